What follows belongs to an exercise in optimizing a design on an open flow for small area, a short achievable clock period and few clock cycles; a production flow would make more cautious choices. At most, simulation tests tie the RTL to the original design; equivalence was not proved. Runs are listed by start time; runs that overlapped did not see each other's results, and the first one shown may already differ from the original design. The series may have gaps, and a smaller design here may also do less where the tests do not look. No functional check of the RTL was part of runs 8 and 9. Power and IR drop assume default switching activity.

File: flow/run.sh
#!/bin/bash
# synth_recipe.tcl (not shown) runs the flow's synth.tcl, then flattens the netlist and writes it again
# the make line also repeats each setting of config.mk as NAME=value (left out here)
make -C /OpenROAD-flow-scripts/flow DESIGN_CONFIG=/design/flow/config.mk WORK_HOME=/design/flow/orfs CLKGATE_MAP_FILE= SYNTH_SCRIPT=/design/flow/synth_recipe.tcl finish
File: flow/config.mk
export PLATFORM = sky130hd
export DESIGN_NAME = segmax_stream
export DESIGN_NICKNAME = segmax_stream
export VERILOG_FILES = /design/flow/design.v
export SDC_FILE = /design/flow/constraint.sdc
export NUM_CORES = 4
export LEC_CHECK = 0
export CAP_MARGIN = 20
export CORE_MARGIN = 2
export CORE_UTILIZATION = 40
export SLEW_MARGIN = 20
File: flow/constraint.sdc
create_clock -name core_clock -period 10.0 [get_ports {clk}]
set_input_delay 2.0000 -clock core_clock [delete_from_list [all_inputs] [get_ports {clk}]]
set_output_delay 2.0000 -clock core_clock [all_outputs]
set_load 0.01 [all_outputs]
File: flow/design.v
package segmax_pkg;
   localparam int DATA_W_DEF = 32;
   typedef enum logic [1:0] {SEG1 = 2'd0, SEG2 = 2'd1, SEG4 = 2'd2} seg_mode_e;
   typedef enum logic [1:0] {IDLE = 2'd0, ACCUM = 2'd1, DONE = 2'd2} state_e;
   function automatic int seg_count(input logic [1:0] mode, input int lanes);
      case (mode)
         2'd1:    seg_count = 2;
         2'd2:    seg_count = (lanes >= 8) ? 4 : 2;
         default: seg_count = 1;
      endcase
   endfunction
endpackage
module segmax_tree
#(
   parameter int DATA_W = segmax_pkg::DATA_W_DEF,
   parameter int LANES  = 8
) (
   input  logic [LANES*DATA_W-1:0] data_i,
   input  logic [1:0]              seg_lg_i,
   output logic [LANES*DATA_W-1:0] seg_max_o
);
   logic [DATA_W-1:0] node [1:2*LANES-1];
   for (genvar i = 0; i < LANES; i++) begin : g_leaf
      assign node[LANES+i] = data_i[i*DATA_W +: DATA_W];
   end
   for (genvar n = 1; n < LANES; n++) begin : g_node
      assign node[n] = ($signed(node[2*n]) > $signed(node[2*n+1])) ? node[2*n] : node[2*n+1];
   end
   for (genvar k = 0; k < LANES; k++) begin : g_tap
      localparam int  N2   = (k < 2) ? 2 + k : 1;
      localparam bit  USE4 = (k < 4) && (4 + k < 2*LANES);
      localparam int  N4   = USE4 ? 4 + k : 1;
      assign seg_max_o[k*DATA_W +: DATA_W] =
         (seg_lg_i == 2'd2) ? (USE4   ? node[N4] : '0) :
         (seg_lg_i == 2'd1) ? ((k < 2) ? node[N2] : '0) :
                              ((k == 0) ? node[1] : '0);
   end
endmodule
module segmax_stream
#(
   parameter int DATA_W = segmax_pkg::DATA_W_DEF,
   parameter int LANES  = 8,
   parameter int CNT_W  = 16
) (
   input  logic                    clk,
   input  logic                    rst,
   input  logic [1:0]              seg_mode,
   input  logic                    in_valid,
   output logic                    in_ready,
   input  logic [LANES*DATA_W-1:0] in_data,
   input  logic                    in_last,
   output logic                    out_valid,
   input  logic                    out_ready,
   output logic [LANES*DATA_W-1:0] out_max,
   output logic [CNT_W-1:0]        out_beats
);
   function automatic logic [1:0] lg_of(input logic [1:0] mode);
      int n;
      n = segmax_pkg::seg_count(mode, LANES);
      lg_of = (n == 4) ? 2'd2 : (n == 2) ? 2'd1 : 2'd0;
   endfunction
   segmax_pkg::state_e                         state_q, state_d;
   logic [1:0]                     mode_lg_q, cur_lg;
   logic                           s1_valid_q, s1_last_q, s1_first_q;
   logic [LANES-1:0][DATA_W-1:0]   s1_data_q, tree_max;
   logic [LANES-1:0][DATA_W-1:0]   acc_q, acc_d;
   logic [CNT_W-1:0]               cnt_q, cnt_d;
   logic                           out_valid_q, last_inflight_q;
   logic [LANES-1:0][DATA_W-1:0]   out_max_q;
   logic [CNT_W-1:0]               out_beats_q;
   logic                           accept, first;
   assign in_ready  = !out_valid_q && !last_inflight_q;
   assign accept    = in_valid && in_ready;
   assign first     = (state_q == segmax_pkg::IDLE);
   assign cur_lg    = first ? lg_of(seg_mode) : mode_lg_q;
   assign out_valid = out_valid_q;
   assign out_max   = out_max_q;
   assign out_beats = out_beats_q;
   segmax_tree #(.DATA_W(DATA_W), .LANES(LANES)) u_tree (
      .data_i    (in_data),
      .seg_lg_i  (cur_lg),
      .seg_max_o (tree_max)
   );
   always_comb begin
      for (int k = 0; k < LANES; k++) begin
         if (s1_first_q || ($signed(s1_data_q[k]) > $signed(acc_q[k]))) acc_d[k] = s1_data_q[k];
         else                                                           acc_d[k] = acc_q[k];
      end
      if (s1_first_q)  cnt_d = CNT_W'(1);
      else if (&cnt_q) cnt_d = cnt_q;
      else             cnt_d = cnt_q + 1'b1;
   end
   always_comb begin
      state_d = state_q;
      case (state_q)
         segmax_pkg::IDLE:    if (accept) state_d = segmax_pkg::ACCUM;
         segmax_pkg::ACCUM:   if (s1_valid_q && s1_last_q) state_d = segmax_pkg::DONE;
         segmax_pkg::DONE:    if (out_valid_q && out_ready) state_d = segmax_pkg::IDLE;
         default: state_d = segmax_pkg::IDLE;
      endcase
   end
   always_ff @(posedge clk) begin
      if (rst) begin
         state_q         <= segmax_pkg::IDLE;
         mode_lg_q       <= 2'd0;
         s1_valid_q      <= 1'b0;
         s1_last_q       <= 1'b0;
         s1_first_q      <= 1'b0;
         s1_data_q       <= '0;
         acc_q           <= '0;
         cnt_q           <= '0;
         out_valid_q     <= 1'b0;
         out_max_q       <= '0;
         out_beats_q     <= '0;
         last_inflight_q <= 1'b0;
      end else begin
         state_q    <= state_d;
         s1_valid_q <= accept;
         if (accept) begin
            s1_data_q  <= tree_max;
            s1_last_q  <= in_last;
            s1_first_q <= first;
            if (first) mode_lg_q <= cur_lg;
            if (in_last) last_inflight_q <= 1'b1;
         end
         if (s1_valid_q) begin
            acc_q <= acc_d;
            cnt_q <= cnt_d;
         end
         if (s1_valid_q && s1_last_q) begin
            out_valid_q     <= 1'b1;
            out_max_q       <= acc_d;
            out_beats_q     <= cnt_d;
            last_inflight_q <= 1'b0;
         end else if (out_valid_q && out_ready) begin
            out_valid_q <= 1'b0;
         end
      end
   end
endmodule
==> key figures, run 1 <==
Pwr
  – Peak VDD IR: 0.162 mV
  – P_leak: 19.9 nW
  – P per Cell Area: 199 mW/mm^2

Synth
  – Mapped Area: 0.0359 mm^2
  – Post-synth ARST share: 0%
  – Largest cells by area after synthesis: dfxtp_1 38%, ha_1 12%, mux2i_1 8.0%, nor2_1 5.7%, a22oi_1 4.6%
  – Count of state elements after synthesis: 681
  – Synth Flop Type: dfxtp_1
  – Distinct cells, synth: 75
  – Top cell type's share of synthesized area: 38.0%
  – Post-synthesis sequential area ratio: 38.0%
  – Number of synthesized flops with an enable pin: 0
  – Mapped Avg Cell Area: 8.78 um^2
  – Area leader, netlist: dfxtp_1
  – Post-synthesis instance total: 4,087
  – Synth Warn #: 3

Clock tree
  – Clock sinks: 681
  – Setup Fix Bufs, Post-CTS: 0
  – CTS Hold Bufs: 0
  – H-tree levels: 3
  – Bufs on Longest Clock Path: 3
  – TritonCTS Buffers: 76
  – Clock latency (worst-skew pair): 0.64 ns
  – CTS tree: built
  – Worst-path clk slew: 0.06 ns
  – Clock root cell: clkbuf_16
  – Post-CTS sizing: 0

Critical path
  – Critical path data arrival time: 10.10 ns
  – Crit end category: flip-flop
  – Critical path endpoint: s1_data_q[10]
  – Worst reg2reg setup slack: 5.50 ns
  – Setup CP Type: primary input to flip-flop
  – Crit Path Max Fanout: 16
  – Crit path largest cell delay: 0.50 ns
  – Worst r2r src: s1_data_q[33]
  – Worst setup SP type: primary input
  – Slowest CP cell: clkdlybuf4s50_1
  – CP dominant cell by count: buf_4
  – Critical Path RT: 10.56 ns
  – R2R depth: 17
  – Crit. Startpoint: in_data[254]
  – Critical R2R Capture: acc_q[57]

Timing
  – Crit path time final: 9.54 ns
  – Final setup vio count: 0
  – Worst-Margin Slew: 1.12 ns
  – Slew headroom: 25.5%
  – Final hold slack: 0.451 ns
  – Post-route clock skew: 0.0325 ns
  – Max-slew violations: 0
  – RSZ-0062 raised after global routing: no
  – Hold violation count in the final report: 0
  – Tcrit/Tclk final: 95.4%
  – F_max: 0.105 GHz

Floorplanning
  – Core area: 0.0886 mm^2
  – Die Ht: 304 um
  – Core Rows: 109
  – Top Ports: 537
  – DIE AREA: 0.0922 mm^2
  – Die X: 304 um
  – Starting Density: 40.5%

Layout
  – Final #Nets: 5,348
  – Area growth syn-to-layout: 30.6%
  – Proportion of layout cells with a drive suffix above 1: 11.2%
  – Post-Layout Cell Count: 5,972
  – Post-Route Utilization: 52.9%

Placed design
  – Cell Count Post-Placement: 5,824
  – RePlAce Congestion: 0.951
  – IO buf count: 536
  – Detail Placement HPWL: 94,400 um

Route
  – Highest metal used: met4
  – Detailed Route WL: 123,000 um
  – DR vias/cell: 5.34
  – WL met3: 8190 um
  – WL met1: 54,000 um
  – Drt drc: 0
  – Final ANT Viol Nets: 0
  – Via count: 31,870
  – Met2 WL post-DR: 56,700 um
  – WL/cell: 20.6 um
  – Number of DRC markers in iteration 0: 2,398
  – First-pass DRT Iterations: 5

Status
  – Status: complete, no violations

Global routing
  – Global-route wire length before repair: 183,000 um
  – Vias in the first global route: 30,363
  – GRT Total Usage: 25.8%
  – Pin count of the biggest net entering global routing: 192
  – GR Overflow Total: 0
  – Initial antenna violation count: 9

Job
  – Max-cap violation count: 0

Worst hold path
  – Hold Path Class: flip-flop to flip-flop
==> cells by family (layout without fill, tap and decap cells) <==
kind of cell	Yosys count	in the layout	share of synthesized area (%)
fa+ha+maj	349	349	12.2
mux	380	380	11.3
xor+xnor	11	11	0.268
simple gates	1111	1111	14.2
buf+inv	600	1309	6.39
other cells	0	11	0
compound gates	955	955	17.7
flops	681	681	38.0
==> through the flow <==
step           worst slack, ns  cell area, um^2  setup TNS [ns]  total power [W]
3_3_place_gp            -0.120            44100           -3.28          0.00626
3_5_place_dp            -0.238            44100           -6.74          0.00628
5_1_grt               0.000560            46900               0          0.00976
2_1_floorplan            0.204            35900               0          0.00503
4_1_cts                  0.389            46800               0          0.00937
6_report                 0.457            46900               0          0.00933
==> state kept, by name (all words and copies together) (netlist names) <==
register / count
acc_q: 256
cnt_q: 16
last_inflight_q: 1
mode_lg_q: 2
out_beats_q: 16
out_max_q: 256
out_valid_q: 1
s1_data_q: 128
s1_first_q: 1
s1_last_q: 1
s1_valid_q: 1
state_q: 2
==> placed cells by master (no fill, tap or decap), types with 60 or more instances in the layout <==
cell	synthesis	final
inv_1	365	365
nor2_1	549	542
a211oi_1	171	171
ha_1	348	348
mux2i_1	288	286
a22oi_1	220	220
a21o_1	76	76
dfxtp_1	681	679
nand2_1	177	174
o21ai_0	103	102
mux2_2	60	60
buf_4	0	265
clkbuf_16	0	76
a21oi_1	210	208
and2_1	136	135
nand4_1	90	90
clkdlybuf4s50_1	0	535
==> critical path: cells and delay by family <==
family	cells	cell delay [ns]
XOR/XNOR	1	0.21
multiplexers	3	1.04
buffers and inverters	10	2.12
AO/OA/AOI/OAI	18	3.47
adder cells (fa/ha/maj)	3	0.70
AND/OR/NAND/NOR	4	0.55
==> routing by layer <==
metal | vias to the layer above | global-route usage (%)
met5 | - | 0
met4 | 0 | 9.33
met3 | 209 | 4.89
met2 | 906 | 42.2
met1 | 15033 | 33.9
li1 | 15722 | -
==> how the worst min path moves through the flow <==
stage | start | end | slack, ns | depth (start not counted)
4_1_cts | out_beats_q[6] | out_beats_q[6] | 0.46 | 2
3_3_place_gp | out_max_q[191] | out_max_q[191] | 0.44 | 1
6_report | out_beats_q[4] | out_beats_q[4] | 0.45 | 2
5_1_grt | out_beats_q[6] | out_beats_q[6] | 0.47 | 2
2_1_floorplan | acc_q[128] | acc_q[128] | 0.43 | 1
3_5_place_dp | acc_q[193] | acc_q[193] | 0.44 | 1
==> synth_stat cells (13+ instances only) <==
| cell | n |
|---|---|
| nand2b_1 | 21 |
| clkbuf_1 | 204 |
| ha_1 | 348 |
| buf_1 | 13 |
| a22oi_1 | 220 |
| nand2_1 | 177 |
| mux2i_1 | 288 |
| nor2b_1 | 25 |
| nand3_1 | 30 |
| a211oi_1 | 171 |
| and2_1 | 136 |
| o21ai_0 | 103 |
| mux2_2 | 60 |
| mux2_4 | 29 |
| nor3_1 | 26 |
| a21oi_1 | 210 |
| or3_1 | 15 |
| nor2_1 | 549 |
| dfxtp_1 | 681 |
| o21a_1 | 34 |
| o22ai_1 | 32 |
| buf_2 | 15 |
| o21ai_1 | 35 |
| nand4_1 | 90 |
| inv_1 | 365 |
| a21o_1 | 76 |
| o211ai_1 | 17 |
==> layout make-up <==
| cell class | count | area, um^2 |
|---|---|---|
| inverters | 365 | 1370 |
| diodes | 11 | 27.5 |
| clock inverters | 35 | 631 |
| clock buffers | 102 | 2120 |
| fillers | 8289 | 41700 |
| flip-flops and latches | 681 | 13600 |
| well taps | 1165 | 1460 |
| multi-input cells | 2806 | 20200 |
| repair buffers | 807 | 7480 |
==> power by group <==
part	internal, W	switching (W)	total [W]
registers	0.00282	0.000149	0.00296
clock network	0.00185	0.00122	0.00306
logic	0.00157	0.00174	0.00330
Testbench counts, summed over its fixed seeds: cycles 23,661.
==> run 2: changes to the inputs <==
==> flow/design.v (replaced) <==
package segmax_pkg;
   localparam int DATA_W_DEF = 32;
endpackage
module segmax_tree
#(
   parameter int DATA_W = segmax_pkg::DATA_W_DEF
) (
   input  logic [DATA_W-1:0] a_i,
   input  logic [DATA_W-1:0] b_i,
   output logic [DATA_W-1:0] max_o
);
   assign max_o = ($signed(a_i) > $signed(b_i)) ? a_i : b_i;
endmodule
module segmax_stream
#(
   parameter int DATA_W = segmax_pkg::DATA_W_DEF,
   parameter int LANES  = 8,
   parameter int CNT_W  = 16
) (
   input  logic                    clk,
   input  logic                    rst,
   input  logic [1:0]              seg_mode,
   input  logic                    in_valid,
   output logic                    in_ready,
   input  logic [LANES*DATA_W-1:0] in_data,
   input  logic                    in_last,
   output logic                    out_valid,
   input  logic                    out_ready,
   output logic [LANES*DATA_W-1:0] out_max,
   output logic [CNT_W-1:0]        out_beats
);
   logic                  in_row_q, out_valid_q;
   logic                  m2_q, m4_q, m2, m4;    
   logic [DATA_W-1:0]     acc_q [4];
   logic [DATA_W-1:0]     seg   [4];
   logic [DATA_W-1:0]     upd   [4];
   logic [DATA_W-1:0]     lane  [8];
   logic [DATA_W-1:0]     p     [4];
   logic [DATA_W-1:0]     q     [2];
   logic [DATA_W-1:0]     all_max;
   logic [CNT_W-1:0]      cnt_q;
   logic                  accept, first;
   assign first     = !in_row_q;
   assign in_ready  = !out_valid_q || out_ready;
   assign accept    = in_valid && in_ready;
   assign m2        = first ? (seg_mode == 2'd1) : m2_q;
   assign m4        = first ? (seg_mode == 2'd2) : m4_q;
   for (genvar i = 0; i < 8; i++) begin : g_lane
      assign lane[i] = in_data[i*DATA_W +: DATA_W];
   end
   for (genvar i = 0; i < 4; i++) begin : g_p
      segmax_tree #(.DATA_W(DATA_W)) u_p (.a_i(lane[2*i]), .b_i(lane[2*i+1]), .max_o(p[i]));
   end
   for (genvar i = 0; i < 2; i++) begin : g_q
      segmax_tree #(.DATA_W(DATA_W)) u_q (.a_i(p[2*i]), .b_i(p[2*i+1]), .max_o(q[i]));
   end
   segmax_tree #(.DATA_W(DATA_W)) u_all (.a_i(q[0]), .b_i(q[1]), .max_o(all_max));
   assign seg[0] = m4 ? p[0] : m2 ? q[0] : all_max;
   assign seg[1] = m4 ? p[1] : m2 ? q[1] : '0;
   assign seg[2] = m4 ? p[2] : '0;
   assign seg[3] = m4 ? p[3] : '0;
   for (genvar k = 0; k < 4; k++) begin : g_acc
      segmax_tree #(.DATA_W(DATA_W)) u_acc (.a_i(acc_q[k]), .b_i(seg[k]), .max_o(upd[k]));
      always_ff @(posedge clk) begin
         if (accept) acc_q[k] <= first ? seg[k] : upd[k];
      end
      assign out_max[k*DATA_W +: DATA_W] = acc_q[k];
   end
   assign out_max[LANES*DATA_W-1:4*DATA_W] = '0;
   assign out_valid = out_valid_q;
   assign out_beats = cnt_q;
   always_ff @(posedge clk) begin
      if (accept) begin
         if (first) begin
            m2_q  <= m2;
            m4_q  <= m4;
            cnt_q <= CNT_W'(1);
         end else if (!(&cnt_q)) begin
            cnt_q <= cnt_q + 1'b1;
         end
      end
   end
   always_ff @(posedge clk) begin
      if (rst) begin
         in_row_q    <= 1'b0;
         out_valid_q <= 1'b0;
      end else begin
         if (accept) in_row_q <= !in_last;
         if (accept && in_last) out_valid_q <= 1'b1;
         else if (out_ready)    out_valid_q <= 1'b0;
      end
   end
endmodule
==> run 2 against run 1 <==
Effect of this change:
- first-iteration DRC count fell by 51%
- worst setup slack got worse by 2.6 ns
- highest routed layer unchanged
- design area fell by 33%
- now fails the layout checks on negative setup slack
==> key figures, run 2 <==
Synth
  – Post-synth top cells: 347 x ha_1, 327 x inv_1, 203 x a21oi_1, 160 x nor2_1, 146 x edfxtp_1
  – Mapped Avg Cell Area: 8.42 um^2
  – Distinct cells, synth: 64
  – Simple-gate share of the synthesized area: 15.5%
  – Mapped Area: 0.0186 mm^2
  – Post-synthesis xor/xnor area fraction: 1.04%
  – Post-synth ARST share: 0%
  – Number of synthesized flops with an enable pin: 146
  – Post-synthesis instance total: 2,208
  – Mux cell area share after synthesis: 6.91%
  – Largest family of logic cells by synthesized area: adder cells
  – Area leader, netlist: edfxtp_1
  – Adder-Cell Fraction of Synth Area: 23.4%
  – Synth Warn #: 10
  – Largest cells by area after synthesis: edfxtp_1 24%, ha_1 23%, mux2i_1 6.7%, inv_1 6.6%, a21oi_1 5.5%
  – Complex-gate fraction of the synthesized area: 16.0%
  – Count leader, synth: ha_1
  – Post-synthesis sequential area ratio: 23.8%
  – Count of state elements after synthesis: 148
  – Top cell type's share of synthesized area: 23.6%
  – Synth Flop Type: edfxtp_1

Timing
  – RSZ-0062 raised after global routing: yes
  – Worst-Margin Slew: 0.989 ns
  – Slew headroom: 34.1%
  – Tcrit/Tclk final: 121%
  – Crit path time final: 12.12 ns
  – Post-route clock skew: 0.0131 ns
  – Hold violation count in the final report: 0
  – Final WS setup: -2.12 ns
  – Max-slew violations: 0
  – F_max: 0.0825 GHz
  – Final setup vio count: 32
  – Total negative slack: -65.82 ns

Route
  – Number of DRC markers in iteration 0: 1,172
  – DR vias/cell: 5.20
  – First-pass DRT Iterations: 5
  – Detailed Route WL: 74,500 um
  – WL/cell: 19.3 um
  – Via count: 20,080
  – Final ANT Viol Nets: 0
  – Drt drc: 0

Critical path
  – WP buf/inv: 9
  – Setup CP Type: primary input to flip-flop
  – Worst setup SP type: primary input
  – Critical R2R Capture: acc_q[1][22]
  – Crit path largest cell delay: 0.59 ns
  – R2R depth: 24
  – Critical Path RT: 10.24 ns
  – Worst reg2reg setup slack: 4.42 ns
  – CP dominant cell by count: a21o_1
  – Crit end category: flip-flop
  – Worst r2r src: in_row_q
  – Slowest CP cell: or4_4
  – Delay-heaviest family, CP: compound AO/OA/AOI/OAI gates
  – Crit Path Max Fanout: 9
  – Critical path data arrival time: 12.36 ns

Layout
  – Largest register FFs: 128
  – Commonest non-fill, non-tap cells in the layout: 619 x buf_4, 269 x ha_1, 268 x inv_1
  – Proportion of layout cells with a drive suffix above 1: 33.7%
  – Commonest non-fill, non-tap cell in the layout: buf_4
  – Final #Nets: 3,847
  – Post-Route Utilization: 68.1%
  – Register name with the most flops: acc_q
  – Area growth syn-to-layout: 69.3%
  – Regs by FF count: acc_q x128, cnt_q x16

Job
  – Max-cap violation count: 0

Global routing
  – Global-route wire length before repair: 106,000 um
  – GR Overflow Total: 0
  – GRT Total Usage: 28.5%
  – Pin count of the biggest net entering global routing: 92
  – Initial antenna violation count: 2
  – Vias in the first global route: 19,683

Placed design
  – Dpl ws: -3.19 ns
  – Detail Placement HPWL: 57,600 um
  – IO buf count: 408
  – RePlAce Congestion: 0.927

Status
  – Fail Reasons: negative setup slack
  – Status: complete, but fails checks

Pwr
  – Peak VDD IR: 0.104 mV
  – P_leak: 16.2 nW
  – P per Cell Area: 160 mW/mm^2

Worst hold path
  – Hold path startpoint: out_valid_q
  – Hold Path End: out_valid_q
  – Hold Path Class: flip-flop to flip-flop
  – Hold path depth: 2

Clock tree
  – Clock root cell: clkbuf_16
  – Bufs on Longest Clock Path: 2
  – Worst-path clk slew: 0.07 ns
  – Clock sinks: 148
  – CTS tree: built
  – Clock latency (worst-skew pair): 0.47 ns
  – TritonCTS Buffers: 17
  – H-tree levels: 4
  – CTS Hold Bufs: 0

Floorplanning
  – Die Ht: 220 um
  – Core area: 0.0463 mm^2
  – Starting Density: 40.2%
  – Die X: 220 um
  – DIE AREA: 0.0482 mm^2
  – Top Ports: 537
  – Core Rows: 79
-- run 2: layout make-up --
cell class	instances	area, um^2
fillers	3648	14800
multi-input cells	1664	14500
repair buffers	1078	9940
flip-flops and latches	148	4420
inverters	328	1260
well taps	607	759
clock buffers	18	429
clock inverters	13	183
diodes	4	10.0
-- run 2: cell families (layout without fill, tap and decap cells) --
group | after synthesis | count (layout)
simple gates | 575 | 575
buf+inv | 523 | 1437
compound gates | 463 | 463
fa+ha+maj | 348 | 348
flops | 148 | 148
mux | 128 | 128
xor+xnor | 22 | 22
other cells | 1 | 132
-- run 2: repair_timing --
| item | 4_1_cts | 5_1_grt |
|---|---|---|
| gates resized for setup | 134 | 494 |
| gates cloned | 4 | 8 |
| setup buffers | 68 | 40 |
| pin swaps | 43 | 96 |
| endpoints found under the setup margin | 96 | 129 |
-- run 2: power breakdown --
part | switching, W | leakage, nW | total (W) | internal, W
clock | 0.000293 | 0.290 | 0.000709 | 0.000416
sequential | 0.0000856 | 1.47 | 0.000916 | 0.000830
combinational | 0.00163 | 14.4 | 0.00340 | 0.00177
total | 0.00201 | 16.2 | 0.00503 | 0.00302
-- run 2: layer usage --
metal | share of wire, % | up-vias | global-route usage, %
li1 | - | 9705 | -
met1 | 41 | 9588 | 34.5
met2 | 51 | 651 | 51.7
met3 | 4.7 | 136 | 3.45
met4 | 3.3 | 0 | 10.0
met5 | 0 | - | 0
-- run 2: worst max-delay path by stage --
stage / startpoint / endpoint / depth (start not counted)
floorplan: in_data[255] / acc_q[0][0] / 57
global placement: in_data[175] / acc_q[0][9] / 58
detailed placement: in_data[170] / acc_q[0][12] / 58
CTS: in_data[47] / acc_q[0][8] / 59
global route: in_data[4] / acc_q[0][0] / 58
finish: in_data[6] / acc_q[0][18] / 57
-- run 2: worst register-to-register path, cell delays in order, from the launching register on --
cell and delay, ns:
dfxtp_1 0.31, buf_4 0.33, nor2_1 0.14, a22oi_2 0.21, inv_4 0.38, nor2_2 0.71
buf_4 0.35, a21oi_1 0.11, buf_4 0.16, ha_1 0.28, a21oi_1 0.16, nor2b_1 0.06
o21ai_0 0.15, nand2b_1 0.08, a21oi_1 0.14, nor2b_1 0.05, o21ai_0 0.17, nand2b_1 0.09
a21oi_1 0.15, nor2_1 0.10, a2111oi_4 0.34, nand3b_1 0.22, a41oi_4 0.29, buf_12 0.16
buf_12 0.15
-- run 2: metrics by stage --
step	total power, W	cells	hold slack (ns)	cell area (um^2)
finish	0.00503	3860	0.539	31500
global route	0.00533	3858	0.573	31500
CTS	0.00468	3829	0.541	29300
detailed placement	0.00379	3726	0.533	27500
global placement	0.00372	3726	0.521	27500
floorplan	0.00243	2335	0.596	19500
Testbench counts for the RTL of run 2, summed over its fixed seeds: cycles 21,109.
==> run 3: changes to the inputs <==
--- a/flow/design.v
+++ b/flow/design.v
@@ -31,7 +31,5 @@
 );
-   logic                  in_row_q, out_valid_q;
-   logic                  m2_q, m4_q, m2, m4;    
-   logic [DATA_W-1:0]     acc_q [4];
-   logic [DATA_W-1:0]     seg   [4];
-   logic [DATA_W-1:0]     upd   [4];
+   logic                  in_row_q, out_valid_q, stall, accept, first;
+   logic                  m2_q, m4_q, m2, m4;         
+   logic                  v1_q, first1_q, last1_q, one1_q, m4_1_q;
    logic [DATA_W-1:0]     lane  [8];
@@ -39,8 +37,12 @@
    logic [DATA_W-1:0]     q     [2];
+   logic [DATA_W-1:0]     r_q   [4];
    logic [DATA_W-1:0]     all_max;
+   logic [DATA_W-1:0]     seg   [4];
+   logic [DATA_W-1:0]     upd   [4];
+   logic [DATA_W-1:0]     acc_q [4];
    logic [CNT_W-1:0]      cnt_q;
-   logic                  accept, first;
+   assign stall     = out_valid_q && !out_ready;
+   assign in_ready  = !stall;
+   assign accept    = in_valid && !stall;
    assign first     = !in_row_q;
-   assign in_ready  = !out_valid_q || out_ready;
-   assign accept    = in_valid && in_ready;
    assign m2        = first ? (seg_mode == 2'd1) : m2_q;
@@ -56,7 +58,23 @@
    end
-   segmax_tree #(.DATA_W(DATA_W)) u_all (.a_i(q[0]), .b_i(q[1]), .max_o(all_max));
-   assign seg[0] = m4 ? p[0] : m2 ? q[0] : all_max;
-   assign seg[1] = m4 ? p[1] : m2 ? q[1] : '0;
-   assign seg[2] = m4 ? p[2] : '0;
-   assign seg[3] = m4 ? p[3] : '0;
+   always_ff @(posedge clk) begin
+      if (!stall) begin
+         first1_q <= first;
+         last1_q  <= in_last;
+         one1_q   <= !m2 && !m4;
+         m4_1_q   <= m4;
+         r_q[0]   <= m4 ? p[0] : q[0];
+         r_q[1]   <= m4 ? p[1] : q[1];
+         r_q[2]   <= m4 ? p[2] : '0;
+         r_q[3]   <= m4 ? p[3] : '0;
+         if (accept && first) begin
+            m2_q <= m2;
+            m4_q <= m4;
+         end
+      end
+   end
+   segmax_tree #(.DATA_W(DATA_W)) u_all (.a_i(r_q[0]), .b_i(r_q[1]), .max_o(all_max));
+   assign seg[0] = one1_q ? all_max : r_q[0];
+   assign seg[1] = one1_q ? '0      : r_q[1];
+   assign seg[2] = r_q[2];
+   assign seg[3] = r_q[3];
    for (genvar k = 0; k < 4; k++) begin : g_acc
@@ -64,3 +82,3 @@
       always_ff @(posedge clk) begin
-         if (accept) acc_q[k] <= first ? seg[k] : upd[k];
+         if (v1_q && !stall) acc_q[k] <= first1_q ? seg[k] : upd[k];
       end
@@ -72,10 +90,5 @@
    always_ff @(posedge clk) begin
-      if (accept) begin
-         if (first) begin
-            m2_q  <= m2;
-            m4_q  <= m4;
-            cnt_q <= CNT_W'(1);
-         end else if (!(&cnt_q)) begin
-            cnt_q <= cnt_q + 1'b1;
-         end
+      if (v1_q && !stall) begin
+         if (first1_q)          cnt_q <= CNT_W'(1);
+         else if (!(&cnt_q))    cnt_q <= cnt_q + 1'b1;
       end
@@ -85,7 +98,8 @@
          in_row_q    <= 1'b0;
+         v1_q        <= 1'b0;
          out_valid_q <= 1'b0;
-      end else begin
+      end else if (!stall) begin
          if (accept) in_row_q <= !in_last;
-         if (accept && in_last) out_valid_q <= 1'b1;
-         else if (out_ready)    out_valid_q <= 1'b0;
+         v1_q        <= accept;
+         out_valid_q <= v1_q && last1_q;
       end
==> run 3 against run 2 <==
Effect of this change:
- now clean on timing, DRC and antenna
- combinational power down 45%
- non-clock buffer count down 616
- sequential power increased by 89%
- sequential share of layout area grew 16 points
- first-iteration DRC count up 13%
- worst hold slack worse by 0.096 ns
- global-route usage is 3.6 points lower
- flip-flop and latch count up 132
- via count down 13%
- critical endpoint is now r_q[1][20]
- largest power group unchanged
==> key figures, run 3 <==
Layout
  – Post-Layout Cell Count: 3,310
  – Commonest non-fill, non-tap cell in the layout: clkdlybuf4s50_1
  – Proportion of layout cells with a drive suffix above 1: 5.85%
  – Final #Nets: 3,195
  – Regs by FF count: acc_q x128, r_q x128, cnt_q x16
  – Area growth syn-to-layout: 25.8%
  – Commonest non-fill, non-tap cells in the layout: 408 x clkdlybuf4s50_1, 353 x ha_1, 333 x inv_1
  – Post-Route Utilization: 50.6%

Timing
  – Total negative slack: 0 ns
  – Crit path time final: 8.27 ns
  – Worst-Margin Slew: 1.00 ns
  – Tcrit/Tclk final: 82.7%
  – RSZ-0062 raised after global routing: no
  – Final setup vio count: 0
  – Slew headroom: 32.4%
  – F_max: 0.121 GHz
  – Hold violation count in the final report: 0
  – Post-route clock skew: 0.0150 ns
  – Max-slew violations: 0

Floorplanning
  – Core Rows: 86
  – Die X: 239 um
  – DIE AREA: 0.0571 mm^2
  – Top Ports: 537
  – Die Ht: 239 um
  – Core area: 0.0549 mm^2
  – Starting Density: 40.3%

Synth
  – Post-synthesis instance total: 2,129
  – Simple-gate share of the synthesized area: 9.57%
  – Largest family of logic cells by synthesized area: adder cells
  – Post-synthesis sequential area ratio: 37.9%
  – Number of synthesized flops with an enable pin: 277
  – Adder-Cell Fraction of Synth Area: 20.0%
  – Area leader, netlist: edfxtp_1
  – Count of state elements after synthesis: 280
  – Mapped Area: 0.0221 mm^2
  – Largest cells by area after synthesis: edfxtp_1 38%, ha_1 20%, mux2i_1 8.7%, inv_1 5.7%, buf_4 4.4%
  – Synth Warn #: 12
  – Mux cell area share after synthesis: 10.4%
  – Post-synth ARST share: 0%
  – Post-synth top cells: 353 x ha_1, 333 x inv_1, 277 x edfxtp_1, 191 x mux2i_1, 130 x buf_4
  – Complex-gate fraction of the synthesized area: 10.2%
  – Top cell type's share of synthesized area: 37.7%
  – Synth Flop Type: edfxtp_1
  – Mapped Avg Cell Area: 10.4 um^2
  – Post-synthesis xor/xnor area fraction: 0.595%
  – Distinct cells, synth: 67
  – Count leader, synth: ha_1

Critical path
  – Crit Path Max Fanout: 20
  – Slowest CP cell: nor4b_1
  – Crit path largest cell delay: 0.62 ns
  – Delay-heaviest family, CP: simple AND/OR/NAND/NOR gates
  – WP buf/inv: 4
  – Critical Path RT: 10.25 ns
  – Worst reg2reg setup slack: 3.64 ns
  – Worst setup SP type: primary input
  – Crit end category: flip-flop
  – CP cell instances: clkdlybuf4s50_1 -> inv_1 -> ha_1 -> nand4_1 -> or4_1 -> a21oi_1 -> a211oi_1 -> nor3_2 -> a2bb2oi_4 -> buf_4 -> mux2i_1 -> ha_1 -> a21oi_1 -> o21ai_0 -> and3_1 -> nor4b_1 -> o211ai_1 -> o221a_2 -> nor2_2 -> buf_4 -> a222oi_1
  – Critical path data arrival time: 8.51 ns
  – Setup CP Type: primary input to flip-flop

Route
  – Detailed Route WL: 72,800 um
  – Via count: 17,564
  – DR vias/cell: 5.31
  – WL/cell: 22.0 um
  – Drt drc: 0
  – Final ANT Viol Nets: 0
  – Number of DRC markers in iteration 0: 1,329
  – First-pass DRT Iterations: 14

Pwr
  – Power, Total: 0.00476 W
  – P per Cell Area: 171 mW/mm^2
  – P_leak: 12.7 nW
  – Peak VDD IR: 0.105 mV

Global routing
  – GRT Total Usage: 24.9%
  – Pin count of the biggest net entering global routing: 68
  – GR Overflow Total: 0
  – Vias in the first global route: 17,502
  – Global-route wire length before repair: 105,000 um
  – Initial antenna violation count: 11

Worst hold path
  – Hold Path Class: flip-flop to flip-flop

Clock tree
  – CTS tree: built
  – CTS Hold Bufs: 0
  – H-tree levels: 2
  – Post-CTS sizing: 0
  – TritonCTS Buffers: 35
  – Clock root cell: clkbuf_16
  – Bufs on Longest Clock Path: 3
  – Clock sinks: 280
  – Setup Fix Bufs, Post-CTS: 0
  – Clock latency (worst-skew pair): 0.54 ns
  – Worst-path clk slew: 0.06 ns

Placed design
  – IO buf count: 408
  – Cell Count Post-Placement: 3,246
  – RePlAce Congestion: 0.936
  – Detail Placement HPWL: 61,300 um

Job
  – Max-cap violation count: 0

Status
  – Status: complete, no violations
run 3: changes by cell type in the layout (fill, tap and decap cells not counted), moves of 52 or more:
cell	delta
inv_1	+65
ha_4	-74
dlymetal6s2s_1	-129
buf_4	-565
inv_2	-52
edfxtp_1	+131
clkdlybuf4s50_1	+159
a21oi_1	-63
ha_1	+84
mux2i_1	+123
run 3: layout make-up:
type / count / area (um^2)
antenna: 7 / 17.5
multi-input combinational: 1466 / 11700
sequential: 280 / 8380
tap: 704 / 881
inverter: 334 / 1250
clock inverter: 16 / 73.8
fill: 5000 / 27100
clock buffer: 41 / 941
timing repair buffer: 462 / 4490
run 3: path summary, 6_finish.rpt:
path	from	to	depth (start not counted)
setup reg to reg	r_q[1][6]	acc_q[0][4]	20
setup / recovery	in_data[239]	r_q[1][20]	21
hold / removal	r_q[2][17]	acc_q[2][17]	0
hold reg to reg	r_q[2][17]	acc_q[2][17]	0
run 3: worst reg2reg max path, delay by kind of cell (launching register included):
| kind | cells | cell delay (ns) |
|---|---|---|
| AOI/OAI and AO/OA | 8 | 2.26 |
| buffers and inverters | 3 | 1.21 |
| muxes | 2 | 0.67 |
| DFF | 1 | 0.48 |
| and+or+nand+nor | 5 | 0.80 |
| adders and majority gates | 2 | 0.56 |
run 3: cells by family after synthesis:
family,count (synthesis)
other,1
XOR/XNOR,15
multiplexers,226
buffers and inverters,510
AO/OA/AOI/OAI,329
AND/OR/NAND/NOR,415
adder cells (fa/ha/maj),353
flip-flops,280
run 3: per-stage QoR:
step                      setup slack (ns)  instance area [um^2]  hold WS [ns]
final                                 1.73                 27800         0.442
after global routing                  1.36                 27800         0.449
after CTS                             1.80                 27800         0.440
after detailed placement              1.23                 26700         0.432
after global placement                1.27                 26700         0.429
after floorplan                       1.94                 22600         0.426
run 3: power by group:
| group | internal (W) | total (W) | switching [W] |
|---|---|---|---|
| Clock | 0.000666 | 0.00116 | 0.000490 |
| Combinational | 0.000884 | 0.00187 | 0.000987 |
| Sequential | 0.00154 | 0.00173 | 0.000187 |
run 3: layer usage:
metal	part of all wire (%)	vias up	track usage (%)
met4	3.4	8	9.11
li1	-	8366	-
met5	0.067	-	0
met2	47	683	42.2
met3	8.2	118	5.82
met1	41	8389	31.0
Testbench counts for the RTL of run 3, summed over its fixed seeds: cycles 21,117.
==> run 4: changes to the inputs <==
--- a/flow/design.v
+++ b/flow/design.v
@@ -33,12 +33,13 @@
    logic                  m2_q, m4_q, m2, m4;         
-   logic                  v1_q, first1_q, last1_q, one1_q, m4_1_q;
+   logic                  v1_q, first1_q, last1_q, m2_1_q, m4_1_q;
+   logic                  v2_q, first2_q, last2_q, one2_q;
    logic [DATA_W-1:0]     lane  [8];
    logic [DATA_W-1:0]     p     [4];
+   logic [DATA_W-1:0]     p_q   [4];
    logic [DATA_W-1:0]     q     [2];
    logic [DATA_W-1:0]     r_q   [4];
-   logic [DATA_W-1:0]     all_max;
-   logic [DATA_W-1:0]     seg   [4];
-   logic [DATA_W-1:0]     upd   [4];
    logic [DATA_W-1:0]     acc_q [4];
    logic [CNT_W-1:0]      cnt_q;
+   logic                  r0_gt_r1, r0_gt_a0, r1_gt_a0, r1_gt_a1, r2_gt_a2, r3_gt_a3;
+   logic                  take0_r0, take0_r1, take1, take2, take3, upd;
    assign stall     = out_valid_q && !out_ready;
@@ -55,5 +56,2 @@
    end
-   for (genvar i = 0; i < 2; i++) begin : g_q
-      segmax_tree #(.DATA_W(DATA_W)) u_q (.a_i(p[2*i]), .b_i(p[2*i+1]), .max_o(q[i]));
-   end
    always_ff @(posedge clk) begin
@@ -62,8 +60,5 @@
          last1_q  <= in_last;
-         one1_q   <= !m2 && !m4;
+         m2_1_q   <= m2;
          m4_1_q   <= m4;
-         r_q[0]   <= m4 ? p[0] : q[0];
-         r_q[1]   <= m4 ? p[1] : q[1];
-         r_q[2]   <= m4 ? p[2] : '0;
-         r_q[3]   <= m4 ? p[3] : '0;
+         for (int i = 0; i < 4; i++) p_q[i] <= p[i];
          if (accept && first) begin
@@ -74,12 +69,41 @@
    end
-   segmax_tree #(.DATA_W(DATA_W)) u_all (.a_i(r_q[0]), .b_i(r_q[1]), .max_o(all_max));
-   assign seg[0] = one1_q ? all_max : r_q[0];
-   assign seg[1] = one1_q ? '0      : r_q[1];
-   assign seg[2] = r_q[2];
-   assign seg[3] = r_q[3];
-   for (genvar k = 0; k < 4; k++) begin : g_acc
-      segmax_tree #(.DATA_W(DATA_W)) u_acc (.a_i(acc_q[k]), .b_i(seg[k]), .max_o(upd[k]));
-      always_ff @(posedge clk) begin
-         if (v1_q && !stall) acc_q[k] <= first1_q ? seg[k] : upd[k];
+   for (genvar i = 0; i < 2; i++) begin : g_q
+      segmax_tree #(.DATA_W(DATA_W)) u_q (.a_i(p_q[2*i]), .b_i(p_q[2*i+1]), .max_o(q[i]));
+   end
+   always_ff @(posedge clk) begin
+      if (!stall) begin
+         first2_q <= first1_q;
+         last2_q  <= last1_q;
+         one2_q   <= !m2_1_q && !m4_1_q;
+         r_q[0]   <= m4_1_q ? p_q[0] : q[0];
+         r_q[1]   <= m4_1_q ? p_q[1] : q[1];
+         r_q[2]   <= m4_1_q ? p_q[2] : '0;
+         r_q[3]   <= m4_1_q ? p_q[3] : '0;
       end
+   end
+   assign r0_gt_r1 = $signed(r_q[0]) > $signed(r_q[1]);
+   assign r0_gt_a0 = $signed(r_q[0]) > $signed(acc_q[0]);
+   assign r1_gt_a0 = $signed(r_q[1]) > $signed(acc_q[0]);
+   assign r1_gt_a1 = $signed(r_q[1]) > $signed(acc_q[1]);
+   assign r2_gt_a2 = $signed(r_q[2]) > $signed(acc_q[2]);
+   assign r3_gt_a3 = $signed(r_q[3]) > $signed(acc_q[3]);
+   assign upd      = v2_q && !stall;
+   assign take0_r1 = one2_q && !r0_gt_r1 && (first2_q || r1_gt_a0);
+   assign take0_r0 = !take0_r1 && (first2_q || r0_gt_a0);
+   assign take1    = !one2_q && (first2_q || r1_gt_a1);
+   assign take2    = first2_q || r2_gt_a2;
+   assign take3    = first2_q || r3_gt_a3;
+   always_ff @(posedge clk) begin
+      if (upd) begin
+         if (take0_r0)      acc_q[0] <= r_q[0];
+         else if (take0_r1) acc_q[0] <= r_q[1];
+         if (first2_q && one2_q) acc_q[1] <= '0;
+         else if (take1)         acc_q[1] <= r_q[1];
+         if (take2) acc_q[2] <= r_q[2];
+         if (take3) acc_q[3] <= r_q[3];
+         if (first2_q)          cnt_q <= CNT_W'(1);
+         else if (!(&cnt_q))    cnt_q <= cnt_q + 1'b1;
+      end
+   end
+   for (genvar k = 0; k < 4; k++) begin : g_out
       assign out_max[k*DATA_W +: DATA_W] = acc_q[k];
@@ -90,8 +114,2 @@
    always_ff @(posedge clk) begin
-      if (v1_q && !stall) begin
-         if (first1_q)          cnt_q <= CNT_W'(1);
-         else if (!(&cnt_q))    cnt_q <= cnt_q + 1'b1;
-      end
-   end
-   always_ff @(posedge clk) begin
       if (rst) begin
@@ -99,2 +117,3 @@
          v1_q        <= 1'b0;
+         v2_q        <= 1'b0;
          out_valid_q <= 1'b0;
@@ -103,3 +122,4 @@
          v1_q        <= accept;
-         out_valid_q <= v1_q && last1_q;
+         v2_q        <= v1_q;
+         out_valid_q <= v2_q && last2_q;
       end
==> run 4 against run 3 <==
Effect of this change:
- final cell count grew 14%
- critical path type unchanged
- non-clock buffer count shrank 34
- design area grew 20%
- synthesized cell count grew 14%
- core utilization shrank 1.0 points
==> key figures, run 4 <==
Synth
  – Count leader, synth: edfxtp_1
  – Largest cells by area after synthesis: edfxtp_1 45%, ha_1 18%, mux2_2 5.4%, inv_1 5.0%, buf_4 3.5%
  – Mux cell area share after synthesis: 8.43%
  – Top cell type's share of synthesized area: 45.3%
  – Simple-gate share of the synthesized area: 8.77%
  – Largest family of logic cells by synthesized area: adder cells
  – Post-synth ARST share: 0%
  – Adder-Cell Fraction of Synth Area: 17.8%
  – Area leader, netlist: edfxtp_1
  – Synth Flop Type: edfxtp_1
  – Post-synth top cells: 409 x edfxtp_1, 385 x ha_1, 361 x inv_1, 147 x a21oi_1, 131 x mux2_2
  – Complex-gate fraction of the synthesized area: 9.49%
  – Post-synthesis xor/xnor area fraction: 0.484%
  – Mapped Area: 0.0271 mm^2
  – Number of synthesized flops with an enable pin: 409
  – Distinct cells, synth: 59
  – Synth Warn #: 11
  – Count of state elements after synthesis: 413
  – Mapped Avg Cell Area: 11.1 um^2
  – Post-synthesis sequential area ratio: 45.6%
  – Post-synthesis instance total: 2,434

Floorplanning
  – Top Ports: 537
  – Die X: 264 um
  – Starting Density: 40.4%
  – Die Ht: 264 um
  – DIE AREA: 0.0699 mm^2
  – Core area: 0.0672 mm^2
  – Core Rows: 95

Placed design
  – Placed Area: 0.0318 mm^2
  – Cell Count Post-Placement: 3,677
  – RePlAce Congestion: 0.888
  – IO buf count: 408
  – Detail Placement HPWL: 66,600 um

Global routing
  – Global-route wire length before repair: 122,000 um
  – GR Overflow Total: 0
  – Vias in the first global route: 19,748
  – Initial antenna violation count: 10
  – Pin count of the biggest net entering global routing: 181
  – GRT Total Usage: 23.0%

Critical path
  – Crit end category: flip-flop
  – Crit Path Max Fanout: 18
  – Critical path data arrival time: 5.69 ns
  – Worst setup SP type: primary input
  – Critical Path RT: 10.33 ns
  – Setup CP Type: primary input to flip-flop
  – Worst reg2reg setup slack: 5.32 ns

Timing
  – Final setup vio count: 0
  – Hold violation count in the final report: 0
  – Post-route clock skew: 0.0310 ns
  – Crit path time final: 5.36 ns
  – F_max: 0.187 GHz
  – Worst-Margin Slew: 1.08 ns
  – Slew headroom: 27.9%
  – Tcrit/Tclk final: 53.6%
  – Max-slew violations: 0
  – RSZ-0062 raised after global routing: no
  – Total negative slack: 0 ns

Layout
  – Regs by FF count: acc_q x128, p_q x128, r_q x128
  – Post-Layout Cell Count: 3,772
  – Commonest non-fill, non-tap cells in the layout: 409 x edfxtp_1, 408 x clkdlybuf4s50_1, 385 x ha_1
  – Final #Nets: 3,504
  – Cell area after layout: 0.0333 mm^2
  – Commonest non-fill, non-tap cell in the layout: edfxtp_1
  – Area growth syn-to-layout: 22.8%
  – Post-Route Utilization: 49.6%
  – Proportion of layout cells with a drive suffix above 1: 9.19%

Route
  – DR vias/cell: 5.19
  – WL/cell: 21.8 um
  – Detailed Route WL: 82,300 um
  – First-pass DRT Iterations: 7
  – Number of DRC markers in iteration 0: 1,357
  – Final ANT Viol Nets: 0
  – Via count: 19,583
  – Drt drc: 0

Clock tree
  – Bufs on Longest Clock Path: 3
  – Clock sinks: 413
  – Clock latency (worst-skew pair): 0.61 ns
  – Setup Fix Bufs, Post-CTS: 0
  – H-tree levels: 2
  – Clock root cell: clkbuf_16
  – Worst-path clk slew: 0.06 ns
  – Post-CTS sizing: 0
  – CTS tree: built
  – TritonCTS Buffers: 49
  – CTS Hold Bufs: 0

Status
  – Status: complete, no violations

Pwr
  – P per Cell Area: 177 mW/mm^2
  – P_leak: 15.2 nW
  – Peak VDD IR: 0.120 mV

Worst hold path
  – Hold Path Class: flip-flop to flip-flop

Job
  – Max-cap violation count: 0
[run 4: cell types whose count changed after synthesis, moves of 62 or more]
cell,before,now
edfxtp_1,277,409
mux2i_1,191,36
mux2_2,35,131
o21ai_0,45,116
and2_1,4,66
nor2_1,129,65
[run 4: path summary, 6_finish.rpt]
| kind | startpoint | end | cells past startpoint |
|---|---|---|---|
| max | in_data[255] | p_q[3][19] | 11 |
| min | first1_q | first2_q | 0 |
| max reg2reg | p_q[3][31] | r_q[1][25] | 11 |
| min reg2reg | first1_q | first2_q | 0 |
[run 4: routing by layer]
layer / vias up / GRT usage (%) / part of all wire, %
met1: 9503 / 31.3 / 44
met2: 602 / 38.4 / 47
met5: - / 0 / 0.050
met4: 6 / 6.13 / 2.6
li1: 9359 / - / -
met3: 113 / 3.32 / 5.9
[run 4: cell families (layout without fill, tap and decap cells)]
family | after synthesis | in the layout
AOI/OAI and AO/OA | 426 | 426
xor gates and xnor gates | 15 | 15
other | 1 | 131
muxes | 197 | 197
adders and majority gates | 385 | 385
buffers and inverters | 545 | 880
and+or+nand+nor | 452 | 452
DFF | 413 | 413
[run 4: layout make-up]
cell class,instances,area (um^2)
tap,873,1090
clock inverter,20,144
sequential,413,12400
multi-input combinational,1603,12700
inverter,361,1360
fill,5947,33800
antenna,3,7.51
clock buffer,71,1370
timing repair buffer,428,4270
[run 4: where the power goes]
group          total, W  internal, W  switching, W
registers       0.00248      0.00222      0.000256
clock network   0.00170     0.000977      0.000725
logic           0.00171     0.000778      0.000936
total           0.00589      0.00398       0.00192
[run 4: critical path: stages]
cell,delay [ns]
clkdlybuf4s50_1,0.47
inv_1,0.04
ha_1,0.48
nand4_1,0.13
or2_2,0.39
nor4_1,0.42
o22ai_1,0.19
nand3_1,0.11
and3b_1,0.60
buf_4,0.45
mux2_2,0.39
[run 4: through the flow]
stage	hold WS (ns)	setup WS, ns	power (W)
floorplan	0.400	0.970	0.00352
global placement	0.409	4.11	0.00416
detailed placement	0.407	4.01	0.00421
CTS	0.421	4.62	0.00592
global route	0.424	4.46	0.00622
finish	0.420	4.64	0.00589
Testbench counts for the RTL of run 4, summed over its fixed seeds: cycles 21,125.
==> run 5: changes to the inputs <==
--- a/flow/design.v
+++ b/flow/design.v
@@ -3,2 +3,36 @@
 endpackage
+module segmax_gt
+#(
+   parameter int DATA_W = segmax_pkg::DATA_W_DEF
+) (
+   input  logic [DATA_W-1:0] a_i,
+   input  logic [DATA_W-1:0] b_i,
+   output logic              gt_o
+);
+   localparam int LV = (DATA_W <= 2) ? 1 : (DATA_W <= 4) ? 2 : (DATA_W <= 8) ? 3 :
+                       (DATA_W <= 16) ? 4 : (DATA_W <= 32) ? 5 : 6;
+   logic [DATA_W-1:0] g [LV+1];
+   logic [DATA_W-1:0] p [LV+1];
+   for (genvar i = 0; i < DATA_W; i++) begin : g_bit
+      if (i == DATA_W-1) begin : g_sign
+         assign g[0][i] = !a_i[i] && b_i[i];
+         assign p[0][i] = !a_i[i] || b_i[i];
+      end else begin : g_mag
+         assign g[0][i] = a_i[i] && !b_i[i];
+         assign p[0][i] = a_i[i] || !b_i[i];
+      end
+   end
+   for (genvar l = 0; l < LV; l++) begin : g_lvl
+      localparam int N = DATA_W >> (l + 1);
+      for (genvar j = 0; j < N; j++) begin : g_node
+         assign g[l+1][j] = g[l][2*j+1] || (p[l][2*j+1] && g[l][2*j]);
+         assign p[l+1][j] = p[l][2*j+1] && p[l][2*j];
+      end
+      for (genvar j = N; j < DATA_W; j++) begin : g_pad
+         assign g[l+1][j] = 1'b0;
+         assign p[l+1][j] = 1'b0;
+      end
+   end
+   assign gt_o = g[LV][0];
+endmodule
 module segmax_tree
@@ -11,3 +45,5 @@
 );
-   assign max_o = ($signed(a_i) > $signed(b_i)) ? a_i : b_i;
+   logic gt;
+   segmax_gt #(.DATA_W(DATA_W)) u_gt (.a_i(a_i), .b_i(b_i), .gt_o(gt));
+   assign max_o = gt ? a_i : b_i;
 endmodule
@@ -83,8 +119,8 @@
    end
-   assign r0_gt_r1 = $signed(r_q[0]) > $signed(r_q[1]);
-   assign r0_gt_a0 = $signed(r_q[0]) > $signed(acc_q[0]);
-   assign r1_gt_a0 = $signed(r_q[1]) > $signed(acc_q[0]);
-   assign r1_gt_a1 = $signed(r_q[1]) > $signed(acc_q[1]);
-   assign r2_gt_a2 = $signed(r_q[2]) > $signed(acc_q[2]);
-   assign r3_gt_a3 = $signed(r_q[3]) > $signed(acc_q[3]);
+   segmax_gt #(.DATA_W(DATA_W)) u_r0_gt_r1 (.a_i(r_q[0]), .b_i(r_q[1]), .gt_o(r0_gt_r1));
+   segmax_gt #(.DATA_W(DATA_W)) u_r0_gt_a0 (.a_i(r_q[0]), .b_i(acc_q[0]), .gt_o(r0_gt_a0));
+   segmax_gt #(.DATA_W(DATA_W)) u_r1_gt_a0 (.a_i(r_q[1]), .b_i(acc_q[0]), .gt_o(r1_gt_a0));
+   segmax_gt #(.DATA_W(DATA_W)) u_r1_gt_a1 (.a_i(r_q[1]), .b_i(acc_q[1]), .gt_o(r1_gt_a1));
+   segmax_gt #(.DATA_W(DATA_W)) u_r2_gt_a2 (.a_i(r_q[2]), .b_i(acc_q[2]), .gt_o(r2_gt_a2));
+   segmax_gt #(.DATA_W(DATA_W)) u_r3_gt_a3 (.a_i(r_q[3]), .b_i(acc_q[3]), .gt_o(r3_gt_a3));
    assign upd      = v2_q && !stall;
--- a/flow/config.mk
+++ b/flow/config.mk
@@ -7,2 +7,3 @@
 export LEC_CHECK = 0
+export ABC_AREA = 1
 export CAP_MARGIN = 20
@@ -10,2 +11,3 @@
 export CORE_UTILIZATION = 40
+export SETUP_SLACK_MARGIN = 5
 export SLEW_MARGIN = 20
==> run 5 against run 4 <==
Effect of this change:
- area after synthesis decreased by 7.7%
- synthesized cell count increased by 33%
- wire length decreased by 8.2%
- non-clock buffer count decreased by 2
- worst hold slack got worse by 0.0057 ns
- critical path type is now primary input to primary output
- critical endpoint is now in_ready
- highest routed layer is now met4
==> key figures, run 5 <==
Timing
  – Max-slew violations: 0
  – Hold violation count in the final report: 0
  – Crit path time final: 4.81 ns
  – RSZ-0062 raised after global routing: no
  – F_max: 0.208 GHz
  – Tcrit/Tclk final: 48.1%
  – Post-route clock skew: 0.0162 ns
  – Total negative slack: 0 ns
  – Worst-Margin Slew: 1.10 ns
  – Final setup vio count: 0
  – Slew headroom: 26.3%

Layout
  – Area growth syn-to-layout: 23.8%
  – Proportion of layout cells with a drive suffix above 1: 3.99%
  – Commonest non-fill, non-tap cells in the layout: 1,027 x nand2_1, 506 x inv_1, 409 x edfxtp_1
  – Area occupied by multi-input gates: 0.00982 mm^2
  – Final #Nets: 3,886
  – Post-Layout Cell Count: 4,503
  – FF+latch area: 0.0124 mm^2
  – Regs by FF count: acc_q x128, p_q x128, r_q x128
  – Number of fill cells in the layout: 5,972
  – Commonest non-fill, non-tap cell in the layout: nand2_1
  – Cell area after layout: 0.0310 mm^2

Critical path
  – Crit path largest cell delay: 0.26 ns
  – Critical path data arrival time: 2.81 ns
  – Crit. Startpoint: out_ready
  – Worst r2r src: out_valid_q
  – Critical Path RT: 8.00 ns
  – R2R depth: 7
  – Setup CP Type: primary input to primary output
  – WP buf/inv: 3
  – Critical R2R Capture: p_q[0][7]
  – CP cell instances: dlygate4sd2_1 -> nor2_4 -> clkinvlp_4 -> buf_6
  – Delay-heaviest family, CP: buffers and inverters
  – Worst setup SP type: primary input
  – Crit Path Max Fanout: 2
  – Worst reg2reg setup slack: 6.77 ns
  – Slowest CP cell: dlygate4sd2_1
  – Crit end category: primary output

Pwr
  – Power, Total: 0.00598 W
  – Peak VDD IR: 0.130 mV
  – P per Cell Area: 193 mW/mm^2
  – P_leak: 14.6 nW

Clock tree
  – Worst-path clk slew: 0.06 ns
  – H-tree levels: 2
  – Clock sinks: 413
  – Clock latency (worst-skew pair): 0.59 ns
  – CTS Hold Bufs: 0
  – Bufs on Longest Clock Path: 3
  – CTS tree: built
  – Clock root cell: clkbuf_16
  – TritonCTS Buffers: 46

Floorplanning
  – Die X: 254 um
  – Top Ports: 537
  – Die Ht: 254 um
  – Starting Density: 40.5%
  – DIE AREA: 0.0646 mm^2
  – Core Rows: 91
  – Core area: 0.0618 mm^2

Route
  – Drt drc: 0
  – First-pass DRT Iterations: 6
  – Number of DRC markers in iteration 0: 2,034
  – WL/cell: 16.8 um
  – Final ANT Viol Nets: 0
  – Detailed Route WL: 75,500 um
  – DR vias/cell: 4.83
  – Via count: 21,767

Placed design
  – Placed Area: 0.0294 mm^2
  – Detail Placement HPWL: 59,400 um
  – RePlAce Congestion: 0.891
  – IO buf count: 408
  – Cell Count Post-Placement: 4,408

Worst hold path
  – Hold path depth: 0
  – Hold Path End: last2_q
  – Hold Path Class: flip-flop to flip-flop
  – Hold path startpoint: last1_q

Synth
  – Synth Warn #: 14
  – Count leader, synth: nand2_1
  – Area leader, netlist: edfxtp_1
  – Largest cells by area after synthesis: edfxtp_1 49%, nand2_1 15%, nand3_1 7.6%, inv_1 7.6%, buf_4 3.9%
  – Mapped Area: 0.0250 mm^2
  – Post-synth top cells: 1,029 x nand2_1, 508 x inv_1, 409 x edfxtp_1, 381 x nand3_1, 215 x nor2_1
  – Post-synth ARST share: 0%
  – Post-synthesis sequential area ratio: 49.4%
  – Synth Flop Type: edfxtp_1
  – Top cell type's share of synthesized area: 49.1%
  – Distinct cells, synth: 49
  – Count of state elements after synthesis: 413
  – Number of synthesized flops with an enable pin: 409
  – Mapped Avg Cell Area: 7.75 um^2
  – Post-synthesis instance total: 3,231

Status
  – Status: complete, no violations

Global routing
  – Vias in the first global route: 19,621
  – Initial antenna violation count: 7
  – Global-route wire length before repair: 113,000 um
  – GR Overflow Total: 0
  – Pin count of the biggest net entering global routing: 150
  – GRT Total Usage: 23.0%

Job
  – Max-cap violation count: 0
[run 5: changes by cell type after synthesis, sizes merged, moves of 69 or more]
cell	change
nand2	+955
inv	+160
a21o	-95
o22ai	+69
nand3	+315
ha	-384
mux2	-161
nor2	+150
nand4	-69
[run 5: kinds of logic after synthesis]
kind of cell	synth area share [%]
and+or+nand+nor	28.7
buffers and inverters	13.4
DFF	49.4
AOI/OAI and AO/OA	8.33
xor gates and xnor gates	0.0700
adders and majority gates	0.0500
other	0.0150
[run 5: final cells by class]
cell class / count / share of cell area (%)
well taps: 837 / 3.38
clock inverters: 32 / 1.15
repair buffers: 426 / 13.7
diodes: 9 / 0.0727
clock buffers: 51 / 3.77
multi-input cells: 2214 / 31.7
inverters: 521 / 6.33
flip-flops and latches: 413 / 39.9
[run 5: worst max path at each step]
stage          slack [ns]          end  cells past startpoint
2_1_floorplan        2.68  acc_q[2][0]                      6
5_1_grt              5.12     in_ready                      4
4_1_cts              5.14     in_ready                      4
6_report             5.19     in_ready                      4
3_3_place_gp         4.52     in_ready                      4
3_5_place_dp         4.51     in_ready                      4
[run 5: metal layers]
layer	vias up	GRT usage (%)	share of wire, %
met5	-	0	0
li1	11066	-	-
met1	9806	33.2	47
met2	773	35.1	44
met3	122	2.92	6.1
met4	0	8.99	3.4
[run 5: repair_timing]
action / in CTS / in global routing
endpoints found under the hold margin: 0 / 0
setup endpoints to repair: 1 / 0
resized for setup: 6 / 0
setup buffers: 2 / 0
[run 5: power by group]
part           switching, W  internal [W]  leakage, nW
registers          0.000313       0.00227         4.31
logic               0.00106      0.000606         9.52
clock network      0.000705       0.00103        0.744
[run 5: worst reg2reg max path, cell delays in order (launching register included)]
cell	delay (ns)
dfxtp_1	0.31
inv_1	0.09
nor2_4	0.05
clkinvlp_4	0.16
buf_4	0.21
buf_4	0.45
buf_12	0.59
buf_4	0.95
[run 5: through the flow]
step	utilization, %	hold WS (ns)	worst slack, ns
global route	50.1	0.419	5.12
detailed placement	47.6	0.409	4.51
floorplan	-	0.400	2.68
CTS	50.0	0.419	5.14
finish	50.1	0.414	5.19
global placement	47.6	0.405	4.52
Testbench counts for the RTL of run 5, summed over its fixed seeds: cycles 21,125.
==> run 6: changes to the inputs <==
--- a/flow/config.mk
+++ b/flow/config.mk
@@ -7,3 +7,2 @@
 export LEC_CHECK = 0
-export ABC_AREA = 1
 export CAP_MARGIN = 20
==> run 6 against run 5 <==
Effect of this change:
- non-clock buffer count up 3
- register-to-register slack worse by 0.83 ns
- count of clock-buffer cells in the layout up 5
- clock power is 4% higher
- via count down 18%
- critical path type is now primary input to flip-flop
- maximum frequency decreased by 1.7%
- first-iteration DRC count is 23% lower
- critical endpoint is now p_q[3][6]
- die area shrank 2.8%
- largest cell class unchanged
==> key figures, run 6 <==
Synth
  – Number of synthesized flops with an enable pin: 409
  – Top cell type's share of synthesized area: 50.5%
  – Count leader, synth: edfxtp_1
  – Largest cells by area after synthesis: edfxtp_1 51%, inv_1 5.3%, maj3_1 4.8%, buf_4 4.1%, mux2i_1 4.0%
  – Distinct cells, synth: 77
  – Synth Warn #: 14
  – Count of state elements after synthesis: 413
  – Post-synth top cells: 409 x edfxtp_1, 343 x inv_1, 134 x buf_4, 116 x maj3_1, 99 x a21oi_1
  – Mapped Area: 0.0243 mm^2
  – Post-synthesis instance total: 2,154
  – Post-synth ARST share: 0%
  – Post-synthesis sequential area ratio: 50.9%
  – Synth Flop Type: edfxtp_1
  – Mapped Avg Cell Area: 11.3 um^2
  – Area leader, netlist: edfxtp_1

Timing
  – Max-slew violations: 0
  – Crit path time final: 4.89 ns
  – Slew headroom: 27.4%
  – F_max: 0.204 GHz
  – Tcrit/Tclk final: 48.9%
  – Hold violation count in the final report: 0
  – RSZ-0062 raised after global routing: no
  – Post-route clock skew: 0.0140 ns
  – Final setup vio count: 0
  – Total negative slack: 0 ns
  – Worst-Margin Slew: 1.09 ns

Floorplanning
  – Die X: 251 um
  – Core area: 0.0602 mm^2
  – Die Ht: 251 um
  – Starting Density: 40.3%
  – DIE AREA: 0.0628 mm^2
  – Top Ports: 537
  – Core Rows: 90

Route
  – Detailed Route WL: 72,000 um
  – Final ANT Viol Nets: 0
  – DR vias/cell: 5.21
  – Drt drc: 0
  – Via count: 17,786
  – Number of DRC markers in iteration 0: 1,562
  – First-pass DRT Iterations: 6
  – WL/cell: 21.1 um

Clock tree
  – Worst-path clk slew: 0.06 ns
  – H-tree levels: 2
  – Bufs on Longest Clock Path: 3
  – TritonCTS Buffers: 49
  – Clock latency (worst-skew pair): 0.58 ns
  – CTS Hold Bufs: 0
  – Clock sinks: 413
  – CTS tree: built
  – Clock root cell: clkbuf_16

Worst hold path
  – Hold Path Class: flip-flop to flip-flop

Layout
  – Area occupied by multi-input gates: 0.0100 mm^2
  – Proportion of layout cells with a drive suffix above 1: 9.81%
  – Commonest non-fill, non-tap cell in the layout: edfxtp_1
  – Final #Nets: 2,857
  – Regs by FF count: acc_q x128, p_q x128, r_q x128
  – Cell area after layout: 0.0305 mm^2
  – Commonest non-fill, non-tap cells in the layout: 409 x edfxtp_1, 406 x clkdlybuf4s50_1, 343 x inv_1
  – FF+latch area: 0.0124 mm^2
  – Number of fill cells in the layout: 5,308
  – Area growth syn-to-layout: 25.6%

Global routing
  – Met1 Resource Use GR: 30.3%
  – Global-route wire length before repair: 106,000 um
  – Pin count of the biggest net entering global routing: 81
  – Vias in the first global route: 17,383
  – GR Overflow Total: 0
  – GRT Total Usage: 22.1%
  – Met3 GRT Util: 4.17%
  – Most used routing layer: met2
  – Global Route met2 Usage: 36.7%
  – Initial antenna violation count: 2

Pwr
  – Psw: 0.00164 W
  – Switching Fraction: 29.7%
  – Pint: 0.00388 W
  – Peak VDD IR: 0.0850 mV
  – Comb pwr share: 24.0%
  – Reg power frac: 43.3%
  – P per Cell Area: 181 mW/mm^2
  – P_leak: 12.2 nW
  – Clk pwr share: 32.7%

Critical path
  – CP dominant cell by count: maj3_2
  – Crit Path Max Fanout: 22
  – Crit path largest cell delay: 0.50 ns
  – Worst setup SP type: primary input
  – Crit end category: flip-flop
  – Slowest CP cell: a2111oi_2
  – WP buf/inv: 2
  – Critical path data arrival time: 5.22 ns
  – CP cell instances: clkdlybuf4s50_1 -> nor2b_1 -> maj3_2 -> maj3_2 -> maj3_2 -> a2111oi_2 -> nor4_4 -> o211a_1 -> o21bai_4 -> buf_8 -> mux2_4
  – Critical Path RT: 10.33 ns
  – Delay-heaviest family, CP: compound AO/OA/AOI/OAI gates
  – Setup CP Type: primary input to flip-flop

Placed design
  – Detail Placement HPWL: 56,200 um
  – RePlAce Congestion: 0.907
  – IO buf count: 408
  – Placed Area: 0.0288 mm^2

Job
  – Max-cap violation count: 0

Status
  – Status: complete, no violations
[run 6: cell type report]
| class | count | area share, % |
|---|---|---|
| Timing Repair Buffer | 429 | 14.0 |
| Antenna cell | 2 | 0.0164 |
| Tap cell | 782 | 3.20 |
| Sequential cell | 413 | 40.5 |
| Inverter | 343 | 4.22 |
| Multi-Input combinational cell | 1357 | 32.9 |
| Clock inverter | 32 | 1.11 |
| Clock buffer | 56 | 4.10 |
[run 6: per-stage QoR]
stage | total power, W | util [%] | setup WS (ns) | hold slack (ns) | std cells
6_report | 0.00551 | 50.7 | 5.11 | 0.410 | 3414
2_1_floorplan | 0.00322 | - | 5.09 | 0.400 | 2281
3_3_place_gp | 0.00370 | 47.9 | 4.00 | 0.404 | 3319
3_5_place_dp | 0.00373 | 47.9 | 3.97 | 0.405 | 3319
4_1_cts | 0.00554 | 50.6 | 4.80 | 0.414 | 3411
5_1_grt | 0.00575 | 50.7 | 5.01 | 0.422 | 3414
[run 6: logic make-up (layout without fill, tap and decap cells)]
family / after synthesis / count (layout) / share of synthesized area (%)
DFF: 413 / 413 / 50.9
muxes: 251 / 251 / 11.9
adders and majority gates: 129 / 129 / 5.38
buffers and inverters: 513 / 860 / 10.2
AOI/OAI and AO/OA: 411 / 411 / 11.9
other: 1 / 130 / 0.0154
xor gates and xnor gates: 10 / 10 / 0.360
and+or+nand+nor: 426 / 428 / 9.39
[run 6: worst reg2reg max path: cells and delay by family, from the launching register on]
kind            cells  cell delay [ns]
flops               1             0.46
mux                 2             0.76
simple gates        2             1.16
buf+inv             1             0.49
compound gates      3             0.92
[run 6: timing repair]
action,CTS,global route
cloned,2,0
setup buffers,2,0
resized for setup,5,3
pin swaps,1,0
endpoints found under the setup margin,44,21
endpoints found under the hold margin,0,0
[run 6: layer usage]
metal / part of all wire (%) / vias up / wire (um)
met3: 6.3 / 75 / 4520
li1: - / 8500 / -
met4: 1.8 / 0 / 1280
met1: 45 / 8614 / 32100
met2: 47 / 597 / 34000
met5: 0 / - / 0
[run 6: path summary, 6_finish.rpt]
check | start | end | slack (ns) | cells after the start
min | first1_q | first2_q | 0.41 | 0
min reg2reg | first1_q | first2_q | 0.41 | 0
max reg2reg | p_q[3][15] | r_q[1][18] | 5.94 | 8
max | in_data[192] | p_q[3][6] | 5.11 | 11
[run 6: power by group through the flow]
stage / Combinational, W / Sequential, W / Clock (W)
floorplan: 0.000884 / 0.00233 / 0
global placement: 0.00129 / 0.00241 / 0
detailed placement: 0.00131 / 0.00242 / 0
CTS: 0.00132 / 0.00238 / 0.00184
global route: 0.00144 / 0.00241 / 0.00190
finish: 0.00133 / 0.00239 / 0.00180
==> run 7: changes to the inputs <==
--- a/flow/config.mk
+++ b/flow/config.mk
@@ -7,5 +7,6 @@
 export LEC_CHECK = 0
+export ABC_AREA = 1
 export CAP_MARGIN = 20
 export CORE_MARGIN = 2
-export CORE_UTILIZATION = 40
+export CORE_UTILIZATION = 60
 export SETUP_SLACK_MARGIN = 5
==> run 7 against run 6 <==
Effect of this change:
- non-clock buffer count down 3
- maximum frequency down 0.71%
- first-iteration DRC count up 96%
- via count up 33%
- critical path depth down 7
- area after synthesis up 3.0%
- core utilization up 24 points
- count of clock-buffer cells in the layout down 5
- clock skew up 0.014 ns
- final cell count up 23%
- die area down 31%
- critical path type is now primary input to primary output
==> key figures, run 7 <==
Clock tree
  – CTS Hold Bufs: 0
  – H-tree levels: 2
  – Bufs on Longest Clock Path: 3
  – Clock latency (worst-skew pair): 0.59 ns
  – Worst-path clk slew: 0.06 ns
  – Clock root cell: clkbuf_16
  – TritonCTS Buffers: 45
  – CTS tree: built
  – Clock sinks: 413

Global routing
  – Pin count of the biggest net entering global routing: 152
  – Global-route wire length before repair: 122,000 um
  – Vias in the first global route: 22,016
  – Initial antenna violation count: 1
  – GRT Total Usage: 36.0%
  – GR Overflow Total: 0

Status
  – Status: complete, no violations

Layout
  – Post-Route Utilization: 74.3%
  – Cell area after layout: 0.0305 mm^2
  – Proportion of layout cells with a drive suffix above 1: 3.89%
  – # diodes: 0
  – Regs by FF count: acc_q x128, p_q x128, r_q x128
  – Post-Layout Cell Count: 4,187
  – Commonest non-fill, non-tap cell in the layout: nand2_1
  – Final #Nets: 3,885
  – Commonest non-fill, non-tap cells in the layout: 1,027 x nand2_1, 506 x inv_1, 409 x edfxtp_1
  – Area growth syn-to-layout: 21.8%

Placed design
  – Detail Placement HPWL: 61,400 um
  – RePlAce Congestion: 0.972
  – Dpl ws: 4.70 ns
  – Placed Area: 0.0290 mm^2
  – Cell Count Post-Placement: 4,104
  – IO buf count: 408

Timing
  – Hold violation count in the final report: 0
  – Final WS setup: 5.07 ns
  – Final setup vio count: 0
  – RSZ-0062 raised after global routing: no
  – Post-route clock skew: 0.0281 ns
  – Crit path time final: 4.93 ns
  – F_max: 0.203 GHz
  – Tcrit/Tclk final: 49.3%
  – Slew headroom: 26.0%
  – Max-slew violations: 0
  – Worst-Margin Slew: 1.11 ns
  – Total negative slack: 0 ns

Synth
  – Count leader, synth: nand2_1
  – Mapped Avg Cell Area: 7.75 um^2
  – Area leader, netlist: edfxtp_1
  – Post-synth top cells: 1,029 x nand2_1, 508 x inv_1, 409 x edfxtp_1, 381 x nand3_1, 215 x nor2_1
  – Largest cells by area after synthesis: edfxtp_1 49%, nand2_1 15%, nand3_1 7.6%, inv_1 7.6%, buf_4 3.9%
  – Mapped Area: 0.0250 mm^2
  – Post-synth ARST share: 0%
  – Count of state elements after synthesis: 413
  – Synth Flop Type: edfxtp_1
  – Distinct cells, synth: 49
  – Top cell type's share of synthesized area: 49.1%
  – Number of synthesized flops with an enable pin: 409
  – Post-synthesis instance total: 3,231
  – Synth Warn #: 14
  – Post-synthesis sequential area ratio: 49.4%

Critical path
  – Worst setup SP type: primary input
  – Worst reg2reg setup slack: 6.74 ns
  – CP cell instances: clkdlybuf4s50_1 -> nor2_4 -> clkinvlp_4 -> buf_2
  – WP buf/inv: 3
  – Critical R2R Capture: acc_q[0][4]
  – Crit path largest cell delay: 0.46 ns
  – Setup CP Type: primary input to primary output
  – Crit. Startpoint: out_ready
  – Crit. path cell count: 4
  – Slowest CP cell: clkdlybuf4s50_1
  – Crit end category: primary output
  – Worst r2r src: first2_q
  – Crit Path Max Fanout: 2
  – Critical path data arrival time: 2.93 ns
  – Critical Path RT: 8.00 ns
  – Delay-heaviest family, CP: buffers and inverters
  – R2R depth: 10
  – Critical path endpoint: in_ready

Route
  – Drt drc: 0
  – Via count: 23,741
  – First-pass DRT Iterations: 10
  – WL/cell: 19.0 um
  – Number of DRC markers in iteration 0: 3,061
  – Final ANT Viol Nets: 0
  – DR vias/cell: 5.67
  – Detailed Route WL: 79,500 um

Floorplanning
  – Starting Density: 61.0%
  – Core area: 0.0410 mm^2
  – Die Ht: 208 um
  – DIE AREA: 0.0434 mm^2
  – Top Ports: 537
  – Core Rows: 74
  – Die X: 208 um

Pwr
  – Peak VDD IR: 0.124 mV
  – P per Cell Area: 195 mW/mm^2
  – P_leak: 14.5 nW

Job
  – Max-cap violation count: 0

Worst hold path
  – Hold path depth: 0
  – Hold Path Class: flip-flop to flip-flop
[run 7: cell types whose count changed in the layout (fill, tap and decap cells not counted), sizes merged, moves of 29 or more]
cell    delta
nand2    +953
nand3    +369
inv      +177
mux2     -155
nor2     +141
maj3     -128
o21ai    +102
mux2i     -96
and2      -71
nand2b    -59
nor2b     -57
o221ai    -38
a222oi    -29
[run 7: worst min path at each step]
stage | endpoint | startpoint
after floorplan | first2_q | first1_q
after global placement | last2_q | last1_q
after detailed placement | last2_q | last1_q
after CTS | last2_q | last1_q
after global routing | acc_q[3][12] | r_q[3][12]
final | last2_q | last1_q
[run 7: layout make-up]
cell class,instances,area [um^2]
multi-input combinational,2214,9810
clock buffer,51,1150
timing repair buffer,426,4230
tap,532,666
sequential,413,12400
fill,2971,10500
clock inverter,30,308
inverter,521,1960
[run 7: what timing repair did]
item                       in CTS  in global routing
setup buffers                   2                  0
gates resized for setup         4                  0
setup endpoints to repair       1                  0
[run 7: per-stage QoR]
| stage | power [W] | hold WS [ns] |
|---|---|---|
| after floorplan | 0.00365 | 0.400 |
| after global placement | 0.00418 | 0.410 |
| after detailed placement | 0.00426 | 0.421 |
| after CTS | 0.00591 | 0.430 |
| after global routing | 0.00625 | 0.446 |
| final | 0.00595 | 0.427 |
[run 7: kinds of logic after synthesis]
group / synth area share (%)
AND/OR/NAND/NOR: 28.7
buffers and inverters: 13.4
flip-flops: 49.4
AO/OA/AOI/OAI: 8.33
XOR/XNOR: 0.0700
adder cells (fa/ha/maj): 0.0500
other: 0.0150
[run 7: power breakdown]
group / switching [W] / internal, W
Combinational: 0.00111 / 0.000604
Clock: 0.000694 / 0.000959
Sequential: 0.000317 / 0.00227
[run 7: per-layer routing]
metal / track usage (%) / wire (um) / vias to the layer above / share of wire (%)
li1: - / - / 11065 / -
met1: 49.1 / 31100 / 10918 / 39
met2: 59.0 / 37100 / 1533 / 47
met3: 5.83 / 8390 / 225 / 11
met4: 12.1 / 2900 / 0 / 3.7
met5: 0 / 0 / - / 0
==> run 8: changes to the inputs <==
--- a/flow/design.v
+++ b/flow/design.v
@@ -69,4 +69,3 @@
    logic                  m2_q, m4_q, m2, m4;         
-   logic                  v1_q, first1_q, last1_q, m2_1_q, m4_1_q;
-   logic                  v2_q, first2_q, last2_q, one2_q;
+   logic                  v1_q, first1_q, last1_q, two1_q, four1_q, one1;
    logic [DATA_W-1:0]     lane  [8];
@@ -74,8 +73,8 @@
    logic [DATA_W-1:0]     p_q   [4];
-   logic [DATA_W-1:0]     q     [2];
-   logic [DATA_W-1:0]     r_q   [4];
    logic [DATA_W-1:0]     acc_q [4];
    logic [CNT_W-1:0]      cnt_q;
-   logic                  r0_gt_r1, r0_gt_a0, r1_gt_a0, r1_gt_a1, r2_gt_a2, r3_gt_a3;
-   logic                  take0_r0, take0_r1, take1, take2, take3, upd;
+   logic                  upd;
+   logic                  g10, g20, g30, g21, g31, g32;
+   logic                  a0, a1, a2, a3, b1, b2, b3, c2, d3;
+   logic                  s00, s01, s02, s03, s11, s12, s13, s22, s33;
    assign stall     = out_valid_q && !out_ready;
@@ -96,4 +95,4 @@
          last1_q  <= in_last;
-         m2_1_q   <= m2;
-         m4_1_q   <= m4;
+         two1_q   <= m2;
+         four1_q  <= m4;
          for (int i = 0; i < 4; i++) p_q[i] <= p[i];
@@ -105,37 +104,39 @@
    end
-   for (genvar i = 0; i < 2; i++) begin : g_q
-      segmax_tree #(.DATA_W(DATA_W)) u_q (.a_i(p_q[2*i]), .b_i(p_q[2*i+1]), .max_o(q[i]));
-   end
-   always_ff @(posedge clk) begin
-      if (!stall) begin
-         first2_q <= first1_q;
-         last2_q  <= last1_q;
-         one2_q   <= !m2_1_q && !m4_1_q;
-         r_q[0]   <= m4_1_q ? p_q[0] : q[0];
-         r_q[1]   <= m4_1_q ? p_q[1] : q[1];
-         r_q[2]   <= m4_1_q ? p_q[2] : '0;
-         r_q[3]   <= m4_1_q ? p_q[3] : '0;
-      end
-   end
-   segmax_gt #(.DATA_W(DATA_W)) u_r0_gt_r1 (.a_i(r_q[0]), .b_i(r_q[1]), .gt_o(r0_gt_r1));
-   segmax_gt #(.DATA_W(DATA_W)) u_r0_gt_a0 (.a_i(r_q[0]), .b_i(acc_q[0]), .gt_o(r0_gt_a0));
-   segmax_gt #(.DATA_W(DATA_W)) u_r1_gt_a0 (.a_i(r_q[1]), .b_i(acc_q[0]), .gt_o(r1_gt_a0));
-   segmax_gt #(.DATA_W(DATA_W)) u_r1_gt_a1 (.a_i(r_q[1]), .b_i(acc_q[1]), .gt_o(r1_gt_a1));
-   segmax_gt #(.DATA_W(DATA_W)) u_r2_gt_a2 (.a_i(r_q[2]), .b_i(acc_q[2]), .gt_o(r2_gt_a2));
-   segmax_gt #(.DATA_W(DATA_W)) u_r3_gt_a3 (.a_i(r_q[3]), .b_i(acc_q[3]), .gt_o(r3_gt_a3));
-   assign upd      = v2_q && !stall;
-   assign take0_r1 = one2_q && !r0_gt_r1 && (first2_q || r1_gt_a0);
-   assign take0_r0 = !take0_r1 && (first2_q || r0_gt_a0);
-   assign take1    = !one2_q && (first2_q || r1_gt_a1);
-   assign take2    = first2_q || r2_gt_a2;
-   assign take3    = first2_q || r3_gt_a3;
+   segmax_gt #(.DATA_W(DATA_W)) u_g10 (.a_i(p_q[1]), .b_i(p_q[0]),   .gt_o(g10));
+   segmax_gt #(.DATA_W(DATA_W)) u_g20 (.a_i(p_q[2]), .b_i(p_q[0]),   .gt_o(g20));
+   segmax_gt #(.DATA_W(DATA_W)) u_g30 (.a_i(p_q[3]), .b_i(p_q[0]),   .gt_o(g30));
+   segmax_gt #(.DATA_W(DATA_W)) u_g21 (.a_i(p_q[2]), .b_i(p_q[1]),   .gt_o(g21));
+   segmax_gt #(.DATA_W(DATA_W)) u_g31 (.a_i(p_q[3]), .b_i(p_q[1]),   .gt_o(g31));
+   segmax_gt #(.DATA_W(DATA_W)) u_g32 (.a_i(p_q[3]), .b_i(p_q[2]),   .gt_o(g32));
+   segmax_gt #(.DATA_W(DATA_W)) u_a0  (.a_i(p_q[0]), .b_i(acc_q[0]), .gt_o(a0));
+   segmax_gt #(.DATA_W(DATA_W)) u_a1  (.a_i(p_q[1]), .b_i(acc_q[0]), .gt_o(a1));
+   segmax_gt #(.DATA_W(DATA_W)) u_a2  (.a_i(p_q[2]), .b_i(acc_q[0]), .gt_o(a2));
+   segmax_gt #(.DATA_W(DATA_W)) u_a3  (.a_i(p_q[3]), .b_i(acc_q[0]), .gt_o(a3));
+   segmax_gt #(.DATA_W(DATA_W)) u_b1  (.a_i(p_q[1]), .b_i(acc_q[1]), .gt_o(b1));
+   segmax_gt #(.DATA_W(DATA_W)) u_b2  (.a_i(p_q[2]), .b_i(acc_q[1]), .gt_o(b2));
+   segmax_gt #(.DATA_W(DATA_W)) u_b3  (.a_i(p_q[3]), .b_i(acc_q[1]), .gt_o(b3));
+   segmax_gt #(.DATA_W(DATA_W)) u_c2  (.a_i(p_q[2]), .b_i(acc_q[2]), .gt_o(c2));
+   segmax_gt #(.DATA_W(DATA_W)) u_d3  (.a_i(p_q[3]), .b_i(acc_q[3]), .gt_o(d3));
+   assign one1 = !two1_q && !four1_q;
+   assign upd  = v1_q && !stall;
+   assign s00 = (first1_q || a0) && (four1_q || (!g10 && (two1_q || (!g20 && !g30))));
+   assign s01 = (first1_q || a1) && !four1_q && g10 && (two1_q || (!g21 && !g31));
+   assign s02 = (first1_q || a2) && one1 && g20 && g21 && !g32;
+   assign s03 = (first1_q || a3) && one1 && g30 && g31 && g32;
+   assign s11 = (first1_q || b1) && four1_q;
+   assign s12 = (first1_q || b2) && two1_q && !g32;
+   assign s13 = (first1_q || b3) && two1_q && g32;
+   assign s22 = (first1_q || c2) && four1_q;
+   assign s33 = (first1_q || d3) && four1_q;
    always_ff @(posedge clk) begin
       if (upd) begin
-         if (take0_r0)      acc_q[0] <= r_q[0];
-         else if (take0_r1) acc_q[0] <= r_q[1];
-         if (first2_q && one2_q) acc_q[1] <= '0;
-         else if (take1)         acc_q[1] <= r_q[1];
-         if (take2) acc_q[2] <= r_q[2];
-         if (take3) acc_q[3] <= r_q[3];
-         if (first2_q)          cnt_q <= CNT_W'(1);
+         if (s00 || s01 || s02 || s03)
+            acc_q[0] <= ({DATA_W{s00}} & p_q[0]) | ({DATA_W{s01}} & p_q[1]) |
+                        ({DATA_W{s02}} & p_q[2]) | ({DATA_W{s03}} & p_q[3]);
+         if (s11 || s12 || s13 || first1_q)
+            acc_q[1] <= ({DATA_W{s11}} & p_q[1]) | ({DATA_W{s12}} & p_q[2]) |
+                        ({DATA_W{s13}} & p_q[3]);
+         if (s22 || first1_q) acc_q[2] <= {DATA_W{four1_q}} & p_q[2];
+         if (s33 || first1_q) acc_q[3] <= {DATA_W{four1_q}} & p_q[3];
+         if (first1_q)          cnt_q <= CNT_W'(1);
          else if (!(&cnt_q))    cnt_q <= cnt_q + 1'b1;
@@ -153,3 +154,2 @@
          v1_q        <= 1'b0;
-         v2_q        <= 1'b0;
          out_valid_q <= 1'b0;
@@ -158,4 +158,3 @@
          v1_q        <= accept;
-         v2_q        <= v1_q;
-         out_valid_q <= v2_q && last2_q;
+         out_valid_q <= v1_q && last1_q;
       end
==> flow/flow/run.sh (new file) <==
#!/bin/bash
# The standard layout, with plain buffers on the ports instead of delay cells.
# make's full output goes to standard.log; each ORFS step logs under orfs/logs.
export BUFFER_PORTS_ARGS="-buffer_cell sky130_fd_sc_hd__buf_1"
bash standard.sh finish > standard.log 2>&1
==> flow/standard.sh (new file) <==
#!/bin/bash
# synth_recipe.tcl (not shown) runs the flow's synth.tcl, then flattens the netlist and writes it again
# the make line also repeats each setting of config.mk as NAME=value (left out here)
make -C /OpenROAD-flow-scripts/flow DESIGN_CONFIG=/design/flow/config.mk WORK_HOME=/design/flow/orfs CLKGATE_MAP_FILE= SYNTH_SCRIPT=/design/flow/synth_recipe.tcl "${@:-finish}"
--- a/flow/config.mk
+++ b/flow/config.mk
@@ -10,3 +10,3 @@
 export CORE_MARGIN = 2
-export CORE_UTILIZATION = 60
+export CORE_UTILIZATION = 40
 export SETUP_SLACK_MARGIN = 5
removed: flow/run.sh
==> run 8 against run 7 <==
Effect of this change:
- still clean on timing, DRC and antenna
- register-to-register slack lost 0.90 ns
- flip-flop and latch count down 132
- area after synthesis decreased by 3.3%
- combinational power grew 9%
- sequential share of layout area is 9.3 points lower
- via count grew 10%
- worst hold slack gained 0.049 ns
- largest power group unchanged
- highest routed layer unchanged
==> key figures, run 8 <==
Critical path
  – Delay-heaviest family, CP: buffers and inverters
  – Worst setup SP type: primary input
  – WP buf/inv: 3
  – Crit Path Max Fanout: 10
  – Critical Path RT: 8.00 ns
  – Worst reg2reg setup slack: 5.84 ns
  – Slowest CP cell: clkinvlp_4
  – Crit end category: primary output
  – Setup CP Type: primary input to primary output
  – CP dominant cell by count: buf_1
  – Crit path largest cell delay: 0.22 ns
  – CP cell instances: buf_1 -> nor2_4 -> clkinvlp_4 -> buf_1
  – Critical path data arrival time: 2.62 ns

Route
  – Detailed Route WL: 94,200 um
  – Via count: 26,133
  – Drt drc: 0
  – DR vias/cell: 5.40
  – WL/cell: 19.5 um
  – First-pass DRT Iterations: 6
  – Number of DRC markers in iteration 0: 2,567
  – Final ANT Viol Nets: 0

Timing
  – F_max: 0.216 GHz
  – Max-slew violations: 0
  – Slew headroom: 29.8%
  – Worst-Margin Slew: 1.05 ns
  – Crit path time final: 4.62 ns
  – Tcrit/Tclk final: 46.2%
  – Total negative slack: 0 ns
  – Final setup vio count: 0
  – RSZ-0062 raised after global routing: no
  – Post-route clock skew: 0.0201 ns
  – Final hold slack: 0.476 ns
  – Hold violation count in the final report: 0

Layout
  – Commonest non-fill, non-tap cells in the layout: 1,075 x nand2_1, 464 x inv_1, 408 x buf_1
  – Proportion of layout cells with a drive suffix above 1: 5.33%
  – Regs by FF count: acc_q x128, p_q x128, cnt_q x16
  – Cell area after layout: 0.0269 mm^2
  – Area growth syn-to-layout: 11.2%
  – Number of fill cells in the layout: 6,459
  – Final #Nets: 4,289
  – Post-Layout Cell Count: 4,837
  – Commonest non-fill, non-tap cell in the layout: nand2_1

Global routing
  – GRT Total Usage: 29.1%
  – Initial antenna violation count: 3
  – Vias in the first global route: 23,049
  – Global-route wire length before repair: 139,000 um
  – Pin count of the biggest net entering global routing: 72
  – GR Overflow Total: 0

Clock tree
  – Clock latency (worst-skew pair): 0.56 ns
  – Clock root cell: clkbuf_16
  – Bufs on Longest Clock Path: 3
  – Post-CTS sizing: 0
  – Clock sinks: 281
  – CTS tree: built
  – Setup Fix Bufs, Post-CTS: 0
  – TritonCTS Buffers: 38
  – Worst-path clk slew: 0.05 ns
  – CTS Hold Bufs: 0
  – H-tree levels: 2

Synth
  – Post-synthesis xor/xnor area fraction: 0.0362%
  – Adder-Cell Fraction of Synth Area: 0.0517%
  – Count leader, synth: nand2_1
  – Post-synthesis instance total: 3,711
  – Mapped Avg Cell Area: 6.52 um^2
  – Post-synthesis sequential area ratio: 34.7%
  – Complex-gate fraction of the synthesized area: 16.5%
  – Number of synthesized flops with an enable pin: 278
  – Synth Flop Type: edfxtp_1
  – Simple-gate share of the synthesized area: 32.7%
  – Count of state elements after synthesis: 281
  – Largest cells by area after synthesis: edfxtp_1 34%, nand2_1 17%, inv_1 7.2%, nand3_1 6.5%, nor2_1 5.0%
  – Largest family of logic cells by synthesized area: simple AND/OR/NAND/NOR gates
  – Post-synth top cells: 1,078 x nand2_1, 465 x inv_1, 325 x nor2_1, 314 x nand3_1, 278 x edfxtp_1
  – Post-synth ARST share: 0%
  – Synth Warn #: 11
  – Distinct cells, synth: 53
  – Mux cell area share after synthesis: 0%
  – Mapped Area: 0.0242 mm^2
  – Area leader, netlist: edfxtp_1
  – Top cell type's share of synthesized area: 34.5%

Pwr
  – Peak VDD IR: 0.0987 mV
  – P per Cell Area: 190 mW/mm^2
  – Power, Total: 0.00511 W
  – P_leak: 12.5 nW

Job
  – Max-cap violation count: 0

Placed design
  – IO buf count: 408
  – Detail Placement HPWL: 75,300 um
  – Placed Area: 0.0256 mm^2
  – RePlAce Congestion: 0.963
  – Cell Count Post-Placement: 4,765

Status
  – Status: complete, no violations

Floorplanning
  – Core Rows: 90
  – DIE AREA: 0.0625 mm^2
  – Starting Density: 40.3%
  – Top Ports: 537
  – Core area: 0.0601 mm^2
  – Die X: 250 um
  – Die Ht: 250 um

Worst hold path
  – Hold Path Class: flip-flop to flip-flop
[run 8: worst register-to-register path: stages, from the launching register on]
cell and delay, ns:
edfxtp_1 0.82, inv_1 0.22, nand2_1 0.13, o21ai_1 0.11
nor3_2 0.18, inv_2 0.04, nor2_1 0.22, and3_1 0.24
nand2_1 0.07, nand2_2 0.60, nand3_1 0.15, nand2_1 0.10
nor2_1 0.08, nor2_4 0.81
[run 8: layer usage]
layer | global-route usage (%) | up-vias | wire length [um]
met5 | 0 | - | 0
met4 | 7.82 | 0 | 2610
met3 | 4.59 | 130 | 9030
met2 | 44.6 | 1270 | 40800
met1 | 42.3 | 12039 | 41800
li1 | - | 12694 | -
[run 8: cell families after synthesis]
| family | Yosys count |
|---|---|
| buffers and inverters | 837 |
| AND/OR/NAND/NOR | 1885 |
| other | 1 |
| AO/OA/AOI/OAI | 705 |
| XOR/XNOR | 1 |
| flip-flops | 281 |
| adder cells (fa/ha/maj) | 1 |
[run 8: per-stage QoR]
step,util (%),setup WS [ns]
floorplan,-,4.35
global placement,42.6,5.34
detailed placement,42.6,5.32
CTS,44.6,5.32
global route,44.8,5.30
finish,44.8,5.38
[run 8: worst paths after layout]
| path | end | cells after the start | from |
|---|---|---|---|
| setup / recovery | in_ready | 4 | out_ready |
| hold / removal | out_valid_q | 2 | v1_q |
| setup reg to reg | acc_q[0][1] | 13 | p_q[2][31] |
| hold reg to reg | out_valid_q | 2 | v1_q |
[run 8: area by class of cell]
class,instances,area [um^2],share of cell area [%]
sequential,281,8410,31.2
timing repair buffer,427,1730,6.42
antenna,3,7.51,0.0279
inverter,557,2090,7.78
tap,782,978,3.64
multi-input combinational,2720,12500,46.4
clock buffer,49,1010,3.77
clock inverter,18,204,0.758
[run 8: report_power, final]
part	internal [W]	switching, W
Clock	0.000820	0.000546
Combinational	0.000570	0.00129
Sequential	0.00151	0.000373
==> run 9: changes to the inputs <==
==> flow/flow/run.sh (replaced) <==
#!/bin/bash
# The standard layout, with plain buffers on the ports instead of delay cells,
# and timing repair aiming a little further below the clock period.
# make's full output goes to standard.log; each ORFS step logs under orfs/logs.
export BUFFER_PORTS_ARGS="-buffer_cell sky130_fd_sc_hd__buf_1"
bash standard.sh SETUP_SLACK_MARGIN=5.6 finish > standard.log 2>&1
==> run 9 against run 8 <==
Effect of this change:
- die area stayed put
- global-route usage is 0.18 points lower
- register-to-register slack hardly changed
- worst setup slack better by 0.13 ns
- non-clock buffer count is 1 higher
- clock power is 4% higher
- via count is 0.28% higher
- combinational power hardly changed
- first-iteration DRC count is 1.5% lower
- core utilization is 0.12 points higher
- clock skew is 0.012 ns higher
- final cell count hardly changed
- largest cell class unchanged
- highest routed layer is now met5
==> key figures, run 9 <==
Route
  – Detailed Route WL: 93,400 um
  – Number of DRC markers in iteration 0: 2,528
  – Via count: 26,206
  – DR vias/cell: 5.41
  – First-pass DRT Iterations: 7
  – WL/cell: 19.3 um
  – Drt drc: 0
  – Final ANT Viol Nets: 0

Synth
  – Number of synthesized flops with an enable pin: 278
  – Area leader, netlist: edfxtp_1
  – Mapped Avg Cell Area: 6.52 um^2
  – Post-synth ARST share: 0%
  – Post-synthesis instance total: 3,711
  – Top cell type's share of synthesized area: 34.5%
  – Distinct cells, synth: 53
  – Largest cells by area after synthesis: edfxtp_1 34%, nand2_1 17%, inv_1 7.2%, nand3_1 6.5%, nor2_1 5.0%
  – Post-synthesis sequential area ratio: 34.7%
  – Count leader, synth: nand2_1
  – Synth Flop Type: edfxtp_1
  – Post-synth top cells: 1,078 x nand2_1, 465 x inv_1, 325 x nor2_1, 314 x nand3_1, 278 x edfxtp_1
  – Synth Warn #: 11
  – Count of state elements after synthesis: 281
  – Mapped Area: 0.0242 mm^2

Layout
  – Post-Layout Cell Count: 4,841
  – Commonest non-fill, non-tap cells in the layout: 1,075 x nand2_1, 464 x inv_1, 406 x buf_1
  – Number of fill cells in the layout: 6,480
  – Final #Nets: 4,290
  – Commonest non-fill, non-tap cell in the layout: nand2_1
  – Regs by FF count: acc_q x128, p_q x128, cnt_q x16
  – Proportion of layout cells with a drive suffix above 1: 5.60%
  – Area growth syn-to-layout: 11.5%
  – Post-Route Utilization: 44.9%

Critical path
  – Worst reg2reg setup slack: 5.84 ns
  – R2R depth: 14
  – Worst r2r src: p_q[3][29]
  – CP cell instances: buf_6 -> nor2_4 -> clkinvlp_4 -> buf_6
  – Delay-heaviest family, CP: buffers and inverters
  – Slowest CP cell: buf_6
  – Critical Path RT: 8.00 ns
  – WP buf/inv: 3
  – CP dominant cell by count: buf_6
  – Crit end category: primary output
  – Crit path largest cell delay: 0.14 ns
  – Worst setup SP type: primary input
  – Crit Path Max Fanout: 2
  – Critical R2R Capture: acc_q[0][2]
  – Crit. Startpoint: out_ready
  – Critical path data arrival time: 2.49 ns
  – Setup CP Type: primary input to primary output

Timing
  – Final WS setup: 5.51 ns
  – Slew headroom: 32.4%
  – Final setup vio count: 0
  – F_max: 0.223 GHz
  – Crit path time final: 4.49 ns
  – RSZ-0062 raised after global routing: yes
  – Worst-Margin Slew: 1.01 ns
  – Max-slew violations: 0
  – Total negative slack: 0 ns
  – Tcrit/Tclk final: 44.9%
  – Hold violation count in the final report: 0
  – Post-route clock skew: 0.0319 ns

Clock tree
  – Clock root cell: clkbuf_16
  – Clock latency (worst-skew pair): 0.58 ns
  – Bufs on Longest Clock Path: 3
  – TritonCTS Buffers: 38
  – Clock sinks: 281
  – H-tree levels: 2
  – CTS tree: built
  – CTS Hold Bufs: 0
  – Worst-path clk slew: 0.06 ns

Global routing
  – Global-route wire length before repair: 139,000 um
  – Pin count of the biggest net entering global routing: 71
  – Initial antenna violation count: 5
  – GR Overflow Total: 0
  – Vias in the first global route: 23,337
  – GRT Total Usage: 28.9%

Placed design
  – Detail Placement HPWL: 74,400 um
  – Dpl ws: 5.19 ns
  – RePlAce Congestion: 0.983
  – Cell Count Post-Placement: 4,764
  – IO buf count: 408

Status
  – Status: complete, no violations

Pwr
  – P_leak: 12.5 nW
  – Peak VDD IR: 0.104 mV
  – P per Cell Area: 191 mW/mm^2

Floorplanning
  – Top Ports: 537
  – Die X: 250 um
  – DIE AREA: 0.0625 mm^2
  – Core area: 0.0601 mm^2
  – Core Rows: 90
  – Die Ht: 250 um
  – Starting Density: 40.3%

Worst hold path
  – Hold path startpoint: v1_q
  – Hold Path End: out_valid_q
  – Hold Path Class: flip-flop to flip-flop
  – Hold path depth: 2

Job
  – Max-cap violation count: 0
-- run 9: cell counts after synthesis --
Identical to the previous run, type by type.
-- run 9: power by group --
group | internal, W | switching (W)
clock network | 0.000847 | 0.000577
registers | 0.00151 | 0.000372
logic | 0.000568 | 0.00127
-- run 9: worst max-delay path by stage --
| stage | end | slack [ns] | cells past startpoint |
|---|---|---|---|
| finish | in_ready | 5.51 | 4 |
| floorplan | in_ready | 4.35 | 2 |
| detailed placement | in_ready | 5.19 | 4 |
| CTS | in_ready | 5.48 | 4 |
| global placement | in_ready | 5.20 | 4 |
| global route | in_ready | 5.48 | 4 |
-- run 9: cell families (layout without fill, tap and decap cells) --
family	Yosys count	in the layout	synth area share, %
AO/OA/AOI/OAI	705	705	16.5
XOR/XNOR	1	1	0.0362
adder cells (fa/ha/maj)	1	1	0.0517
buffers and inverters	837	1055	16.0
flip-flops	281	281	34.7
other	1	131	0.0155
AND/OR/NAND/NOR	1885	1885	32.7
-- run 9: area by class of cell --
cell class / instances / area (um^2) / area share, %
well taps: 782 / 978 / 3.63
clock buffers: 43 / 991 / 3.67
clock inverters: 27 / 290 / 1.08
multi-input cells: 2720 / 12500 / 46.2
diodes: 3 / 7.51 / 0.0278
flip-flops and latches: 281 / 8410 / 31.2
repair buffers: 428 / 1740 / 6.44
inverters: 557 / 2090 / 7.76
-- run 9: worst register-to-register path, cell delays in order, from the launching register on --
cell and delay (ns):
edfxtp_1 0.72, inv_2 0.23, nand2_1 0.11, o211ai_1 0.11
nor2_1 0.23, nand3_1 0.20, nor2_1 0.19, nand2_1 0.07
nand2_1 0.06, nand2_1 0.08, nor2_4 0.70, nand3_1 0.15
nand2_1 0.10, nor2_1 0.06, nor2_4 0.75
-- run 9: what timing repair did --
item,CTS,global route
setup endpoints to repair,1,7
pin swaps,0,2
resized for setup,0,6
setup buffers,2,1
-- run 9: per-layer routing --
layer | global-route usage, % | vias up | share of wire [%]
met1 | 41.5 | 12051 | 44
met4 | 8.28 | 4 | 2.6
met3 | 4.54 | 130 | 9.5
li1 | - | 12714 | -
met5 | 0 | - | 0.032
met2 | 44.8 | 1307 | 44
-- run 9: per-stage QoR --
step / total power [W] / hold slack, ns / area (um^2)
3_5_place_dp: 0.00370 / 0.479 / 25600
6_report: 0.00515 / 0.488 / 27000
2_1_floorplan: 0.00311 / 0.444 / 24700
5_1_grt: 0.00545 / 0.523 / 27000
3_3_place_gp: 0.00369 / 0.469 / 25600
4_1_cts: 0.00513 / 0.489 / 26900
==> run 10: changes to the inputs <==
--- a/flow/design.v
+++ b/flow/design.v
@@ -75,5 +75,6 @@
    logic [CNT_W-1:0]      cnt_q;
-   logic                  upd;
+   logic                  upd, load1;
+   logic [DATA_W-1:0]     acc_cmp [4];
    logic                  g10, g20, g30, g21, g31, g32;
-   logic                  a0, a1, a2, a3, b1, b2, b3, c2, d3;
+   logic [3:0]            x;
    logic                  s00, s01, s02, s03, s11, s12, s13, s22, s33;
@@ -91,4 +92,5 @@
    end
+   assign load1 = !(stall && v1_q);
    always_ff @(posedge clk) begin
-      if (!stall) begin
+      if (load1) begin
          first1_q <= first;
@@ -98,34 +100,32 @@
          for (int i = 0; i < 4; i++) p_q[i] <= p[i];
-         if (accept && first) begin
-            m2_q <= m2;
-            m4_q <= m4;
-         end
+      end
+      if (accept && first) begin
+         m2_q <= m2;
+         m4_q <= m4;
       end
    end
-   segmax_gt #(.DATA_W(DATA_W)) u_g10 (.a_i(p_q[1]), .b_i(p_q[0]),   .gt_o(g10));
-   segmax_gt #(.DATA_W(DATA_W)) u_g20 (.a_i(p_q[2]), .b_i(p_q[0]),   .gt_o(g20));
-   segmax_gt #(.DATA_W(DATA_W)) u_g30 (.a_i(p_q[3]), .b_i(p_q[0]),   .gt_o(g30));
-   segmax_gt #(.DATA_W(DATA_W)) u_g21 (.a_i(p_q[2]), .b_i(p_q[1]),   .gt_o(g21));
-   segmax_gt #(.DATA_W(DATA_W)) u_g31 (.a_i(p_q[3]), .b_i(p_q[1]),   .gt_o(g31));
-   segmax_gt #(.DATA_W(DATA_W)) u_g32 (.a_i(p_q[3]), .b_i(p_q[2]),   .gt_o(g32));
-   segmax_gt #(.DATA_W(DATA_W)) u_a0  (.a_i(p_q[0]), .b_i(acc_q[0]), .gt_o(a0));
-   segmax_gt #(.DATA_W(DATA_W)) u_a1  (.a_i(p_q[1]), .b_i(acc_q[0]), .gt_o(a1));
-   segmax_gt #(.DATA_W(DATA_W)) u_a2  (.a_i(p_q[2]), .b_i(acc_q[0]), .gt_o(a2));
-   segmax_gt #(.DATA_W(DATA_W)) u_a3  (.a_i(p_q[3]), .b_i(acc_q[0]), .gt_o(a3));
-   segmax_gt #(.DATA_W(DATA_W)) u_b1  (.a_i(p_q[1]), .b_i(acc_q[1]), .gt_o(b1));
-   segmax_gt #(.DATA_W(DATA_W)) u_b2  (.a_i(p_q[2]), .b_i(acc_q[1]), .gt_o(b2));
-   segmax_gt #(.DATA_W(DATA_W)) u_b3  (.a_i(p_q[3]), .b_i(acc_q[1]), .gt_o(b3));
-   segmax_gt #(.DATA_W(DATA_W)) u_c2  (.a_i(p_q[2]), .b_i(acc_q[2]), .gt_o(c2));
-   segmax_gt #(.DATA_W(DATA_W)) u_d3  (.a_i(p_q[3]), .b_i(acc_q[3]), .gt_o(d3));
+   assign acc_cmp[0] = acc_q[0];
+   assign acc_cmp[1] = four1_q ? acc_q[1] : acc_q[0];
+   assign acc_cmp[2] = four1_q ? acc_q[2] : two1_q ? acc_q[1] : acc_q[0];
+   assign acc_cmp[3] = four1_q ? acc_q[3] : two1_q ? acc_q[1] : acc_q[0];
+   segmax_gt #(.DATA_W(DATA_W)) u_g10 (.a_i(p_q[1]), .b_i(p_q[0]), .gt_o(g10));
+   segmax_gt #(.DATA_W(DATA_W)) u_g20 (.a_i(p_q[2]), .b_i(p_q[0]), .gt_o(g20));
+   segmax_gt #(.DATA_W(DATA_W)) u_g30 (.a_i(p_q[3]), .b_i(p_q[0]), .gt_o(g30));
+   segmax_gt #(.DATA_W(DATA_W)) u_g21 (.a_i(p_q[2]), .b_i(p_q[1]), .gt_o(g21));
+   segmax_gt #(.DATA_W(DATA_W)) u_g31 (.a_i(p_q[3]), .b_i(p_q[1]), .gt_o(g31));
+   segmax_gt #(.DATA_W(DATA_W)) u_g32 (.a_i(p_q[3]), .b_i(p_q[2]), .gt_o(g32));
+   for (genvar j = 0; j < 4; j++) begin : g_x
+      segmax_gt #(.DATA_W(DATA_W)) u_x (.a_i(p_q[j]), .b_i(acc_cmp[j]), .gt_o(x[j]));
+   end
    assign one1 = !two1_q && !four1_q;
    assign upd  = v1_q && !stall;
-   assign s00 = (first1_q || a0) && (four1_q || (!g10 && (two1_q || (!g20 && !g30))));
-   assign s01 = (first1_q || a1) && !four1_q && g10 && (two1_q || (!g21 && !g31));
-   assign s02 = (first1_q || a2) && one1 && g20 && g21 && !g32;
-   assign s03 = (first1_q || a3) && one1 && g30 && g31 && g32;
-   assign s11 = (first1_q || b1) && four1_q;
-   assign s12 = (first1_q || b2) && two1_q && !g32;
-   assign s13 = (first1_q || b3) && two1_q && g32;
-   assign s22 = (first1_q || c2) && four1_q;
-   assign s33 = (first1_q || d3) && four1_q;
+   assign s00 = (first1_q || x[0]) && (four1_q || (!g10 && (two1_q || (!g20 && !g30))));
+   assign s01 = (first1_q || x[1]) && !four1_q && g10 && (two1_q || (!g21 && !g31));
+   assign s02 = (first1_q || x[2]) && one1 && g20 && g21 && !g32;
+   assign s03 = (first1_q || x[3]) && one1 && g30 && g31 && g32;
+   assign s11 = (first1_q || x[1]) && four1_q;
+   assign s12 = (first1_q || x[2]) && two1_q && !g32;
+   assign s13 = (first1_q || x[3]) && two1_q && g32;
+   assign s22 = (first1_q || x[2]) && four1_q;
+   assign s33 = (first1_q || x[3]) && four1_q;
    always_ff @(posedge clk) begin
==> run 10 against run 9 <==
Effect of this change:
- still clean on timing, DRC and antenna
- core utilization grew 0.37 points
- count of clock-buffer cells in the layout grew 6
- first-iteration DRC count grew 3.6%
- synthesized cell count shrank 5.1%
- maximum frequency grew 2.5%
- final cell count shrank 4.2%
- critical path depth is the same
- sequential power shrank 3%
- wire length shrank 2.4%
- clock skew shrank 0.014 ns
- via count shrank 5.7%
- largest power group unchanged
==> key figures, run 10 <==
Layout
  – Area growth syn-to-layout: 11.9%
  – Final #Nets: 4,112
  – Proportion of layout cells with a drive suffix above 1: 3.80%
  – Area occupied by multi-input gates: 0.0119 mm^2
  – Number of fill cells in the layout: 6,082
  – Commonest non-fill, non-tap cell in the layout: nand2_1
  – FF+latch area: 0.00841 mm^2
  – Post-Route Utilization: 45.2%
  – Regs by FF count: acc_q x128, p_q x128, cnt_q x16
  – Commonest non-fill, non-tap cells in the layout: 1,215 x nand2_1, 461 x inv_1, 407 x buf_1

Floorplanning
  – DIE AREA: 0.0601 mm^2
  – Die X: 245 um
  – Top Ports: 537
  – Die Ht: 245 um
  – Core area: 0.0576 mm^2
  – Core Rows: 88
  – Starting Density: 40.4%

Critical path
  – Setup CP Type: primary input to primary output
  – Critical path data arrival time: 2.38 ns
  – Critical Path RT: 8.00 ns
  – Crit end category: primary output
  – Worst setup SP type: primary input
  – Crit Path Max Fanout: 2

Route
  – DR vias/cell: 5.33
  – Number of DRC markers in iteration 0: 2,619
  – Drt drc: 0
  – Final ANT Viol Nets: 0
  – First-pass DRT Iterations: 8
  – WL/cell: 19.7 um
  – Via count: 24,718
  – Detailed Route WL: 91,200 um

Clock tree
  – Clock root cell: clkbuf_16
  – H-tree levels: 2
  – Clock sinks: 281
  – CTS tree: built
  – Clock latency (worst-skew pair): 0.56 ns
  – TritonCTS Buffers: 37
  – Worst-path clk slew: 0.05 ns
  – Bufs on Longest Clock Path: 3

Timing
  – Max-slew violations: 0
  – Hold violation count in the final report: 0
  – Slew headroom: 31.7%
  – Post-route clock skew: 0.0183 ns
  – Crit path time final: 4.38 ns
  – Worst-Margin Slew: 1.02 ns
  – Total negative slack: 0 ns
  – Final setup vio count: 0
  – RSZ-0062 raised after global routing: no
  – Final WS setup: 5.62 ns
  – Tcrit/Tclk final: 43.8%
  – F_max: 0.228 GHz

Synth
  – Count of state elements after synthesis: 281
  – Mapped Area: 0.0233 mm^2
  – Post-synth top cells: 1,218 x nand2_1, 462 x inv_1, 350 x nand3_1, 278 x edfxtp_1, 226 x nor2_1
  – Area leader, netlist: edfxtp_1
  – Synth Flop Type: edfxtp_1
  – Post-synthesis instance total: 3,522
  – Count leader, synth: nand2_1
  – Largest cells by area after synthesis: edfxtp_1 36%, nand2_1 20%, nand3_1 7.5%, inv_1 7.4%, buf_4 4.6%
  – Mapped Avg Cell Area: 6.61 um^2
  – Top cell type's share of synthesized area: 35.9%
  – Distinct cells, synth: 62
  – Post-synth ARST share: 0%
  – Number of synthesized flops with an enable pin: 278
  – Post-synthesis sequential area ratio: 36.1%
  – Synth Warn #: 13

Status
  – Status: complete, no violations

Pwr
  – Reg power frac: 38.3%
  – P_leak: 12.3 nW
  – Psw: 0.00201 W
  – Pint: 0.00279 W
  – Peak VDD IR: 0.112 mV
  – Comb pwr share: 35.2%
  – P per Cell Area: 184 mW/mm^2
  – Clk pwr share: 26.5%
  – Switching Fraction: 41.9%

Global routing
  – Vias in the first global route: 21,906
  – Global-route wire length before repair: 133,000 um
  – GR Overflow Total: 0
  – Pin count of the biggest net entering global routing: 95
  – Initial antenna violation count: 2
  – GRT Total Usage: 29.2%

Worst hold path
  – Hold Path Class: flip-flop to flip-flop

Placed design
  – RePlAce Congestion: 0.964
  – Dpl ws: 5.02 ns
  – IO buf count: 408
  – Detail Placement HPWL: 72,000 um

Job
  – Max-cap violation count: 0
## run 10: cell count changes after synthesis, moves of 34 or more
cell | previous run | this run
nor2_1 | 325 | 226
inv_2 | 89 | 9
nand3_1 | 314 | 350
buf_2 | 103 | 58
clkbuf_1 | 28 | 62
o22ai_1 | 133 | 76
nand2_1 | 1078 | 1218
a21oi_1 | 201 | 97
## run 10: worst paths after layout
path,slack [ns],start,cells past startpoint,endpoint
worst max-delay path,5.62,out_ready,4,in_ready
worst min-delay path,0.54,last1_q,2,out_valid_q
worst max register to register,5.87,four1_q,14,acc_q[0][11]
worst min register to register,0.54,last1_q,2,out_valid_q
## run 10: critical path, stage by stage
cell,delay (ns)
buf_1,0.10
nor2_4,0.12
inv_2,0.04
buf_2,0.13
## run 10: timing repair
action | 4_1_cts | 5_1_grt
resized for setup | 7 | 6
pin swaps | 3 | 4
setup buffers | 3 | 2
cloned | 2 | 1
hold buffers | 0 | 0
endpoints found under the setup margin | 65 | 97
## run 10: metrics by stage
stage | area, um^2 | hold WS (ns) | total power [W] | cells
6_report | 26100 | 0.536 | 0.00479 | 4640
5_1_grt | 26000 | 0.565 | 0.00507 | 4637
4_1_cts | 26000 | 0.548 | 0.00476 | 4633
3_5_place_dp | 24800 | 0.533 | 0.00347 | 4566
3_3_place_gp | 24700 | 0.513 | 0.00346 | 4565
2_1_floorplan | 23800 | 0.455 | 0.00291 | 3649
## run 10: kinds of logic after synthesis
group | count (synthesis) | synth area share, %
buffers and inverters | 751 | 15.1
multiplexers | 1 | 0.0430
AND/OR/NAND/NOR | 1987 | 36.3
flip-flops | 281 | 36.1
XOR/XNOR | 3 | 0.113
other | 1 | 0.0161
AO/OA/AOI/OAI | 497 | 12.2
adder cells (fa/ha/maj) | 1 | 0.0537
## run 10: cell type report
class | count | share of cell area [%]
Multi-Input combinational cell | 2619 | 45.8
Antenna cell | 4 | 0.0384
Clock buffer | 49 | 3.84
Clock inverter | 13 | 0.461
Timing Repair Buffer | 435 | 7.01
Tap cell | 765 | 3.67
Sequential cell | 281 | 32.3
Inverter | 474 | 6.87
## run 10: routing by layer
| layer | GRT usage (%) | vias up | part of all wire [%] |
|---|---|---|---|
| li1 | - | 12031 | - |
| met1 | 41.7 | 11319 | 44 |
| met2 | 43.8 | 1242 | 43 |
| met3 | 6.78 | 124 | 11 |
| met4 | 8.18 | 2 | 2.6 |
| met5 | 0 | - | 0.014 |
## run 10: power by group through the flow
stage          Sequential [W]  Clock, W  Combinational [W]
2_1_floorplan         0.00166         0            0.00125
3_3_place_gp          0.00184         0            0.00162
3_5_place_dp          0.00184         0            0.00163
4_1_cts               0.00182   0.00129            0.00165
5_1_grt               0.00185   0.00134            0.00188
6_report              0.00183   0.00127            0.00169
Testbench counts for the RTL of run 10, summed over its fixed seeds: cycles 21,117.
==> run 11: changes to the inputs <==
--- a/flow/flow/run.sh
+++ b/flow/flow/run.sh
@@ -5,2 +5,2 @@
 export BUFFER_PORTS_ARGS="-buffer_cell sky130_fd_sc_hd__buf_1"
-bash standard.sh SETUP_SLACK_MARGIN=5.6 finish > standard.log 2>&1
+bash standard.sh SETUP_SLACK_MARGIN=6.0 finish > standard.log 2>&1
==> run 11 against run 10 <==
Effect of this change:
- clock skew decreased by 0.0019 ns
- maximum frequency up 0.94%
- area after synthesis is the same
- via count grew 1.8%
- core utilization increased by 0.28 points
- combinational power hardly changed
- worst hold slack improved by 0.012 ns
==> key figures, run 11 <==
Critical path
  – Crit end category: primary output
  – Worst setup SP type: primary input
  – Crit Path Max Fanout: 2
  – Critical path data arrival time: 2.34 ns
  – Setup CP Type: primary input to primary output
  – Critical Path RT: 8.00 ns

Worst hold path
  – Hold Path Class: flip-flop to flip-flop

Synth
  – Post-synth top cells: 1,218 x nand2_1, 462 x inv_1, 350 x nand3_1, 278 x edfxtp_1, 226 x nor2_1
  – Area leader, netlist: edfxtp_1
  – Synth Flop Type: edfxtp_1
  – Number of synthesized flops with an enable pin: 278
  – Top cell type's share of synthesized area: 35.9%
  – Mapped Area: 0.0233 mm^2
  – Post-synthesis instance total: 3,522
  – Post-synth ARST share: 0%
  – Synth Warn #: 13
  – Count of state elements after synthesis: 281
  – Count leader, synth: nand2_1
  – Largest cells by area after synthesis: edfxtp_1 36%, nand2_1 20%, nand3_1 7.5%, inv_1 7.4%, buf_4 4.6%
  – Distinct cells, synth: 62
  – Post-synthesis sequential area ratio: 36.1%
  – Mapped Avg Cell Area: 6.61 um^2

Placed design
  – Detail Placement HPWL: 71,600 um
  – RePlAce Congestion: 0.973
  – Cell Count Post-Placement: 4,568
  – IO buf count: 408

Route
  – Detailed Route WL: 92,500 um
  – DR vias/cell: 5.41
  – Highest metal used: met4
  – WL met3: 10,100 um
  – Via count: 25,160
  – Met2 WL post-DR: 39,700 um
  – First-pass DRT Iterations: 7
  – Number of DRC markers in iteration 0: 2,862
  – WL/cell: 19.9 um
  – Drt drc: 0
  – Final ANT Viol Nets: 0
  – WL met1: 40,400 um

Clock tree
  – Bufs on Longest Clock Path: 3
  – H-tree levels: 2
  – TritonCTS Buffers: 38
  – Worst-path clk slew: 0.05 ns
  – Clock latency (worst-skew pair): 0.56 ns
  – CTS Hold Bufs: 0
  – Clock root cell: clkbuf_16
  – Clock sinks: 281
  – CTS tree: built

Timing
  – Slew headroom: 33.7%
  – Hold violation count in the final report: 0
  – Final setup vio count: 0
  – Tcrit/Tclk final: 43.4%
  – F_max: 0.230 GHz
  – Final hold slack: 0.548 ns
  – Worst-Margin Slew: 0.993 ns
  – Post-route clock skew: 0.0163 ns
  – Total negative slack: 0 ns
  – Crit path time final: 4.34 ns
  – Max-slew violations: 0
  – RSZ-0062 raised after global routing: yes

Layout
  – Area growth syn-to-layout: 12.6%
  – Final #Nets: 4,124
  – Number of fill cells in the layout: 6,084
  – Commonest non-fill, non-tap cells in the layout: 1,216 x nand2_1, 461 x inv_1, 406 x buf_1
  – Post-Layout Cell Count: 4,652
  – Regs by FF count: acc_q x128, p_q x128, cnt_q x16
  – Proportion of layout cells with a drive suffix above 1: 4.04%
  – Post-Route Utilization: 45.5%
  – Commonest non-fill, non-tap cell in the layout: nand2_1

Pwr
  – Peak VDD IR: 0.0967 mV
  – P per Cell Area: 185 mW/mm^2
  – P_leak: 12.3 nW

Floorplanning
  – Core area: 0.0576 mm^2
  – Starting Density: 40.4%
  – Core Rows: 88
  – DIE AREA: 0.0601 mm^2
  – Die X: 245 um
  – Die Ht: 245 um
  – Top Ports: 537

Global routing
  – GR Overflow Total: 0
  – GRT Total Usage: 29.0%
  – Vias in the first global route: 21,903
  – Initial antenna violation count: 1
  – Pin count of the biggest net entering global routing: 95
  – Global-route wire length before repair: 134,000 um

Job
  – Max-cap violation count: 0

Status
  – Status: complete, no violations
[run 11: changes by cell type in the layout (fill, tap and decap cells not counted), sizes merged, moves of 2 or more]
| cell | previous run | this run |
|---|---|---|
| clkinv | 9 | 14 |
| nor2 | 231 | 233 |
| clkbuf | 49 | 52 |
| diode | 4 | 1 |
| inv | 475 | 473 |
| buf | 434 | 440 |
[run 11: routing by layer]
layer | vias up | GRT usage, %
met2 | 1469 | 43.6
met1 | 11461 | 42.5
met4 | 0 | 7.34
met3 | 151 | 5.70
met5 | - | 0
li1 | 12079 | -
[run 11: metrics by stage]
stage	setup slack (ns)	total power, W	cell area, um^2
floorplan	5.85	0.00291	23800
global placement	5.16	0.00345	24800
detailed placement	5.12	0.00346	24800
CTS	5.64	0.00480	26100
global route	5.65	0.00512	26200
finish	5.66	0.00486	26200
[run 11: power by group]
part / switching (W) / internal (W)
clock: 0.000542 / 0.000765
combinational: 0.00119 / 0.000531
sequential: 0.000320 / 0.00151
[run 11: repair_timing]
| action | in CTS | in global routing |
|---|---|---|
| pin swaps | 4 | 5 |
| endpoints found under the hold margin | 0 | 0 |
| endpoints found under the setup margin | 146 | 117 |
| setup buffers | 5 | 4 |
| resized for setup | 12 | 10 |
| cloned | 3 | 5 |
[run 11: kinds of logic after synthesis]
kind of cell	count (synthesis)	share of synthesized area, %
AND/OR/NAND/NOR	1987	36.3
buffers and inverters	751	15.1
AO/OA/AOI/OAI	497	12.2
flip-flops	281	36.1
XOR/XNOR	3	0.113
adder cells (fa/ha/maj)	1	0.0537
other	1	0.0161
multiplexers	1	0.0430
[run 11: critical path, cell delays in order]
cell	delay [ns]
buf_6	0.09
nor2_4	0.08
inv_2	0.05
buf_6	0.11
[run 11: layout make-up]
type                    count  area (um^2)  area share (%)
clock inverters            15          124           0.473
diodes                      1         2.50         0.00955
flip-flops and latches    281         8410            32.1
well taps                 765          957            3.65
clock buffers              51         1020            3.89
repair buffers            442         1910            7.30
multi-input cells        2623        12000            45.7
inverters                 474         1800            6.86
[run 11: final timing paths]
check | from | to | slack [ns] | depth (start not counted)
worst max-delay path | out_ready | in_ready | 5.66 | 4
worst min-delay path | last1_q | out_valid_q | 0.55 | 2
worst max register to register | p_q[2][15] | acc_q[0][6] | 6.23 | 16
worst min register to register | last1_q | out_valid_q | 0.55 | 2
==> run 12: changes to the inputs <==
--- a/flow/config.mk
+++ b/flow/config.mk
@@ -10,3 +10,4 @@
 export CORE_MARGIN = 2
-export CORE_UTILIZATION = 40
+export CORE_UTILIZATION = 50
+export CTS_BUF_LIST = sky130_fd_sc_hd__clkbuf_4 sky130_fd_sc_hd__clkbuf_8
 export SETUP_SLACK_MARGIN = 5
==> run 12 against run 11 <==
Effect of this change:
- largest cell class unchanged
- core utilization up 10 points
- critical endpoint unchanged
- first-iteration DRC count up 29%
- global-route usage up 8.3 points
- critical path type unchanged
- still clean
- area after synthesis unchanged
- register-to-register slack worse by 0.02 ns
- total power about the same
- design area down 1.3%
- sequential share of layout area up 0.42 points
- via count up 4.2%
==> key figures, run 12 <==
Critical path
  – Crit path largest cell delay: 0.14 ns
  – Critical path data arrival time: 2.42 ns
  – WP buf/inv: 3
  – CP cell instances: buf_6 -> nor2_4 -> inv_2 -> buf_6
  – Setup CP Type: primary input to primary output
  – Critical Path RT: 8.00 ns
  – Delay-heaviest family, CP: buffers and inverters
  – Crit. Startpoint: out_ready
  – Worst setup SP type: primary input
  – Worst r2r src: p_q[1][11]
  – Slowest CP cell: nor2_4
  – CP dominant cell by count: buf_6
  – Crit end category: primary output
  – Crit Path Max Fanout: 2

Global routing
  – Global-route wire length before repair: 136,000 um
  – Met3 GRT Util: 10.6%
  – Pin count of the biggest net entering global routing: 97
  – GR Overflow Total: 0
  – GRT Total Usage: 37.3%
  – Most used routing layer: met1
  – Met1 Resource Use GR: 54.3%
  – Initial antenna violation count: 1
  – Global Route met2 Usage: 53.3%
  – Vias in the first global route: 23,204

Clock tree
  – Bufs on Longest Clock Path: 3
  – Worst-path clk slew: 0.06 ns
  – H-tree levels: 2
  – Clock sinks: 281
  – TritonCTS Buffers: 50
  – Clock latency (worst-skew pair): 0.67 ns
  – Clock root cell: clkbuf_8
  – CTS tree: built

Timing
  – Crit path time final: 4.42 ns
  – Final setup vio count: 0
  – Post-route clock skew: 0.0436 ns
  – F_max: 0.226 GHz
  – Slew headroom: 29.9%
  – RSZ-0062 raised after global routing: yes
  – Max-slew violations: 0
  – Worst-Margin Slew: 1.05 ns
  – Total negative slack: 0 ns
  – Hold violation count in the final report: 0
  – Tcrit/Tclk final: 44.2%
  – Final WS setup: 5.58 ns

Layout
  – Regs by FF count: acc_q x128, p_q x128, cnt_q x16
  – Area growth syn-to-layout: 11.1%
  – Commonest non-fill, non-tap cells in the layout: 1,213 x nand2_1, 461 x inv_1, 406 x buf_1
  – Final #Nets: 4,128
  – Proportion of layout cells with a drive suffix above 1: 4.84%
  – Commonest non-fill, non-tap cell in the layout: nand2_1

Synth
  – Mapped Avg Cell Area: 6.61 um^2
  – Count leader, synth: nand2_1
  – Distinct cells, synth: 62
  – Top cell type's share of synthesized area: 35.9%
  – Largest cells by area after synthesis: edfxtp_1 36%, nand2_1 20%, nand3_1 7.5%, inv_1 7.4%, buf_4 4.6%
  – Number of synthesized flops with an enable pin: 278
  – Post-synth top cells: 1,218 x nand2_1, 462 x inv_1, 350 x nand3_1, 278 x edfxtp_1, 226 x nor2_1
  – Synth Flop Type: edfxtp_1
  – Mapped Area: 0.0233 mm^2
  – Post-synthesis instance total: 3,522
  – Post-synthesis sequential area ratio: 36.1%
  – Synth Warn #: 13
  – Area leader, netlist: edfxtp_1
  – Count of state elements after synthesis: 281
  – Post-synth ARST share: 0%

Route
  – Detailed Route WL: 93,900 um
  – Final ANT Viol Nets: 0
  – Number of DRC markers in iteration 0: 3,681
  – First-pass DRT Iterations: 7
  – Drt drc: 0
  – WL/cell: 20.8 um
  – DR vias/cell: 5.81
  – Via count: 26,223

Floorplanning
  – Die Ht: 220 um
  – Top Ports: 537
  – DIE AREA: 0.0483 mm^2
  – Die X: 220 um
  – Core Rows: 79
  – Starting Density: 50.3%
  – Core area: 0.0463 mm^2

Job
  – Max-cap violation count: 0

Placed design
  – IO buf count: 408
  – Dpl ws: 4.83 ns
  – Detail Placement HPWL: 73,100 um
  – RePlAce Congestion: 0.994

Status
  – Status: complete, no violations

Pwr
  – P_leak: 12.3 nW
  – Peak VDD IR: 0.109 mV
  – P per Cell Area: 188 mW/mm^2

Worst hold path
  – Hold path startpoint: in_row_q
  – Hold Path Class: flip-flop to flip-flop
-- run 12: changes by cell type in the layout (fill, tap and decap cells not counted), sizes merged, moves of 2 or more --
cell / change
clkbuf: +9
clkinvlp: +6
bufinv: +5
buf: -4
clkinv: +4
nor2: -2
-- run 12: cells by family (layout without fill, tap and decap cells) --
family,Yosys count,after routing,synth area share [%]
AOI/OAI and AO/OA,497,497,12.2
DFF,281,281,36.1
adders and majority gates,1,1,0.0537
buffers and inverters,751,1002,15.1
and+or+nand+nor,1987,1990,36.3
muxes,1,1,0.0430
xor gates and xnor gates,3,3,0.113
other,1,129,0.0161
-- run 12: where the power goes --
part	leakage (nW)	total, W	internal [W]	switching, W
Clock	0.578	0.00126	0.000709	0.000549
Combinational	8.89	0.00175	0.000523	0.00123
Sequential	2.84	0.00185	0.00151	0.000335
-- run 12: timing repair --
item / CTS / global route
endpoints found under the hold margin: 0 / 0
setup buffers: 2 / 2
resized for setup: 21 / 6
cloned: 1 / 2
pin swaps: 1 / 4
hold buffers: 0 / 0
setup endpoints to repair: 227 / 86
-- run 12: area by class of cell --
type / instances / area (um^2)
fill: 4558 / 20400
multi-input combinational: 2620 / 11900
sequential: 281 / 8410
timing repair buffer: 437 / 1810
inverter: 474 / 1800
clock buffer: 60 / 782
tap: 607 / 759
clock inverter: 31 / 368
antenna: 1 / 2.50
-- run 12: final timing paths --
| path | depth (start not counted) | slack (ns) | endpoint |
|---|---|---|---|
| max | 4 | 5.58 | in_ready |
| max reg2reg | 18 | 6.21 | acc_q[0][4] |
| min reg2reg | 2 | 0.55 | in_row_q |
| min | 2 | 0.55 | in_row_q |
-- run 12: worst reg2reg max path, stage by stage (launching register included) --
cell,delay (ns)
edfxtp_1,0.55
inv_1,0.29
nand2_1,0.11
o21ai_0,0.12
inv_1,0.06
nand2_1,0.06
nand2_1,0.07
a21oi_1,0.14
nand2_1,0.08
nand2_1,0.06
nand2_1,0.10
nand2_1,0.15
clkinv_1,0.61
buf_4,0.46
nand3_1,0.11
nand3_1,0.10
nor2_1,0.12
nor2_2,0.05
buf_6,0.22
-- run 12: metrics by stage --
stage | hold slack [ns] | utilization [%] | std cells | instance area [um^2] | total power (W)
2_1_floorplan | 0.455 | - | 3649 | 23800 | 0.00291
3_3_place_gp | 0.521 | 53.1 | 4412 | 24600 | 0.00346
3_5_place_dp | 0.543 | 53.1 | 4412 | 24600 | 0.00349
4_1_cts | 0.553 | 55.8 | 4506 | 25800 | 0.00476
5_1_grt | 0.574 | 55.9 | 4511 | 25900 | 0.00509
6_report | 0.551 | 55.9 | 4511 | 25900 | 0.00485
-- run 12: layer usage --
metal / share of wire, % / vias up
met4: 3.2 / 0
li1: - / 12083
met1: 42 / 12088
met5: 0 / -
met3: 14 / 199
met2: 41 / 1853
==> run 13: changes to the inputs <==
--- a/flow/config.mk
+++ b/flow/config.mk
@@ -7,7 +7,5 @@
 export LEC_CHECK = 0
-export ABC_AREA = 1
 export CAP_MARGIN = 20
 export CORE_MARGIN = 2
-export CORE_UTILIZATION = 50
-export CTS_BUF_LIST = sky130_fd_sc_hd__clkbuf_4 sky130_fd_sc_hd__clkbuf_8
+export CORE_UTILIZATION = 40
 export SETUP_SLACK_MARGIN = 5
==> run 13 against run 12 <==
Effect of this change:
- wire length grew 3.8%
- clock skew decreased by 0.029 ns
- total power is 0.22% lower
- worst setup slack worse by 0.11 ns
- combinational power hardly changed
- maximum frequency decreased by 2.5%
- worst hold slack worse by 0.070 ns
- area after synthesis down 5.0%
- synthesized cell count shrank 33%
- final cell count is 22% lower
- via count decreased by 18%
- critical endpoint is now p_q[3][0]
- largest cell class unchanged
- largest power group unchanged
==> key figures, run 13 <==
Status
  – Status: complete, no violations

Layout
  – Final #Nets: 3,067
  – Commonest non-fill, non-tap cell in the layout: buf_1
  – Proportion of layout cells with a drive suffix above 1: 16.4%
  – Commonest non-fill, non-tap cells in the layout: 391 x buf_1, 278 x edfxtp_1, 245 x inv_1
  – Post-Route Utilization: 49.7%
  – # diodes: 0
  – Area growth syn-to-layout: 23.2%
  – Regs by FF count: acc_q x128, p_q x128, cnt_q x16

Critical path
  – WP buf/inv: 2
  – Critical Path RT: 10.29 ns
  – R2R depth: 11
  – Delay-heaviest family, CP: adder cells
  – Crit end category: flip-flop
  – Crit path largest cell delay: 0.36 ns
  – Critical path data arrival time: 4.82 ns
  – Crit Path Max Fanout: 7
  – Critical R2R Capture: acc_q[0][22]
  – Slowest CP cell: mux2_4
  – CP dominant cell by count: maj3_2
  – Worst r2r src: p_q[1][0]
  – Worst setup SP type: primary input
  – Worst reg2reg setup slack: 5.96 ns
  – Setup CP Type: primary input to flip-flop
  – CP cell instances: buf_6 -> nor2b_4 -> maj3_2 -> maj3_2 -> o21ai_2 -> o211ai_1 -> a21o_1 -> maj3_2 -> o21ai_4 -> and2_4 -> buf_12 -> mux2_4

Synth
  – Largest cells by area after synthesis: edfxtp_1 38%, buf_4 4.7%, mux2_2 4.4%, maj3_1 4.3%, inv_1 4.2%
  – Mapped Area: 0.0221 mm^2
  – Number of synthesized flops with an enable pin: 278
  – Top cell type's share of synthesized area: 37.7%
  – Post-synth ARST share: 0%
  – Post-synthesis instance total: 2,361
  – Count of state elements after synthesis: 281
  – Post-synth top cells: 278 x edfxtp_1, 248 x inv_1, 192 x nor2_1, 144 x nand2_1, 137 x buf_4
  – Synth Warn #: 13
  – Distinct cells, synth: 88
  – Area leader, netlist: edfxtp_1
  – Mapped Avg Cell Area: 9.37 um^2
  – Post-synthesis sequential area ratio: 38.0%
  – Count leader, synth: edfxtp_1
  – Synth Flop Type: edfxtp_1

Timing
  – F_max: 0.221 GHz
  – Hold violation count in the final report: 0
  – Tcrit/Tclk final: 45.3%
  – Max-slew violations: 0
  – Post-route clock skew: 0.0151 ns
  – Worst-Margin Slew: 0.999 ns
  – Total negative slack: 0 ns
  – Slew headroom: 32.5%
  – RSZ-0062 raised after global routing: yes
  – Crit path time final: 4.53 ns
  – Final setup vio count: 0

Clock tree
  – Bufs on Longest Clock Path: 3
  – Clock root cell: clkbuf_16
  – Worst-path clk slew: 0.06 ns
  – TritonCTS Buffers: 35
  – Clock latency (worst-skew pair): 0.56 ns
  – CTS Hold Bufs: 0
  – CTS tree: built
  – H-tree levels: 2
  – Clock sinks: 281

Route
  – First-pass DRT Iterations: 6
  – Via count: 21,501
  – WL/cell: 27.6 um
  – Detailed Route WL: 97,400 um
  – Drt drc: 0
  – Final ANT Viol Nets: 0
  – DR vias/cell: 6.09
  – Number of DRC markers in iteration 0: 2,562

Global routing
  – GR Overflow Total: 0
  – Met3 GRT Util: 5.09%
  – Most used routing layer: met2
  – Global-route wire length before repair: 134,000 um
  – GRT Total Usage: 32.1%
  – Met1 Resource Use GR: 40.1%
  – Pin count of the biggest net entering global routing: 67
  – Global Route met2 Usage: 55.4%
  – Vias in the first global route: 20,377
  – Initial antenna violation count: 1

Placed design
  – Detail Placement HPWL: 70,700 um
  – RePlAce Congestion: 0.957
  – IO buf count: 408

Worst hold path
  – Hold Path End: out_valid_q
  – Hold path startpoint: v1_q
  – Hold path depth: 2
  – Hold Path Class: flip-flop to flip-flop

Floorplanning
  – Core area: 0.0549 mm^2
  – Top Ports: 537
  – Core Rows: 86
  – Starting Density: 40.3%
  – Die Ht: 239 um
  – Die X: 239 um
  – DIE AREA: 0.0572 mm^2

Pwr
  – Peak VDD IR: 0.108 mV
  – Power, Total: 0.00484 W
  – P_leak: 10.7 nW
  – P per Cell Area: 178 mW/mm^2

Job
  – Max-cap violation count: 0
==> run 13: kinds of logic (layout without fill, tap and decap cells) <==
logic type	Yosys count	count (layout)	share of synthesized area (%)
flops	281	281	38.0
other cells	1	128	0.0170
fa+ha+maj	112	112	5.17
buf+inv	503	836	11.6
xor+xnor	12	12	0.475
mux	210	210	10.2
compound gates	627	627	20.9
simple gates	615	618	13.5
==> run 13: how the worst max path moves through the flow <==
stage | from | end | slack [ns] | cells past startpoint
finish | in_data[198] | p_q[3][0] | 5.47 | 12
global route | in_data[202] | p_q[3][0] | 5.44 | 12
CTS | in_data[202] | p_q[3][0] | 5.54 | 12
detailed placement | four1_q | acc_q[1][31] | 4.16 | 13
global placement | four1_q | acc_q[1][30] | 4.18 | 13
floorplan | out_ready | first1_q | 3.57 | 1
==> run 13: area by class of cell <==
type | instances | area, um^2
Clock inverter | 15 | 200
Inverter | 249 | 951
Multi-Input combinational cell | 1707 | 12600
Tap cell | 704 | 881
Fill cell | 5149 | 27600
Clock buffer | 43 | 948
Sequential cell | 281 | 8410
Timing Repair Buffer | 529 | 3250
==> run 13: per-layer routing <==
metal	routed length, um	part of all wire [%]
met1	37700	39
met2	47200	48
met3	8410	8.6
met4	4100	4.2
met5	11	0.011
==> run 13: timing repair <==
item,in CTS,in global routing
pin swaps,23,40
endpoints found under the setup margin,318,279
gates resized for setup,123,119
setup buffers,63,16
cloned,12,7
hold endpoints to repair,0,0
==> run 13: power by group <==
part	leakage, nW	switching [W]	total [W]	internal (W)
Combinational	7.35	0.00103	0.00175	0.000715
Sequential	2.83	0.000291	0.00177	0.00148
Clock	0.556	0.000525	0.00132	0.000799
==> run 13: tightest hold or removal path, delay by kind of cell (launching register included) <==
family	cells	cell delay, ns
compound gates	1	0.06
flops	1	0.32
simple gates	1	0.06
==> run 13: stage by stage <==
step                hold WS [ns]  cell area [um^2]  cells  setup WS, ns
floorplan                  0.444             23100   2488          3.57
global placement           0.458             24000   3372          4.18
detailed placement         0.483             24000   3372          4.16
CTS                        0.490             26500   3505          5.54
global route               0.526             27200   3528          5.44
finish                     0.481             27200   3528          5.47
==> run 14: changes to the inputs <==
--- a/flow/design.v
+++ b/flow/design.v
@@ -81,4 +81,4 @@
    assign stall     = out_valid_q && !out_ready;
-   assign in_ready  = !stall;
-   assign accept    = in_valid && !stall;
+   assign in_ready  = !(out_valid_q && v1_q);
+   assign accept    = in_valid && in_ready;
    assign first     = !in_row_q;
@@ -155,6 +155,6 @@
          out_valid_q <= 1'b0;
-      end else if (!stall) begin
+      end else begin
          if (accept) in_row_q <= !in_last;
-         v1_q        <= accept;
-         out_valid_q <= v1_q && last1_q;
+         if (load1)  v1_q <= accept;
+         if (!stall) out_valid_q <= v1_q && last1_q;
       end
--- a/flow/config.mk
+++ b/flow/config.mk
@@ -7,2 +7,3 @@
 export LEC_CHECK = 0
+export ABC_AREA = 1
 export CAP_MARGIN = 20
==> run 14 against run 13 <==
Effect of this change:
- still clean
- non-clock buffer count decreased by 95
- critical path depth down 3
- area after synthesis is 4.0% higher
- sequential power rose by 2%
- via count increased by 14%
- maximum frequency up 14%
- sequential share of layout area increased by 1.7 points
- combinational power down 6%
- clock power decreased by 5%
- final cell count rose by 31%
==> key figures, run 14 <==
Status
  – Status: complete, no violations

Critical path
  – Worst reg2reg setup slack: 6.32 ns
  – R2R depth: 16
  – Worst r2r src: two1_q
  – Slowest CP cell: o21ai_0
  – Critical Path RT: 10.28 ns
  – Crit path largest cell delay: 0.52 ns
  – Delay-heaviest family, CP: compound AO/OA/AOI/OAI gates
  – Worst setup SP type: primary input
  – Crit end category: flip-flop
  – Critical path endpoint: p_q[0][17]
  – CP dominant cell by count: o21ai_0
  – WP buf/inv: 1
  – Crit. Startpoint: in_data[19]
  – Critical path data arrival time: 4.25 ns
  – Crit Path Max Fanout: 15
  – Crit. path cell count: 9
  – Critical R2R Capture: acc_q[1][10]
  – CP cell instances: buf_1 -> or2_2 -> o21ai_0 -> a21oi_1 -> o21ai_0 -> o311ai_0 -> a21oi_1 -> nand2_4 -> o21ai_0
  – Setup CP Type: primary input to flip-flop

Timing
  – Post-route clock skew: 0.0154 ns
  – Final setup vio count: 0
  – Total negative slack: 0 ns
  – Crit path time final: 3.97 ns
  – Max-slew violations: 0
  – Hold violation count in the final report: 0
  – Slew headroom: 43.2%
  – F_max: 0.252 GHz
  – Tcrit/Tclk final: 39.7%
  – Worst-Margin Slew: 0.852 ns
  – RSZ-0062 raised after global routing: no
  – Final hold slack: 0.483 ns

Global routing
  – Pin count of the biggest net entering global routing: 91
  – Initial antenna violation count: 11
  – GRT Total Usage: 29.7%
  – Vias in the first global route: 21,902
  – Global-route wire length before repair: 135,000 um
  – GR Overflow Total: 0

Synth
  – Area leader, netlist: edfxtp_1
  – Count leader, synth: nand2_1
  – Post-synth ARST share: 0%
  – Synth Warn #: 13
  – Distinct cells, synth: 54
  – Mapped Area: 0.0230 mm^2
  – Post-synthesis instance total: 3,494
  – Count of state elements after synthesis: 281
  – Top cell type's share of synthesized area: 36.3%
  – Post-synthesis sequential area ratio: 36.6%
  – Post-synth top cells: 1,190 x nand2_1, 474 x inv_1, 319 x nand3_1, 312 x nor2_1, 278 x edfxtp_1
  – Mapped Avg Cell Area: 6.58 um^2
  – Number of synthesized flops with an enable pin: 278
  – Synth Flop Type: edfxtp_1
  – Largest cells by area after synthesis: edfxtp_1 36%, nand2_1 19%, inv_1 7.7%, nand3_1 6.9%, o21ai_0 5.3%

Pwr
  – Power, Total: 0.00471 W
  – P per Cell Area: 183 mW/mm^2
  – Peak VDD IR: 0.108 mV
  – P_leak: 12.3 nW

Route
  – First-pass DRT Iterations: 6
  – Number of DRC markers in iteration 0: 2,885
  – Via count: 24,472
  – Final ANT Viol Nets: 0
  – Drt drc: 0
  – Detailed Route WL: 91,700 um
  – DR vias/cell: 5.28
  – WL/cell: 19.8 um

Layout
  – Proportion of layout cells with a drive suffix above 1: 3.38%
  – Commonest non-fill, non-tap cell in the layout: nand2_1
  – Post-Layout Cell Count: 4,634
  – Final #Nets: 4,110
  – FF+latch area: 0.00841 mm^2
  – Commonest non-fill, non-tap cells in the layout: 1,185 x nand2_1, 474 x inv_1, 408 x buf_1
  – Regs by FF count: acc_q x128, p_q x128, cnt_q x16
  – Number of fill cells in the layout: 6,093
  – Area growth syn-to-layout: 12.2%
  – Area occupied by multi-input gates: 0.0117 mm^2

Placed design
  – Cell Count Post-Placement: 4,555
  – RePlAce Congestion: 0.948
  – IO buf count: 408
  – Detail Placement HPWL: 72,200 um

Floorplanning
  – Top Ports: 537
  – Die Ht: 244 um
  – DIE AREA: 0.0594 mm^2
  – Starting Density: 40.6%
  – Die X: 244 um
  – Core area: 0.0566 mm^2
  – Core Rows: 87

Clock tree
  – Clock sinks: 281
  – Bufs on Longest Clock Path: 3
  – Clock root cell: clkbuf_16
  – H-tree levels: 2
  – CTS tree: built
  – Worst-path clk slew: 0.06 ns
  – TritonCTS Buffers: 37
  – Clock latency (worst-skew pair): 0.56 ns

Worst hold path
  – Hold Path Class: flip-flop to flip-flop
  – Hold path depth: 2

Job
  – Max-cap violation count: 0
## run 14: changes by cell type after synthesis, sizes merged, moves of 75 or more
| cell | previous run | this run |
|---|---|---|
| nand2 | 144 | 1195 |
| nand3 | 51 | 323 |
| inv | 249 | 481 |
| o21ai | 103 | 257 |
| mux2 | 122 | 0 |
| nor2 | 192 | 313 |
| maj3 | 111 | 0 |
| mux2i | 88 | 0 |
| nand2b | 75 | 0 |
## run 14: how the worst min path moves through the flow
stage	start	to	slack, ns
after CTS	last1_q	out_valid_q	0.49
after detailed placement	last1_q	out_valid_q	0.48
after floorplan	last1_q	out_valid_q	0.45
final	last1_q	out_valid_q	0.48
after global routing	last1_q	out_valid_q	0.52
after global placement	last1_q	out_valid_q	0.48
## run 14: layout make-up
class	count	share of cell area, %
Multi-Input combinational cell	2611	45.3
Inverter	481	7.08
Clock buffer	47	3.90
Sequential cell	281	32.6
Tap cell	756	3.67
Timing Repair Buffer	434	7.06
Antenna cell	6	0.0582
Clock inverter	18	0.339
## run 14: metrics by stage
stage	util, %	setup WS, ns	area, um^2
finish	45.6	6.03	25800
global route	45.6	5.97	25800
CTS	45.4	6.01	25700
detailed placement	43.3	5.42	24500
global placement	43.3	5.22	24500
floorplan	-	6.25	23500
## run 14: kinds of logic after synthesis
group	count (synthesis)	share of synthesized area [%]
buffers and inverters	731	15.1
DFF	281	36.6
AOI/OAI and AO/OA	534	13.2
adders and majority gates	1	0.0544
other	1	0.0163
and+or+nand+nor	1946	35.0
## run 14: layer usage
| layer | wire (um) | GRT usage, % | vias up |
|---|---|---|---|
| li1 | - | - | 11889 |
| met1 | 40700 | 43.0 | 11191 |
| met2 | 39400 | 45.0 | 1268 |
| met3 | 9720 | 6.27 | 114 |
| met4 | 1810 | 7.42 | 10 |
| met5 | 71 | 0 | - |
## run 14: timing repair
| action | CTS | global route |
|---|---|---|
| pin swaps | 2 | 3 |
| gates cloned | 2 | 1 |
| hold endpoints to repair | 0 | 0 |
| gates resized for setup | 4 | 14 |
| setup endpoints to repair | 86 | 187 |
| hold buffers | 0 | 0 |
| setup buffers | 4 | 1 |
## run 14: where the power goes
| part | internal, W | switching, W |
|---|---|---|
| clock network | 0.000709 | 0.000545 |
| registers | 0.00151 | 0.000305 |
| logic | 0.000505 | 0.00114 |
| total | 0.00272 | 0.00199 |
## run 14: worst min-delay path, stage by stage (launching register included)
cell,delay (ns)
edfxtp_1,0.32
a21oi_1,0.06
nor2_1,0.07
Testbench counts for the RTL of run 14, summed over its fixed seeds: cycles 22,349.
==> run 15: changes to the inputs <==
--- a/flow/flow/run.sh
+++ b/flow/flow/run.sh
@@ -5,2 +5,2 @@
 export BUFFER_PORTS_ARGS="-buffer_cell sky130_fd_sc_hd__buf_1"
-bash standard.sh SETUP_SLACK_MARGIN=6.0 finish > standard.log 2>&1
+bash standard.sh SETUP_SLACK_MARGIN=7.0 finish > standard.log 2>&1
==> run 15 against run 14 <==
Effect of this change:
- register-to-register slack better by 0.62 ns
- synthesized cell count stayed put
- critical endpoint is now p_q[0][27]
- core utilization is 12 points higher
- global-route usage is 3.9 points higher
- first-iteration DRC count is 17% higher
- still clean
- highest routed layer unchanged
- sequential power is 3% lower
- total power is 16% higher
==> key figures, run 15 <==
Floorplanning
  – Die X: 244 um
  – Top Ports: 537
  – Core Rows: 87
  – Die Ht: 244 um
  – Starting Density: 40.6%
  – Core area: 0.0566 mm^2
  – DIE AREA: 0.0594 mm^2

Critical path
  – Worst r2r src: four1_q
  – Crit path largest cell delay: 0.29 ns
  – Crit Path Max Fanout: 8
  – Delay-heaviest family, CP: simple AND/OR/NAND/NOR gates
  – Critical R2R Capture: acc_q[0][22]
  – Critical Path RT: 10.30 ns
  – Slowest CP cell: a221oi_4
  – WP buf/inv: 2
  – CP dominant cell by count: nand2_1
  – Crit end category: flip-flop
  – Critical path data arrival time: 3.71 ns
  – Worst reg2reg setup slack: 6.94 ns
  – Worst setup SP type: primary input
  – Setup CP Type: primary input to flip-flop
  – R2R depth: 16
  – CP cell instances: buf_6 -> or2_4 -> o21ai_2 -> nor2_2 -> nand2_1 -> nand3_2 -> a221oi_4 -> nand2_4 -> nand3_4 -> buf_12 -> nand2_8 -> nand2_2 -> nand2_1

Timing
  – Slew headroom: 45.2%
  – Max-slew violations: 0
  – Total negative slack: 0 ns
  – Post-route clock skew: 0.0296 ns
  – Hold violation count in the final report: 0
  – Crit path time final: 3.41 ns
  – Worst-Margin Slew: 0.822 ns
  – F_max: 0.293 GHz
  – RSZ-0062 raised after global routing: yes
  – Tcrit/Tclk final: 34.1%
  – Final setup vio count: 0

Synth
  – Count leader, synth: nand2_1
  – Distinct cells, synth: 54
  – Mapped Area: 0.0230 mm^2
  – Post-synth top cells: 1,190 x nand2_1, 474 x inv_1, 319 x nand3_1, 312 x nor2_1, 278 x edfxtp_1
  – Post-synth ARST share: 0%
  – Synth Warn #: 13
  – Top cell type's share of synthesized area: 36.3%
  – Synth Flop Type: edfxtp_1
  – Post-synthesis instance total: 3,494
  – Mapped Avg Cell Area: 6.58 um^2
  – Area leader, netlist: edfxtp_1
  – Number of synthesized flops with an enable pin: 278
  – Count of state elements after synthesis: 281
  – Post-synthesis sequential area ratio: 36.6%
  – Largest cells by area after synthesis: edfxtp_1 36%, nand2_1 19%, inv_1 7.7%, nand3_1 6.9%, o21ai_0 5.3%

Pwr
  – P per Cell Area: 168 mW/mm^2
  – Peak VDD IR: 0.107 mV
  – P_leak: 15.5 nW
  – Power, Total: 0.00545 W

Status
  – Status: complete, no violations

Global routing
  – Global-route wire length before repair: 150,000 um
  – Vias in the first global route: 23,757
  – GR Overflow Total: 0
  – GRT Total Usage: 33.6%
  – Initial antenna violation count: 12
  – Pin count of the biggest net entering global routing: 90

Clock tree
  – Clock latency (worst-skew pair): 0.57 ns
  – Clock root cell: clkbuf_16
  – H-tree levels: 2
  – CTS tree: built
  – Bufs on Longest Clock Path: 3
  – Clock sinks: 281
  – TritonCTS Buffers: 37
  – Worst-path clk slew: 0.06 ns

Route
  – DR vias/cell: 5.45
  – Drt drc: 0
  – Via count: 27,065
  – WL/cell: 21.8 um
  – First-pass DRT Iterations: 6
  – Number of DRC markers in iteration 0: 3,377
  – Final ANT Viol Nets: 0
  – Detailed Route WL: 109,000 um

Layout
  – Area occupied by multi-input gates: 0.0142 mm^2
  – Commonest non-fill, non-tap cell in the layout: nand2_1
  – FF+latch area: 0.00842 mm^2
  – Final #Nets: 4,438
  – Regs by FF count: acc_q x128, p_q x128, cnt_q x16
  – Commonest non-fill, non-tap cells in the layout: 1,027 x nand2_1, 431 x inv_1, 302 x nor2_1
  – Number of fill cells in the layout: 5,414
  – Proportion of layout cells with a drive suffix above 1: 25.2%
  – Area growth syn-to-layout: 41.2%

Placed design
  – RePlAce Congestion: 0.962
  – Detail Placement HPWL: 71,700 um
  – IO buf count: 408

Worst hold path
  – Hold path depth: 2
  – Hold Path Class: flip-flop to flip-flop
  – Hold Path End: out_valid_q
  – Hold path startpoint: last1_q

Job
  – Max-cap violation count: 0
run 15: layout make-up:
cell class | instances | share of cell area (%)
multi-input cells | 2633 | 43.6
repair buffers | 734 | 17.6
well taps | 756 | 2.91
flip-flops and latches | 281 | 25.9
inverters | 481 | 5.95
repair inverters | 6 | 0.243
clock inverters | 19 | 0.474
diodes | 9 | 0.0694
clock buffers | 48 | 3.23
run 15: metrics by stage:
step                      cell area, um^2  cells  setup slack (ns)  utilization (%)  hold slack, ns
final                               32500   4967              6.59             57.3           0.492
after global routing                32500   4964              6.58             57.3           0.547
after CTS                           30200   4833              6.65             53.3           0.496
after detailed placement            24700   4547              5.34             43.7           0.483
after global placement              24700   4547              5.33             43.7           0.468
after floorplan                     24000   3621              6.49                -           0.454
run 15: cell families after synthesis:
logic type | after synthesis | synth area share (%)
and+or+nand+nor | 1946 | 35.0
buffers and inverters | 731 | 15.1
AOI/OAI and AO/OA | 534 | 13.2
DFF | 281 | 36.6
adders and majority gates | 1 | 0.0544
other | 1 | 0.0163
run 15: tightest hold or removal path: stages (launching register included):
cell and delay [ns]:
edfxtp_1 0.33, a21oi_1 0.06, nor2_1 0.07
run 15: metal layers:
metal	GRT usage, %	share of wire, %
met1	47.1	40
met2	51.3	44
met3	6.62	11
met4	12.3	4.3
met5	0	0.035
run 15: timing repair:
item	CTS	global route
cloned	42	13
endpoints found under the setup margin	531	450
pin swaps	142	136
setup buffers	177	112
hold buffers	0	0
gates resized for setup	593	387
run 15: report_power, final:
part	switching, W	leakage [nW]	internal [W]
Clock	0.000563	0.592	0.000794
Sequential	0.000252	2.84	0.00151
Combinational	0.00148	12.1	0.000847
run 15: worst max path at each step:
| stage | startpoint | end | slack, ns | cells after the start |
|---|---|---|---|---|
| after floorplan | in_data[43] | p_q[0][10] | 6.49 | 13 |
| after detailed placement | in_data[178] | p_q[2][21] | 5.34 | 11 |
| after CTS | in_data[11] | p_q[0][26] | 6.65 | 13 |
| after global routing | in_data[11] | p_q[0][27] | 6.58 | 13 |
| after global placement | four1_q | acc_q[0][2] | 5.33 | 20 |
| final | in_data[11] | p_q[0][27] | 6.59 | 13 |
==> run 16: changes to the inputs <==
--- a/flow/flow/run.sh
+++ b/flow/flow/run.sh
@@ -5,2 +5,2 @@
 export BUFFER_PORTS_ARGS="-buffer_cell sky130_fd_sc_hd__buf_1"
-bash standard.sh SETUP_SLACK_MARGIN=7.0 finish > standard.log 2>&1
+bash standard.sh SETUP_SLACK_MARGIN=7.5 finish > standard.log 2>&1
==> run 16 against run 15 <==
Effect of this change:
- via count grew 8.2%
- die area is the same
- first-iteration DRC count grew 22%
- critical path depth is the same
- total power grew 9.9%
- count of clock-buffer cells in the layout shrank 4
- still clean
- flip-flop and latch count is the same
- largest power group unchanged
- sequential share of layout area shrank 2.1 points
- area after synthesis is the same
- final cell count grew 3.0%
- clock skew shrank 0.0020 ns
==> key figures, run 16 <==
Layout
  – Commonest non-fill, non-tap cell in the layout: nand2_1
  – Final #Nets: 4,590
  – Area growth syn-to-layout: 53.5%
  – Regs by FF count: acc_q x128, p_q x128, cnt_q x16
  – Commonest non-fill, non-tap cells in the layout: 924 x nand2_1, 424 x inv_1, 332 x buf_4
  – FF+latch area: 0.00842 mm^2
  – Area occupied by multi-input gates: 0.0153 mm^2
  – Number of fill cells in the layout: 5,050
  – Proportion of layout cells with a drive suffix above 1: 32.1%

Synth
  – Post-synthesis instance total: 3,494
  – Top cell type's share of synthesized area: 36.3%
  – Count of state elements after synthesis: 281
  – Number of synthesized flops with an enable pin: 278
  – Count leader, synth: nand2_1
  – Post-synth ARST share: 0%
  – Mapped Area: 0.0230 mm^2
  – Synth Warn #: 13
  – Area leader, netlist: edfxtp_1
  – Post-synth top cells: 1,190 x nand2_1, 474 x inv_1, 319 x nand3_1, 312 x nor2_1, 278 x edfxtp_1
  – Synth Flop Type: edfxtp_1
  – Largest cells by area after synthesis: edfxtp_1 36%, nand2_1 19%, inv_1 7.7%, nand3_1 6.9%, o21ai_0 5.3%
  – Mapped Avg Cell Area: 6.58 um^2
  – Distinct cells, synth: 54
  – Post-synthesis sequential area ratio: 36.6%

Critical path
  – R2R depth: 17
  – Critical Path RT: 10.31 ns
  – Worst reg2reg setup slack: 6.81 ns
  – Worst setup SP type: primary input
  – Setup CP Type: primary input to flip-flop
  – Critical R2R Capture: acc_q[0][23]
  – Crit Path Max Fanout: 8
  – Worst r2r src: p_q[2][21]
  – Crit end category: flip-flop
  – Critical path data arrival time: 3.71 ns

Clock tree
  – CTS Hold Bufs: 0
  – TritonCTS Buffers: 37
  – Clock latency (worst-skew pair): 0.58 ns
  – Worst-path clk slew: 0.06 ns
  – Clock root cell: clkbuf_16
  – H-tree levels: 2
  – Bufs on Longest Clock Path: 3
  – CTS tree: built
  – Clock sinks: 281

Worst hold path
  – Hold path depth: 2
  – Hold Path End: out_valid_q
  – Hold Path Class: flip-flop to flip-flop
  – Hold path startpoint: last1_q

Global routing
  – Global-route wire length before repair: 164,000 um
  – GR Overflow Total: 0
  – Vias in the first global route: 25,560
  – Pin count of the biggest net entering global routing: 68
  – GRT Total Usage: 36.9%
  – Initial antenna violation count: 8

Timing
  – F_max: 0.294 GHz
  – Tcrit/Tclk final: 34.0%
  – Final setup vio count: 0
  – Total negative slack: 0 ns
  – Crit path time final: 3.40 ns
  – RSZ-0062 raised after global routing: yes
  – Final hold slack: 0.500 ns
  – Slew headroom: 37.2%
  – Post-route clock skew: 0.0276 ns
  – Max-slew violations: 0
  – Hold violation count in the final report: 0
  – Worst-Margin Slew: 0.940 ns

Floorplanning
  – Starting Density: 40.6%
  – Die Ht: 244 um
  – Die X: 244 um
  – Core Rows: 87
  – Core area: 0.0566 mm^2
  – Top Ports: 537
  – DIE AREA: 0.0594 mm^2

Route
  – DR vias/cell: 5.73
  – WL/cell: 23.9 um
  – Via count: 29,278
  – Final ANT Viol Nets: 0
  – Detailed Route WL: 122,000 um
  – Number of DRC markers in iteration 0: 4,111
  – First-pass DRT Iterations: 8
  – Drt drc: 0

Status
  – Status: complete, no violations

Placed design
  – Detail Placement HPWL: 71,800 um
  – RePlAce Congestion: 0.962
  – IO buf count: 408

Job
  – Max-cap violation count: 0

Pwr
  – P_leak: 17.2 nW
  – Peak VDD IR: 0.105 mV
  – P per Cell Area: 170 mW/mm^2
run 16: through the flow:
step | cell area [um^2] | util [%] | worst slack [ns] | std cells | power [W]
floorplan | 24000 | - | 6.49 | 3621 | 0.00288
global placement | 24800 | 43.7 | 5.30 | 4547 | 0.00340
detailed placement | 24800 | 43.7 | 5.32 | 4547 | 0.00341
CTS | 32600 | 57.6 | 6.66 | 4973 | 0.00558
global route | 35300 | 62.3 | 6.55 | 5112 | 0.00619
finish | 35300 | 62.4 | 6.60 | 5114 | 0.00598
run 16: cell families (layout without fill, tap and decap cells):
| kind of cell | count (synthesis) | after routing | share of synthesized area, % |
|---|---|---|---|
| flops | 281 | 281 | 36.6 |
| fa+ha+maj | 1 | 1 | 0.0544 |
| other cells | 1 | 134 | 0.0163 |
| simple gates | 1946 | 1977 | 35.0 |
| compound gates | 534 | 534 | 13.2 |
| buf+inv | 731 | 1431 | 15.1 |
run 16: where the power goes:
part,leakage [nW],switching [W],internal [W]
Combinational,13.8,0.00177,0.00105
Clock,0.594,0.000569,0.000838
Sequential,2.84,0.000250,0.00151
Total,17.2,0.00259,0.00340
run 16: metal layers:
layer / share of wire, % / wire [um] / global-route usage, % / up-vias
met5: 0.022 / 27 / 0 / -
met4: 7.1 / 8660 / 17.3 / 4
met3: 13 / 16000 / 8.09 / 479
met2: 43 / 51900 / 56.5 / 2254
met1: 37 / 45300 / 49.5 / 13603
li1: - / - / - / 12938
run 16: how the worst max path moves through the flow:
stage,start,end,cells after the start,slack (ns)
4_1_cts,in_data[11],p_q[0][23],13,6.66
2_1_floorplan,in_data[43],p_q[0][10],13,6.49
3_5_place_dp,in_data[83],p_q[1][26],13,5.32
6_report,in_data[11],p_q[0][31],13,6.60
3_3_place_gp,in_data[83],p_q[1][27],13,5.30
5_1_grt,in_data[11],p_q[0][31],13,6.55
run 16: critical path: stages:
cell and delay (ns):
buf_6 0.10, or2_4 0.26, o21ai_2 0.07, nor2_2 0.07, nand2_1 0.07, nand3_2 0.10, a221oi_4 0.30, nand2_4 0.11
nand3_4 0.09, buf_12 0.19, nand2_8 0.16, nand2_2 0.11, o21ai_2 0.06
run 16: area by class of cell:
type                    instances  share of cell area (%)
multi-input cells            2640                    43.3
flip-flops and latches        281                    23.8
repair buffers                872                    20.5
inverters                     481                    5.54
clock buffers                  44                    2.82
well taps                     756                    2.68
clock inverters                21                   0.674
repair inverters               13                   0.613
diodes                          6                  0.0425
run 16: repair_timing:
action                                 4_1_cts  5_1_grt
pin swaps                                  167      146
endpoints found under the hold margin        0        0
gates cloned                                58       23
resized for setup                          920      390
setup buffers                              303      112
setup endpoints to repair                  549      615
==> run 17: changes to the inputs <==
--- a/flow/flow/run.sh
+++ b/flow/flow/run.sh
@@ -5,2 +5,2 @@
 export BUFFER_PORTS_ARGS="-buffer_cell sky130_fd_sc_hd__buf_1"
-bash standard.sh SETUP_SLACK_MARGIN=7.5 finish > standard.log 2>&1
+bash standard.sh SETUP_SLACK_MARGIN=6.5 finish > standard.log 2>&1
==> run 17 against run 16 <==
Effect of this change:
- highest routed layer unchanged
- count of clock-buffer cells in the layout stayed put
- synthesized cell count stayed put
- worst hold slack worse by 0.014 ns
- sequential share of layout area is 7.5 points higher
- via count is 14% lower
- global-route usage is 6.4 points lower
- total power is 18% lower
- wire length is 19% lower
- non-clock buffer count is 411 lower
- largest cell class unchanged
- critical endpoint is now p_q[0][11]
- area after synthesis stayed put
- still clean
- flip-flop and latch count stayed put
- largest power group is now sequential cells
- register-to-register slack worse by 0.14 ns
==> key figures, run 17 <==
Status
  – Status: complete, no violations

Pwr
  – Clk pwr share: 27.1%
  – Comb pwr share: 36.1%
  – Psw: 0.00210 W
  – Reg power frac: 36.8%
  – Peak VDD IR: 0.104 mV
  – P per Cell Area: 184 mW/mm^2
  – Switching Fraction: 42.5%
  – Pint: 0.00284 W
  – P_leak: 12.7 nW

Timing
  – Slew headroom: 33.0%
  – Post-route clock skew: 0.0300 ns
  – Max-slew violations: 0
  – Final setup vio count: 0
  – Worst-Margin Slew: 1.00 ns
  – Final WS setup: 6.52 ns
  – Crit path time final: 3.48 ns
  – Hold violation count in the final report: 0
  – RSZ-0062 raised after global routing: yes
  – Tcrit/Tclk final: 34.8%
  – Total negative slack: 0 ns
  – F_max: 0.287 GHz

Route
  – Number of DRC markers in iteration 0: 3,117
  – DR vias/cell: 5.43
  – Drt drc: 0
  – Via count: 25,325
  – First-pass DRT Iterations: 6
  – WL/cell: 21.2 um
  – Final ANT Viol Nets: 0
  – Detailed Route WL: 99,000 um

Floorplanning
  – Core Rows: 87
  – Die X: 244 um
  – Die Ht: 244 um
  – Core area: 0.0566 mm^2
  – Top Ports: 537
  – Starting Density: 40.6%
  – DIE AREA: 0.0594 mm^2

Job
  – Max-cap violation count: 0

Critical path
  – Crit Path Max Fanout: 8
  – Worst setup SP type: primary input
  – Setup CP Type: primary input to flip-flop
  – R2R depth: 14
  – Critical Path RT: 10.29 ns
  – Critical path data arrival time: 3.77 ns
  – Crit end category: flip-flop

Synth
  – Count leader, synth: nand2_1
  – Number of synthesized flops with an enable pin: 278
  – Post-synth ARST share: 0%
  – Synth Flop Type: edfxtp_1
  – Area leader, netlist: edfxtp_1
  – Top cell type's share of synthesized area: 36.3%
  – Count of state elements after synthesis: 281
  – Distinct cells, synth: 54
  – Post-synthesis instance total: 3,494
  – Post-synthesis sequential area ratio: 36.6%
  – Mapped Avg Cell Area: 6.58 um^2
  – Post-synth top cells: 1,190 x nand2_1, 474 x inv_1, 319 x nand3_1, 312 x nor2_1, 278 x edfxtp_1
  – Mapped Area: 0.0230 mm^2
  – Synth Warn #: 13
  – Largest cells by area after synthesis: edfxtp_1 36%, nand2_1 19%, inv_1 7.7%, nand3_1 6.9%, o21ai_0 5.3%

Clock tree
  – Bufs on Longest Clock Path: 3
  – TritonCTS Buffers: 37
  – CTS Hold Bufs: 0
  – Worst-path clk slew: 0.06 ns
  – Clock root cell: clkbuf_16
  – CTS tree: built
  – H-tree levels: 2
  – Clock sinks: 281
  – Clock latency (worst-skew pair): 0.57 ns

Layout
  – Area growth syn-to-layout: 16.5%
  – Commonest non-fill, non-tap cell in the layout: nand2_1
  – Final #Nets: 4,144
  – Commonest non-fill, non-tap cells in the layout: 1,170 x nand2_1, 469 x inv_1, 405 x buf_1
  – Regs by FF count: acc_q x128, p_q x128, cnt_q x16
  – Proportion of layout cells with a drive suffix above 1: 5.79%

Global routing
  – Pin count of the biggest net entering global routing: 90
  – Initial antenna violation count: 5
  – GR Overflow Total: 0
  – Vias in the first global route: 21,953
  – Global-route wire length before repair: 137,000 um
  – GRT Total Usage: 30.5%

Worst hold path
  – Hold path depth: 2
  – Hold Path Class: flip-flop to flip-flop

Placed design
  – IO buf count: 408
  – Dpl ws: 5.42 ns
  – RePlAce Congestion: 0.992
  – Detail Placement HPWL: 72,400 um
==> run 17: cell types whose count changed in the layout (fill, tap and decap cells not counted), sizes merged, moves of 2 or more <==
cell	change
clkbuf	-56
clkinvlp	-5
nand2	-22
inv	-8
buf	-355
bufinv	-2
==> run 17: cell type report <==
| cell class | count | area (um^2) |
|---|---|---|
| timing repair buffer | 461 | 2290 |
| sequential | 281 | 8410 |
| fill | 5919 | 29800 |
| clock inverter | 20 | 183 |
| inverter | 481 | 1870 |
| multi-input combinational | 2618 | 12100 |
| tap | 756 | 946 |
| clock buffer | 44 | 982 |
| antenna | 6 | 15.0 |
==> run 17: kinds of logic after synthesis <==
logic type	after synthesis	share of synthesized area [%]
AOI/OAI and AO/OA	534	13.2
DFF	281	36.6
and+or+nand+nor	1946	35.0
adders and majority gates	1	0.0544
other	1	0.0163
buffers and inverters	731	15.1
==> run 17: repair_timing <==
action,CTS,global route
pin swaps,9,21
setup endpoints to repair,304,240
setup buffers,11,12
resized for setup,52,63
cloned,7,14
==> run 17: per-stage QoR <==
| step | hold WS [ns] | instances | instance area [um^2] | power, W | util (%) |
|---|---|---|---|---|---|
| 6_report | 0.486 | 4667 | 26800 | 0.00493 | 47.3 |
| 5_1_grt | 0.520 | 4665 | 26800 | 0.00518 | 47.3 |
| 4_1_cts | 0.489 | 4635 | 26200 | 0.00482 | 46.2 |
| 3_5_place_dp | 0.474 | 4553 | 24600 | 0.00342 | 43.4 |
| 3_3_place_gp | 0.473 | 4553 | 24600 | 0.00341 | 43.4 |
| 2_1_floorplan | 0.454 | 3621 | 23600 | 0.00286 | - |
==> run 17: power groups by stage <==
stage          clock (W)  combinational [W]  sequential (W)
2_1_floorplan          0            0.00120         0.00166
3_3_place_gp           0            0.00160         0.00182
3_5_place_dp           0            0.00161         0.00182
4_1_cts          0.00135            0.00168         0.00179
5_1_grt          0.00139            0.00197         0.00182
6_report         0.00134            0.00178         0.00182
==> run 17: per-layer routing <==
metal	global-route usage, %	vias up	share of wire [%]
met2	44.0	1478	42
met3	8.01	195	12
met1	44.0	11675	42
met4	9.94	2	3.7
li1	-	11975	-
met5	0	-	0.013
==> run 17: path summary, 6_finish.rpt <==
kind                                  start           to  slack, ns
worst max-delay path            in_data[43]   p_q[0][11]       6.52
worst max register to register   p_q[2][29]  acc_q[0][2]       6.67
worst min register to register      last1_q  out_valid_q       0.49
worst min-delay path                last1_q  out_valid_q       0.49
==> run 17: critical path, stage by stage <==
cell	delay (ns)
clkbuf_4	0.15
inv_8	0.03
or2_4	0.24
o21ai_1	0.07
nor2_1	0.07
nand2_1	0.08
nand3_2	0.08
a221oi_2	0.25
nand2_2	0.15
nand3_4	0.21
buf_6	0.16
nand2_8	0.11
nand2_2	0.09
o21ai_1	0.07
==> run 18: changes to the inputs <==
--- a/flow/flow/run.sh
+++ b/flow/flow/run.sh
@@ -5,2 +5,2 @@
 export BUFFER_PORTS_ARGS="-buffer_cell sky130_fd_sc_hd__buf_1"
-bash standard.sh SETUP_SLACK_MARGIN=6.5 finish > standard.log 2>&1
+bash standard.sh SETUP_SLACK_MARGIN=7.0 finish > standard.log 2>&1
--- a/flow/config.mk
+++ b/flow/config.mk
@@ -13 +13,2 @@
 export SLEW_MARGIN = 20
+export TNS_END_PERCENT = 5
==> run 18 against run 17 <==
Effect of this change:
- still clean
- global-route usage grew 1.2 points
- register-to-register slack improved by 0.12 ns
- combinational power rose by 11%
- clock skew is 0.012 ns lower
- wire length grew 3.9%
- synthesized cell count did not move
- largest cell class unchanged
- largest power group is now combinational cells
==> key figures, run 18 <==
Status
  – Status: complete, no violations

Synth
  – Count leader, synth: nand2_1
  – Mapped Area: 0.0230 mm^2
  – Largest cells by area after synthesis: edfxtp_1 36%, nand2_1 19%, inv_1 7.7%, nand3_1 6.9%, o21ai_0 5.3%
  – Synth Flop Type: edfxtp_1
  – Distinct cells, synth: 54
  – Number of synthesized flops with an enable pin: 278
  – Post-synth top cells: 1,190 x nand2_1, 474 x inv_1, 319 x nand3_1, 312 x nor2_1, 278 x edfxtp_1
  – Top cell type's share of synthesized area: 36.3%
  – Area leader, netlist: edfxtp_1
  – Post-synth ARST share: 0%
  – Synth Warn #: 13
  – Mapped Avg Cell Area: 6.58 um^2
  – Post-synthesis instance total: 3,494
  – Count of state elements after synthesis: 281
  – Post-synthesis sequential area ratio: 36.6%

Floorplanning
  – Core Rows: 87
  – Top Ports: 537
  – Die Ht: 244 um
  – DIE AREA: 0.0594 mm^2
  – Die X: 244 um
  – Starting Density: 40.6%
  – Core area: 0.0566 mm^2

Pwr
  – P per Cell Area: 178 mW/mm^2
  – Peak VDD IR: 0.105 mV
  – P_leak: 13.4 nW

Layout
  – Post-Layout Cell Count: 4,746
  – Commonest non-fill, non-tap cell in the layout: nand2_1
  – Final #Nets: 4,217
  – Number of fill cells in the layout: 5,862
  – Post-Route Utilization: 50.4%
  – Commonest non-fill, non-tap cells in the layout: 1,117 x nand2_1, 446 x inv_1, 385 x buf_1
  – Proportion of layout cells with a drive suffix above 1: 11.2%
  – Regs by FF count: acc_q x128, p_q x128, cnt_q x16
  – Area growth syn-to-layout: 24.1%

Critical path
  – R2R depth: 16
  – Critical path data arrival time: 3.76 ns
  – Critical R2R Capture: acc_q[1][11]
  – Crit end category: flip-flop
  – WP buf/inv: 3
  – Delay-heaviest family, CP: simple AND/OR/NAND/NOR gates
  – Crit path largest cell delay: 0.31 ns
  – Worst r2r src: two1_q
  – Crit. path cell count: 14
  – Critical path endpoint: p_q[0][17]
  – Setup CP Type: primary input to flip-flop
  – Critical Path RT: 10.29 ns
  – CP cell instances: buf_1 -> inv_2 -> or2_4 -> o21ai_2 -> nor2_2 -> nand2_2 -> nand3_4 -> a221oi_4 -> nand2_4 -> nand3_4 -> buf_12 -> nand2_8 -> nand2_4 -> o21ai_4
  – Crit Path Max Fanout: 8
  – Slowest CP cell: a221oi_4
  – Crit. Startpoint: in_data[43]
  – Worst setup SP type: primary input
  – Worst reg2reg setup slack: 6.79 ns

Clock tree
  – H-tree levels: 2
  – CTS tree: built
  – Worst-path clk slew: 0.06 ns
  – Clock latency (worst-skew pair): 0.56 ns
  – CTS Hold Bufs: 0
  – Clock root cell: clkbuf_16
  – TritonCTS Buffers: 37
  – Clock sinks: 281
  – Bufs on Longest Clock Path: 3

Global routing
  – Pin count of the biggest net entering global routing: 71
  – GRT Total Usage: 31.7%
  – Vias in the first global route: 22,362
  – Initial antenna violation count: 10
  – Global-route wire length before repair: 142,000 um
  – GR Overflow Total: 0

Timing
  – Tcrit/Tclk final: 34.7%
  – F_max: 0.289 GHz
  – Worst-Margin Slew: 1.06 ns
  – Post-route clock skew: 0.0176 ns
  – Final setup vio count: 0
  – Total negative slack: 0 ns
  – Final WS setup: 6.53 ns
  – Final hold slack: 0.494 ns
  – Hold violation count in the final report: 0
  – RSZ-0062 raised after global routing: yes
  – Slew headroom: 29.0%
  – Crit path time final: 3.47 ns
  – Max-slew violations: 0

Route
  – DR vias/cell: 5.49
  – Drt drc: 0
  – Number of DRC markers in iteration 0: 3,275
  – Final ANT Viol Nets: 0
  – WL/cell: 21.7 um
  – Via count: 26,047
  – First-pass DRT Iterations: 6
  – Detailed Route WL: 103,000 um

Worst hold path
  – Hold Path Class: flip-flop to flip-flop
  – Hold path startpoint: last1_q

Placed design
  – RePlAce Congestion: 0.977
  – Detail Placement HPWL: 71,200 um
  – IO buf count: 408
  – Cell Count Post-Placement: 4,548
  – Dpl ws: 4.66 ns

Job
  – Max-cap violation count: 0
-- run 18: changes by cell type in the layout (fill, tap and decap cells not counted), moves of 10 or more --
| cell | previous run | this run |
|---|---|---|
| buf_1 | 405 | 385 |
| buf_12 | 12 | 24 |
| buf_4 | 26 | 66 |
| clkbuf_2 | 2 | 12 |
| inv_1 | 469 | 446 |
| inv_2 | 4 | 24 |
| nand2_1 | 1170 | 1117 |
| nand2_2 | 17 | 46 |
| nand2_4 | 6 | 29 |
| nand3_1 | 316 | 286 |
| nand3_2 | 6 | 30 |
| o21ai_1 | 49 | 37 |
-- run 18: what timing repair did --
item                                    4_1_cts  5_1_grt
cloned                                       19       20
pin swaps                                    18       71
endpoints found under the setup margin      552      552
setup buffers                                54       29
resized for setup                           122      270
-- run 18: worst min-delay path by stage --
stage	depth (start not counted)	to
2_1_floorplan	2	out_valid_q
3_3_place_gp	2	out_valid_q
3_5_place_dp	2	out_valid_q
4_1_cts	2	out_valid_q
5_1_grt	2	out_valid_q
6_report	2	out_valid_q
-- run 18: report_power, final --
group / switching, W / total [W] / internal (W)
clock network: 0.000535 / 0.00131 / 0.000777
logic: 0.00133 / 0.00198 / 0.000652
registers: 0.000284 / 0.00179 / 0.00151
-- run 18: logic make-up after synthesis --
| family | after synthesis | share of synthesized area [%] |
|---|---|---|
| AO/OA/AOI/OAI | 534 | 13.2 |
| flip-flops | 281 | 36.6 |
| buffers and inverters | 731 | 15.1 |
| AND/OR/NAND/NOR | 1946 | 35.0 |
| adder cells (fa/ha/maj) | 1 | 0.0544 |
| other | 1 | 0.0163 |
-- run 18: cell type report --
type | count | area [um^2] | share of cell area (%)
clock inverters | 14 | 115 | 0.403
repair inverters | 2 | 16.3 | 0.0570
inverters | 481 | 1860 | 6.52
clock buffers | 52 | 1040 | 3.66
flip-flops and latches | 281 | 8410 | 29.5
multi-input cells | 2629 | 13000 | 45.6
diodes | 10 | 25.0 | 0.0877
well taps | 756 | 946 | 3.31
repair buffers | 521 | 3120 | 10.9
-- run 18: worst min-delay path, stage by stage (launching register included) --
cell and delay (ns):
edfxtp_1 0.32, a21oi_1 0.06, nor2_1 0.08
-- run 18: metal layers --
layer / global-route usage, % / share of wire [%] / vias to the layer above
met2: 47.0 / 43 / 1599
met4: 9.29 / 3.8 / 8
met1: 46.5 / 41 / 12047
met3: 6.19 / 11 / 219
met5: 0 / 0.053 / -
li1: - / - / 12174
-- run 18: through the flow --
step | instance area, um^2 | power [W]
final | 28500 | 0.00509
after global routing | 28500 | 0.00534
after CTS | 27000 | 0.00490
after detailed placement | 24500 | 0.00340
after global placement | 24500 | 0.00339
after floorplan | 23600 | 0.00286
==> run 19: changes to the inputs <==
--- a/flow/flow/run.sh
+++ b/flow/flow/run.sh
@@ -5,2 +5,2 @@
 export BUFFER_PORTS_ARGS="-buffer_cell sky130_fd_sc_hd__buf_1"
-bash standard.sh SETUP_SLACK_MARGIN=7.0 finish > standard.log 2>&1
+bash standard.sh SETUP_SLACK_MARGIN=6.7 finish > standard.log 2>&1
--- a/flow/config.mk
+++ b/flow/config.mk
@@ -13,2 +13 @@
 export SLEW_MARGIN = 20
-export TNS_END_PERCENT = 5
==> run 19 against run 18 <==
Effect of this change:
- worst setup slack improved by 0.030 ns
- final cell count decreased by 0.36%
- flip-flop and latch count unchanged
- critical path depth unchanged
- synthesized cell count unchanged
- core utilization increased by 0.49 points
- combinational power decreased by 2%
- critical endpoint is now p_q[0][10]
==> key figures, run 19 <==
Clock tree
  – TritonCTS Buffers: 36
  – Worst-path clk slew: 0.06 ns
  – Bufs on Longest Clock Path: 3
  – CTS tree: built
  – H-tree levels: 2
  – Clock latency (worst-skew pair): 0.56 ns
  – Clock root cell: clkbuf_16
  – CTS Hold Bufs: 0
  – Clock sinks: 281

Critical path
  – R2R depth: 12
  – Setup CP Type: primary input to flip-flop
  – Critical R2R Capture: acc_q[3][6]
  – Crit end category: flip-flop
  – Crit path largest cell delay: 0.31 ns
  – CP cell instances: buf_8 -> inv_8 -> or2_4 -> o21ai_2 -> nor2_2 -> nand2_2 -> nand3_4 -> a221oi_4 -> nand2_4 -> nand3_4 -> buf_12 -> nand2_8 -> nand2_2 -> o21ai_1
  – Delay-heaviest family, CP: simple AND/OR/NAND/NOR gates
  – Worst r2r src: two1_q
  – Worst reg2reg setup slack: 6.85 ns
  – Worst setup SP type: primary input
  – Crit Path Max Fanout: 8
  – Critical path data arrival time: 3.74 ns
  – Critical Path RT: 10.31 ns
  – Slowest CP cell: a221oi_4
  – WP buf/inv: 3

Route
  – Number of DRC markers in iteration 0: 3,134
  – Final ANT Viol Nets: 0
  – Via count: 25,787
  – WL/cell: 21.4 um
  – DR vias/cell: 5.45
  – Detailed Route WL: 101,000 um
  – Drt drc: 0
  – First-pass DRT Iterations: 7

Placed design
  – Cell Count Post-Placement: 4,548
  – RePlAce Congestion: 0.929
  – Dpl ws: 5.42 ns
  – Detail Placement HPWL: 71,100 um
  – Placed Area: 0.0247 mm^2
  – IO buf count: 408

Layout
  – Regs by FF count: acc_q x128, p_q x128, cnt_q x16
  – Number of fill cells in the layout: 5,785
  – Proportion of layout cells with a drive suffix above 1: 13.4%
  – Commonest non-fill, non-tap cell in the layout: nand2_1
  – Area growth syn-to-layout: 25.3%
  – Post-Layout Cell Count: 4,729
  – Final #Nets: 4,203
  – Cell area after layout: 0.0288 mm^2
  – Commonest non-fill, non-tap cells in the layout: 1,070 x nand2_1, 451 x inv_1, 362 x buf_1

Timing
  – Post-route clock skew: 0.0199 ns
  – Max-slew violations: 0
  – Tcrit/Tclk final: 34.4%
  – Final setup vio count: 0
  – Worst-Margin Slew: 0.767 ns
  – Crit path time final: 3.44 ns
  – RSZ-0062 raised after global routing: yes
  – Total negative slack: 0 ns
  – F_max: 0.291 GHz
  – Hold violation count in the final report: 0
  – Slew headroom: 48.8%
  – Final WS setup: 6.56 ns

Synth
  – Mapped Avg Cell Area: 6.58 um^2
  – Count of state elements after synthesis: 281
  – Mapped Area: 0.0230 mm^2
  – Post-synthesis instance total: 3,494
  – Largest cells by area after synthesis: edfxtp_1 36%, nand2_1 19%, inv_1 7.7%, nand3_1 6.9%, o21ai_0 5.3%
  – Area leader, netlist: edfxtp_1
  – Synth Flop Type: edfxtp_1
  – Post-synthesis sequential area ratio: 36.6%
  – Post-synth ARST share: 0%
  – Count leader, synth: nand2_1
  – Number of synthesized flops with an enable pin: 278
  – Distinct cells, synth: 54
  – Synth Warn #: 13
  – Top cell type's share of synthesized area: 36.3%
  – Post-synth top cells: 1,190 x nand2_1, 474 x inv_1, 319 x nand3_1, 312 x nor2_1, 278 x edfxtp_1

Global routing
  – GR Overflow Total: 0
  – GRT Total Usage: 31.0%
  – Global-route wire length before repair: 139,000 um
  – Initial antenna violation count: 8
  – Pin count of the biggest net entering global routing: 90
  – Vias in the first global route: 22,188

Worst hold path
  – Hold path depth: 2
  – Hold path startpoint: last1_q
  – Hold Path End: out_valid_q
  – Hold Path Class: flip-flop to flip-flop

Pwr
  – Comb pwr share: 38.3%
  – Peak VDD IR: 0.0961 mV
  – Clk pwr share: 26.2%
  – Reg power frac: 35.5%
  – Pint: 0.00292 W
  – P per Cell Area: 176 mW/mm^2
  – Psw: 0.00214 W
  – Power, Total: 0.00506 W
  – Switching Fraction: 42.2%
  – P_leak: 13.5 nW

Floorplanning
  – Die Ht: 244 um
  – Top Ports: 537
  – Die X: 244 um
  – Core Rows: 87
  – Starting Density: 40.6%
  – DIE AREA: 0.0594 mm^2
  – Core area: 0.0566 mm^2

Job
  – Max-cap violation count: 0

Status
  – Status: complete, no violations
[run 19: cell counts after synthesis]
No cell type changed its count.
[run 19: per-stage QoR]
step / hold slack [ns] / utilization [%]
finish: 0.489 / 50.9
global route: 0.560 / 50.9
CTS: 0.499 / 48.0
detailed placement: 0.486 / 43.7
global placement: 0.475 / 43.7
floorplan: 0.454 / -
[run 19: area by class of cell]
type                       instances  area [um^2]  area share, %
timing repair inverter             2         18.8         0.0651
sequential                       281         8410           29.2
timing repair buffer             506         3040           10.6
clock inverter                    18          203          0.704
multi-input combinational       2631        13300           46.1
inverter                         481         1920           6.67
clock buffer                      46          960           3.33
antenna                            8         20.0         0.0695
tap                              756          946           3.28
[run 19: power by group through the flow]
| stage | Combinational, W | Clock [W] | Sequential [W] |
|---|---|---|---|
| after floorplan | 0.00122 | 0 | 0.00166 |
| after global placement | 0.00159 | 0 | 0.00181 |
| after detailed placement | 0.00160 | 0 | 0.00181 |
| after CTS | 0.00174 | 0.00134 | 0.00178 |
| after global routing | 0.00213 | 0.00138 | 0.00180 |
| final | 0.00194 | 0.00133 | 0.00180 |
[run 19: per-layer routing]
metal	wire length, um	global-route usage [%]
met4	4410	11.0
met1	42100	44.6
met5	13	0
met2	43800	46.3
met3	10900	5.99
[run 19: logic make-up after synthesis]
group | after synthesis | share of synthesized area [%]
and+or+nand+nor | 1946 | 35.0
buffers and inverters | 731 | 15.1
AOI/OAI and AO/OA | 534 | 13.2
DFF | 281 | 36.6
adders and majority gates | 1 | 0.0544
other | 1 | 0.0163
[run 19: how the worst max path moves through the flow]
stage | startpoint | endpoint | slack, ns | depth (start not counted)
3_3_place_gp | in_data[242] | p_q[3][11] | 5.43 | 11
5_1_grt | in_data[68] | p_q[1][22] | 6.48 | 12
3_5_place_dp | in_data[242] | p_q[3][11] | 5.42 | 11
2_1_floorplan | in_data[43] | p_q[0][18] | 6.49 | 13
4_1_cts | in_data[35] | p_q[0][25] | 6.66 | 14
6_report | in_data[43] | p_q[0][10] | 6.56 | 14
[run 19: timing repair]
action,CTS,global route
resized for setup,148,299
setup buffers,22,46
gates cloned,22,19
pin swaps,42,112
setup endpoints to repair,404,307
[run 19: worst register-to-register path, cell delays in order (launching register included)]
cell and delay, ns:
edfxtp_1 0.39, buf_12 0.25, clkinv_8 0.22, nand2_1 0.12, nand3_1 0.15, o21ai_0 0.18, nand2_1 0.08, nand3_1 0.10
and2b_1 0.22, a21oi_1 0.19, nand3_2 0.16, nand2_1 0.26, clkinvlp_4 0.42
==> run 20: changes to the inputs <==
--- a/flow/flow/run.sh
+++ b/flow/flow/run.sh
@@ -5,2 +5,2 @@
 export BUFFER_PORTS_ARGS="-buffer_cell sky130_fd_sc_hd__buf_1"
-bash standard.sh SETUP_SLACK_MARGIN=6.7 finish > standard.log 2>&1
+bash standard.sh SETUP_SLACK_MARGIN=6.5 finish > standard.log 2>&1
--- a/flow/config.mk
+++ b/flow/config.mk
@@ -13 +13,2 @@
 export SLEW_MARGIN = 20
+export TNS_END_PERCENT = 5
==> run 20 against run 19 <==
Effect of this change:
- design area is 8.9% lower
- non-clock buffer count fell by 63
- combinational power decreased by 13%
- highest routed layer is now met4
- core utilization decreased by 4.5 points
- critical path depth stayed put
- total power decreased by 4.9%
- still clean on timing, DRC and antenna
- synthesized cell count unchanged
- first-iteration DRC count decreased by 8.7%
==> key figures, run 20 <==
Floorplanning
  – Die Ht: 244 um
  – Top Ports: 537
  – Starting Density: 40.6%
  – DIE AREA: 0.0594 mm^2
  – Core area: 0.0566 mm^2
  – Core Rows: 87
  – Die X: 244 um

Timing
  – RSZ-0062 raised after global routing: yes
  – Final setup vio count: 0
  – Crit path time final: 3.60 ns
  – Post-route clock skew: 0.0306 ns
  – Slew headroom: 28.4%
  – Final hold slack: 0.485 ns
  – Hold violation count in the final report: 0
  – Max-slew violations: 0
  – Total negative slack: 0 ns
  – F_max: 0.278 GHz
  – Worst-Margin Slew: 1.07 ns
  – Tcrit/Tclk final: 36.0%

Route
  – Via count: 24,662
  – DR vias/cell: 5.30
  – First-pass DRT Iterations: 6
  – Final ANT Viol Nets: 0
  – Number of DRC markers in iteration 0: 2,861
  – WL/cell: 19.9 um
  – Drt drc: 0
  – Detailed Route WL: 92,700 um

Global routing
  – Initial antenna violation count: 9
  – Pin count of the biggest net entering global routing: 90
  – Global-route wire length before repair: 136,000 um
  – Vias in the first global route: 21,759
  – GR Overflow Total: 0
  – GRT Total Usage: 30.0%

Synth
  – Top cell type's share of synthesized area: 36.3%
  – Post-synthesis instance total: 3,494
  – Area leader, netlist: edfxtp_1
  – Count leader, synth: nand2_1
  – Post-synth ARST share: 0%
  – Synth Flop Type: edfxtp_1
  – Synth Warn #: 13
  – Post-synthesis sequential area ratio: 36.6%
  – Number of synthesized flops with an enable pin: 278
  – Largest cells by area after synthesis: edfxtp_1 36%, nand2_1 19%, inv_1 7.7%, nand3_1 6.9%, o21ai_0 5.3%
  – Mapped Area: 0.0230 mm^2
  – Post-synth top cells: 1,190 x nand2_1, 474 x inv_1, 319 x nand3_1, 312 x nor2_1, 278 x edfxtp_1
  – Distinct cells, synth: 54
  – Mapped Avg Cell Area: 6.58 um^2
  – Count of state elements after synthesis: 281

Critical path
  – Crit Path Max Fanout: 17
  – Critical R2R Capture: acc_q[1][3]
  – Crit end category: flip-flop
  – R2R depth: 16
  – Worst r2r src: two1_q
  – Critical Path RT: 10.41 ns
  – Critical path data arrival time: 4.01 ns
  – Setup CP Type: primary input to flip-flop
  – Worst reg2reg setup slack: 6.60 ns
  – Worst setup SP type: primary input

Layout
  – Regs by FF count: acc_q x128, p_q x128, cnt_q x16
  – Commonest non-fill, non-tap cells in the layout: 1,184 x nand2_1, 473 x inv_1, 408 x buf_1
  – Area growth syn-to-layout: 14.1%
  – Commonest non-fill, non-tap cell in the layout: nand2_1
  – Final #Nets: 4,121
  – Proportion of layout cells with a drive suffix above 1: 4.20%
  – Number of fill cells in the layout: 6,036

Clock tree
  – TritonCTS Buffers: 37
  – Bufs on Longest Clock Path: 3
  – Worst-path clk slew: 0.05 ns
  – Clock sinks: 281
  – Clock root cell: clkbuf_16
  – Clock latency (worst-skew pair): 0.56 ns
  – H-tree levels: 2
  – CTS tree: built
  – CTS Hold Bufs: 0

Placed design
  – IO buf count: 408
  – Detail Placement HPWL: 71,300 um
  – RePlAce Congestion: 0.939

Worst hold path
  – Hold Path Class: flip-flop to flip-flop
  – Hold path depth: 2
  – Hold path startpoint: last1_q
  – Hold Path End: out_valid_q

Status
  – Status: complete, no violations

Pwr
  – P_leak: 12.4 nW
  – P per Cell Area: 183 mW/mm^2
  – Peak VDD IR: 0.111 mV

Job
  – Max-cap violation count: 0
==> run 20: how the worst max path moves through the flow <==
stage | from | end | cells after the start
after floorplan | out_ready | acc_q[1][0] | 4
after global placement | in_data[187] | p_q[2][21] | 12
after detailed placement | in_data[19] | p_q[0][7] | 9
after CTS | p_q[2][1] | acc_q[0][1] | 17
after global routing | in_data[51] | p_q[0][16] | 8
final | in_data[255] | p_q[3][24] | 14
==> run 20: what timing repair did <==
item / CTS / global route
gates resized for setup: 48 / 9
gates cloned: 7 / 1
endpoints found under the setup margin: 311 / 249
pin swaps: 8 / 2
setup buffers: 10 / 5
hold endpoints to repair: 0 / 0
==> run 20: cell type report <==
cell class	count	area, um^2	area share, %
Clock buffer	47	1010	3.87
Inverter	481	1840	7.01
Tap cell	756	946	3.61
Multi-Input combinational cell	2613	11800	45.1
Clock inverter	20	154	0.587
Sequential cell	281	8410	32.0
Timing Repair Buffer	443	2020	7.69
Antenna cell	11	27.5	0.105
==> run 20: kinds of logic after synthesis <==
logic type	after synthesis	share of synthesized area [%]
AO/OA/AOI/OAI	534	13.2
adder cells (fa/ha/maj)	1	0.0544
buffers and inverters	731	15.1
flip-flops	281	36.6
other	1	0.0163
AND/OR/NAND/NOR	1946	35.0
==> run 20: through the flow <==
step	cell area (um^2)	utilization, %	worst slack, ns	std cells	total power [W]
after global routing	26200	46.3	6.30	4649	0.00508
after floorplan	23500	-	5.95	3621	0.00285
after detailed placement	24500	43.2	5.22	4551	0.00340
final	26200	46.3	6.40	4652	0.00481
after CTS	26100	46.1	6.44	4635	0.00477
after global placement	24500	43.2	5.17	4551	0.00338
==> run 20: worst max-delay path, stage by stage <==
cell       delay, ns
buf_1           0.13
inv_1           0.07
nand2_1         0.10
nand3_1         0.10
a21oi_2         0.15
o2111ai_2       0.18
a21oi_4         0.24
nand4_1         0.18
a21o_1          0.24
buf_12          0.17
nand2_4         0.12
buf_12          0.17
nand2_1         0.06
nand2_1         0.09
==> run 20: power by group <==
group	total [W]	leakage (nW)	internal (W)	switching (W)
Clock	0.00131	0.585	0.000769	0.000544
Sequential	0.00181	2.84	0.00151	0.000301
Combinational	0.00169	9.02	0.000525	0.00116
Total	0.00481	12.4	0.00280	0.00201
==> run 20: routing by layer <==
layer	global-route usage, %	vias to the layer above	share of wire (%)	wire length, um
li1	-	11934	-	-
met1	44.3	11258	44	40600
met2	44.1	1340	42	39300
met3	5.32	130	11	10000
met4	9.70	0	2.9	2700
met5	0	-	0	0
==> run 21: changes to the inputs <==
==> flow/run.sh (new file) <==
#!/bin/bash
# synth_recipe.tcl (not shown) runs the flow's synth.tcl, then flattens the netlist and writes it again
# the make line also repeats each setting of config.mk as NAME=value (left out here)
make -C /OpenROAD-flow-scripts/flow DESIGN_CONFIG=/design/flow/config.mk WORK_HOME=/design/flow/orfs CLKGATE_MAP_FILE= SYNTH_SCRIPT=/design/flow/synth_recipe.tcl finish
--- a/flow/config.mk
+++ b/flow/config.mk
@@ -13,2 +13 @@
 export SLEW_MARGIN = 20
-export TNS_END_PERCENT = 5
removed: flow/flow/run.sh
removed: flow/standard.sh
==> run 21 against run 20 <==
Effect of this change:
- still clean
- critical path depth decreased by 2
- worst hold slack lost 0.0021 ns
- count of clock-buffer cells in the layout up 1
- global-route usage shrank 0.40 points
- clock skew down 0.0025 ns
- design area is 7.6% higher
- area after synthesis unchanged
- flip-flop and latch count stayed put
- critical endpoint is now p_q[2][31]
- largest power group unchanged
==> key figures, run 21 <==
Floorplanning
  – Top Ports: 537
  – Core area: 0.0566 mm^2
  – Die Ht: 244 um
  – Core Rows: 87
  – DIE AREA: 0.0594 mm^2
  – Die X: 244 um
  – Starting Density: 40.6%

Pwr
  – Peak VDD IR: 0.0973 mV
  – P_leak: 13.3 nW
  – P per Cell Area: 172 mW/mm^2

Clock tree
  – TritonCTS Buffers: 37
  – Setup Fix Bufs, Post-CTS: 0
  – H-tree levels: 2
  – CTS Hold Bufs: 0
  – Bufs on Longest Clock Path: 3
  – Clock root cell: clkbuf_16
  – CTS tree: built
  – Clock latency (worst-skew pair): 0.57 ns
  – Worst-path clk slew: 0.06 ns
  – Clock sinks: 281
  – Post-CTS sizing: 0

Timing
  – Final hold slack: 0.483 ns
  – Final WS setup: 5.34 ns
  – RSZ-0062 raised after global routing: no
  – Tcrit/Tclk final: 46.6%
  – Slew headroom: 27.6%
  – Max-slew violations: 0
  – Hold violation count in the final report: 0
  – Final setup vio count: 0
  – Crit path time final: 4.66 ns
  – Worst-Margin Slew: 1.08 ns
  – F_max: 0.215 GHz
  – Total negative slack: 0 ns
  – Post-route clock skew: 0.0281 ns

Route
  – Final ANT Viol Nets: 0
  – DR vias/cell: 5.27
  – Detailed Route WL: 91,000 um
  – Number of DRC markers in iteration 0: 2,957
  – Via count: 24,380
  – First-pass DRT Iterations: 6
  – WL/cell: 19.7 um
  – Drt drc: 0

Placed design
  – Cell Count Post-Placement: 4,553
  – RePlAce Congestion: 0.960
  – Dpl ws: 4.77 ns
  – IO buf count: 408
  – Detail Placement HPWL: 72,700 um

Synth
  – Synth Warn #: 13
  – Mux cell area share after synthesis: 0%
  – Mapped Avg Cell Area: 6.58 um^2
  – Simple-gate share of the synthesized area: 35.0%
  – Post-synth ARST share: 0%
  – Number of synthesized flops with an enable pin: 278
  – Largest family of logic cells by synthesized area: simple AND/OR/NAND/NOR gates
  – Complex-gate fraction of the synthesized area: 13.2%
  – Count leader, synth: nand2_1
  – Post-synthesis sequential area ratio: 36.6%
  – Top cell type's share of synthesized area: 36.3%
  – Synth Flop Type: edfxtp_1
  – Area leader, netlist: edfxtp_1
  – Count of state elements after synthesis: 281
  – Largest cells by area after synthesis: edfxtp_1 36%, nand2_1 19%, inv_1 7.7%, nand3_1 6.9%, o21ai_0 5.3%
  – Post-synthesis xor/xnor area fraction: 0%
  – Adder-Cell Fraction of Synth Area: 0.0544%
  – Distinct cells, synth: 54
  – Mapped Area: 0.0230 mm^2
  – Post-synthesis instance total: 3,494
  – Post-synth top cells: 1,190 x nand2_1, 474 x inv_1, 319 x nand3_1, 312 x nor2_1, 278 x edfxtp_1

Critical path
  – Worst setup SP type: primary input
  – Critical path data arrival time: 4.96 ns
  – Critical Path RT: 10.30 ns
  – R2R depth: 14
  – Crit Path Max Fanout: 25
  – Crit end category: flip-flop
  – Setup CP Type: primary input to flip-flop

Global routing
  – GR Overflow Total: 0
  – GRT Total Usage: 29.6%
  – Pin count of the biggest net entering global routing: 180
  – Global-route wire length before repair: 134,000 um
  – Initial antenna violation count: 10
  – Vias in the first global route: 21,618

Job
  – Max-cap violation count: 0

Layout
  – Commonest non-fill, non-tap cell in the layout: nand2_1
  – Regs by FF count: acc_q x128, p_q x128, cnt_q x16
  – Number of fill cells in the layout: 5,759
  – Commonest non-fill, non-tap cells in the layout: 1,188 x nand2_1, 474 x inv_1, 408 x clkdlybuf4s50_1
  – Post-Layout Cell Count: 4,626
  – Final #Nets: 4,100
  – Proportion of layout cells with a drive suffix above 1: 3.21%
  – Area growth syn-to-layout: 22.7%

Worst hold path
  – Hold path depth: 2
  – Hold Path Class: flip-flop to flip-flop

Status
  – Status: complete, no violations
[run 21: changes by cell type in the layout (fill, tap and decap cells not counted), moves of 4 or more]
cell             previous run  this run
clkinvlp_4                  1         6
nor2_2                      4         0
nand2_8                     6         1
buf_1                     408         0
buf_12                      6         1
a21oi_1                    99       103
clkinv_2                   11         3
clkdlybuf4s50_1             0       408
nand2_1                  1184      1188
buf_6                       5         0
[run 21: path summary, 6_finish.rpt]
path | to | slack, ns | from
min reg2reg | out_valid_q | 0.48 | last1_q
min | out_valid_q | 0.48 | last1_q
max reg2reg | acc_q[1][31] | 5.42 | four1_q
max | p_q[2][31] | 5.34 | in_data[178]
[run 21: cell families (layout without fill, tap and decap cells)]
family                     count (synthesis)  count (layout)
and+or+nand+nor                         1946            1946
buffers and inverters                    731             972
AOI/OAI and AO/OA                        534             534
DFF                                      281             281
adders and majority gates                  1               1
other                                      1             136
[run 21: power by group]
| group | leakage, nW | internal, W | total [W] | switching (W) |
|---|---|---|---|---|
| Clock | 0.547 | 0.000752 | 0.00129 | 0.000540 |
| Combinational | 9.93 | 0.000626 | 0.00173 | 0.00111 |
| Sequential | 2.84 | 0.00151 | 0.00182 | 0.000313 |
[run 21: worst max-delay path: stages]
cell             delay (ns)
clkdlybuf4s50_1        0.50
inv_1                  0.06
o21ai_0                0.22
o22ai_1                0.12
o21ai_0                0.24
o2111ai_1              0.18
a21oi_2                0.49
buf_4                  0.40
nand2_1                0.25
buf_4                  0.30
nand2_1                0.10
nand2_1                0.06
[run 21: metal layers]
metal	track usage (%)	part of all wire, %
met4	9.67	2.8
met5	0	0.014
met1	43.7	44
met2	43.3	42
met3	5.39	11
[run 21: area by class of cell]
cell class,count,area (um^2),area share [%]
flip-flops and latches,281,8410,29.8
clock inverters,17,126,0.448
clock buffers,48,1030,3.65
inverters,481,1820,6.43
well taps,756,946,3.35
diodes,8,20.0,0.0709
repair buffers,426,4230,15.0
multi-input cells,2609,11600,41.3
[run 21: metrics by stage]
step	total power (W)	area (um^2)	utilization [%]
4_1_cts	0.00483	28200	49.8
2_1_floorplan	0.00285	23500	-
3_5_place_dp	0.00354	27000	47.8
3_3_place_gp	0.00353	27000	47.8
5_1_grt	0.00513	28200	49.9
6_report	0.00485	28200	49.9
==> run 22: changes to the inputs <==
==> flow/flow/run.sh (new file) <==
#!/bin/bash
# The standard layout, with plain buffers on the ports instead of delay cells,
# and timing repair aiming a little further below the clock period.
# make's full output goes to standard.log; each ORFS step logs under orfs/logs.
export BUFFER_PORTS_ARGS="-buffer_cell sky130_fd_sc_hd__buf_1"
bash standard.sh SETUP_SLACK_MARGIN=6.3 finish > standard.log 2>&1
==> flow/standard.sh (new file) <==
#!/bin/bash
# synth_recipe.tcl (not shown) runs the flow's synth.tcl, then flattens the netlist and writes it again
# the make line also repeats each setting of config.mk as NAME=value (left out here)
make -C /OpenROAD-flow-scripts/flow DESIGN_CONFIG=/design/flow/config.mk WORK_HOME=/design/flow/orfs CLKGATE_MAP_FILE= SYNTH_SCRIPT=/design/flow/synth_recipe.tcl "${@:-finish}"
removed: flow/run.sh
==> run 22 against run 21 <==
Effect of this change:
- first-iteration DRC count grew 4.5%
- wire length grew 1.7%
- final cell count grew 0.52%
- core utilization shrank 3.5 points
- highest routed layer unchanged
==> key figures, run 22 <==
Critical path
  – Crit end category: flip-flop
  – CP cell instances: buf_1 -> inv_1 -> nand2_1 -> nand3_1 -> a21oi_1 -> o2111ai_1 -> o21ai_0 -> a21oi_4 -> buf_8 -> nand2_1 -> buf_6 -> nand2_1 -> nand2_1
  – Delay-heaviest family, CP: compound AO/OA/AOI/OAI gates
  – R2R depth: 15
  – WP buf/inv: 4
  – Crit path largest cell delay: 0.43 ns
  – Worst r2r src: four1_q
  – Worst setup SP type: primary input
  – Critical R2R Capture: acc_q[1][7]
  – Slowest CP cell: o21ai_0
  – Critical path data arrival time: 4.03 ns
  – Setup CP Type: primary input to flip-flop
  – Crit Path Max Fanout: 28
  – Worst reg2reg setup slack: 6.50 ns
  – CP dominant cell by count: nand2_1
  – Critical Path RT: 10.41 ns

Worst hold path
  – Hold Path Class: flip-flop to flip-flop
  – Hold Path End: out_valid_q
  – Hold path startpoint: last1_q
  – Hold path depth: 2

Timing
  – Crit path time final: 3.61 ns
  – Post-route clock skew: 0.0129 ns
  – RSZ-0062 raised after global routing: no
  – Hold violation count in the final report: 0
  – Final WS setup: 6.39 ns
  – Max-slew violations: 0
  – Slew headroom: 43.0%
  – Worst-Margin Slew: 0.854 ns
  – F_max: 0.277 GHz
  – Final setup vio count: 0
  – Tcrit/Tclk final: 36.1%
  – Total negative slack: 0 ns

Global routing
  – Vias in the first global route: 21,266
  – Pin count of the biggest net entering global routing: 91
  – GR Overflow Total: 0
  – Global-route wire length before repair: 132,000 um
  – GRT Total Usage: 29.3%
  – Initial antenna violation count: 4

Clock tree
  – Clock latency (worst-skew pair): 0.55 ns
  – Bufs on Longest Clock Path: 3
  – CTS tree: built
  – Clock root cell: clkbuf_16
  – H-tree levels: 2
  – CTS Hold Bufs: 0
  – Worst-path clk slew: 0.06 ns
  – TritonCTS Buffers: 38
  – Clock sinks: 281

Job
  – Max-cap violation count: 0

Synth
  – Count leader, synth: nand2_1
  – Post-synthesis sequential area ratio: 36.6%
  – Post-synth ARST share: 0%
  – Distinct cells, synth: 54
  – Area leader, netlist: edfxtp_1
  – Post-synthesis instance total: 3,494
  – Synth Warn #: 13
  – Mapped Avg Cell Area: 6.58 um^2
  – Top cell type's share of synthesized area: 36.3%
  – Count of state elements after synthesis: 281
  – Mapped Area: 0.0230 mm^2
  – Number of synthesized flops with an enable pin: 278
  – Largest cells by area after synthesis: edfxtp_1 36%, nand2_1 19%, inv_1 7.7%, nand3_1 6.9%, o21ai_0 5.3%
  – Post-synth top cells: 1,190 x nand2_1, 474 x inv_1, 319 x nand3_1, 312 x nor2_1, 278 x edfxtp_1
  – Synth Flop Type: edfxtp_1

Route
  – WL/cell: 19.9 um
  – DR vias/cell: 5.33
  – Final ANT Viol Nets: 0
  – Number of DRC markers in iteration 0: 3,091
  – Via count: 24,789
  – Detailed Route WL: 92,600 um
  – First-pass DRT Iterations: 7
  – Drt drc: 0

Floorplanning
  – Die X: 244 um
  – Starting Density: 40.6%
  – Die Ht: 244 um
  – DIE AREA: 0.0594 mm^2
  – Top Ports: 537
  – Core Rows: 87
  – Core area: 0.0566 mm^2

Placed design
  – Detail Placement HPWL: 71,400 um
  – IO buf count: 408
  – RePlAce Congestion: 0.967
  – Cell Count Post-Placement: 4,553
  – Dpl ws: 4.99 ns

Layout
  – Regs by FF count: acc_q x128, p_q x128, cnt_q x16
  – Area occupied by multi-input gates: 0.0118 mm^2
  – Final #Nets: 4,125
  – Proportion of layout cells with a drive suffix above 1: 4.19%
  – Area growth syn-to-layout: 14.0%
  – FF+latch area: 0.00841 mm^2
  – Number of fill cells in the layout: 6,019
  – Post-Layout Cell Count: 4,650
  – Commonest non-fill, non-tap cell in the layout: nand2_1
  – Commonest non-fill, non-tap cells in the layout: 1,186 x nand2_1, 473 x inv_1, 408 x buf_1

Pwr
  – Peak VDD IR: 0.114 mV
  – P per Cell Area: 185 mW/mm^2
  – P_leak: 12.4 nW

Status
  – Status: complete, no violations
[run 22: cell counts after synthesis]
Identical to the previous run, type by type.
[run 22: stage by stage]
step / utilization (%) / power [W] / cell area (um^2) / hold slack (ns)
4_1_cts: 45.8 / 0.00477 / 25900 / 0.518
6_report: 46.3 / 0.00484 / 26200 / 0.508
3_3_place_gp: 43.3 / 0.00339 / 24500 / 0.467
3_5_place_dp: 43.3 / 0.00340 / 24500 / 0.471
2_1_floorplan: - / 0.00285 / 23500 / 0.454
5_1_grt: 46.3 / 0.00511 / 26200 / 0.522
[run 22: routing by layer]
metal | vias up | part of all wire (%) | GRT usage, %
met5 | - | 0.014 | 0
met4 | 2 | 2.5 | 8.11
met3 | 115 | 11 | 4.36
met2 | 1410 | 42 | 43.1
met1 | 11329 | 44 | 44.2
li1 | 11933 | - | -
[run 22: final cells by class]
type / instances / share of cell area [%]
antenna: 5 / 0.0477
clock buffer: 48 / 4.01
clock inverter: 20 / 0.558
inverter: 481 / 7.00
multi-input combinational: 2614 / 45.1
sequential: 281 / 32.1
tap: 756 / 3.61
timing repair buffer: 445 / 7.55
[run 22: timing repair]
action	CTS	global route
setup endpoints to repair	280	217
setup buffers	7	10
pin swaps	6	7
resized for setup	27	39
gates cloned	3	4
[run 22: tightest hold or removal path: cells and delay by family, from the launching register on]
kind / cells / cell delay (ns)
flip-flops: 1 / 0.32
AND/OR/NAND/NOR: 1 / 0.09
AO/OA/AOI/OAI: 1 / 0.06
[run 22: cell families (layout without fill, tap and decap cells)]
kind of cell             after synthesis  in the layout  synth area share (%)
buffers and inverters                731            994                  15.1
adder cells (fa/ha/maj)                1              1                0.0544
AND/OR/NAND/NOR                     1946           1951                  35.0
flip-flops                           281            281                  36.6
AO/OA/AOI/OAI                        534            534                  13.2
other                                  1            133                0.0163
[run 22: worst max path at each step]
| stage | cells past startpoint | start | endpoint | slack (ns) |
|---|---|---|---|---|
| after floorplan | 11 | in_data[51] | p_q[0][23] | 6.30 |
| after global placement | 14 | in_data[221] | p_q[3][27] | 4.98 |
| after detailed placement | 14 | in_data[221] | p_q[3][26] | 4.99 |
| after CTS | 15 | in_data[221] | p_q[3][26] | 6.30 |
| after global routing | 13 | in_data[187] | p_q[2][8] | 6.31 |
| final | 13 | in_data[191] | p_q[2][30] | 6.39 |
[run 22: power by group]
part	internal [W]	switching, W	total [W]
sequential	0.00151	0.000306	0.00181
combinational	0.000524	0.00117	0.00169
clock	0.000794	0.000544	0.00134
==> run 23: changes to the inputs <==
--- a/flow/flow/run.sh
+++ b/flow/flow/run.sh
@@ -5,2 +5,2 @@
 export BUFFER_PORTS_ARGS="-buffer_cell sky130_fd_sc_hd__buf_1"
-bash standard.sh SETUP_SLACK_MARGIN=6.3 finish > standard.log 2>&1
+bash standard.sh SETUP_SLACK_MARGIN=6.5 finish > standard.log 2>&1
--- a/flow/config.mk
+++ b/flow/config.mk
@@ -10,3 +10,3 @@
 export CORE_MARGIN = 2
-export CORE_UTILIZATION = 40
+export CORE_UTILIZATION = 55
 export SETUP_SLACK_MARGIN = 5
==> run 23 against run 22 <==
Effect of this change:
- still clean
- clock power about the same
- register-to-register slack got worse by 0.13 ns
- design area increased by 1.1%
- largest cell class unchanged
==> key figures, run 23 <==
Placed design
  – RePlAce Congestion: 1.01
  – IO buf count: 408
  – Cell Count Post-Placement: 4,326
  – Detail Placement HPWL: 70,900 um

Global routing
  – Global-route wire length before repair: 141,000 um
  – Initial antenna violation count: 3
  – GR Overflow Total: 0
  – Pin count of the biggest net entering global routing: 90
  – Vias in the first global route: 24,228
  – GRT Total Usage: 42.7%

Timing
  – Slew headroom: 33.6%
  – Total negative slack: 0 ns
  – Tcrit/Tclk final: 36.3%
  – Crit path time final: 3.63 ns
  – Worst-Margin Slew: 0.993 ns
  – Final setup vio count: 0
  – Max-slew violations: 0
  – Hold violation count in the final report: 0
  – F_max: 0.276 GHz
  – Post-route clock skew: 0.0281 ns
  – RSZ-0062 raised after global routing: yes
  – Final hold slack: 0.498 ns

Floorplanning
  – Core Rows: 74
  – Die Ht: 208 um
  – Top Ports: 537
  – DIE AREA: 0.0435 mm^2
  – Die X: 208 um
  – Core area: 0.0410 mm^2
  – Starting Density: 56.1%

Synth
  – Distinct cells, synth: 54
  – Mapped Avg Cell Area: 6.58 um^2
  – Mapped Area: 0.0230 mm^2
  – Adder-Cell Fraction of Synth Area: 0.0544%
  – Post-synth ARST share: 0%
  – Synth Flop Type: edfxtp_1
  – Number of synthesized flops with an enable pin: 278
  – Simple-gate share of the synthesized area: 35.0%
  – Area leader, netlist: edfxtp_1
  – Mux cell area share after synthesis: 0%
  – Post-synth top cells: 1,190 x nand2_1, 474 x inv_1, 319 x nand3_1, 312 x nor2_1, 278 x edfxtp_1
  – Post-synthesis sequential area ratio: 36.6%
  – Post-synthesis xor/xnor area fraction: 0%
  – Top cell type's share of synthesized area: 36.3%
  – Count of state elements after synthesis: 281
  – Largest family of logic cells by synthesized area: simple AND/OR/NAND/NOR gates
  – Largest cells by area after synthesis: edfxtp_1 36%, nand2_1 19%, inv_1 7.7%, nand3_1 6.9%, o21ai_0 5.3%
  – Count leader, synth: nand2_1
  – Post-synthesis instance total: 3,494
  – Synth Warn #: 13
  – Complex-gate fraction of the synthesized area: 13.2%

Critical path
  – Crit path largest cell delay: 0.70 ns
  – Setup CP Type: flip-flop to flip-flop
  – CP cell instances: inv_1 -> nand2_1 -> nand2_1 -> nand2_1 -> nand2_1 -> nand2_1 -> nand2_1 -> nand2_1 -> nand2_1 -> a21oi_1 -> nand2_1 -> nand2_1 -> nand3_2 -> nor2_1 -> nor2_1 -> nand3_1
  – Slowest CP cell: edfxtp_1
  – R2R depth: 16
  – WP buf/inv: 1
  – Critical path data arrival time: 4.05 ns
  – Delay-heaviest family, CP: simple AND/OR/NAND/NOR gates
  – Critical R2R Capture: acc_q[0][18]
  – Crit Path Max Fanout: 16
  – Crit end category: flip-flop
  – Worst r2r src: p_q[1][1]
  – Critical Path RT: 10.42 ns
  – CP dominant cell by count: nand2_1
  – Worst setup SP type: flip-flop
  – Worst reg2reg setup slack: 6.37 ns

Layout
  – Commonest non-fill, non-tap cell in the layout: nand2_1
  – Regs by FF count: acc_q x128, p_q x128, cnt_q x16
  – Area occupied by multi-input gates: 0.0122 mm^2
  – Commonest non-fill, non-tap cells in the layout: 1,167 x nand2_1, 469 x inv_1, 404 x buf_1
  – FF+latch area: 0.00841 mm^2
  – Area growth syn-to-layout: 15.2%
  – Post-Layout Cell Count: 4,438
  – Post-Route Utilization: 64.6%
  – Proportion of layout cells with a drive suffix above 1: 6.17%
  – Final #Nets: 4,141
  – Number of fill cells in the layout: 3,590

Job
  – Max-cap violation count: 0

Clock tree
  – TritonCTS Buffers: 35
  – Bufs on Longest Clock Path: 3
  – CTS Hold Bufs: 0
  – H-tree levels: 2
  – Clock root cell: clkbuf_16
  – Worst-path clk slew: 0.06 ns
  – Clock latency (worst-skew pair): 0.56 ns
  – Clock sinks: 281
  – CTS tree: built

Status
  – Status: complete, no violations

Route
  – DR vias/cell: 6.03
  – WL/cell: 22.3 um
  – Detailed Route WL: 99,000 um
  – Final ANT Viol Nets: 0
  – First-pass DRT Iterations: 8
  – Via count: 26,781
  – Number of DRC markers in iteration 0: 4,434
  – Drt drc: 0

Worst hold path
  – Hold Path End: out_valid_q
  – Hold path startpoint: last1_q
  – Hold Path Class: flip-flop to flip-flop
  – Hold path depth: 2

Pwr
  – Peak VDD IR: 0.103 mV
  – P_leak: 12.6 nW
  – P per Cell Area: 189 mW/mm^2
run 23: through the flow:
| stage | total power [W] | setup WS (ns) | cell area (um^2) |
|---|---|---|---|
| after floorplan | 0.00286 | 6.44 | 23600 |
| after global placement | 0.00339 | 5.19 | 24200 |
| after detailed placement | 0.00344 | 5.21 | 24300 |
| after CTS | 0.00481 | 6.51 | 25900 |
| after global routing | 0.00519 | 6.44 | 26500 |
| final | 0.00500 | 6.37 | 26500 |
run 23: cell families (layout without fill, tap and decap cells):
kind of cell / after synthesis / in the layout
flops: 281 / 281
other cells: 1 / 131
simple gates: 1946 / 1956
buf+inv: 731 / 1003
fa+ha+maj: 1 / 1
compound gates: 534 / 534
run 23: repair_timing:
| action | 4_1_cts | 5_1_grt |
|---|---|---|
| resized for setup | 52 | 86 |
| pin swaps | 11 | 30 |
| gates cloned | 9 | 7 |
| setup buffers | 10 | 20 |
| setup endpoints to repair | 320 | 252 |
run 23: metal layers:
layer | wire length (um) | global-route usage, % | part of all wire [%]
met5 | 0 | 0 | 0
met3 | 15400 | 12.0 | 16
met4 | 5730 | 20.6 | 5.8
met2 | 41500 | 63.7 | 42
met1 | 36400 | 57.1 | 37
run 23: tightest hold or removal path: cells and delay by family, from the launching register on:
family / cells / cell delay (ns)
AO/OA/AOI/OAI: 1 / 0.07
flip-flops: 1 / 0.32
AND/OR/NAND/NOR: 1 / 0.08
run 23: final cells by class:
type	count	area share, %
clock buffer	43	3.58
timing repair buffer	459	8.16
multi-input combinational	2619	46.1
inverter	481	7.10
tap	532	2.51
clock inverter	20	0.798
antenna	3	0.0283
sequential	281	31.7
run 23: how the worst max path moves through the flow:
stage                      start      endpoint  depth (start not counted)  slack [ns]
CTS                  in_data[43]    p_q[0][26]                         14        6.51
floorplan              out_ready      cnt_q[0]                          4        6.44
global placement    in_data[163]    p_q[2][25]                         13        5.19
detailed placement  in_data[163]    p_q[2][31]                         13        5.21
finish                 p_q[1][1]  acc_q[0][18]                         16        6.37
global route         in_data[43]    p_q[0][15]                         14        6.44
run 23: report_power, final:
group	switching [W]	internal, W	total (W)
sequential	0.000300	0.00151	0.00181
combinational	0.00132	0.000548	0.00186
clock	0.000543	0.000781	0.00132

==> afterwards: timing with drivers on the ports <==
How much do the figures lean on ideal ports? The routed layouts below were timed once more, with nothing changed but the port constraints. Step 1 sets driving cells, clkbuf_16 on the clock port and buf_2 on the other inputs (assumed; they add their load-dependent delay and slew). Step 2 moves the port delays by t, midway between the first and last clock arrival at a register: inputs arrive t later, outputs are due t later. That takes back most of the time a late clock gives input paths. Three values: ideal ports, drivers, drivers and shift; two values: the first two.
run	t, ns	slack for setup (ns)	worst hold slack (ns)	pins driven straight from the clock port
run 1	0.695	0.457 / 0.495 / -0.199	0.451 / 0.451 / 0.451	1
run 2	0.519	-2.120 / -2.087 / -2.606	0.539 / 0.539 / 0.539	1
run 3	0.593	1.733 / 1.757 / 1.164	0.442 / 0.442 / 0.442	1
run 4	0.641	4.642 / 4.627 / 3.987	0.420 / 0.420 / 0.420	1
run 5	0.639	5.193 / 5.175 / 4.764	0.414 / 0.414 / 0.414	1
run 6	0.630	5.109 / 5.143 / 4.513	0.410 / 0.410 / 0.410	1
run 7	0.633	5.074 / 5.047 / 4.660	0.427 / 0.427 / 0.427	1
run 8	0.613	5.375 / 5.354 / 5.354	0.476 / 0.476 / 0.476	1
run 9	0.622	5.507 / 5.474 / 5.362	0.488 / 0.488 / 0.488	1
run 10	0.599	5.617 / 5.595 / 5.332	0.536 / 0.536 / 0.536	1
run 11	0.599	5.658 / 5.625 / 5.622	0.548 / 0.548 / 0.548	1
run 12	0.701	5.580 / 5.549 / 5.442	0.551 / 0.551 / 0.551	1
run 13	0.615	5.468 / 5.497 / 4.882	0.481 / 0.481 / 0.481	1
run 14	0.604	6.027 / 6.051 / 5.447	0.483 / 0.483 / 0.483	1
run 15	0.606	6.592 / 6.573 / 5.967	0.492 / 0.492 / 0.492	1
run 16	0.613	6.602 / 6.581 / 5.968	0.500 / 0.500 / 0.500	1
run 17	0.597	6.520 / 6.541 / 5.944	0.486 / 0.486 / 0.486	1
run 18	0.597	6.534 / 6.513 / 5.916	0.494 / 0.494 / 0.494	1
run 19	0.599	6.564 / 6.512 / 5.913	0.489 / 0.489 / 0.489	1
run 20	0.593	6.398 / 6.412 / 5.819	0.485 / 0.485 / 0.485	1
run 21	0.603	5.344 / 5.364 / 4.761	0.483 / 0.483 / 0.483	1
run 22	0.591	6.386 / 6.388 / 5.797	0.508 / 0.508 / 0.508	1
run 23	0.597	6.370 / 6.370 / 5.922	0.498 / 0.498 / 0.498	1
Met with ideal ports but missed after step 2: setup timing in run 1. The setup slack of run 1, which loses most, moves by +0.038 ns with the drivers and by -0.656 ns with both steps.
